Background: an optimization exercise with open tools, aiming at small area. Do not read the settings as production practice. RTL that was checked went through simulation tests only; none was proved equivalent to the original. Runs are listed by start time; runs that overlapped did not see each other's results, and the first one shown may already differ from the original design. The series may have gaps, and a smaller design here may also do less where the tests do not look. No functional check of the RTL was part of runs 3 to 7. The clock port is modelled as an ideal driver; clocking choices that lean on that would not hold on a real chip.

<file path="flow/run.sh">
#!/bin/bash
# synth_recipe.tcl (not shown) runs the flow's synth.tcl, then flattens the netlist and writes it again
# the make line also repeats each setting of config.mk as NAME=value (left out here)
make -C /OpenROAD-flow-scripts/flow DESIGN_CONFIG=/design/flow/config.mk WORK_HOME=/design/flow/orfs CLKGATE_MAP_FILE= SYNTH_SCRIPT=/design/flow/synth_recipe.tcl finish
</file>
<file path="flow/design.v">
`timescale 1ns/1ns
`default_nettype none
module radar_display_top (
	input logic clock,
	input logic arst_n,
	input logic signed [11:0] target_x,
	input logic signed [11:0] target_y,
	input logic target_load,
	output logic [23:0] pixel,
	output logic hsync,
	output logic vsync,
	output logic de
);
	logic [8:0] x;
	logic [7:0] w;
	logic first;
	logic [15:0] r_sq;
	wire x_end = (x == 9'd175);
	wire w_end = (w == 8'd168);
	wire at_origin = (x == 9'h160) && (w == 8'd177);
	always_ff @(posedge clock or negedge arst_n) begin
		if (!arst_n) begin
			x <= 9'd171;
			w <= 8'd168;
			first <= 1'b1;
		end else begin
			x <= x_end ? 9'h160 : x + 9'd1;
			if (x_end)
				w <= w_end ? 8'd177 : w + 8'd1;
			if (at_origin)
				first <= 1'b0;
		end
	end
	wire x_blank = !x[8] && (x[7:0] >= 8'd160);
	wire x_last = (x == 9'd159);
	logic [9:0] r_step;
	wire w_neg = w[7] && (w[6] || w[5]);
	always_comb begin
		if (x_blank)
			r_step = '0;
		else if (x_last)
			r_step = {w_neg, w, 1'b0};  
		else
			r_step = {x, 1'b1};
	end
	always_ff @(posedge clock) begin
		if (x_end && w_end)
			r_sq <= 16'd17185;  
		else
			r_sq <= r_sq + {{6{r_step[9]}}, r_step};
	end
	wire s = x[8];
	wire [6:0] b = x[6:0] ^ {7{s}};
	wire [7:0] t15 = 8'((({5'd0, b} + {1'b0, b, 4'd0}) + (s ? 12'd80 : 12'd0)) >> 6);
	wire [7:0] t75 = 8'((({b[5:0], 4'd0} - {4'd0, b[5:0]}) + (s ? 10'd18 : 10'd0)) >> 2);
	wire [7:0] s15 = t15 + w;
	wire [7:0] s45 = {1'b0, b} + w + {7'd0, s};
	wire [7:0] s75 = t75 + w;
	wire line = (s15 >= 8'd159 && s15 <= 8'd161) ||
		(s45 >= 8'd159 && s45 <= 8'd161) ||
		(!b[6] && s75 >= 8'd157 && s75 <= 8'd163);
	wire ring_guard = (w >= 8'd97) && (w <= 8'd168);
	wire ring = (r_sq >= 16'd960 && r_sq <= 16'd1088 && ring_guard) ||
		(r_sq >= 16'd3968 && r_sq <= 16'd4224) ||
		(r_sq >= 16'd9088 && r_sq <= 16'd9344) ||
		(r_sq >= 16'd16256 && r_sq <= 16'd16512) ||
		(r_sq >= 16'd25344 && r_sq <= 16'd25856) ||
		(r_sq >= 16'd36608 && r_sq <= 16'd37120) ||
		(r_sq >= 16'd49920 && r_sq <= 16'd50432);
	wire x_in = s ? (x[7:0] >= 8'd125) : (x[7:0] <= 8'd131);
	wire y_in = (w >= 8'd181) || (w <= 8'd163);
	wire on_border = (s ? (x[7:0] <= 8'd128) : (x[7:0] >= 8'd128)) ||
		(w >= 8'd177 && w <= 8'd184) || (w >= 8'd160 && w <= 8'd168);
	wire grid_on = x_in && y_in && (on_border || ring || line);
	wire tx_ok = (target_x[11:8] == {4{target_x[8]}});
	wire ty_ok = (target_y[11:8] == 4'h0) ? (target_y[7:2] != 6'h3f) :
		(target_y[11:8] == 4'hf) && (target_y[7:4] == 4'hf) && (target_y[3:2] != 2'b00);
	logic [8:0] pend_x;
	logic [7:0] pend_y;
	logic pend_ok;
	logic [8:0] act_x;
	logic [7:0] act_y;
	logic act_ok;
	wire swap = (x == 9'd171) && w_end;
	always_ff @(posedge clock) begin
		if (target_load) begin
			pend_x <= target_x[8:0];
			pend_y <= target_y[7:0];
		end
		if (swap) begin
			act_x <= pend_x;
			act_y <= pend_y;
		end
	end
	always_ff @(posedge clock or negedge arst_n) begin
		if (!arst_n) begin
			pend_ok <= 1'b0;
			act_ok <= 1'b0;
		end else begin
			if (target_load)
				pend_ok <= tx_ok && ty_ok;
			if (swap)
				act_ok <= pend_ok;
		end
	end
	wire [8:0] dx = x - act_x;
	wire [7:0] sy = w + act_y;
	wire hit_x = (dx[8:3] == 6'd0 && dx[2:0] <= 3'd4) || (dx[8:2] == 7'h7f);
	wire hit_y = (sy >= 8'd156) && (sy <= 8'd164);
	wire hit = act_ok && hit_x && hit_y;
	wire de_i = !first && (s || (x[7:0] < 8'd160)) && ((w >= 8'd177) || (w <= 8'd160));
	assign de = de_i;
	assign hsync = !first && !s && (x[7:0] >= 8'd164) && (x[7:0] <= 8'd171);
	assign vsync = (w == 8'd163) || (w == 8'd164);
	wire red = de_i && !hit && grid_on;
	wire green = de_i && hit;
	assign pixel = {{8{red}}, {8{green}}, 8'd0};
endmodule
`default_nettype wire
</file>
<file path="flow/constraint.sdc">
create_clock -name core_clock -period 8.0 [get_ports {clock}]
set_input_delay 1.6000 -clock core_clock [delete_from_list [all_inputs] [get_ports {clock}]]
set_output_delay 1.6000 -clock core_clock [all_outputs]
set_load 0.01 [all_outputs]
</file>
<file path="flow/config.mk">
export PLATFORM = sky130hd
export DESIGN_NAME = radar_display_top
export DESIGN_NICKNAME = radar_display_top
export VERILOG_FILES = /design/flow/design.v
export SDC_FILE = /design/flow/constraint.sdc
export NUM_CORES = 4
export LEC_CHECK = 0
export CAP_MARGIN = 20
export CORE_MARGIN = 2
export CORE_UTILIZATION = 40
export SLEW_MARGIN = 20
</file>
==> results of run 1 <==
-- final cells by class --
type | count | area (um^2) | area share, %
clock buffer | 10 | 229 | 3.19
inverter | 43 | 161 | 2.25
multi-input combinational | 570 | 4120 | 57.4
clock inverter | 6 | 70.1 | 0.977
sequential | 70 | 1850 | 25.8
timing repair buffer | 49 | 475 | 6.63
tap | 216 | 270 | 3.77
-- state kept, by name (all words and copies together) (netlist names) --
signal   cells
r_sq        16
act_x        9
pend_x       9
x            9
act_y        8
pend_y       8
w            8
act_ok       1
first        1
pend_ok      1
-- metrics by stage --
stage               instance area [um^2]  hold slack, ns  util [%]  worst slack, ns  instances
floorplan                           6400           0.400         -             1.96        728
global placement                    6880           0.403      43.8             1.33        948
detailed placement                  6880           0.406      43.8             1.15        948
CTS                                 7180           0.419      45.7            0.776        964
global route                        7170           0.427      45.7            0.456        964
finish                              7170           0.419      45.7            0.737        964
-- cells by family (layout without fill, tap and decap cells) --
| family | Yosys count | count (layout) | synth area share (%) |
|---|---|---|---|
| AND/OR/NAND/NOR | 255 | 255 | 21.0 |
| AO/OA/AOI/OAI | 149 | 149 | 15.7 |
| buffers and inverters | 88 | 108 | 6.81 |
| adder cells (fa/ha/maj) | 75 | 75 | 15.7 |
| XOR/XNOR | 72 | 72 | 9.89 |
| flip-flops | 70 | 70 | 29.1 |
| multiplexers | 11 | 11 | 1.84 |
| other | 1 | 8 | 0.0588 |
-- critical path: cells and delay by family, from the launching register on --
kind | cells | cell delay (ns)
AO/OA/AOI/OAI | 8 | 1.93
XOR/XNOR | 3 | 0.87
adder cells (fa/ha/maj) | 2 | 0.53
buffers and inverters | 1 | 0.65
flip-flops | 1 | 0.69
AND/OR/NAND/NOR | 1 | 0.66
-- routing by layer --
layer	vias to the layer above	routed length [um]	global-route usage [%]
met5	-	0	0
met4	0	194	5.50
met3	14	713	2.30
met2	120	7360	31.2
met1	2488	7070	24.9
li1	2649	-	-
-- worst paths after layout --
check / endpoint / cells past startpoint
hold reg to reg: act_x[7]$_DFFE_PP_ / 0
hold / removal: act_x[7]$_DFFE_PP_ / 0
max in group asynchronous: x[7]$_DFF_PN1_ / 1
min in group asynchronous: pend_ok$_DFFE_PN0P_ / 1
setup reg to reg: r_sq[15]$_SDFF_PP0_ / 14
setup / recovery: pixel[18] / 15
-- placed cells by master (no fill, tap or decap), types with 9 or more instances in the layout --
master	Yosys	final
dfxtp_1	16	16
nor2_1	63	63
inv_1	43	43
xnor2_1	39	39
edfxtp_1	34	34
o21ai_0	30	30
dfstp_2	9	9
clkdlybuf4s50_1	0	44
nand2_1	44	44
clkbuf_16	0	9
a21o_1	11	11
ha_1	67	67
nor3_1	21	21
xor2_1	33	33
a21oi_1	33	33
nor4_1	12	12
nand2b_1	13	13
dfrtp_1	11	11
nand3_1	27	27
nor2b_1	11	11
nand4_1	11	11
and3_1	9	9
==> qor.yml, run 1 <==
crit_path_start_kind: "flop"
syn2layout_area_growth_pct: 12.5
clkTransAtPathRegs_ns: 0.06
place_congestion: 0.855
rr_startpoint: "x[8]$_DFF_PN0_"
crit_required_ns: 6.40
seq_area_frac_synth_pct: 29.1
synth_flop_cell: "edfxtp_1"
grtUsageTotal_pct: 18.5
viasPerCell: 5.47
drv_cap: 0
hp-start: "pend_x[7]$_DFFE_PP_"
ioPinCount: 54
cts-htree-levels: 3
grt_overflow: 0
cts-resized-gates: 0
finalSetupTns_ns: 0
cpMaxStageDelayCell: "dfrtp_1"
post-cts-setup-buffers: 0
cts_tree: "built"
synth_edf_count: 34
syn_area_um2: 6380
num_rows: 46
synthTopCellsByArea: "edfxtp_1 (16%), ha_1 (13%), xnor2_1 (5.4%), dfxtp_1 (5.0%), xor2_1 (4.5%)"
synth_cells: 721
post-route-min-period_ns: 7.26
worst_slew_pin_slew_ns: 0.918
reg2reg_setup_slack_ns: 3.91
port_buffers: 45
antenna_left: 0
dpl.hpwl_um: 11900
dr.pass1.iters: 5
grt_pass1_wl_um: 24800
grt_pass1_vias: 5100
num_antenna_cells: 0
n_fill_cell: 1513
drt_iter0_drc: 365
dieWidth_um: 130
hp-class: "reg -> reg"
max_stage_delay_ns: 0.69
cts_sinks: 70
critical_path_class: "reg -> out"
antenna_found_initial: 0
yosysTopAreaCellShare_pct: 16.0
die_area_um2: 17000
grt_max_degree: 23
numCtsBuffers: 9
wl_um: 15300
hold_violations: 0
max_slew_margin_pct: 38.0
status: "no timing/DRC/antenna violations"
crit_start: "x[8]$_DFF_PN0_"
yosysWarnings: 1
cp_max_fo: 14
fin_nets: 845
num_vias: 5271
syn_area_per_cell_um2: 8.84
async_reset_ff_share_pct: 28.6
synthDistinctLibCells: 72
slew_viol_final: 0
period_share_pct: 90.8
synth_area_leader_cell: "edfxtp_1"
drive_gt1_share_pct: 5.75
core_area_um2: 15700
setup_viol: 0
arrival_ns: 5.66
ctsHoldBuffers: 0
initial_core_util_pct: 40.6
drc: 0
avgRoutedWirePerCell_um: 15.9
timing.fmax_mhz: 138
worstSetupEndpointType: "primary output"
cts_root_buffer: "clkbuf_16"
crit_chain: "xor2_1 > xor2_1 > ha_1 > a21o_1 > a21oi_1 > xnor2_1 > ha_1 > a211oi_1 > o21ai_0 > o211a_1 > or4b_2 > a22oi_1 > a2111oi_1 > a31oi_1 > clkdlybuf4s50_1"
synth_commonest_cells: "ha_1 (67), nor2_1 (63), nand2_1 (44)"
ys_seq_elements: 70
clock_latency_ns: 0.33
cts_buffer_depth: 2
dieHeight_um: 130
rsz0062_at_grt: "false"
yosysMostFrequentCell: "ha_1"
fin_skew_ns: 0.00637
Power of run 1 is not shown: the default activity estimate is doubtful for this run.
==> run 2: changes to the inputs <==
==> flow/design.v (replaced) <==
`timescale 1ns/1ns
`default_nettype none
module radar_display_top (
	input logic clock,
	input logic arst_n,
	input logic signed [11:0] target_x,
	input logic signed [11:0] target_y,
	input logic target_load,
	output logic [23:0] pixel,
	output logic hsync,
	output logic vsync,
	output logic de
);
	function automatic logic [15:0] rca(input logic [15:0] a, input logic [15:0] b, input logic cin);
		logic c;
		c = cin;
		for (int i = 0; i < 16; i++) begin
			rca[i] = a[i] ^ b[i] ^ c;
			c = (a[i] & b[i]) | (c & (a[i] ^ b[i]));
		end
	endfunction
	function automatic logic ge(input logic [15:0] v, input logic [15:0] k);
		logic r;
		r = 1'b1;
		for (int i = 0; i < 16; i++)
			r = k[i] ? (v[i] & r) : (v[i] | r);
		ge = r;
	endfunction
	function automatic logic in_range(input logic [15:0] v, input logic [15:0] lo, input logic [15:0] hi);
		in_range = ge(v, lo) && ge(hi, v);
	endfunction
	logic [8:0] x;
	logic [7:0] w;
	logic first;
	logic [15:0] r_sq;
	wire x_end = (x == 9'd175);
	wire w_end = (w == 8'd168);
	wire at_origin = (x == 9'h160) && (w == 8'd177);
	always_ff @(posedge clock or negedge arst_n) begin
		if (!arst_n) begin
			x <= 9'd171;
			w <= 8'd168;
			first <= 1'b1;
		end else begin
			x <= x_end ? 9'h160 : 9'(rca(16'(x), 16'd0, 1'b1));
			if (x_end)
				w <= w_end ? 8'd177 : 8'(rca(16'(w), 16'd0, 1'b1));
			if (at_origin)
				first <= 1'b0;
		end
	end
	wire x_blank = !x[8] && ge(16'(x[7:0]), 16'd160);
	wire x_last = (x == 9'd159);
	logic [9:0] r_step;
	wire w_neg = w[7] && (w[6] || w[5]);
	always_comb begin
		if (x_blank)
			r_step = '0;
		else if (x_last)
			r_step = {w_neg, w, 1'b0};  
		else
			r_step = {x, 1'b1};
	end
	always_ff @(posedge clock) begin
		if (x_end && w_end)
			r_sq <= 16'd17185;  
		else
			r_sq <= rca(r_sq, {{6{r_step[9]}}, r_step}, 1'b0);
	end
	wire s = x[8];
	wire [6:0] b = x[6:0] ^ {7{s}};
	wire [15:0] m15s = rca(16'(b[6:4]), 16'(b), s);
	wire [7:0] s15 = 8'(rca(16'(m15s[7:2]), 16'(w), s));
	wire [7:0] s45 = 8'(rca(16'(b), 16'(w), s));
	wire [15:0] m75 = rca({6'd0, b[5:0], 4'd0}, {6'd0, 4'hf, ~b[5:0]}, 1'b1);
	wire [15:0] m75s = rca(16'(m75[9:0]), {11'd0, s, 2'b0, s, 1'b0}, 1'b0);
	wire [7:0] s75 = 8'(rca(16'(m75s[9:2]), 16'(w), 1'b0));
	wire line = in_range(16'(s15), 16'd159, 16'd161) ||
		in_range(16'(s45), 16'd159, 16'd161) ||
		(!b[6] && in_range(16'(s75), 16'd157, 16'd163));
	wire ring_guard = in_range(16'(w), 16'd97, 16'd168);
	wire ring = (in_range(r_sq, 16'd960, 16'd1088) && ring_guard) ||
		in_range(r_sq, 16'd3968, 16'd4224) ||
		in_range(r_sq, 16'd9088, 16'd9344) ||
		in_range(r_sq, 16'd16256, 16'd16512) ||
		in_range(r_sq, 16'd25344, 16'd25856) ||
		in_range(r_sq, 16'd36608, 16'd37120) ||
		in_range(r_sq, 16'd49920, 16'd50432);
	wire x_in = s ? ge(16'(x[7:0]), 16'd125) : ge(16'd131, 16'(x[7:0]));
	wire y_in = ge(16'(w), 16'd181) || ge(16'd163, 16'(w));
	wire on_border = (s ? ge(16'd128, 16'(x[7:0])) : x[7]) ||
		in_range(16'(w), 16'd177, 16'd184) || in_range(16'(w), 16'd160, 16'd168);
	wire grid_on = x_in && y_in && (on_border || ring || line);
	wire tx_ok = (target_x[11:8] == {4{target_x[8]}});
	wire ty_ok = (target_y[11:8] == 4'h0) ? (target_y[7:2] != 6'h3f) :
		(target_y[11:8] == 4'hf) && (target_y[7:4] == 4'hf) && (target_y[3:2] != 2'b00);
	logic [8:0] pend_x;
	logic [7:0] pend_y;
	logic pend_ok;
	logic [8:0] act_x;
	logic [7:0] act_y;
	logic act_ok;
	wire swap = (x == 9'd171) && w_end;
	always_ff @(posedge clock) begin
		if (target_load) begin
			pend_x <= target_x[8:0];
			pend_y <= target_y[7:0];
		end
		if (swap) begin
			act_x <= pend_x;
			act_y <= pend_y;
		end
	end
	always_ff @(posedge clock or negedge arst_n) begin
		if (!arst_n) begin
			pend_ok <= 1'b0;
			act_ok <= 1'b0;
		end else begin
			if (target_load)
				pend_ok <= tx_ok && ty_ok;
			if (swap)
				act_ok <= pend_ok;
		end
	end
	wire [8:0] dx = 9'(rca(16'(x), 16'(~act_x), 1'b1));
	wire [7:0] sy = 8'(rca(16'(w), 16'(act_y), 1'b0));
	wire hit_x = (dx[8:3] == 6'd0 && dx[2:0] <= 3'd4) || (dx[8:2] == 7'h7f);
	wire hit_y = in_range(16'(sy), 16'd156, 16'd164);
	wire hit = act_ok && hit_x && hit_y;
	wire de_i = !first && (s || !ge(16'(x[7:0]), 16'd160)) && (ge(16'(w), 16'd177) || ge(16'd160, 16'(w)));
	assign de = de_i;
	assign hsync = !first && !s && in_range(16'(x[7:0]), 16'd164, 16'd171);
	assign vsync = (w == 8'd163) || (w == 8'd164);
	wire red = de_i && !hit && grid_on;
	wire green = de_i && hit;
	assign pixel = {{8{red}}, {8{green}}, 8'd0};
endmodule
`default_nettype wire
==> run 2 against run 1 <==
Against the previous run: global-route usage is 2.2 points lower; first-iteration DRC count is 45% lower; die area is 17% lower; final area is 16% lower; critical path type unchanged.
==> qor.yml, run 2 <==
reg2reg_setup_slack_ns: 0.37  # was 3.91 ns
place_congestion: 0.882  # was 0.855
multi_input_area_um2: 2960  # was 4120 um^2
crit_start: "x[1]$_DFF_PN1_"  # was x[8]$_DFF_PN0_
rr_startpoint: "x[0]$_DFF_PN1_"  # was x[8]$_DFF_PN0_
finalSetupTns_ns: 0  # unchanged
grt_max_degree: 21  # was 23
synth-simple-area-share_pct: 16.1  # was 21.0%
hp-class: "reg -> reg"  # unchanged
syn_area_per_cell_um2: 10.8  # was 8.84 um^2
num_antenna_cells: 0  # unchanged
avgRoutedWirePerCell_um: 15.5  # was 15.9 um
antenna_found_initial: 0  # unchanged
hold_violations: 0  # unchanged
ctsHoldBuffers: 0  # unchanged
drv_cap: 0  # unchanged
async_reset_ff_share_pct: 28.6  # unchanged
synth_compound_area_share_pct: 7.05  # was 15.7%
fin_skew_ns: 0.00631  # was 0.00637 ns
hold_path_end: "act_y[3]$_DFFE_PP_"  # was act_x[7]$_DFFE_PP_
worst_slew_pin_slew_ns: 0.967  # was 0.918 ns
post-cts-setup-buffers: 0  # unchanged
timing.fmax_mhz: 130  # was 138 MHz
ys_seq_elements: 70  # unchanged
crit_required_ns: 6.40  # about the same
antenna_left: 0  # unchanged
drt_iter0_drc: 200  # was 365
worstSetupEndpointType: "primary output"  # unchanged
num_vias: 3531  # was 5271
dr.pass1.iters: 4  # was 5
synth_edf_count: 34  # unchanged
initial_core_util_pct: 41.3  # was 40.6%
synthTopCellsByArea: "edfxtp_1 (19%), fa_1 (18%), ha_1 (8.8%), dfxtp_1 (6.1%), dfrtp_1 (5.2%)"  # was edfxtp_1 (16%), ha_1 (13%), xnor2_1 (5.4%), dfxtp_1 (5.0%), xor2_1 (4.5%)
clock_latency_ns: 0.33  # about the same
syn2layout_area_growth_pct: 14.7  # was 12.5%
seq_area_frac_synth_pct: 35.3  # was 29.1%
core_area_um2: 12700  # was 15700 um^2
crit_path_start_kind: "flop"  # unchanged
wl_um: 10700  # was 15300 um
cts_tree: "built"  # unchanged
grt_pass1_wl_um: 18000  # was 24800 um
synthAdderAreaFrac_pct: 27.1  # was 15.7%
synth_cells: 487  # was 721
layout_setup_ws_ns: 0.322  # was 0.737 ns
hp-start: "pend_y[3]$_DFFE_PP_"  # was pend_x[7]$_DFFE_PP_
min_delay_path_depth: 0  # unchanged
num_rows: 41  # was 46
period_share_pct: 96.0  # was 90.8%
fin_util_pct: 47.4  # was 45.7%
cts_buffer_depth: 2  # unchanged
grt_overflow: 0  # unchanged
drive_gt1_share_pct: 9.06  # was 5.75%
cp_max_fo: 8  # was 14
r2r_end: "r_sq[15]$_SDFF_PP0_"  # unchanged
synth_flop_cell: "edfxtp_1"  # unchanged
synth_xor_area_share_pct: 4.17  # was 9.89%
clkTransAtPathRegs_ns: 0.06  # about the same
grt_pass1_vias: 3536  # was 5100
rsz0062_at_grt: "false"  # unchanged
ioPinCount: 54  # unchanged
n_fill_cell: 1206  # was 1513
setup_viol: 0  # unchanged
max_slew_margin_pct: 35.3  # was 38.0%
grtUsageTotal_pct: 16.3  # was 18.5%
dieWidth_um: 119  # was 130 um
slew_viol_final: 0  # unchanged
synth_area_leader_cell: "edfxtp_1"  # unchanged
drc: 0  # unchanged
syn_area_um2: 5260  # was 6380 um^2
seqCellArea_um2: 1860  # was 1850 um^2
critical_path_class: "reg -> out"  # unchanged
numCtsBuffers: 9  # unchanged
top_register: "r_sq"  # unchanged
yosysTopAreaCellShare_pct: 19.4  # was 16.0%
synthDistinctLibCells: 60  # was 72
fin_nets: 626  # was 845
dieHeight_um: 119  # was 130 um
synth_commonest_cells: "inv_1 (58), fa_1 (48), ha_1 (37)"  # was ha_1 (67), nor2_1 (63), nand2_1 (44)
cts_root_buffer: "clkbuf_16"  # unchanged
port_buffers: 45  # unchanged
mostFrequentLayoutCells: "inv_1 (58), fa_1 (48), clkdlybuf4s50_1 (45), ha_1 (37), edfxtp_1 (34)"  # was ha_1 (67), nor2_1 (63), nand2_1 (44), clkdlybuf4s50_1 (44), inv_1 (43)
arrival_ns: 6.08  # was 5.66 ns
fin_hold_ws_ns: 0.416  # was 0.419 ns
cts_sinks: 70  # unchanged
post-route-min-period_ns: 7.68  # was 7.26 ns
layout_commonest_cell: "inv_1"  # was ha_1
dpl.hpwl_um: 8400  # was 11900 um
synth_comb_area_leader: "adder cells"  # was simple AND/OR/NAND/NOR gates
synthMuxAreaShare_pct: 0.976  # was 1.84%
place_worst_setup_slack_ns: 0.369  # was 1.15 ns
yosysWarnings: 1  # unchanged
status: "no timing/DRC/antenna violations"  # unchanged
r2r_cells: 24  # was 14
largest_reg_flops: 16  # unchanged
cts-htree-levels: 3  # unchanged
yosysMostFrequentCell: "inv_1"  # was ha_1
viasPerCell: 5.11  # was 5.47
die_area_um2: 14100  # was 17000 um^2
-- run 2: cell families (layout without fill, tap and decap cells) --
kind of cell | count (synthesis) | in the layout
buf+inv | 99 | 124
other cells | 1 | 8
compound gates | 61 | 61
flops | 70 | 70
mux | 5 | 5
simple gates | 141 | 141
fa+ha+maj | 85 | 85
xor+xnor | 25 | 25
-- run 2: metal layers --
metal | track usage, % | share of wire [%]
met1 | 21.7 | 45
met2 | 26.5 | 48
met3 | 3.62 | 5.9
met4 | 4.99 | 1.1
met5 | 0 | 0
-- run 2: final cells by class --
class                      count  share of cell area, %
tap                          172                   3.57
multi-input combinational    325                   49.1
clock inverter                 6                   1.04
clock buffer                  10                   3.80
timing repair buffer          50                   8.16
inverter                      58                   3.61
sequential                    70                   30.8
-- run 2: per-stage QoR --
stage,cells,cell area (um^2)
finish,691,6030
global route,691,6030
CTS,690,6010
detailed placement,674,5720
global placement,674,5720
floorplan,494,5280
-- run 2: how the worst max path moves through the flow --
stage / cells past startpoint / to / slack (ns)
6_report: 21 / pixel[22] / 0.32
3_5_place_dp: 24 / r_sq[15]$_SDFF_PP0_ / 0.37
5_1_grt: 24 / r_sq[15]$_SDFF_PP0_ / 0.007
3_3_place_gp: 24 / r_sq[15]$_SDFF_PP0_ / 0.54
4_1_cts: 21 / pixel[22] / 0.18
2_1_floorplan: 25 / r_sq[15]$_SDFF_PP0_ / 0.66
-- run 2: worst max-delay path, stage by stage, from the launching register on --
cell	delay, ns
dfstp_2	0.61
xor2_1	0.32
nor2_1	0.09
ha_1	0.21
ha_1	0.21
fa_1	0.54
fa_1	0.44
fa_1	0.42
fa_1	0.37
inv_1	0.07
fa_1	0.16
inv_1	0.05
fa_1	0.36
inv_1	0.08
fa_1	0.18
xnor2_1	0.14
xnor2_1	0.16
xnor2_1	0.13
nand4_1	0.15
nand3_1	0.14
o311a_1	0.32
clkdlybuf4s50_1	0.60
-- run 2: what timing repair did --
action,in CTS,in global routing
resized for setup,0,3
hold endpoints to repair,0,0
endpoints found under the setup margin,0,9
Power of run 2 is not shown: the default activity estimate is doubtful for this run.
==> run 3: changes to the inputs <==
--- a/flow/design.v
+++ b/flow/design.v
@@ -63,7 +63,7 @@
 	end
 	always_ff @(posedge clock) begin
 		if (x_end && w_end)
-			r_sq <= 16'd17185;  
+			r_sq <= 16'd17441;  
 		else
 			r_sq <= rca(r_sq, {{6{r_step[9]}}, r_step}, 1'b0);
 	end
@@ -79,13 +79,13 @@
 		in_range(16'(s45), 16'd159, 16'd161) ||
 		(!b[6] && in_range(16'(s75), 16'd157, 16'd163));
 	wire ring_guard = in_range(16'(w), 16'd97, 16'd168);
-	wire ring = (in_range(r_sq, 16'd960, 16'd1088) && ring_guard) ||
-		in_range(r_sq, 16'd3968, 16'd4224) ||
-		in_range(r_sq, 16'd9088, 16'd9344) ||
-		in_range(r_sq, 16'd16256, 16'd16512) ||
-		in_range(r_sq, 16'd25344, 16'd25856) ||
-		in_range(r_sq, 16'd36608, 16'd37120) ||
-		in_range(r_sq, 16'd49920, 16'd50432);
+	wire ring = (in_range(r_sq, 16'd1216, 16'd1344) && ring_guard) ||
+		in_range(r_sq, 16'd4224, 16'd4480) ||
+		in_range(r_sq, 16'd9344, 16'd9600) ||
+		in_range(r_sq, 16'd16512, 16'd16768) ||
+		in_range(r_sq, 16'd25600, 16'd26112) ||
+		in_range(r_sq, 16'd36864, 16'd37376) ||
+		in_range(r_sq, 16'd50176, 16'd50688);
 	wire x_in = s ? ge(16'(x[7:0]), 16'd125) : ge(16'd131, 16'(x[7:0]));
 	wire y_in = ge(16'(w), 16'd181) || ge(16'd163, 16'(w));
 	wire on_border = (s ? ge(16'd128, 16'(x[7:0])) : x[7]) ||
==> flow/flow/run.sh (new file) <==
#!/bin/bash
# Standard synthesis, then the standard layout with port buffers of the
# smallest buffer cell instead of the resizer's default choice.
set -euo pipefail
bash standard.sh synth > synth.log 2>&1
export BUFFER_PORTS_ARGS="-buffer_cell sky130_fd_sc_hd__buf_1"
bash standard.sh finish > layout.log 2>&1
==> flow/standard.sh (new file) <==
#!/bin/bash
# synth_recipe.tcl (not shown) runs the flow's synth.tcl, then flattens the netlist and writes it again
# the make line also repeats each setting of config.mk as NAME=value (left out here)
make -C /OpenROAD-flow-scripts/flow DESIGN_CONFIG=/design/flow/config.mk WORK_HOME=/design/flow/orfs CLKGATE_MAP_FILE= SYNTH_SCRIPT=/design/flow/synth_recipe.tcl "${@:-finish}"
--- a/flow/config.mk
+++ b/flow/config.mk
@@ -8,4 +8,5 @@
 export CAP_MARGIN = 20
 export CORE_MARGIN = 2
 export CORE_UTILIZATION = 40
+export CTS_BUF_LIST = sky130_fd_sc_hd__clkbuf_4 sky130_fd_sc_hd__clkbuf_8
 export SLEW_MARGIN = 20
removed: flow/run.sh
==> run 3 against run 2 <==
Against the previous run: clock skew increased by 0.0045 ns; final cell count down 3.3%; first-iteration DRC count up 16%; sequential cell count did not move; clock-buffer cell count down 1; sequential share of layout area increased by 3.0 points; final area is 8.9% lower.
==> qor.yml, run 3 <==
layout_commonest_cell: "inv_1"  # unchanged
hp-class: "reg -> reg"  # unchanged
syn_area_um2: 5110  # was 5260 um^2
avgRoutedWirePerCell_um: 15.4  # was 15.5 um
die_area_um2: 13700  # was 14100 um^2
syn2layout_area_growth_pct: 7.52  # was 14.7%
fin_hold_ws_ns: 0.415  # was 0.416 ns
arrival_ns: 7.75  # was 6.08 ns
port_buffers: 45  # unchanged
seqCellArea_um2: 1850  # was 1860 um^2
ioPinCount: 54  # unchanged
synth_edf_count: 34  # unchanged
crit_start: "x[1]$_DFF_PN1_"  # unchanged
crit_path_start_kind: "flop"  # unchanged
crit_required_ns: 8.21  # was 6.40 ns
synth_area_leader_cell: "edfxtp_1"  # unchanged
r2r_end: "r_sq[15]$_SDFF_PP0_"  # unchanged
synth_commonest_cells: "inv_1 (59), fa_1 (48), ha_1 (37)"  # was inv_1 (58), fa_1 (48), ha_1 (37)
cts_root_buffer: "clkbuf_8"  # was clkbuf_16
viasPerCell: 5.01  # was 5.11
grt_pass1_vias: 3539  # was 3536
critical_path_class: "reg -> reg"  # was reg -> out
dieWidth_um: 117  # was 119 um
dieHeight_um: 117  # was 119 um
slew_viol_final: 0  # unchanged
min_delay_path_depth: 0  # unchanged
synth_compound_area_share_pct: 8.05  # was 7.05%
num_rows: 41  # unchanged
synth_comb_area_leader: "adder cells"  # unchanged
grtUsageTotal_pct: 16.9  # was 16.3%
multi_input_area_um2: 2830  # was 2960 um^2
yosysWarnings: 1  # unchanged
cts_buffer_depth: 2  # unchanged
finalSetupTns_ns: 0  # unchanged
ys_seq_elements: 70  # unchanged
num_vias: 3350  # was 3531
dpl.hpwl_um: 8150  # was 8400 um
synthDistinctLibCells: 60  # unchanged
grt_pass1_wl_um: 17500  # was 18000 um
wl_um: 10300  # was 10700 um
antenna_found_initial: 0  # unchanged
place_congestion: 0.890  # was 0.882
drt_iter0_drc: 232  # was 200
post-cts-setup-buffers: 0  # unchanged
num_antenna_cells: 0  # unchanged
period_share_pct: 94.3  # was 96.0%
antenna_left: 0  # unchanged
dr.pass1.iters: 4  # unchanged
cts_sinks: 70  # unchanged
synthAdderAreaFrac_pct: 27.9  # was 27.1%
n_fill_cell: 1195  # was 1206
timing.fmax_mhz: 133  # was 130 MHz
clock_latency_ns: 0.36  # was 0.33 ns
mostFrequentLayoutCells: "inv_1 (59), fa_1 (48), buf_1 (45), ha_1 (37), edfxtp_1 (34)"  # was inv_1 (58), fa_1 (48), clkdlybuf4s50_1 (45), ha_1 (37), edfxtp_1 (34)
setup_viol: 0  # unchanged
initial_core_util_pct: 40.7  # was 41.3%
worstSetupEndpointType: "flop"  # was primary output
fin_skew_ns: 0.0108  # was 0.00631 ns
hold_path_end: "act_x[2]$_DFFE_PP_"  # was act_y[3]$_DFFE_PP_
drive_gt1_share_pct: 7.66  # was 9.06%
hold_violations: 0  # unchanged
synthMuxAreaShare_pct: 0.783  # was 0.976%
r2r_cells: 23  # was 24
seq_area_frac_synth_pct: 36.3  # was 35.3%
rr_startpoint: "x[1]$_DFF_PN1_"  # was x[0]$_DFF_PN1_
cts_tree: "built"  # unchanged
largest_reg_flops: 16  # unchanged
rsz0062_at_grt: "false"  # unchanged
top_register: "r_sq"  # unchanged
fin_nets: 603  # was 626
yosysTopAreaCellShare_pct: 20.0  # was 19.4%
cp_max_fo: 8  # unchanged
status: "no timing/DRC/antenna violations"  # unchanged
reg2reg_setup_slack_ns: 0.46  # was 0.37 ns
drc: 0  # unchanged
numCtsBuffers: 9  # unchanged
synth_flop_cell: "edfxtp_1"  # unchanged
yosysMostFrequentCell: "inv_1"  # unchanged
hp-start: "pend_x[2]$_DFFE_PP_"  # was pend_y[3]$_DFFE_PP_
synth_xor_area_share_pct: 4.24  # was 4.17%
worst_slew_pin_slew_ns: 0.994  # was 0.967 ns
synthTopCellsByArea: "edfxtp_1 (20%), fa_1 (19%), ha_1 (9.1%), dfxtp_1 (6.3%), dfrtp_1 (5.4%)"  # was edfxtp_1 (19%), fa_1 (18%), ha_1 (8.8%), dfxtp_1 (6.1%), dfrtp_1 (5.2%)
cts-htree-levels: 3  # unchanged
grt_overflow: 0  # unchanged
drv_cap: 0  # unchanged
core_area_um2: 12600  # was 12700 um^2
clkTransAtPathRegs_ns: 0.08  # was 0.06 ns
max_slew_margin_pct: 33.5  # was 35.3%
async_reset_ff_share_pct: 28.6  # unchanged
synth-simple-area-share_pct: 13.7  # was 16.1%
syn_area_per_cell_um2: 11.1  # was 10.8 um^2
grt_max_degree: 21  # unchanged
post-route-min-period_ns: 7.54  # was 7.68 ns
synth_cells: 461  # was 487
## run 3: cell types whose count changed in the layout (fill, tap and decap cells not counted), moves of 7 or more
cell,previous run,this run
buf_1,0,45
clkdlybuf4s50_1,45,0
nor2b_1,3,13
clkbuf_16,9,0
clkbuf_8,0,9
nand2_1,24,17
## run 3: per-stage QoR
stage | setup slack, ns | std cells | util (%) | instance area, um^2
floorplan | 0.777 | 468 | - | 5140
global placement | 0.642 | 652 | 42.3 | 5310
detailed placement | 0.447 | 652 | 42.3 | 5310
CTS | 0.295 | 668 | 43.7 | 5490
global route | 0.165 | 668 | 43.7 | 5500
finish | 0.457 | 668 | 43.7 | 5500
## run 3: worst max-delay path by stage
stage / end / slack, ns / cells after the start
after global placement: r_sq[15]$_SDFF_PP0_ / 0.64 / 23
after detailed placement: r_sq[15]$_SDFF_PP0_ / 0.45 / 23
after global routing: pixel[19] / 0.16 / 20
final: r_sq[15]$_SDFF_PP0_ / 0.46 / 23
after floorplan: r_sq[15]$_SDFF_PP0_ / 0.78 / 25
after CTS: pixel[17] / 0.30 / 20
## run 3: area by class of cell
| class | count | share of cell area, % |
|---|---|---|
| clock buffer | 9 | 2.25 |
| clock inverter | 7 | 1.02 |
| inverter | 60 | 4.10 |
| multi-input combinational | 302 | 51.5 |
| sequential | 70 | 33.7 |
| tap | 172 | 3.92 |
| timing repair buffer | 48 | 3.48 |
## run 3: per-layer routing
metal / track usage, % / share of wire [%] / vias to the layer above / wire (um)
li1: - / - / 1614 / -
met1: 21.2 / 44 / 1624 / 4560
met2: 29.2 / 49 / 96 / 5070
met3: 3.71 / 4.9 / 16 / 503
met4: 5.10 / 1.6 / 0 / 161
met5: 0 / 0 / - / 0
## run 3: what timing repair did
item / 4_1_cts / 5_1_grt
setup endpoints to repair: 0 / 8
gates resized for setup: 0 / 1
hold buffers: 0 / 0
## run 3: kinds of logic (layout without fill, tap and decap cells)
family | count (synthesis) | after routing
AOI/OAI and AO/OA | 60 | 60
DFF | 70 | 70
xor gates and xnor gates | 23 | 23
adders and majority gates | 85 | 85
muxes | 4 | 4
and+or+nand+nor | 122 | 122
buffers and inverters | 96 | 124
other | 1 | 8
## run 3: critical path, cell delays in order, from the launching register on
cell and delay, ns:
dfstp_2 0.65, ha_1 0.31, and4_1 0.35, nor2_1 0.07
ha_1 0.19, inv_1 0.06, fa_1 0.16, inv_1 0.05
fa_1 0.39, fa_1 0.41, fa_1 0.40, fa_1 0.41
fa_1 0.40, fa_1 0.40, fa_1 0.42, fa_1 0.40
fa_1 0.39, fa_1 0.40, fa_1 0.39, fa_1 0.39
fa_1 0.39, xor2_1 0.19, xnor2_1 0.13, nor2_1 0.05
Power of run 3 is not shown: the default activity estimate is doubtful for this run.
==> run 4: changes to the inputs <==
--- a/flow/config.mk
+++ b/flow/config.mk
@@ -8,5 +8,5 @@
 export CAP_MARGIN = 20
 export CORE_MARGIN = 2
 export CORE_UTILIZATION = 40
-export CTS_BUF_LIST = sky130_fd_sc_hd__clkbuf_4 sky130_fd_sc_hd__clkbuf_8
+export CTS_BUF_LIST = sky130_fd_sc_hd__clkbuf_8
 export SLEW_MARGIN = 20
==> run 4 against run 3 <==
Against the previous run: still clean; die area is the same; area after synthesis stayed put; clock skew did not move; final area is the same; synthesized cell count unchanged; sequential share of layout area did not move; routed wire length stayed put; sequential cell count unchanged; non-clock buffer count did not move; critical endpoint unchanged; largest cell class unchanged; highest routed layer unchanged.
==> qor.yml, run 4 <==
num_antenna_cells: 0  # unchanged
cts_sinks: 70  # unchanged
yosysTopAreaCellShare_pct: 20.0  # unchanged
reg2reg_setup_slack_ns: 0.46  # about the same
mostFrequentLayoutCells: "inv_1 (59), fa_1 (48), buf_1 (45), ha_1 (37), edfxtp_1 (34)"  # unchanged
synth_commonest_cells: "inv_1 (59), fa_1 (48), ha_1 (37)"  # unchanged
grt_max_degree: 21  # unchanged
crit_path_start_kind: "flop"  # unchanged
min_delay_path_depth: 0  # unchanged
fin_hold_ws_ns: 0.415  # unchanged
cts_tree: "built"  # unchanged
grt_pass1_wl_um: 17500  # unchanged
initial_core_util_pct: 40.7  # unchanged
async_reset_ff_share_pct: 28.6  # unchanged
finalSetupTns_ns: 0  # unchanged
dr.pass1.iters: 4  # unchanged
status: "no timing/DRC/antenna violations"  # unchanged
drt_iter0_drc: 232  # unchanged
drv_cap: 0  # unchanged
synth_cells: 461  # unchanged
timing.fmax_mhz: 133  # unchanged
cp_max_fo: 8  # unchanged
seq_area_frac_synth_pct: 36.3  # unchanged
clkTransAtPathRegs_ns: 0.08  # about the same
r2r_end: "r_sq[15]$_SDFF_PP0_"  # unchanged
worstSetupEndpointType: "flop"  # unchanged
synth_flop_cell: "edfxtp_1"  # unchanged
rr_startpoint: "x[1]$_DFF_PN1_"  # unchanged
period_share_pct: 94.3  # unchanged
clock_latency_ns: 0.36  # about the same
ys_seq_elements: 70  # unchanged
num_vias: 3350  # unchanged
antenna_left: 0  # unchanged
antenna_found_initial: 0  # unchanged
synthTopCellsByArea: "edfxtp_1 (20%), fa_1 (19%), ha_1 (9.1%), dfxtp_1 (6.3%), dfrtp_1 (5.4%)"  # unchanged
fin_skew_ns: 0.0108  # unchanged
cts-resized-gates: 0  # unchanged
syn_area_um2: 5110  # unchanged
critical_path_class: "reg -> reg"  # unchanged
yosysWarnings: 1  # unchanged
ioPinCount: 54  # unchanged
post-route-min-period_ns: 7.54  # unchanged
hp-start: "pend_x[2]$_DFFE_PP_"  # unchanged
post-cts-setup-buffers: 0  # unchanged
syn2layout_area_growth_pct: 7.52  # unchanged
crit_required_ns: 8.21  # about the same
hp-class: "reg -> reg"  # unchanged
grt_pass1_vias: 3539  # unchanged
r2r_cells: 23  # unchanged
max_slew_margin_pct: 33.5  # unchanged
worst_slew_pin_slew_ns: 0.994  # unchanged
cts-htree-levels: 3  # unchanged
synthDistinctLibCells: 60  # unchanged
avgRoutedWirePerCell_um: 15.4  # unchanged
core_area_um2: 12600  # unchanged
yosysMostFrequentCell: "inv_1"  # unchanged
synth_edf_count: 34  # unchanged
hold_violations: 0  # unchanged
num_rows: 41  # unchanged
grt_overflow: 0  # unchanged
arrival_ns: 7.75  # about the same
syn_area_per_cell_um2: 11.1  # unchanged
grtUsageTotal_pct: 16.9  # unchanged
fin_nets: 603  # unchanged
setup_viol: 0  # unchanged
cts_root_buffer: "clkbuf_8"  # unchanged
die_area_um2: 13700  # unchanged
place_congestion: 0.890  # unchanged
largest_reg_flops: 16  # unchanged
wl_um: 10300  # unchanged
drive_gt1_share_pct: 7.66  # unchanged
rsz0062_at_grt: "false"  # unchanged
dieWidth_um: 117  # unchanged
hold_path_end: "act_x[2]$_DFFE_PP_"  # unchanged
top_register: "r_sq"  # unchanged
place_worst_setup_slack_ns: 0.447  # unchanged
layout_setup_ws_ns: 0.457  # unchanged
synth_area_leader_cell: "edfxtp_1"  # unchanged
dpl.hpwl_um: 8150  # unchanged
drc: 0  # unchanged
cts_buffer_depth: 2  # unchanged
dieHeight_um: 117  # unchanged
numCtsBuffers: 9  # unchanged
viasPerCell: 5.01  # unchanged
port_buffers: 45  # unchanged
ctsHoldBuffers: 0  # unchanged
layout_commonest_cell: "inv_1"  # unchanged
slew_viol_final: 0  # unchanged
## run 4: cell counts after synthesis
No cell type changed its count.
## run 4: kinds of logic after synthesis
family          Yosys count  synth area share [%]
xor+xnor                 23                  4.24
buf+inv                  96                  9.01
fa+ha+maj                85                  27.9
mux                       4                 0.783
simple gates            122                  13.7
other cells               1                0.0734
flops                    70                  36.3
compound gates           60                  8.05
## run 4: through the flow
| step | cells | util [%] | instance area (um^2) |
|---|---|---|---|
| final | 668 | 43.7 | 5500 |
| after CTS | 668 | 43.7 | 5490 |
| after detailed placement | 652 | 42.3 | 5310 |
| after global placement | 652 | 42.3 | 5310 |
| after global routing | 668 | 43.7 | 5500 |
| after floorplan | 468 | - | 5140 |
## run 4: final cells by class
cell class              instances  area (um^2)
well taps                     172          215
inverters                      60          225
clock buffers                   9          124
multi-input cells             302         2830
repair buffers                 48          191
clock inverters                 7         56.3
fillers                      1195         7070
flip-flops and latches         70         1850
## run 4: worst max-delay path by stage
stage                              start                   to  cells past startpoint
after global routing      x[1]$_DFF_PN1_            pixel[19]                     20
after CTS                 x[8]$_DFF_PN0_            pixel[17]                     20
after detailed placement  x[8]$_DFF_PN0_  r_sq[15]$_SDFF_PP0_                     23
after floorplan           x[3]$_DFF_PN1_  r_sq[15]$_SDFF_PP0_                     25
final                     x[1]$_DFF_PN1_  r_sq[15]$_SDFF_PP0_                     23
after global placement    x[8]$_DFF_PN0_  r_sq[15]$_SDFF_PP0_                     23
## run 4: routing by layer
| layer | global-route usage (%) | wire [um] | up-vias |
|---|---|---|---|
| met1 | 21.2 | 4560 | 1624 |
| met5 | 0 | 0 | - |
| met4 | 5.10 | 161 | 0 |
| li1 | - | - | 1614 |
| met2 | 29.2 | 5070 | 96 |
| met3 | 3.71 | 503 | 16 |
## run 4: critical path, stage by stage, from the launching register on
cell     delay (ns)
dfstp_2        0.65
ha_1           0.31
and4_1         0.35
nor2_1         0.07
ha_1           0.19
inv_1          0.06
fa_1           0.16
inv_1          0.05
fa_1           0.39
fa_1           0.41
fa_1           0.40
fa_1           0.41
fa_1           0.40
fa_1           0.40
fa_1           0.42
fa_1           0.40
fa_1           0.39
fa_1           0.40
fa_1           0.39
fa_1           0.39
fa_1           0.39
xor2_1         0.19
xnor2_1        0.13
nor2_1         0.05
Power of run 4 is not shown: the default activity estimate is doubtful for this run.
==> run 5: changes to the inputs <==
--- a/flow/design.v
+++ b/flow/design.v
@@ -72,12 +72,12 @@
 	wire [15:0] m15s = rca(16'(b[6:4]), 16'(b), s);
 	wire [7:0] s15 = 8'(rca(16'(m15s[7:2]), 16'(w), s));
 	wire [7:0] s45 = 8'(rca(16'(b), 16'(w), s));
-	wire [15:0] m75 = rca({6'd0, b[5:0], 4'd0}, {6'd0, 4'hf, ~b[5:0]}, 1'b1);
-	wire [15:0] m75s = rca(16'(m75[9:0]), {11'd0, s, 2'b0, s, 1'b0}, 1'b0);
-	wire [7:0] s75 = 8'(rca(16'(m75s[9:2]), 16'(w), 1'b0));
+	wire [15:0] m75 = rca({6'd0, b[5:0], 4'd0}, {10'd0, ~b[5:0]}, 1'b0);
+	wire [9:0] g75 = 10'(rca(16'(m75[9:0]), {6'd0, w, 2'd0}, 1'b0));
+	wire near75 = !b[6] && (s ? in_range(16'(g75), 16'd673, 16'd700) : in_range(16'(g75), 16'd691, 16'd718));
 	wire line = in_range(16'(s15), 16'd159, 16'd161) ||
 		in_range(16'(s45), 16'd159, 16'd161) ||
-		(!b[6] && in_range(16'(s75), 16'd157, 16'd163));
+		near75;
 	wire ring_guard = in_range(16'(w), 16'd97, 16'd168);
 	wire ring = (in_range(r_sq, 16'd1216, 16'd1344) && ring_guard) ||
 		in_range(r_sq, 16'd4224, 16'd4480) ||
--- a/flow/config.mk
+++ b/flow/config.mk
@@ -9,4 +9,6 @@
 export CORE_MARGIN = 2
 export CORE_UTILIZATION = 40
 export CTS_BUF_LIST = sky130_fd_sc_hd__clkbuf_8
+export CTS_CLUSTER_DIAMETER = 100
+export CTS_CLUSTER_SIZE = 30
 export SLEW_MARGIN = 20
==> run 5 against run 4 <==
Against the previous run: still clean; clock skew barely moved; core utilization is 0.77 points higher; routed wire length decreased by 6.2%; first-iteration DRC count decreased by 19%; global-route usage down 0.75 points; clock-buffer cell count unchanged; hold slack improved by 0.0016 ns; worst setup slack got worse by 0.091 ns; highest routed layer unchanged.
==> qor.yml, run 5 <==
place_congestion: 0.902  # was 0.890
grt_pass1_vias: 3250  # was 3539
avgRoutedWirePerCell_um: 15.3  # was 15.4 um
top_register: "r_sq"  # unchanged
clock_latency_ns: 0.35  # was 0.36 ns
antenna_found_initial: 0  # unchanged
n_fill_cell: 1123  # was 1195
synthTopCellsByArea: "edfxtp_1 (21%), fa_1 (19%), ha_1 (7.4%), dfxtp_1 (6.5%), dfrtp_1 (5.6%)"  # was edfxtp_1 (20%), fa_1 (19%), ha_1 (9.1%), dfxtp_1 (6.3%), dfrtp_1 (5.4%)
crit_start: "x[0]$_DFF_PN1_"  # was x[1]$_DFF_PN1_
grtUsageTotal_pct: 16.1  # was 16.9%
timing.fmax_mhz: 131  # was 133 MHz
r2r_end: "r_sq[15]$_SDFF_PP0_"  # unchanged
cts_root_buffer: "clkbuf_8"  # unchanged
cts_buffer_depth: 2  # unchanged
syn_area_per_cell_um2: 11.0  # was 11.1 um^2
crit_path_start_kind: "flop"  # unchanged
drive_gt1_share_pct: 8.23  # was 7.66%
grt_overflow: 0  # unchanged
hold_violations: 0  # unchanged
layout_commonest_cell: "inv_1"  # unchanged
die_area_um2: 13200  # was 13700 um^2
synth_commonest_cells: "inv_1 (53), fa_1 (46), edfxtp_1 (34)"  # was inv_1 (59), fa_1 (48), ha_1 (37)
synth_area_leader_cell: "edfxtp_1"  # unchanged
yosysMostFrequentCell: "inv_1"  # unchanged
cts-htree-levels: 3  # unchanged
ctsHoldBuffers: 0  # unchanged
grt_max_degree: 21  # unchanged
port_buffers: 45  # unchanged
grt_pass1_wl_um: 16200  # was 17500 um
min_delay_path_depth: 0  # unchanged
dieWidth_um: 115  # was 117 um
fin_util_pct: 44.5  # was 43.7%
viasPerCell: 5.21  # was 5.01
top_layer: "met4"  # unchanged
worstSetupEndpointType: "flop"  # unchanged
ioPinCount: 54  # unchanged
rsz0062_at_grt: "false"  # unchanged
met2_length_um: 4510  # was 5070 um
synth_cells: 446  # was 461
syn_area_um2: 4910  # was 5110 um^2
hold_path_end: "act_y[4]$_DFFE_PP_"  # was act_x[2]$_DFFE_PP_
num_vias: 3297  # was 3350
dpl.hpwl_um: 7560  # was 8150 um
critical_path_class: "reg -> reg"  # unchanged
mostFrequentLayoutCells: "inv_1 (56), fa_1 (46), buf_1 (45), edfxtp_1 (34), ha_1 (29)"  # was inv_1 (59), fa_1 (48), buf_1 (45), ha_1 (37), edfxtp_1 (34)
setup_viol: 0  # unchanged
status: "no timing/DRC/antenna violations"  # unchanged
antenna_left: 0  # unchanged
seq_area_frac_synth_pct: 37.7  # was 36.3%
numCtsBuffers: 9  # unchanged
synthDistinctLibCells: 57  # was 60
ys_seq_elements: 70  # unchanged
cp_max_fo: 11  # was 8
crit_required_ns: 8.21  # about the same
synth_edf_count: 34  # unchanged
reg2reg_setup_slack_ns: 0.37  # was 0.46 ns
rr_startpoint: "x[0]$_DFF_PN1_"  # was x[1]$_DFF_PN1_
wl_um: 9660  # was 10300 um
hp-start: "pend_y[4]$_DFFE_PP_"  # was pend_x[2]$_DFFE_PP_
clkTransAtPathRegs_ns: 0.07  # was 0.08 ns
dieHeight_um: 115  # was 117 um
largest_reg_flops: 16  # unchanged
worst_slew_pin_slew_ns: 0.957  # was 0.994 ns
drv_cap: 0  # unchanged
hp-class: "reg -> reg"  # unchanged
drt_iter0_drc: 188  # was 232
dr.pass1.iters: 6  # was 4
num_rows: 40  # was 41
r2r_cells: 25  # was 23
cts_sinks: 70  # unchanged
yosysWarnings: 1  # unchanged
finalSetupTns_ns: 0  # unchanged
synth_flop_cell: "edfxtp_1"  # unchanged
fin_nets: 583  # was 603
max_slew_margin_pct: 36.2  # was 33.5%
arrival_ns: 7.84  # was 7.75 ns
cts_tree: "built"  # unchanged
fin_skew_ns: 0.0105  # was 0.0108 ns
num_antenna_cells: 0  # unchanged
core_area_um2: 12000  # was 12600 um^2
post-route-min-period_ns: 7.63  # was 7.54 ns
async_reset_ff_share_pct: 28.6  # unchanged
drc: 0  # unchanged
syn2layout_area_growth_pct: 8.82  # was 7.52%
yosysTopAreaCellShare_pct: 20.8  # was 20.0%
wl_met3_um: 491  # was 503 um
slew_viol_final: 0  # unchanged
period_share_pct: 95.4  # was 94.3%
initial_core_util_pct: 40.9  # was 40.7%
fin_hold_ws_ns: 0.417  # was 0.415 ns
met1Wirelength_um: 4330  # was 4560 um
==> run 5: cell types whose count changed after synthesis, sizes merged, moves of 4 or more <==
| cell | change |
|---|---|
| nor2 | +7 |
| nor2b | -5 |
| ha | -8 |
| inv | -6 |
| o21ai | -4 |
| a21oi | +4 |
==> run 5: routing by layer <==
metal	track usage, %	vias up
li1	-	1575
met1	21.6	1581
met2	25.7	115
met3	2.85	26
met4	7.63	0
met5	0	-
==> run 5: worst max path at each step <==
stage                                     end  slack [ns]  cells after the start
after floorplan           r_sq[15]$_SDFF_PP0_        0.67                     25
after global placement    r_sq[15]$_SDFF_PP0_        0.37                     25
after detailed placement  r_sq[15]$_SDFF_PP0_        0.19                     25
after CTS                 r_sq[15]$_SDFF_PP0_        0.17                     25
after global routing      r_sq[15]$_SDFF_PP0_       0.009                     25
final                     r_sq[15]$_SDFF_PP0_        0.37                     25
==> run 5: cell families (layout without fill, tap and decap cells) <==
kind of cell,after synthesis,count (layout),synth area share [%]
AO/OA/AOI/OAI,59,59,7.87
XOR/XNOR,25,25,4.46
adder cells (fa/ha/maj),75,75,26.1
buffers and inverters,91,124,9.04
flip-flops,70,70,37.7
multiplexers,4,4,0.841
other,1,8,0.0764
AND/OR/NAND/NOR,121,121,13.8
==> run 5: area by class of cell <==
type,count,area (um^2),share of cell area (%)
multi-input combinational,292,2660,49.7
clock buffer,9,124,2.32
timing repair buffer,55,244,4.57
sequential,70,1850,34.7
tap,147,184,3.44
inverter,53,199,3.72
clock inverter,7,83.8,1.57
==> run 5: metrics by stage <==
step	cell area [um^2]	setup slack, ns	std cells
5_1_grt	5340	0.00920	633
3_5_place_dp	5100	0.193	613
3_3_place_gp	5100	0.374	613
4_1_cts	5310	0.168	629
2_1_floorplan	4940	0.668	453
6_report	5340	0.367	633
==> run 5: critical path, stage by stage (launching register included) <==
cell	delay (ns)
dfstp_2	0.65
ha_1	0.23
and3_1	0.20
nand3_1	0.18
nor2_4	0.22
nor2_1	0.06
ha_1	0.20
inv_1	0.06
fa_1	0.16
inv_1	0.05
fa_1	0.40
fa_1	0.40
fa_1	0.39
fa_1	0.39
fa_1	0.39
fa_1	0.39
fa_1	0.39
fa_1	0.39
fa_1	0.39
fa_1	0.39
fa_1	0.40
fa_1	0.40
fa_1	0.39
xor2_1	0.18
xnor2_1	0.13
nor2_1	0.05
==> run 5: repair_timing <==
item / in CTS / in global routing
gates resized for setup: 0 / 2
setup buffers: 0 / 4
endpoints found under the setup margin: 0 / 2
Power of run 5 is not shown: the default activity estimate is doubtful for this run.
==> run 6: changes to the inputs <==
--- a/flow/config.mk
+++ b/flow/config.mk
@@ -8,7 +8,6 @@
 export CAP_MARGIN = 20
 export CORE_MARGIN = 2
 export CORE_UTILIZATION = 40
-export CTS_BUF_LIST = sky130_fd_sc_hd__clkbuf_8
-export CTS_CLUSTER_DIAMETER = 100
-export CTS_CLUSTER_SIZE = 30
+export CTS_BUF_LIST = sky130_fd_sc_hd__clkbuf_4
+export CTS_CLUSTER_SIZE = 8
 export SLEW_MARGIN = 20
==> run 6 against run 5 <==
Against the previous run: still clean; global-route usage is essentially flat; synthesized cell count is the same; routed wire length grew 0.24%; worst setup slack gained 0.045 ns; critical path depth is the same; first-iteration DRC count grew 2.1%; clock skew grew 0.0052 ns; critical endpoint unchanged; highest routed layer unchanged.
==> qor.yml, run 6 <==
status: "no timing/DRC/antenna violations"  # unchanged
arrival_ns: 7.87  # was 7.84 ns
rr_startpoint: "x[0]$_DFF_PN1_"  # unchanged
hold_violations: 0  # unchanged
antenna_left: 0  # unchanged
wl_um: 9680  # was 9660 um
max_slew_margin_pct: 36.1  # was 36.2%
crit_required_ns: 8.28  # was 8.21 ns
layout_commonest_cell: "inv_1"  # unchanged
drt_iter0_drc: 192  # was 188
ctsHoldBuffers: 0  # unchanged
die_area_um2: 13200  # unchanged
numCtsBuffers: 9  # unchanged
synth-simple-area-share_pct: 13.8  # unchanged
cp_top_family: "adder cells"  # unchanged
avgRoutedWirePerCell_um: 15.2  # was 15.3 um
drv_cap: 0  # unchanged
finalSetupTns_ns: 0  # unchanged
dieHeight_um: 115  # unchanged
syn2layout_area_growth_pct: 8.20  # was 8.82%
drc: 0  # unchanged
synthMuxAreaShare_pct: 0.841  # unchanged
dpl.hpwl_um: 7560  # unchanged
dr.pass1.iters: 4  # was 6
grt_overflow: 0  # unchanged
synth_edf_count: 34  # unchanged
viasPerCell: 5.21  # about the same
max_stage_delay_ns: 0.62  # was 0.65 ns
synth_compound_area_share_pct: 7.87  # unchanged
ys_seq_elements: 70  # unchanged
cts_buffer_depth: 2  # unchanged
syn_area_per_cell_um2: 11.0  # unchanged
crit_path_start_kind: "flop"  # unchanged
post-route-min-period_ns: 7.59  # was 7.63 ns
grt_pass1_vias: 3264  # was 3250
clkTransAtPathRegs_ns: 0.11  # was 0.07 ns
cts_sinks: 70  # unchanged
core_area_um2: 12000  # unchanged
ioPinCount: 54  # unchanged
hp-start: "pend_x[3]$_DFFE_PP_"  # was pend_y[4]$_DFFE_PP_
grtUsageTotal_pct: 16.2  # was 16.1%
synth_area_leader_cell: "edfxtp_1"  # unchanged
yosysWarnings: 1  # unchanged
yosysMostFrequentCell: "inv_1"  # unchanged
crit_start: "x[0]$_DFF_PN1_"  # unchanged
dieWidth_um: 115  # unchanged
synthDistinctLibCells: 57  # unchanged
worst_slew_pin_slew_ns: 0.958  # was 0.957 ns
synth_commonest_cells: "inv_1 (53), fa_1 (46), edfxtp_1 (34)"  # unchanged
cpMaxStageDelayCell: "dfstp_2"  # unchanged
rsz0062_at_grt: "false"  # unchanged
top_register: "r_sq"  # unchanged
synth_flop_cell: "edfxtp_1"  # unchanged
antenna_found_initial: 0  # unchanged
fin_skew_ns: 0.0157  # was 0.0105 ns
crit_buf_inv: 2  # unchanged
hp-class: "reg -> reg"  # unchanged
num_rows: 40  # unchanged
worstSetupEndpointType: "flop"  # unchanged
syn_area_um2: 4910  # unchanged
worst_path_most_repeated_cell: "fa_1"  # unchanged
place_congestion: 0.902  # unchanged
fin_nets: 585  # was 583
cts_tree: "built"  # unchanged
synth_comb_area_leader: "adder cells"  # unchanged
synth_cells: 446  # unchanged
synthTopCellsByArea: "edfxtp_1 (21%), fa_1 (19%), ha_1 (7.4%), dfxtp_1 (6.5%), dfrtp_1 (5.6%)"  # unchanged
yosysTopAreaCellShare_pct: 20.8  # unchanged
synth_xor_area_share_pct: 4.46  # unchanged
mostFrequentLayoutCells: "inv_1 (53), fa_1 (46), buf_1 (45), edfxtp_1 (34), ha_1 (29)"  # was inv_1 (56), fa_1 (46), buf_1 (45), edfxtp_1 (34), ha_1 (29)
critical_path_class: "reg -> reg"  # unchanged
slew_viol_final: 0  # unchanged
setup_viol: 0  # unchanged
largest_reg_flops: 16  # unchanged
grt_max_degree: 21  # unchanged
port_buffers: 45  # unchanged
cts-htree-levels: 3  # unchanged
timing.fmax_mhz: 132  # was 131 MHz
async_reset_ff_share_pct: 28.6  # unchanged
grt_pass1_wl_um: 16200  # about the same
synthAdderAreaFrac_pct: 26.1  # unchanged
num_vias: 3308  # was 3297
num_antenna_cells: 0  # unchanged
fin_hold_ws_ns: 0.420  # was 0.417 ns
cp_max_fo: 7  # was 11
seq_area_frac_synth_pct: 37.7  # unchanged
period_share_pct: 94.9  # was 95.4%
initial_core_util_pct: 40.9  # unchanged
drive_gt1_share_pct: 9.22  # was 8.23%
clock_latency_ns: 0.42  # was 0.35 ns
cts_root_buffer: "clkbuf_4"  # was clkbuf_8
run 6: cell counts after synthesis:
Identical to the previous run, type by type.
run 6: layout make-up:
class / instances / area [um^2]
flip-flops and latches: 70 / 1850
fillers: 1122 / 6700
clock inverters: 4 / 72.6
repair buffers: 57 / 259
inverters: 53 / 199
clock buffers: 12 / 90.1
well taps: 147 / 184
multi-input cells: 292 / 2660
run 6: cell families after synthesis:
group | count (synthesis)
buffers and inverters | 91
xor gates and xnor gates | 25
adders and majority gates | 75
DFF | 70
other | 1
muxes | 4
and+or+nand+nor | 121
AOI/OAI and AO/OA | 59
run 6: per-layer routing:
layer	vias up	global-route usage, %	share of wire [%]
li1	1575	-	-
met1	1585	21.5	44
met2	126	25.8	48
met3	22	3.32	4.9
met4	0	7.15	2.8
met5	-	0	0
run 6: final timing paths:
check	slack [ns]	end	cells past startpoint
max	0.41	r_sq[15]$_SDFF_PP0_	25
min	0.42	act_x[3]$_DFFE_PP_	0
max reg2reg	0.41	r_sq[15]$_SDFF_PP0_	25
min reg2reg	0.42	act_x[3]$_DFFE_PP_	0
max in group asynchronous	6.55	w[7]$_DFFE_PN1N_	2
min in group asynchronous	1.16	w[1]$_DFFE_PN0N_	2
run 6: per-stage QoR:
step	cell area (um^2)	util (%)	setup slack (ns)	cells
after floorplan	4940	-	0.668	453
after global placement	5100	42.4	0.374	613
after detailed placement	5100	42.4	0.193	613
after CTS	5260	43.8	0.159	629
after global routing	5310	44.2	0.0529	635
final	5310	44.2	0.411	635
run 6: repair_timing:
item                                    4_1_cts  5_1_grt
gates resized for setup                       0        2
endpoints found under the setup margin        0        2
setup buffers                                 0        6
Power of run 6 is not shown: the default activity estimate is doubtful for this run.
==> run 7: changes to the inputs <==
==> flow/flow/run.sh (replaced) <==
#!/bin/bash
# Standard synthesis, then the standard layout with two changes: port
# buffers of the smallest buffer cell, and clock tree synthesis without
# dummy load cells.
set -euo pipefail
bash standard.sh synth > synth.log 2>&1
export BUFFER_PORTS_ARGS="-buffer_cell sky130_fd_sc_hd__buf_1"
export CTS_ARGS="-sink_clustering_enable -repair_clock_nets -dont_use_dummy_load -sink_clustering_size 8 -buf_list sky130_fd_sc_hd__clkbuf_4"
bash standard.sh finish > layout.log 2>&1
==> run 7 against run 6 <==
Against the previous run: routed wire length fell by 0.32%; core utilization fell by 0.79 points; clock skew rose by 0.017 ns; synthesized cell count did not move; first-iteration DRC count fell by 6.8%; critical path depth did not move; highest routed layer unchanged; die area did not move; fmax fell by 0.27%; register-to-register slack got worse by 0.02 ns.
==> qor.yml, run 7 <==
status: "no timing/DRC/antenna violations"  # unchanged
dr.pass1.iters: 4  # unchanged
die_area_um2: 13200  # unchanged
placedCellCount: 613  # unchanged
hold_violations: 0  # unchanged
max_slew_margin_pct: 37.3  # was 36.1%
cts_sinks: 70  # unchanged
cts_root_buffer: "clkbuf_4"  # unchanged
yosysMostFrequentCell: "inv_1"  # unchanged
worst_slew_pin_slew_ns: 0.941  # was 0.958 ns
antenna_found_initial: 0  # unchanged
fin_nets: 585  # unchanged
synth_flop_cell: "edfxtp_1"  # unchanged
place_area_um2: 5100  # unchanged
drv_cap: 0  # unchanged
period_share_pct: 95.1  # was 94.9%
synthDistinctLibCells: 57  # unchanged
synth_area_leader_cell: "edfxtp_1"  # unchanged
grtUsageTotal_pct: 16.1  # was 16.2%
syn_area_um2: 4910  # unchanged
grt_overflow: 0  # unchanged
final_area_um2: 5220  # was 5310 um^2
drt_iter0_drc: 179  # was 192
dieHeight_um: 115  # unchanged
wl_um: 9650  # was 9680 um
num_rows: 40  # unchanged
num_antenna_cells: 0  # unchanged
numCtsBuffers: 9  # unchanged
dieWidth_um: 115  # unchanged
initial_core_util_pct: 40.9  # unchanged
async_reset_ff_share_pct: 28.6  # unchanged
ys_seq_elements: 70  # unchanged
fin_util_pct: 43.4  # was 44.2%
arrival_ns: 7.89  # was 7.87 ns
layout_commonest_cell: "inv_1"  # unchanged
worstSetupEndpointType: "flop"  # unchanged
yosysWarnings: 1  # unchanged
dpl.hpwl_um: 7560  # unchanged
post-route-min-period_ns: 7.61  # was 7.59 ns
core_area_um2: 12000  # unchanged
setup_viol: 0  # unchanged
clock_latency_ns: 0.42  # about the same
cts-htree-levels: 3  # unchanged
largest_reg_flops: 16  # unchanged
viasPerCell: 5.23  # was 5.21
hp-class: "reg -> reg"  # unchanged
crit_path_start_kind: "flop"  # unchanged
num_vias: 3285  # was 3308
drc: 0  # unchanged
synth_edf_count: 34  # unchanged
avgRoutedWirePerCell_um: 15.4  # was 15.2 um
synthTopCellsByArea: "edfxtp_1 (21%), fa_1 (19%), ha_1 (7.4%), dfxtp_1 (6.5%), dfrtp_1 (5.6%)"  # unchanged
drive_gt1_share_pct: 7.90  # was 9.22%
critical_path_class: "reg -> reg"  # unchanged
finalSetupTns_ns: 0  # unchanged
ioPinCount: 54  # unchanged
slew_viol_final: 0  # unchanged
finalNonFillerCells: 628  # was 635
fin_skew_ns: 0.0327  # was 0.0157 ns
cts_buffer_depth: 2  # unchanged
synth_cells: 446  # unchanged
cts_tree: "built"  # unchanged
syn_area_per_cell_um2: 11.0  # unchanged
port_buffers: 45  # unchanged
rsz0062_at_grt: "false"  # unchanged
clkTransAtPathRegs_ns: 0.11  # about the same
grt_pass1_vias: 3258  # was 3264
grt_pass1_wl_um: 16100  # was 16200 um
cp_max_fo: 7  # unchanged
antenna_left: 0  # unchanged
place_congestion: 0.902  # unchanged
mostFrequentLayoutCells: "inv_1 (53), fa_1 (46), buf_1 (45), edfxtp_1 (34), ha_1 (29)"  # unchanged
synth_commonest_cells: "inv_1 (53), fa_1 (46), edfxtp_1 (34)"  # unchanged
syn2layout_area_growth_pct: 6.27  # was 8.20%
top_register: "r_sq"  # unchanged
timing.fmax_mhz: 131  # was 132 MHz
seq_area_frac_synth_pct: 37.7  # unchanged
yosysTopAreaCellShare_pct: 20.8  # unchanged
crit_required_ns: 8.29  # was 8.28 ns
grt_max_degree: 21  # unchanged
run 7: cell counts after synthesis:
No cell type changed its count.
run 7: routing by layer:
| metal | part of all wire, % | GRT usage [%] | vias to the layer above | wire length [um] |
|---|---|---|---|---|
| li1 | - | - | 1563 | - |
| met1 | 43 | 21.4 | 1570 | 4130 |
| met2 | 47 | 25.7 | 124 | 4550 |
| met3 | 6.2 | 2.69 | 28 | 598 |
| met4 | 3.9 | 7.87 | 0 | 372 |
| met5 | 0 | 0 | - | 0 |
run 7: cell type report:
| cell class | instances | area, um^2 |
|---|---|---|
| Multi-Input combinational cell | 292 | 2660 |
| Fill cell | 1135 | 6790 |
| Inverter | 53 | 199 |
| Clock buffer | 9 | 67.6 |
| Tap cell | 147 | 184 |
| Sequential cell | 70 | 1850 |
| Timing Repair Buffer | 57 | 259 |
run 7: logic make-up (layout without fill, tap and decap cells):
| group | after synthesis | in the layout | synth area share, % |
|---|---|---|---|
| AO/OA/AOI/OAI | 59 | 59 | 7.87 |
| flip-flops | 70 | 70 | 37.7 |
| adder cells (fa/ha/maj) | 75 | 75 | 26.1 |
| other | 1 | 8 | 0.0764 |
| XOR/XNOR | 25 | 25 | 4.46 |
| multiplexers | 4 | 4 | 0.841 |
| buffers and inverters | 91 | 119 | 9.04 |
| AND/OR/NAND/NOR | 121 | 121 | 13.8 |
run 7: worst max-delay path, stage by stage, from the launching register on:
cell     delay (ns)
dfstp_2        0.62
ha_1           0.22
and3_1         0.20
nand3_1        0.19
nor2_4         0.22
nor2_1         0.06
ha_1           0.20
inv_1          0.06
fa_1           0.16
inv_1          0.05
fa_1           0.40
fa_1           0.40
fa_1           0.39
fa_1           0.39
fa_1           0.39
fa_1           0.39
fa_1           0.39
fa_1           0.39
fa_1           0.39
fa_1           0.39
fa_1           0.40
fa_1           0.40
fa_1           0.39
xor2_1         0.18
xnor2_1        0.13
nor2_1         0.05
run 7: per-stage QoR:
step           setup WS (ns)  hold WS, ns
6_report               0.391        0.400
5_1_grt               0.0601        0.418
4_1_cts                0.159        0.399
3_5_place_dp           0.193        0.405
3_3_place_gp           0.374        0.404
2_1_floorplan          0.668        0.400
run 7: worst paths after layout:
path | start | cells after the start | end | slack [ns]
min in group asynchronous | arst_n | 2 | x[2]$_DFF_PN0_ | 1.16
min | pend_y[4]$_DFFE_PP_ | 0 | act_y[4]$_DFFE_PP_ | 0.40
max in group asynchronous | arst_n | 2 | w[7]$_DFFE_PN1N_ | 6.52
min reg2reg | pend_y[4]$_DFFE_PP_ | 0 | act_y[4]$_DFFE_PP_ | 0.40
max | x[0]$_DFF_PN1_ | 25 | r_sq[15]$_SDFF_PP0_ | 0.39
max reg2reg | x[0]$_DFF_PN1_ | 25 | r_sq[15]$_SDFF_PP0_ | 0.39
run 7: timing repair:
item / 4_1_cts / 5_1_grt
hold buffers: 0 / 0
resized for setup: 0 / 2
setup buffers: 0 / 6
endpoints found under the setup margin: 0 / 2
Power of run 7 is not shown: the default activity estimate is doubtful for this run.
==> run 8: changes to the inputs <==
--- a/flow/design.v
+++ b/flow/design.v
@@ -32,7 +32,7 @@
 	logic [8:0] x;
 	logic [7:0] w;
 	logic first;
-	logic [15:0] r_sq;
+	logic [13:0] r_hi;
 	wire x_end = (x == 9'd175);
 	wire w_end = (w == 8'd168);
 	wire at_origin = (x == 9'h160) && (w == 8'd177);
@@ -51,22 +51,25 @@
 	end
 	wire x_blank = !x[8] && ge(16'(x[7:0]), 16'd160);
 	wire x_last = (x == 9'd159);
-	logic [9:0] r_step;
 	wire w_neg = w[7] && (w[6] || w[5]);
+	wire r0 = x[0] ^ w[0];
+	logic [8:0] r_step;
 	always_comb begin
 		if (x_blank)
 			r_step = '0;
 		else if (x_last)
-			r_step = {w_neg, w, 1'b0};  
+			r_step = {w_neg, w};
 		else
-			r_step = {x, 1'b1};
+			r_step = x;
 	end
+	wire r_cin = !x_blank && !x_last && r0;
 	always_ff @(posedge clock) begin
 		if (x_end && w_end)
-			r_sq <= 16'd17441;  
+			r_hi <= 14'd8720;  
 		else
-			r_sq <= rca(r_sq, {{6{r_step[9]}}, r_step}, 1'b0);
+			r_hi <= 14'(rca(16'(r_hi), {{7{r_step[8]}}, r_step}, r_cin));
 	end
+	wire [14:0] r_sq = {r_hi, r0};
 	wire s = x[8];
 	wire [6:0] b = x[6:0] ^ {7{s}};
 	wire [15:0] m15s = rca(16'(b[6:4]), 16'(b), s);
@@ -78,14 +81,17 @@
 	wire line = in_range(16'(s15), 16'd159, 16'd161) ||
 		in_range(16'(s45), 16'd159, 16'd161) ||
 		near75;
-	wire ring_guard = in_range(16'(w), 16'd97, 16'd168);
-	wire ring = (in_range(r_sq, 16'd1216, 16'd1344) && ring_guard) ||
-		in_range(r_sq, 16'd4224, 16'd4480) ||
-		in_range(r_sq, 16'd9344, 16'd9600) ||
-		in_range(r_sq, 16'd16512, 16'd16768) ||
-		in_range(r_sq, 16'd25600, 16'd26112) ||
-		in_range(r_sq, 16'd36864, 16'd37376) ||
-		in_range(r_sq, 16'd50176, 16'd50688);
+	wire g_near = in_range(16'(w), 16'd32, 16'd184);
+	wire g_5 = !in_range(16'(w), 16'd169, 16'd223);
+	wire g_6 = in_range(16'(w), 16'd0, 16'd94) || in_range(16'(w), 16'd186, 16'd255);
+	wire g_7 = !in_range(16'(w), 16'd25, 16'd184);
+	wire ring = (g_near && (in_range(16'(r_sq), 16'd1216, 16'd1344) ||
+			in_range(16'(r_sq), 16'd4224, 16'd4480) ||
+			in_range(16'(r_sq), 16'd9344, 16'd9600) ||
+			in_range(16'(r_sq), 16'd16512, 16'd16768))) ||
+		(g_5 && in_range(16'(r_sq), 16'd25600, 16'd26112)) ||
+		(g_6 && in_range(16'(r_sq), 16'd4096, 16'd4608)) ||
+		(g_7 && in_range(16'(r_sq), 16'd17408, 16'd17920));
 	wire x_in = s ? ge(16'(x[7:0]), 16'd125) : ge(16'd131, 16'(x[7:0]));
 	wire y_in = ge(16'(w), 16'd181) || ge(16'd163, 16'(w));
 	wire on_border = (s ? ge(16'd128, 16'(x[7:0])) : x[7]) ||
==> run 8 against run 7 <==
Against the previous run: die area grew 2.4%; final cell count up 3.7%; via count is 2.7% higher; area after synthesis up 2.5%; synthesized cell count grew 3.8%; fmax grew 2.9%; clock skew is 0.0016 ns lower; register-to-register slack improved by 0.48 ns; first-iteration DRC count shrank 10%; routed wire length up 9.9%; sequential share of layout area is 0.82 points lower; clock-buffer cell count stayed put; critical path type is now reg -> out; largest cell class unchanged; highest routed layer unchanged.
==> qor.yml, run 8 <==
status: "no timing/DRC/antenna violations"  # unchanged
max_slew_margin_pct: 38.5  # was 37.3%
synth_flop_cell: "edfxtp_1"  # unchanged
cts_buffer_depth: 2  # unchanged
synth_xor_area_share_pct: 4.30  # was 4.46%
worst_slew_pin_slew_ns: 0.923  # was 0.941 ns
synth_comb_area_leader: "adder cells"  # unchanged
wl_um: 10600  # was 9650 um
crit_path_start_kind: "flop"  # unchanged
rsz0062_at_grt: "false"  # unchanged
syn2layout_area_growth_pct: 3.80  # was 6.27%
synth_area_leader_cell: "edfxtp_1"  # unchanged
layout_commonest_cell: "inv_1"  # unchanged
timing.fmax_mhz: 135  # was 131 MHz
yosysMostFrequentCell: "inv_1"  # unchanged
grt_overflow: 0  # unchanged
cts-resized-gates: 0  # unchanged
synthMuxAreaShare_pct: 0.820  # was 0.841%
synth_commonest_cells: "inv_1 (55), fa_1 (45), edfxtp_1 (34)"  # was inv_1 (53), fa_1 (46), edfxtp_1 (34)
ys_seq_elements: 68  # was 70
num_rows: 40  # unchanged
grt_pass1_wl_um: 17600  # was 16100 um
cp_top_family: "adder cells"  # unchanged
mostFrequentLayoutCells: "inv_1 (55), fa_1 (45), buf_1 (45), edfxtp_1 (34), ha_1 (30)"  # was inv_1 (53), fa_1 (46), buf_1 (45), edfxtp_1 (34), ha_1 (29)
synth_edf_count: 34  # unchanged
synth-simple-area-share_pct: 14.6  # was 13.8%
worstSetupEndpointType: "primary output"  # was flop
place_congestion: 0.878  # was 0.902
hp-class: "reg -> reg"  # unchanged
dieHeight_um: 116  # was 115 um
seq_area_frac_synth_pct: 36.0  # was 37.7%
grtUsageTotal_pct: 17.3  # was 16.1%
critical_path_class: "reg -> out"  # was reg -> reg
num_antenna_cells: 0  # unchanged
arrival_ns: 5.80  # was 7.89 ns
fin_util_pct: 43.0  # was 43.4%
initial_core_util_pct: 41.4  # was 40.9%
drv_cap: 0  # unchanged
layout_setup_ws_ns: 0.604  # was 0.391 ns
grt_pass1_vias: 3379  # was 3258
synthTopCellsByArea: "edfxtp_1 (20%), fa_1 (18%), ha_1 (7.5%), dfxtp_1 (5.6%), dfrtp_1 (5.5%)"  # was edfxtp_1 (21%), fa_1 (19%), ha_1 (7.4%), dfxtp_1 (6.5%), dfrtp_1 (5.6%)
crit_required_ns: 6.40  # was 8.29 ns
crit_buf_inv: 5  # was 2
synth_compound_area_share_pct: 8.70  # was 7.87%
syn_area_per_cell_um2: 10.9  # was 11.0 um^2
drc: 0  # unchanged
period_share_pct: 92.5  # was 95.1%
crit_chain: "inv_1 > maj3_1 > xnor2_1 > fa_1 > fa_1 > fa_1 > inv_1 > fa_1 > fa_1 > inv_1 > fa_1 > inv_1 > fa_1 > nor2_1 > nand4_1 > a211o_1 > nand4_1 > nor3_1 > a31oi_1 > buf_1"
antenna_found_initial: 0  # unchanged
slew_viol_final: 0  # unchanged
num_vias: 3373  # was 3285
antenna_left: 0  # unchanged
avgRoutedWirePerCell_um: 16.3  # was 15.4 um
viasPerCell: 5.18  # was 5.23
setup_viol: 0  # unchanged
fin_skew_ns: 0.0311  # was 0.0327 ns
die_area_um2: 13500  # was 13200 um^2
grt_max_degree: 21  # unchanged
ctsHoldBuffers: 0  # unchanged
finalSetupTns_ns: 0  # unchanged
cpMaxStageDelayCell: "dfstp_2"  # unchanged
cts_root_buffer: "clkbuf_4"  # unchanged
largest_reg_flops: 14  # was 16
post-route-min-period_ns: 7.40  # was 7.61 ns
core_area_um2: 12200  # was 12000 um^2
yosysTopAreaCellShare_pct: 20.3  # was 20.8%
numCtsBuffers: 9  # unchanged
synthAdderAreaFrac_pct: 25.5  # was 26.1%
hold_violations: 0  # unchanged
dpl.hpwl_um: 8270  # was 7560 um
syn_area_um2: 5030  # was 4910 um^2
post-cts-setup-buffers: 0  # unchanged
placedCellCount: 642  # was 613
top_register: "r_hi"  # was r_sq
cts_sinks: 68  # was 70
cts-htree-levels: 3  # unchanged
synth_cells: 463  # was 446
synthDistinctLibCells: 64  # was 57
cts_tree: "built"  # unchanged
clkTransAtPathRegs_ns: 0.12  # was 0.11 ns
ioPinCount: 54  # unchanged
drive_gt1_share_pct: 6.42  # was 7.90%
worst_path_most_repeated_cell: "fa_1"  # unchanged
dr.pass1.iters: 5  # was 4
async_reset_ff_share_pct: 29.4  # was 28.6%
yosysWarnings: 1  # unchanged
place_worst_setup_slack_ns: 0.866  # was 0.193 ns
max_stage_delay_ns: 0.71  # was 0.62 ns
drt_iter0_drc: 161  # was 179
cp_max_fo: 10  # was 7
dieWidth_um: 116  # was 115 um
finalNonFillerCells: 651  # was 628
fin_nets: 587  # was 585
port_buffers: 45  # unchanged
clock_latency_ns: 0.42  # about the same
[run 8: changes by cell type after synthesis, sizes merged, moves of 4 or more]
| cell | delta |
|---|---|
| nor2 | -8 |
| buf | +11 |
| nand2 | +11 |
| nor2b | +6 |
| nor4 | +4 |
| a21oi | -5 |
| clkbuf | -7 |
| nor3 | +6 |
[run 8: worst register-to-register path, stage by stage, from the launching register on]
cell	delay, ns
dfstp_2	0.68
ha_1	0.23
nand2_1	0.08
nor3_1	0.24
nand2_1	0.16
inv_1	0.19
or3_1	0.15
fa_1	0.16
inv_1	0.05
fa_1	0.37
fa_1	0.41
fa_1	0.40
fa_1	0.39
fa_1	0.39
fa_1	0.39
fa_1	0.39
fa_1	0.38
fa_1	0.39
fa_1	0.39
fa_1	0.39
fa_1	0.39
xor2_1	0.19
xnor2_1	0.13
o21ai_0	0.09
[run 8: kinds of logic after synthesis]
logic type / Yosys count
compound gates: 62
xor+xnor: 23
fa+ha+maj: 76
buf+inv: 98
flops: 68
mux: 4
other cells: 1
simple gates: 131
[run 8: worst paths after layout]
path                                  endpoint           startpoint  cells past startpoint  slack, ns
hold reg to reg             act_x[1]$_DFFE_PP_  pend_x[1]$_DFFE_PP_                      0       0.39
max in group asynchronous       x[3]$_DFF_PN1_               arst_n                      2       6.55
hold / removal              act_x[1]$_DFFE_PP_  pend_x[1]$_DFFE_PP_                      0       0.39
setup / recovery                     pixel[23]       x[5]$_DFF_PN1_                     20       0.60
setup reg to reg           r_hi[13]$_SDFF_PP1_       x[0]$_DFF_PN1_                     23       0.87
min in group asynchronous       x[8]$_DFF_PN0_               arst_n                      2       1.14
[run 8: routing by layer]
metal | track usage, % | vias to the layer above | routed length [um]
li1 | - | 1589 | -
met3 | 3.48 | 13 | 596
met1 | 24.0 | 1654 | 4940
met4 | 5.63 | 0 | 155
met5 | 0 | - | 0
met2 | 27.3 | 117 | 4910
[run 8: cell type report]
class	count	area, um^2
timing repair buffer	46	176
inverter	56	210
tap	168	210
multi-input combinational	304	2750
clock buffer	9	67.6
sequential	68	1810
fill	1176	6940
[run 8: stage by stage]
stage,instance area [um^2],hold WS (ns)
final,5230,0.394
after global routing,5230,0.400
after CTS,5230,0.393
after detailed placement,5160,0.405
after global placement,5160,0.405
after floorplan,5060,0.400
Power of run 8 is not shown: the default activity estimate is doubtful for this run.
==> run 9: changes to the inputs <==
==> flow/flow/run.sh (replaced) <==
#!/bin/bash
# Standard synthesis; then, keeping every register as synthesis made it:
# inverters around full adders cleaned up (fapol.py) and the remaining
# combinational cells mapped again by ABC with full adders and half adders
# kept; then the standard layout with port buffers of the smallest buffer
# cell and clock tree synthesis without dummy load cells.
set -euo pipefail
HERE=$(pwd)
R=$HERE/orfs/results/$FLOW_PLATFORM/radar_display_top/base
LIB=$FLOW_HOME/platforms/sky130hd/lib/sky130_fd_sc_hd__tt_025C_1v80.lib
YOSYS=$FLOW_HOME/../tools/install/yosys/bin/yosys
bash standard.sh synth > synth.log 2>&1
mkdir -p reopt
cp $R/1_2_yosys.v reopt/standard.v
python3 flow/fapol.py reopt/standard.v reopt/fapol.v > reopt/fapol.log 2>&1
python3 flow/mkmap.py $LIB reopt/fapol.v reopt/comb_map.v > reopt/mkmap.log 2>&1
cat > reopt/reopt.ys <<EOY
read_liberty -lib $LIB
read_verilog reopt/fapol.v
hierarchy -top $FLOW_TOP
techmap -map reopt/comb_map.v
techmap
opt -fast -purge
abc -liberty $LIB $(cat flow/dontuse.txt) -D $(python3 -c "print(int(float('$FLOW_PERIOD_NS')*1000))")
opt_clean -purge
splitnets
opt_clean -purge
hilomap -singleton -hicell sky130_fd_sc_hd__conb_1 HI -locell sky130_fd_sc_hd__conb_1 LO
insbuf -buf sky130_fd_sc_hd__buf_4 A X
check -assert
stat -liberty $LIB
write_verilog -noattr -nohex -nodec reopt/reopt.v
EOY
$YOSYS -s reopt/reopt.ys > reopt/yosys.log 2>&1
cp reopt/reopt.v $R/1_2_yosys.v
bash standard.sh synth > synth_odb.log 2>&1
export BUFFER_PORTS_ARGS="-buffer_cell sky130_fd_sc_hd__buf_1"
export CTS_ARGS="-sink_clustering_enable -repair_clock_nets -dont_use_dummy_load -sink_clustering_size 80 -sink_clustering_max_diameter 500 -buf_list sky130_fd_sc_hd__clkbuf_8"
bash standard.sh finish > layout.log 2>&1
==> flow/flow/dontuse.txt (new file) <==
-dont_use sky130_fd_sc_hd__lpflow_bleeder_1 -dont_use sky130_fd_sc_hd__lpflow_clkbufkapwr_1 -dont_use sky130_fd_sc_hd__lpflow_clkbufkapwr_16 -dont_use sky130_fd_sc_hd__lpflow_clkbufkapwr_2 -dont_use sky130_fd_sc_hd__lpflow_clkbufkapwr_4 -dont_use sky130_fd_sc_hd__lpflow_clkbufkapwr_8 -dont_use sky130_fd_sc_hd__lpflow_clkinvkapwr_1 -dont_use sky130_fd_sc_hd__lpflow_clkinvkapwr_16 -dont_use sky130_fd_sc_hd__lpflow_clkinvkapwr_2 -dont_use sky130_fd_sc_hd__lpflow_clkinvkapwr_4 -dont_use sky130_fd_sc_hd__lpflow_clkinvkapwr_8 -dont_use sky130_fd_sc_hd__lpflow_decapkapwr_12 -dont_use sky130_fd_sc_hd__lpflow_decapkapwr_3 -dont_use sky130_fd_sc_hd__lpflow_decapkapwr_4 -dont_use sky130_fd_sc_hd__lpflow_decapkapwr_6 -dont_use sky130_fd_sc_hd__lpflow_decapkapwr_8 -dont_use sky130_fd_sc_hd__lpflow_inputiso0n_1 -dont_use sky130_fd_sc_hd__lpflow_inputiso0p_1 -dont_use sky130_fd_sc_hd__lpflow_inputiso1n_1 -dont_use sky130_fd_sc_hd__lpflow_inputiso1p_1 -dont_use sky130_fd_sc_hd__lpflow_inputisolatch_1 -dont_use sky130_fd_sc_hd__lpflow_isobufsrc_1 -dont_use sky130_fd_sc_hd__lpflow_isobufsrc_16 -dont_use sky130_fd_sc_hd__lpflow_isobufsrc_2 -dont_use sky130_fd_sc_hd__lpflow_isobufsrc_4 -dont_use sky130_fd_sc_hd__lpflow_isobufsrc_8 -dont_use sky130_fd_sc_hd__lpflow_isobufsrckapwr_16 -dont_use sky130_fd_sc_hd__lpflow_lsbuf_lh_hl_isowell_tap_1 -dont_use sky130_fd_sc_hd__lpflow_lsbuf_lh_hl_isowell_tap_2 -dont_use sky130_fd_sc_hd__lpflow_lsbuf_lh_hl_isowell_tap_4 -dont_use sky130_fd_sc_hd__lpflow_lsbuf_lh_isowell_4 -dont_use sky130_fd_sc_hd__lpflow_lsbuf_lh_isowell_tap_1 -dont_use sky130_fd_sc_hd__lpflow_lsbuf_lh_isowell_tap_2 -dont_use sky130_fd_sc_hd__lpflow_lsbuf_lh_isowell_tap_4 -dont_use sky130_fd_sc_hd__probe_p_8 -dont_use sky130_fd_sc_hd__probec_p_8 
==> flow/flow/fapol.py (new file) <==
#!/usr/bin/env python3
"""Inverter clean-up around full adders in a mapped sky130hd netlist.

A full adder is self-dual: inverting all three inputs inverts both outputs.
Synthesis leaves inverters on the inputs and outputs of some full adders
where the opposite polarity needs none. This script collapses inverter
chains into (source, phase) signals, chooses for every fa cell whether to use
it inverted so that the number of distinct inverted signals is smallest,
and writes the netlist back with one inverter per inverted signal.

usage: fapol.py IN.v OUT.v
"""
import re
import sys
import collections

INV_RE = re.compile(r'sky130_fd_sc_hd__(?:clk)?inv_\d+$')
FA_RE = re.compile(r'sky130_fd_sc_hd__fa_\d+$')
OUT_PINS = {'X', 'Y', 'Q', 'Q_N', 'SUM', 'COUT', 'HI', 'LO'}
INV_CELL = 'sky130_fd_sc_hd__inv_1'


def parse(text):
    m = re.search(r'\bmodule\s+(\w+)\s*\((.*?)\);(.*)\bendmodule', text, re.S)
    name, portlist, body = m.group(1), m.group(2), m.group(3)
    stmts = [s.strip() for s in body.split(';')]
    decls, cells, assigns = [], [], []
    for s in stmts:
        if not s:
            continue
        if re.match(r'(input|output|inout|wire)\b', s):
            decls.append(s)
        elif s.startswith('assign'):
            a = re.match(r'assign\s+(.+?)\s*=\s*(.+)$', s, re.S)
            assigns.append((a.group(1).strip(), a.group(2).strip()))
        else:
            c = re.match(r'(\S+)\s+(\S+)\s*\((.*)\)$', s, re.S)
            if not c:
                raise SystemExit('cannot parse: ' + s[:80])
            pins = [(p, n.strip()) for p, n in re.findall(r'\.(\w+)\(([^()]*)\)', c.group(3))]
            cells.append([c.group(1), c.group(2), pins])
    return name, portlist, decls, cells, assigns


def main():
    text = open(sys.argv[1]).read()
    name, portlist, decls, cells, assigns = parse(text)
    outputs = set()
    for d in decls:
        if d.startswith('output'):
            for n in re.sub(r'^output\s+(\[[^\]]*\]\s*)?', '', d).split(','):
                outputs.add(n.strip())

    def base(net):
        return net.split('[')[0].strip()

    # driver of each net
    driver = {}
    for ci, (typ, inst, pins) in enumerate(cells):
        for p, n in pins:
            if p in OUT_PINS:
                driver[n] = (ci, p)
    fixed = set()
    for l, r in assigns:
        fixed.add(l)
        fixed.add(r)

    def is_fixed(n):
        return n in fixed or base(n) in outputs or n.startswith("1'")

    # signal of a net: (source net, phase) through inverter chains
    memo = {}

    def sig(n):
        if n in memo:
            return memo[n]
        d = driver.get(n)
        if d and INV_RE.match(cells[d[0]][0]):
            a = dict(cells[d[0]][2])['A']
            s, ph = sig(a)
            r = (s, ph ^ 1)
        else:
            r = (n, 0)
        memo[n] = r
        return r

    fa = [ci for ci, c in enumerate(cells) if FA_RE.match(c[0])]
    fa_set = set(fa)
    flip = {ci: 0 for ci in fa}
    # consumers: (cell index, pin) -> wanted signal given current flips.
    # a consumer pin of an fa wants sig(net) xor flip; fa outputs produce
    # source ^ flip; inverters are dropped and rebuilt.
    inv_cells = {ci for ci, c in enumerate(cells) if INV_RE.match(c[0])}
    # nets whose value is needed by fixed consumers (ports / assigns)
    consumers = []  # (ci or None, pin, net)
    for ci, (typ, inst, pins) in enumerate(cells):
        if ci in inv_cells:
            continue
        for p, n in pins:
            if p not in OUT_PINS:
                consumers.append((ci, p, n))
    for n in list(fixed):
        if n in driver or n in memo or True:
            consumers.append((None, 'port', n))

    def need(ci, n):
        s, ph = sig(n)
        if ci is not None and ci in fa_set:
            ph ^= flip[ci]
        d = driver.get(s)
        if d and d[0] in fa_set:
            ph ^= flip[d[0]]
        return s, ph

    def cost():
        inv = set()
        for ci, p, n in consumers:
            s, ph = need(ci, n)
            if ph:
                inv.add(s)
        return len(inv)

    # an fa driving a fixed net keeps its polarity
    locked = set()
    for ci in fa:
        for p, n in cells[ci][2]:
            if p in OUT_PINS and is_fixed(n):
                locked.add(ci)
    best = cost()
    before = best
    improved = True
    while improved:
        improved = False
        for ci in fa:
            if ci in locked:
                continue
            flip[ci] ^= 1
            c = cost()
            if c < best:
                best = c
                improved = True
            else:
                flip[ci] ^= 1
    sys.stderr.write('fapol: inverted signals %d -> %d, inverter cells before %d, fa flipped %d\n'
                     % (before, best, len(inv_cells), sum(flip.values())))

    # rebuild: every consumer connects to source net or its single inverter
    inv_of = {}
    new_cells = []
    k = 0

    def inv_net(s):
        nonlocal k
        if s not in inv_of:
            k += 1
            w = '_fapol_n%d_' % k
            inv_of[s] = w
            new_cells.append([INV_CELL, '_fapol_i%d_' % k, [('A', s), ('Y', w)]])
        return inv_of[s]

    # fa output nets keep their names; consumers see source ^ flip
    extra_decl = []
    for ci, (typ, inst, pins) in enumerate(cells):
        if ci in inv_cells:
            continue
        newpins = []
        for p, n in pins:
            if p in OUT_PINS:
                newpins.append((p, n))
                continue
            s, ph = need(ci, n)
            newpins.append((p, inv_net(s) if ph else s))
        cells[ci][2] = newpins
    # fixed nets (ports, assign operands) that inverters used to drive
    for n in sorted(fixed):
        if n.startswith("1'"):
            continue
        d = driver.get(n)
        if d and d[0] in inv_cells:
            s, ph = need(None, n)
            if ph:
                new_cells.append([INV_CELL, '_fapol_p%d_' % len(new_cells), [('A', s), ('Y', n)]])
            else:
                new_cells.append(['sky130_fd_sc_hd__buf_1', '_fapol_b%d_' % len(new_cells), [('A', s), ('X', n)]])
        elif d and d[0] in fa_set and flip[d[0]]:
            raise SystemExit('fapol: flipped fa drives a port directly')
    # a flipped fa whose output net is a port would need care; refuse above.
    out = ['module %s(%s);' % (name, portlist)]
    for d in decls:
        out.append('  %s ;' % d)
    for w in inv_of.values():
        out.append('  wire %s;' % w)
    for typ, inst, pins in [c for ci, c in enumerate(cells) if ci not in inv_cells] + new_cells:
        out.append('  %s %s (%s);' % (typ, inst, ', '.join('.%s(%s )' % (p, n) for p, n in pins)))
    for l, r in assigns:
        out.append('  assign %s = %s ;' % (l, r))
    out.append('endmodule')
    open(sys.argv[2], 'w').write('\n'.join(out) + '\n')


main()
==> flow/flow/mkmap.py (new file) <==
#!/usr/bin/env python3
"""Write a yosys techmap file that turns every combinational sky130hd cell
used in a netlist, except full and half adders, into its liberty function.

usage: mkmap.py LIB NETLIST OUT.v
"""
import re
import sys

lib = open(sys.argv[1]).read()
used = set(re.findall(r'^\s*(sky130_fd_sc_hd__\w+)\s', open(sys.argv[2]).read(), re.M))
pos = [(m.start(), m.group(1)) for m in re.finditer(r'\n\s*cell\s*\(\s*"?(\w+)"?\s*\)', lib)]
out = []
for i, (p, n) in enumerate(pos):
    if n not in used or re.search(r'__(fa|ha)_\d+$', n):
        continue
    body = lib[p:pos[i + 1][0] if i + 1 < len(pos) else len(lib)]
    if re.search(r'\b(ff|latch|statetable)\s*\(', body):
        continue
    pins = []
    for m in re.finditer(r'\n\s*pin\s*\(\s*"?(\w+)"?\s*\)\s*\{', body):
        pb = body[m.end():m.end() + 20000]
        d = re.search(r'direction\s*:\s*"?(\w+)"?', pb).group(1)
        f = re.search(r'\bfunction\s*:\s*"([^"]*)"', pb[:pb.find('\n    }') if '\n    }' in pb else 3000])
        pins.append((m.group(1), d, f.group(1) if (f and d == 'output') else None))
    outs = [q for q in pins if q[1] == 'output']
    if not outs or any(o[2] is None for o in outs) or n.endswith('conb_1'):
        continue
    ins = [q[0] for q in pins if q[1] == 'input']
    s = 'module %s(%s);\n' % (n, ', '.join(['input ' + x for x in ins] + ['output ' + o[0] for o in outs]))
    for o in outs:
        s += '  assign %s = %s;\n' % (o[0], o[2].replace('!', '~').replace('+', '|'))
    out.append(s + 'endmodule\n')
open(sys.argv[3], 'w').write('\n'.join(out))
==> run 9 against run 8 <==
Against the previous run: critical path type unchanged; via count is 5.2% lower; sequential share of layout area rose by 0.80 points; non-clock buffer count increased by 2; still clean on timing, DRC and antenna; clock skew rose by 0.0041 ns; fmax rose by 1.9%; final area is 2.3% lower; core utilization is 1.4 points higher.
==> qor.yml, run 9 <==
syn2layout_area_growth_pct: 7.25  # was 3.80%
period_share_pct: 90.7  # was 92.5%
cts_buffer_depth: 2  # unchanged
fin_nets: 565  # was 587
critical_path_class: "reg -> out"  # unchanged
cts-resized-gates: 0  # unchanged
hold_violations: 0  # unchanged
crit_chain: "clkinv_1 > xnor2_1 > fa_1 > clkinv_1 > ha_1 > clkinv_1 > fa_1 > clkinv_1 > fa_1 > fa_1 > fa_1 > fa_1 > nand4b_1 > nor3_1 > o21ai_0 > o211ai_1 > a21oi_1 > a31oi_1 > buf_1"  # was inv_1 > maj3_1 > xnor2_1 > fa_1 > fa_1 > fa_1 > inv_1 > fa_1 > fa_1 > inv_1 > fa_1 > inv_1 > fa_1 > nor2_1 > nand4_1 > a211o_1 > nand4_1 > nor3_1 > a31oi_1 > buf_1
drc: 0  # unchanged
slew_viol_final: 0  # unchanged
crit_buf_inv: 5  # unchanged
dr.pass1.iters: 15  # was 5
dpl.hpwl_um: 7500  # was 8270 um
clock_latency_ns: 0.35  # was 0.42 ns
grt_pass1_vias: 3286  # was 3379
cts_sinks: 68  # unchanged
arrival_ns: 5.66  # was 5.80 ns
num_vias: 3199  # was 3373
crit_required_ns: 6.40  # about the same
post-route-min-period_ns: 7.26  # was 7.40 ns
worst_path_most_repeated_cell: "fa_1"  # unchanged
numCtsBuffers: 9  # unchanged
num_antenna_cells: 0  # unchanged
antenna_left: 0  # unchanged
core_area_um2: 11500  # was 12200 um^2
cpMaxStageDelayCell: "dfrtp_1"  # was dfstp_2
avgRoutedWirePerCell_um: 15.9  # was 16.3 um
fin_skew_ns: 0.0352  # was 0.0311 ns
max_slew_margin_pct: 35.7  # was 38.5%
rsz0062_at_grt: "false"  # unchanged
status: "no timing/DRC/antenna violations"  # unchanged
grt_overflow: 0  # unchanged
finalSetupTns_ns: 0  # unchanged
num_rows: 39  # was 40
worst_slew_pin_slew_ns: 0.961  # was 0.923 ns
dieWidth_um: 113  # was 116 um
cp_max_fo: 15  # was 10
post-cts-setup-buffers: 0  # unchanged
ioPinCount: 54  # unchanged
crit_path_start_kind: "flop"  # unchanged
dieHeight_um: 113  # was 116 um
clkTransAtPathRegs_ns: 0.08  # was 0.12 ns
largest_reg_flops: 14  # unchanged
cts_tree: "built"  # unchanged
setup_viol: 0  # unchanged
top_register: "r_hi"  # unchanged
antenna_found_initial: 0  # unchanged
yosysWarnings: 1  # unchanged
place_area_um2: 4980  # was 5160 um^2
hp-class: "reg -> reg"  # unchanged
wl_um: 9600  # was 10600 um
syn_area_um2: 4760  # was 5030 um^2
worstSetupEndpointType: "primary output"  # unchanged
place_congestion: 0.871  # was 0.878
mostFrequentLayoutCells: "fa_1 (45), buf_1 (45), clkinv_1 (35), edfxtp_1 (34), ha_1 (30)"  # was inv_1 (55), fa_1 (45), buf_1 (45), edfxtp_1 (34), ha_1 (30)
cts-htree-levels: 3  # unchanged
drt_iter0_drc: 165  # was 161
drv_cap: 0  # unchanged
ctsHoldBuffers: 0  # unchanged
viasPerCell: 5.30  # was 5.18
max_stage_delay_ns: 0.70  # was 0.71 ns
cts_root_buffer: "clkbuf_8"  # was clkbuf_4
die_area_um2: 12800  # was 13500 um^2
timing.fmax_mhz: 138  # was 135 MHz
port_buffers: 45  # unchanged
grt_max_degree: 21  # unchanged
synth_cells: 421  # was 463
grtUsageTotal_pct: 16.4  # was 17.3%
cp_top_family: "adder cells"  # unchanged
syn_area_per_cell_um2: 11.3  # was 10.9 um^2
grt_pass1_wl_um: 16300  # was 17600 um
drive_gt1_share_pct: 4.77  # was 6.42%
final_area_um2: 5110  # was 5230 um^2
initial_core_util_pct: 41.4  # about the same
[run 9: final cells by class]
| type | count | area, um^2 |
|---|---|---|
| fill | 1100 | 6410 |
| tap | 143 | 179 |
| clock buffer | 9 | 124 |
| sequential | 68 | 1810 |
| multi-input combinational | 301 | 2670 |
| timing repair buffer | 48 | 191 |
| inverter | 35 | 131 |
[run 9: worst paths after layout]
kind | start | end | slack [ns] | depth (start not counted)
max reg2reg | x[0]$_DFF_PN1_ | r_hi[13]$_SDFF_PP1_ | 0.77 | 21
min reg2reg | pend_y[6]$_DFFE_PP_ | act_y[6]$_DFFE_PP_ | 0.40 | 0
min in group asynchronous | arst_n | x[4]$_DFF_PN0_ | 1.20 | 2
max in group asynchronous | arst_n | first$_DFFE_PN1P_ | 6.51 | 2
max | x[8]$_DFF_PN0_ | pixel[20] | 0.74 | 19
min | pend_y[6]$_DFFE_PP_ | act_y[6]$_DFFE_PP_ | 0.40 | 0
[run 9: routing by layer]
metal | vias to the layer above | track usage, % | routed length [um]
li1 | 1546 | - | -
met1 | 1542 | 22.2 | 4380
met2 | 94 | 27.0 | 4590
met3 | 17 | 3.80 | 477
met4 | 0 | 3.58 | 151
met5 | - | 0 | 0
[run 9: stage by stage]
stage | worst slack, ns | hold slack (ns) | utilization, % | std cells
after floorplan | 1.22 | 0.400 | - | 428
after global placement | 1.01 | 0.402 | 43.3 | 595
after detailed placement | 0.873 | 0.405 | 43.3 | 595
after CTS | 0.754 | 0.406 | 44.4 | 604
after global routing | 0.253 | 0.415 | 44.4 | 604
final | 0.744 | 0.403 | 44.4 | 604
Power of run 9 is not shown: the default activity estimate is doubtful for this run.
==> run 10: changes to the inputs <==
--- a/flow/flow/run.sh
+++ b/flow/flow/run.sh
@@ -35,5 +35,5 @@
 cp reopt/reopt.v $R/1_2_yosys.v
 bash standard.sh synth > synth_odb.log 2>&1
 export BUFFER_PORTS_ARGS="-buffer_cell sky130_fd_sc_hd__buf_1"
-export CTS_ARGS="-sink_clustering_enable -repair_clock_nets -dont_use_dummy_load -sink_clustering_size 80 -sink_clustering_max_diameter 500 -buf_list sky130_fd_sc_hd__clkbuf_8"
+export CTS_ARGS="-sink_clustering_enable -repair_clock_nets -dont_use_dummy_load -sink_clustering_size 8 -buf_list sky130_fd_sc_hd__clkbuf_4"
 bash standard.sh finish > layout.log 2>&1
--- a/flow/config.mk
+++ b/flow/config.mk
@@ -7,7 +7,7 @@
 export LEC_CHECK = 0
 export CAP_MARGIN = 20
 export CORE_MARGIN = 2
-export CORE_UTILIZATION = 40
+export CORE_UTILIZATION = 65
 export CTS_BUF_LIST = sky130_fd_sc_hd__clkbuf_4
-export CTS_CLUSTER_SIZE = 8
+export PLACE_DENSITY = 0.75
 export SLEW_MARGIN = 20
==> run 10 against run 9 <==
Against the previous run: still clean on timing, DRC and antenna; area after synthesis stayed put; fmax fell by 2.4%; first-iteration DRC count is 42% higher; critical path type unchanged; highest routed layer unchanged.
==> qor.yml, run 10 <==
reg2reg_setup_slack_ns: 0.75  # was 0.77 ns
post-route-min-period_ns: 7.43  # was 7.26 ns
ctsHoldBuffers: 0  # unchanged
drive_gt1_share_pct: 5.19  # was 4.77%
grt_pass1_wl_um: 16100  # was 16300 um
port_buffers: 45  # unchanged
drc: 0  # unchanged
fin_skew_ns: 0.0334  # was 0.0352 ns
core_area_um2: 7180  # was 11500 um^2
worst_slew_pin_slew_ns: 0.932  # was 0.961 ns
dr.pass1.iters: 5  # was 15
post-cts-setup-buffers: 0  # unchanged
antenna_found_initial: 0  # unchanged
crit_required_ns: 6.40  # about the same
max_slew_margin_pct: 37.6  # was 35.7%
rsz0062_at_grt: "false"  # unchanged
cp.depth: 19  # unchanged
crit_path_start_kind: "flop"  # unchanged
dpl.hpwl_um: 7630  # was 7500 um
num_rows: 31  # was 39
cts_buffer_depth: 2  # unchanged
status: "no timing/DRC/antenna violations"  # unchanged
worstSetupEndpointType: "primary output"  # unchanged
max_stage_delay_ns: 0.72  # was 0.70 ns
dieHeight_um: 89.6  # was 113 um
die_area_um2: 8030  # was 12800 um^2
timing.fmax_mhz: 135  # was 138 MHz
cts_tree: "built"  # unchanged
finalSetupTns_ns: 0  # unchanged
layout_commonest_cell: "fa_1"
worst_path_most_repeated_cell: "fa_1"  # unchanged
crit_path_end: "pixel[18]"  # was pixel[20]
syn_area_per_cell_um2: 11.3  # unchanged
antenna_left: 0  # unchanged
num_antenna_cells: 0  # unchanged
setup_viol: 0  # unchanged
viasPerCell: 5.87  # was 5.30
crit_chain: "clkinv_1 > xnor2_1 > fa_1 > clkinv_1 > ha_1 > clkinv_1 > fa_1 > clkinv_1 > fa_1 > fa_1 > fa_1 > fa_1 > nand4b_1 > nor3_1 > o21ai_0 > o211ai_1 > a21oi_1 > a31oi_1 > buf_1"  # unchanged
avgRoutedWirePerCell_um: 17.5  # was 15.9 um
place_congestion: 0.937  # was 0.871
cts-resized-gates: 0  # unchanged
grt_pass1_vias: 3238  # was 3286
critical_path_class: "reg -> out"  # unchanged
cp_max_fo: 15  # unchanged
dieWidth_um: 89.6  # was 113 um
cpMaxStageDelayCell: "dfrtp_1"  # unchanged
cts_sinks: 68  # unchanged
hold_violations: 0  # unchanged
syn2layout_area_growth_pct: 5.10  # was 7.25%
r2r_end: "r_hi[13]$_SDFF_PP1_"  # unchanged
clock_latency_ns: 0.41  # was 0.35 ns
crit_start: "x[8]$_DFF_PN0_"  # unchanged
place_area_um2: 4940  # was 4980 um^2
clkTransAtPathRegs_ns: 0.10  # was 0.08 ns
grtUsageTotal_pct: 27.6  # was 16.4%
grt_max_degree: 21  # unchanged
cts-htree-levels: 3  # unchanged
arrival_ns: 5.83  # was 5.66 ns
rr_startpoint: "x[8]$_DFF_PN0_"  # was x[0]$_DFF_PN1_
final_area_um2: 5010  # was 5110 um^2
wl_um: 9800  # was 9600 um
top_register: "r_hi"  # unchanged
drt_iter0_drc: 234  # was 165
ioPinCount: 54  # unchanged
initial_core_util_pct: 66.4  # was 41.4%
cts_root_buffer: "clkbuf_4"  # was clkbuf_8
synth_cells: 421  # unchanged
cp_top_family: "adder cells"  # unchanged
period_share_pct: 92.9  # was 90.7%
r2r_cells: 21  # unchanged
hp-class: "reg -> reg"  # unchanged
largest_reg_flops: 14  # unchanged
slew_viol_final: 0  # unchanged
yosysWarnings: 1  # unchanged
numCtsBuffers: 9  # unchanged
crit_buf_inv: 5  # unchanged
drv_cap: 0  # unchanged
n_fill_cell: 539  # was 1100
grt_overflow: 0  # unchanged
syn_area_um2: 4760  # unchanged
num_vias: 3291  # was 3199
mostFrequentLayoutCells: "fa_1 (45), buf_1 (44), clkinv_1 (35), edfxtp_1 (34), ha_1 (30)"  # was fa_1 (45), buf_1 (45), clkinv_1 (35), edfxtp_1 (34), ha_1 (30)
fin_nets: 566  # was 565
==> run 10: final cells by class <==
cell class	count	area, um^2	area share [%]
Tap cell	99	124	2.47
Sequential cell	68	1810	36.2
Timing Repair Buffer	49	200	4.00
Inverter	35	131	2.62
Multi-Input combinational cell	301	2670	53.3
Clock buffer	9	67.6	1.35
==> run 10: worst reg2reg max path, cell delays in order, from the launching register on <==
cell,delay (ns)
dfrtp_1,0.60
nand2b_1,0.29
nor2_1,0.49
a21oi_1,0.09
o21ai_0,0.14
fa_1,0.22
clkinv_1,0.07
fa_1,0.40
fa_1,0.41
fa_1,0.40
fa_1,0.40
fa_1,0.40
fa_1,0.38
fa_1,0.42
fa_1,0.40
fa_1,0.40
fa_1,0.39
fa_1,0.38
fa_1,0.38
xnor2_1,0.14
xnor2_1,0.12
or2_0,0.20
==> run 10: worst min path at each step <==
stage,slack [ns],end,startpoint,cells past startpoint
floorplan,0.40,act_x[0]$_DFFE_PP_,pend_x[0]$_DFFE_PP_,0
CTS,0.43,act_y[2]$_DFFE_PP_,pend_y[2]$_DFFE_PP_,0
global placement,0.40,act_y[3]$_DFFE_PP_,pend_y[3]$_DFFE_PP_,0
global route,0.44,act_y[0]$_DFFE_PP_,pend_y[0]$_DFFE_PP_,0
detailed placement,0.40,act_y[2]$_DFFE_PP_,pend_y[2]$_DFFE_PP_,0
finish,0.43,act_y[2]$_DFFE_PP_,pend_y[2]$_DFFE_PP_,0
==> run 10: layer usage <==
| layer | global-route usage, % | up-vias | wire [um] |
|---|---|---|---|
| met4 | 14.1 | 0 | 394 |
| met3 | 3.75 | 29 | 483 |
| met2 | 43.6 | 109 | 4690 |
| li1 | - | 1546 | - |
| met1 | 37.5 | 1607 | 4230 |
| met5 | 0 | - | 0 |
==> run 10: stage by stage <==
step                      utilization (%)  cells  hold slack [ns]  setup WS (ns)
after floorplan                         -    428            0.400           1.22
after global placement               68.8    552            0.403          0.995
after detailed placement             68.8    552            0.405          0.879
after CTS                            69.7    561            0.431          0.536
after global routing                 69.8    561            0.437         0.0131
final                                69.8    561            0.428          0.568
Power of run 10 is not shown: the default activity estimate is doubtful for this run.
==> run 11: changes to the inputs <==
--- a/flow/flow/run.sh
+++ b/flow/flow/run.sh
@@ -35,5 +35,6 @@
 cp reopt/reopt.v $R/1_2_yosys.v
 bash standard.sh synth > synth_odb.log 2>&1
 export BUFFER_PORTS_ARGS="-buffer_cell sky130_fd_sc_hd__buf_1"
+export POST_CTS_TCL=$HERE/flow/post_cts.tcl
 export CTS_ARGS="-sink_clustering_enable -repair_clock_nets -dont_use_dummy_load -sink_clustering_size 8 -buf_list sky130_fd_sc_hd__clkbuf_4"
 bash standard.sh finish > layout.log 2>&1
==> flow/flow/post_cts.tcl (new file) <==
estimate_parasitics -placement
set changed 0
foreach inst [get_cells clkbuf_*] {
  set name [get_full_name $inst]
  set net [get_nets -of_objects [get_pins $name/X]]
  set worst 0
  foreach load [get_pins -of_objects $net -filter "direction==input"] {
    set s [get_property $load slew_max]
    if { $s > $worst } { set worst $s }
  }
  set ref [get_property $inst ref_name]
  puts "post_cts: $name $ref worst load slew $worst"
  if { $worst > 0.105 && $ref == "sky130_fd_sc_hd__clkbuf_4" } {
    replace_cell $name sky130_fd_sc_hd__clkbuf_8
    puts "post_cts: $name -> sky130_fd_sc_hd__clkbuf_8"
    incr changed
  }
}
if { $changed > 0 } {
  detailed_placement
  check_placement -verbose
  estimate_parasitics -placement
}
--- a/flow/config.mk
+++ b/flow/config.mk
@@ -7,7 +7,7 @@
 export LEC_CHECK = 0
 export CAP_MARGIN = 20
 export CORE_MARGIN = 2
-export CORE_UTILIZATION = 65
+export CORE_UTILIZATION = 40
 export CTS_BUF_LIST = sky130_fd_sc_hd__clkbuf_4
-export PLACE_DENSITY = 0.75
+export CTS_CLUSTER_SIZE = 8
 export SLEW_MARGIN = 20
==> run 11 against run 10 <==
Against the previous run: sequential cell count unchanged; global-route usage decreased by 11 points; still clean; sequential share of layout area decreased by 0.46 points; synthesized cell count unchanged; die area increased by 59%; critical path depth unchanged; hold slack got worse by 0.010 ns.
==> qor.yml, run 11 <==
multi_input_area_um2: 2670  # unchanged
status: "no timing/DRC/antenna violations"  # unchanged
viasPerCell: 5.30  # was 5.87
drt_iter0_drc: 180  # was 234
worstSetupEndpointType: "primary output"  # unchanged
r2r_cells: 21  # unchanged
timing.fmax_mhz: 138  # was 135 MHz
drv_cap: 0  # unchanged
largest_reg_flops: 14  # unchanged
initial_core_util_pct: 41.4  # was 66.4%
hp-start: "pend_x[3]$_DFFE_PP_"  # was pend_y[2]$_DFFE_PP_
syn_area_um2: 4760  # unchanged
grt_overflow: 0  # unchanged
cpMaxStageDelayCell: "dfrtp_1"  # unchanged
num_antenna_cells: 0  # unchanged
hold_violations: 0  # unchanged
crit_path_start_kind: "flop"  # unchanged
top_register: "r_hi"  # unchanged
final_area_um2: 5070  # was 5010 um^2
crit_required_ns: 6.40  # about the same
crit_start: "x[8]$_DFF_PN0_"  # unchanged
num_vias: 3201  # was 3291
port_buffers: 45  # unchanged
avgRoutedWirePerCell_um: 15.9  # was 17.5 um
slew_viol_final: 0  # unchanged
min_delay_path_depth: 0  # unchanged
reg2reg_setup_slack_ns: 0.80  # was 0.75 ns
finalSetupTns_ns: 0  # unchanged
yosysWarnings: 1  # unchanged
ioPinCount: 54  # unchanged
drive_gt1_share_pct: 4.77  # was 5.19%
die_area_um2: 12800  # was 8030 um^2
hp-class: "reg -> reg"  # unchanged
crit_chain: "clkinv_1 > xnor2_1 > fa_1 > clkinv_1 > ha_1 > clkinv_1 > fa_1 > clkinv_1 > fa_1 > fa_1 > fa_1 > fa_1 > nand4b_1 > nor3_1 > o21ai_0 > o211ai_1 > a21oi_1 > a31oi_1 > buf_1"  # unchanged
dpl.hpwl_um: 7500  # was 7630 um
rr_startpoint: "x[0]$_DFF_PN1_"  # was x[8]$_DFF_PN0_
mostFrequentLayoutCells: "fa_1 (45), buf_1 (45), clkinv_1 (35), edfxtp_1 (34), ha_1 (30)"  # was fa_1 (45), buf_1 (44), clkinv_1 (35), edfxtp_1 (34), ha_1 (30)
cts_tree: "built"  # unchanged
dr.pass1.iters: 16  # was 5
grt_pass1_vias: 3282  # was 3238
clock_latency_ns: 0.34  # was 0.41 ns
drc: 0  # unchanged
place_area_um2: 4980  # was 4940 um^2
critical_path_class: "reg -> out"  # unchanged
seqCellArea_um2: 1810  # unchanged
rsz0062_at_grt: "false"  # unchanged
max_slew_margin_pct: 36.3  # was 37.6%
syn2layout_area_growth_pct: 6.46  # was 5.10%
place_congestion: 0.871  # was 0.937
num_rows: 39  # was 31
core_area_um2: 11500  # was 7180 um^2
synth_cells: 421  # unchanged
fin_skew_ns: 0.0287  # was 0.0334 ns
grt_busiest_layer: "met2"  # unchanged
antenna_left: 0  # unchanged
max_stage_delay_ns: 0.70  # was 0.72 ns
antenna_found_initial: 0  # unchanged
period_share_pct: 90.7  # was 92.9%
r2r_end: "r_hi[13]$_SDFF_PP1_"  # unchanged
grtUsageMet3_pct: 3.64  # was 3.75%
grt_max_degree: 21  # unchanged
wl_um: 9630  # was 9800 um
arrival_ns: 5.65  # was 5.83 ns
worst_path_most_repeated_cell: "fa_1"  # unchanged
dieWidth_um: 113  # was 89.6 um
dieHeight_um: 113  # was 89.6 um
setup_viol: 0  # unchanged
clkTransAtPathRegs_ns: 0.09  # was 0.10 ns
fin_nets: 565  # was 566
n_fill_cell: 1105  # was 539
hold_path_end: "act_x[3]$_DFFE_PP_"  # was act_y[2]$_DFFE_PP_
cp_max_fo: 15  # unchanged
cts_sinks: 68  # unchanged
syn_area_per_cell_um2: 11.3  # unchanged
grtUsageTotal_pct: 16.3  # was 27.6%
grtUsageMet1_pct: 22.2  # was 37.5%
grt_pass1_wl_um: 16300  # was 16100 um
use_met2_pct: 26.9  # was 43.6%
worst_slew_pin_slew_ns: 0.952  # was 0.932 ns
post-route-min-period_ns: 7.25  # was 7.43 ns
run 11: changes by cell type in the layout (fill, tap and decap cells not counted), sizes merged:
cell    change
clkbuf      -1
run 11: worst max path at each step:
stage,end,slack (ns)
detailed placement,r_hi[13]$_SDFF_PP1_,0.87
global placement,r_hi[13]$_SDFF_PP1_,1.01
global route,pixel[22],0.23
finish,pixel[20],0.75
floorplan,r_hi[13]$_SDFF_PP1_,1.22
run 11: layout make-up:
| type | count | share of cell area, % |
|---|---|---|
| repair buffers | 48 | 3.77 |
| multi-input cells | 301 | 52.7 |
| inverters | 35 | 2.59 |
| well taps | 143 | 3.53 |
| flip-flops and latches | 68 | 35.8 |
| clock buffers | 9 | 1.70 |
run 11: through the flow:
| step | cells | setup slack, ns | util (%) | hold slack, ns |
|---|---|---|---|---|
| floorplan | 428 | 1.22 | - | 0.400 |
| global placement | 595 | 1.01 | 43.3 | 0.402 |
| detailed placement | 595 | 0.873 | 43.3 | 0.405 |
| global route | 604 | 0.232 | 44.0 | 0.430 |
| finish | 604 | 0.747 | 44.0 | 0.418 |
run 11: layer usage:
layer / share of wire [%] / wire length, um
met5: 0 / 0
met4: 1.2 / 112
met3: 4.9 / 469
met2: 48 / 4630
met1: 46 / 4420
run 11: critical path, delay by kind of cell, from the launching register on:
kind | cells | cell delay, ns
adder cells (fa/ha/maj) | 7 | 2.41
flip-flops | 1 | 0.70
AO/OA/AOI/OAI | 4 | 0.80
buffers and inverters | 5 | 0.82
XOR/XNOR | 1 | 0.26
AND/OR/NAND/NOR | 2 | 0.31
Power of run 11 is not shown: the default activity estimate is doubtful for this run.
==> run 12: changes to the inputs <==
--- a/flow/flow/run.sh
+++ b/flow/flow/run.sh
@@ -35,6 +35,7 @@
 cp reopt/reopt.v $R/1_2_yosys.v
 bash standard.sh synth > synth_odb.log 2>&1
 export BUFFER_PORTS_ARGS="-buffer_cell sky130_fd_sc_hd__buf_1"
+export SKIP_REPAIR_TIE_FANOUT=1
 export POST_CTS_TCL=$HERE/flow/post_cts.tcl
 export CTS_ARGS="-sink_clustering_enable -repair_clock_nets -dont_use_dummy_load -sink_clustering_size 8 -buf_list sky130_fd_sc_hd__clkbuf_4"
 bash standard.sh finish > layout.log 2>&1
--- a/flow/flow/fapol.py
+++ b/flow/flow/fapol.py
@@ -128,12 +128,11 @@
                 locked.add(ci)
     best = cost()
     before = best
+    free = [ci for ci in fa if ci not in locked]
     improved = True
     while improved:
         improved = False
-        for ci in fa:
-            if ci in locked:
-                continue
+        for ci in free:
             flip[ci] ^= 1
             c = cost()
             if c < best:
@@ -141,6 +140,42 @@
                 improved = True
             else:
                 flip[ci] ^= 1
+        if improved:
+            continue
+        # pairs of fa cells
+        for i, ci in enumerate(free):
+            for cj in free[i + 1:]:
+                flip[ci] ^= 1
+                flip[cj] ^= 1
+                c = cost()
+                if c < best:
+                    best = c
+                    improved = True
+                else:
+                    flip[ci] ^= 1
+                    flip[cj] ^= 1
+    import random
+    rng = random.Random(1)
+    keep = dict(flip)
+    for restart in range(40):
+        for ci in free:
+            flip[ci] = rng.randint(0, 1)
+        cur = cost()
+        improved = True
+        while improved:
+            improved = False
+            for ci in free:
+                flip[ci] ^= 1
+                c = cost()
+                if c < cur:
+                    cur = c
+                    improved = True
+                else:
+                    flip[ci] ^= 1
+        if cur < best:
+            best = cur
+            keep = dict(flip)
+    flip.update(keep)
     sys.stderr.write('fapol: inverted signals %d -> %d, inverter cells before %d, fa flipped %d\n'
                      % (before, best, len(inv_cells), sum(flip.values())))
 
--- a/flow/config.mk
+++ b/flow/config.mk
@@ -7,7 +7,7 @@
 export LEC_CHECK = 0
 export CAP_MARGIN = 20
 export CORE_MARGIN = 2
-export CORE_UTILIZATION = 40
+export CORE_UTILIZATION = 65
 export CTS_BUF_LIST = sky130_fd_sc_hd__clkbuf_4
-export CTS_CLUSTER_SIZE = 8
+export PLACE_DENSITY = 0.75
 export SLEW_MARGIN = 20
==> run 12 against run 11 <==
Against the previous run: final cell count shrank 10%; core utilization up 26 points; critical endpoint is now r_hi[13]$_SDFF_PP1_; worst setup slack better by 0.0038 ns; sequential share of layout area up 0.72 points; still clean on timing, DRC and antenna.
==> qor.yml, run 12 <==
fin_skew_ns: 0.0273  # was 0.0287 ns
crit_required_ns: 8.21  # was 6.40 ns
worst_path_most_repeated_cell: "fa_1"  # unchanged
finalSetupTns_ns: 0  # unchanged
num_vias: 3169  # was 3201
wl_um: 9530  # was 9630 um
antenna_found_initial: 0  # unchanged
hp-start: "pend_y[1]$_DFFE_PP_"  # was pend_x[3]$_DFFE_PP_
crit_buf_inv: 2  # was 5
fin_nets: 546  # was 565
drt_iter0_drc: 307  # was 180
core_area_um2: 7140  # was 11500 um^2
worstSetupEndpointType: "flop"  # was primary output
syn2layout_area_growth_pct: 5.22  # was 6.46%
rr_startpoint: "x[0]$_DFF_PN1_"  # unchanged
arrival_ns: 7.46  # was 5.65 ns
top_register: "r_hi"  # unchanged
r2r_end: "r_hi[13]$_SDFF_PP1_"  # unchanged
timing.fmax_mhz: 138  # about the same
grt_overflow: 0  # unchanged
synth_cells: 408  # was 421
hold_violations: 0  # unchanged
dieWidth_um: 89.3  # was 113 um
drive_gt1_share_pct: 5.43  # was 4.77%
rsz0062_at_grt: "false"  # unchanged
viasPerCell: 5.86  # was 5.30
drc: 0  # unchanged
grtUsageTotal_pct: 26.6  # was 16.3%
crit_path_start_kind: "flop"  # unchanged
ioPinCount: 54  # unchanged
syn_area_per_cell_um2: 11.6  # was 11.3 um^2
r2r_cells: 22  # was 21
cts_sinks: 68  # unchanged
hold_path_end: "act_y[1]$_DFFE_PP_"  # was act_x[3]$_DFFE_PP_
mostFrequentLayoutCells: "fa_1 (45), buf_1 (45), edfxtp_1 (34), ha_1 (30), clkinv_1 (29)"  # was fa_1 (45), buf_1 (45), clkinv_1 (35), edfxtp_1 (34), ha_1 (30)
largest_reg_flops: 14  # unchanged
grt_max_degree: 21  # unchanged
die_area_um2: 7970  # was 12800 um^2
grt_pass1_vias: 3180  # was 3282
grt_pass1_wl_um: 15700  # was 16300 um
critical_path_class: "reg -> reg"  # was reg -> out
cp_top_family: "adder cells"  # unchanged
reg2reg_setup_slack_ns: 0.75  # was 0.80 ns
fin_hold_ws_ns: 0.422  # was 0.418 ns
period_share_pct: 90.6  # was 90.7%
dieHeight_um: 89.3  # was 113 um
min_delay_path_depth: 0  # unchanged
cp_max_fo: 8  # was 15
num_rows: 31  # was 39
dr.pass1.iters: 4  # was 16
worst_slew_pin_slew_ns: 0.956  # was 0.952 ns
num_antenna_cells: 0  # unchanged
clock_latency_ns: 0.35  # was 0.34 ns
crit_chain: "ha_1 > clkinv_1 > nor2_1 > nand3_1 > o21ai_0 > fa_1 > clkinv_1 > fa_1 > fa_1 > fa_1 > fa_1 > fa_1 > fa_1 > fa_1 > fa_1 > fa_1 > fa_1 > fa_1 > fa_1 > xnor2_1 > xnor2_1 > or2_0"  # was clkinv_1 > xnor2_1 > fa_1 > clkinv_1 > ha_1 > clkinv_1 > fa_1 > clkinv_1 > fa_1 > fa_1 > fa_1 > fa_1 > nand4b_1 > nor3_1 > o21ai_0 > o211ai_1 > a21oi_1 > a31oi_1 > buf_1
hp-class: "reg -> reg"  # unchanged
clkTransAtPathRegs_ns: 0.10  # was 0.09 ns
cpMaxStageDelayCell: "dfstp_2"  # was dfrtp_1
slew_viol_final: 0  # unchanged
drv_cap: 0  # unchanged
yosysWarnings: 1  # unchanged
setup_viol: 0  # unchanged
syn_area_um2: 4720  # was 4760 um^2
place_congestion: 0.981  # was 0.871
avgRoutedWirePerCell_um: 17.6  # was 15.9 um
post-route-min-period_ns: 7.25  # about the same
port_buffers: 45  # unchanged
cts_tree: "built"  # unchanged
max_stage_delay_ns: 0.63  # was 0.70 ns
n_fill_cell: 544  # was 1105
antenna_left: 0  # unchanged
initial_core_util_pct: 66.2  # was 41.4%
dpl.hpwl_um: 7310  # was 7500 um
status: "no timing/DRC/antenna violations"  # unchanged
max_slew_margin_pct: 36.2  # was 36.3%
run 12: how the worst max path moves through the flow:
| stage | start | endpoint | slack (ns) | cells past startpoint |
|---|---|---|---|---|
| floorplan | x[8]$_DFF_PN0_ | r_hi[13]$_SDFF_PP1_ | 1.22 | 21 |
| global placement | x[1]$_DFF_PN1_ | r_hi[13]$_SDFF_PP1_ | 0.99 | 22 |
| detailed placement | x[1]$_DFF_PN1_ | r_hi[13]$_SDFF_PP1_ | 0.83 | 22 |
| global route | x[0]$_DFF_PN1_ | r_hi[13]$_SDFF_PP1_ | 0.33 | 22 |
| finish | x[0]$_DFF_PN1_ | r_hi[13]$_SDFF_PP1_ | 0.75 | 22 |
run 12: cell type report:
cell class	count	area [um^2]	area share [%]
clock buffer	9	92.6	1.86
inverter	29	109	2.19
multi-input combinational	287	2630	53.0
sequential	68	1810	36.5
tap	99	124	2.49
timing repair buffer	49	199	4.00
run 12: worst reg2reg max path, delay by kind of cell, from the launching register on:
kind | cells | cell delay (ns)
fa+ha+maj | 14 | 5.24
simple gates | 3 | 0.59
flops | 1 | 0.63
xor+xnor | 2 | 0.27
compound gates | 1 | 0.27
buf+inv | 2 | 0.15
run 12: metrics by stage:
stage	utilization, %	instance area [um^2]	std cells	setup WS (ns)
detailed placement	68.3	4870	532	0.829
global route	69.7	4970	541	0.330
global placement	68.3	4870	532	0.991
floorplan	-	4720	408	1.22
finish	69.7	4970	541	0.751
run 12: layer usage:
metal  vias up  GRT usage, %  wire length, um
li1       1514             -                -
met1      1540          35.6             4050
met2        92          43.9             4810
met3        23          3.79              397
met4         0          11.1              274
met5         -             0                0
Power of run 12 is not shown: the default activity estimate is doubtful for this run.
==> run 13: changes to the inputs <==
--- a/flow/flow/post_cts.tcl
+++ b/flow/flow/post_cts.tcl
@@ -5,6 +5,9 @@
   set net [get_nets -of_objects [get_pins $name/X]]
   set worst 0
   foreach load [get_pins -of_objects $net -filter "direction==input"] {
+    if { [string match "*clkbuf*" [get_property [get_cells -of_objects $load] ref_name]] } {
+      continue
+    }
     set s [get_property $load slew_max]
     if { $s > $worst } { set worst $s }
   }
==> run 13 against run 12 <==
Against the previous run: still clean; global-route usage is 0.059 points higher; register-to-register slack is essentially flat; worst setup slack improved by 0.0044 ns; non-clock buffer count stayed put; hold slack gained 0.0014 ns; critical path depth stayed put; fmax hardly changed; die area stayed put; area after synthesis is the same; routed wire length up 0.35%; core utilization shrank 0.088 points.
==> qor.yml, run 13 <==
status: "no timing/DRC/antenna violations"  # unchanged
mostFrequentLayoutCells: "fa_1 (45), buf_1 (45), edfxtp_1 (34), ha_1 (30), clkinv_1 (29)"  # unchanged
hp-class: "reg -> reg"  # unchanged
core_area_um2: 7140  # unchanged
drc: 0  # unchanged
seqCellArea_um2: 1810  # unchanged
timing.fmax_mhz: 138  # about the same
worstSetupEndpointType: "flop"  # unchanged
syn_area_per_cell_um2: 11.6  # unchanged
dieWidth_um: 89.3  # unchanged
yosysWarnings: 1  # unchanged
met2_length_um: 4860  # was 4810 um
largest_reg_flops: 14  # unchanged
hold_violations: 0  # unchanged
place_congestion: 0.981  # unchanged
max_slew_margin_pct: 37.1  # was 36.2%
antenna_found_initial: 0  # unchanged
wl_met3_um: 432  # was 397 um
syn2layout_area_growth_pct: 5.08  # was 5.22%
drt_iter0_drc: 284  # was 307
synth_cells: 408  # unchanged
grtUsageTotal_pct: 26.7  # was 26.6%
arrival_ns: 7.52  # was 7.46 ns
place_area_um2: 4870  # unchanged
n_fill_cell: 545  # was 544
antenna_left: 0  # unchanged
cts_tree: "built"  # unchanged
die_area_um2: 7970  # unchanged
cp_max_fo: 8  # unchanged
period_share_pct: 90.6  # about the same
syn_area_um2: 4720  # unchanged
crit_required_ns: 8.28  # was 8.21 ns
post-route-min-period_ns: 7.24  # was 7.25 ns
rsz0062_at_grt: "false"  # unchanged
setup_viol: 0  # unchanged
dieHeight_um: 89.3  # unchanged
viasPerCell: 5.88  # was 5.86
grt_pass1_wl_um: 15700  # about the same
cts_sinks: 68  # unchanged
grt_overflow: 0  # unchanged
dr.pass1.iters: 5  # was 4
num_rows: 31  # unchanged
initial_core_util_pct: 66.2  # unchanged
clock_latency_ns: 0.41  # was 0.35 ns
port_buffers: 45  # unchanged
fin_skew_ns: 0.0285  # was 0.0273 ns
slew_viol_final: 0  # unchanged
grt_max_degree: 21  # unchanged
met1Wirelength_um: 4000  # was 4050 um
num_vias: 3179  # was 3169
num_antenna_cells: 0  # unchanged
drive_gt1_share_pct: 5.43  # unchanged
grt_pass1_vias: 3180  # unchanged
top_layer: "met4"  # unchanged
dpl.hpwl_um: 7310  # unchanged
drv_cap: 0  # unchanged
crit_path_start_kind: "flop"  # unchanged
worst_slew_pin_slew_ns: 0.943  # was 0.956 ns
clkTransAtPathRegs_ns: 0.09  # was 0.10 ns
final_area_um2: 4960  # was 4970 um^2
wl_um: 9560  # was 9530 um
fin_nets: 546  # unchanged
multi_input_area_um2: 2630  # unchanged
avgRoutedWirePerCell_um: 17.7  # was 17.6 um
critical_path_class: "reg -> reg"  # unchanged
finalSetupTns_ns: 0  # unchanged
ioPinCount: 54  # unchanged
top_register: "r_hi"  # unchanged
==> run 13: routing by layer <==
layer,global-route usage [%],vias to the layer above
met1,35.6,1546
met5,0,-
met3,4.06,25
met4,11.1,0
li1,-,1515
met2,43.9,93
==> run 13: final cells by class <==
type,instances,share of cell area [%]
repair buffers,49,4.01
flip-flops and latches,68,36.5
clock buffers,9,1.74
multi-input cells,287,53.0
well taps,99,2.49
inverters,29,2.19
==> run 13: critical path, cell delays in order (launching register included) <==
cell and delay (ns):
dfstp_2 0.63, ha_1 0.22, clkinv_1 0.07, nor2_1 0.19
nand3_1 0.19, o21ai_0 0.26, fa_1 0.22, clkinv_1 0.08
fa_1 0.38, fa_1 0.39, fa_1 0.40, fa_1 0.42
fa_1 0.42, fa_1 0.40, fa_1 0.43, fa_1 0.40
fa_1 0.39, fa_1 0.39, fa_1 0.39, fa_1 0.38
xnor2_1 0.15, xnor2_1 0.12, or2_0 0.20
==> run 13: per-stage QoR <==
step	hold WS (ns)	util (%)	setup WS [ns]	std cells
floorplan	0.400	-	1.22	408
global placement	0.401	68.3	0.991	532
detailed placement	0.408	68.3	0.829	532
global route	0.430	69.6	0.329	541
finish	0.424	69.6	0.755	541
==> run 13: path summary, 6_finish.rpt <==
kind / to / start / slack (ns) / cells after the start
max in group asynchronous: x[7]$_DFF_PN1_ / arst_n / 6.57 / 2
min: act_x[3]$_DFFE_PP_ / pend_x[3]$_DFFE_PP_ / 0.42 / 0
min in group asynchronous: x[2]$_DFF_PN0_ / arst_n / 1.13 / 2
max reg2reg: r_hi[13]$_SDFF_PP1_ / x[0]$_DFF_PN1_ / 0.76 / 22
min reg2reg: act_x[3]$_DFFE_PP_ / pend_x[3]$_DFFE_PP_ / 0.42 / 0
max: r_hi[13]$_SDFF_PP1_ / x[0]$_DFF_PN1_ / 0.76 / 22
Power of run 13 is not shown: the default activity estimate is doubtful for this run.
==> run 14: changes to the inputs <==
--- a/flow/flow/run.sh
+++ b/flow/flow/run.sh
@@ -1,9 +1,4 @@
 #!/bin/bash
-# Standard synthesis; then, keeping every register as synthesis made it:
-# inverters around full adders cleaned up (fapol.py) and the remaining
-# combinational cells mapped again by ABC with full adders and half adders
-# kept; then the standard layout with port buffers of the smallest buffer
-# cell and clock tree synthesis without dummy load cells.
 set -euo pipefail
 HERE=$(pwd)
 R=$HERE/orfs/results/$FLOW_PLATFORM/radar_display_top/base
@@ -19,6 +14,10 @@
 read_verilog reopt/fapol.v
 hierarchy -top $FLOW_TOP
 techmap -map reopt/comb_map.v
+techmap
+opt -fast -purge
+extract_fa -fa
+techmap -map $FLOW_HOME/platforms/sky130hd/cells_adders_hd.v
 techmap
 opt -fast -purge
 abc -liberty $LIB $(cat flow/dontuse.txt) -D $(python3 -c "print(int(float('$FLOW_PERIOD_NS')*1000))")
@@ -37,5 +36,5 @@
 export BUFFER_PORTS_ARGS="-buffer_cell sky130_fd_sc_hd__buf_1"
 export SKIP_REPAIR_TIE_FANOUT=1
 export POST_CTS_TCL=$HERE/flow/post_cts.tcl
-export CTS_ARGS="-sink_clustering_enable -repair_clock_nets -dont_use_dummy_load -sink_clustering_size 8 -buf_list sky130_fd_sc_hd__clkbuf_4"
+export CTS_ARGS="-sink_clustering_enable -repair_clock_nets -dont_use_dummy_load -buf_list sky130_fd_sc_hd__clkbuf_4"
 bash standard.sh finish > layout.log 2>&1
--- a/flow/flow/fapol.py
+++ b/flow/flow/fapol.py
@@ -64,6 +64,10 @@
     for l, r in assigns:
         fixed.add(l)
         fixed.add(r)
+
+    for n in list(driver):
+        if base(n) in outputs:
+            fixed.add(n)
 
     def is_fixed(n):
         return n in fixed or base(n) in outputs or n.startswith("1'")
@@ -183,14 +187,18 @@
     inv_of = {}
     new_cells = []
     k = 0
+    tag = 0
+    while ('_fp%d_' % tag) in text:
+        tag += 1
+    tag = '_fp%d_' % tag
 
     def inv_net(s):
         nonlocal k
         if s not in inv_of:
             k += 1
-            w = '_fapol_n%d_' % k
+            w = '%sn%d_' % (tag, k)
             inv_of[s] = w
-            new_cells.append([INV_CELL, '_fapol_i%d_' % k, [('A', s), ('Y', w)]])
+            new_cells.append([INV_CELL, '%si%d_' % (tag, k), [('A', s), ('Y', w)]])
         return inv_of[s]
 
     # fa output nets keep their names; consumers see source ^ flip
@@ -214,9 +222,9 @@
         if d and d[0] in inv_cells:
             s, ph = need(None, n)
             if ph:
-                new_cells.append([INV_CELL, '_fapol_p%d_' % len(new_cells), [('A', s), ('Y', n)]])
+                new_cells.append([INV_CELL, '%sp%d_' % (tag, len(new_cells)), [('A', s), ('Y', n)]])
             else:
-                new_cells.append(['sky130_fd_sc_hd__buf_1', '_fapol_b%d_' % len(new_cells), [('A', s), ('X', n)]])
+                new_cells.append(['sky130_fd_sc_hd__buf_1', '%sb%d_' % (tag, len(new_cells)), [('A', s), ('X', n)]])
         elif d and d[0] in fa_set and flip[d[0]]:
             raise SystemExit('fapol: flipped fa drives a port directly')
     # a flipped fa whose output net is a port would need care; refuse above.
--- a/flow/flow/mkmap.py
+++ b/flow/flow/mkmap.py
@@ -1,6 +1,6 @@
 #!/usr/bin/env python3
 """Write a yosys techmap file that turns every combinational sky130hd cell
-used in a netlist, except full and half adders, into its liberty function.
+used in a netlist into its liberty function.
 
 usage: mkmap.py LIB NETLIST OUT.v
 """
@@ -12,7 +12,7 @@
 pos = [(m.start(), m.group(1)) for m in re.finditer(r'\n\s*cell\s*\(\s*"?(\w+)"?\s*\)', lib)]
 out = []
 for i, (p, n) in enumerate(pos):
-    if n not in used or re.search(r'__(fa|ha)_\d+$', n):
+    if n not in used:
         continue
     body = lib[p:pos[i + 1][0] if i + 1 < len(pos) else len(lib)]
     if re.search(r'\b(ff|latch|statetable)\s*\(', body):
--- a/flow/flow/post_cts.tcl
+++ b/flow/flow/post_cts.tcl
@@ -13,7 +13,7 @@
   }
   set ref [get_property $inst ref_name]
   puts "post_cts: $name $ref worst load slew $worst"
-  if { $worst > 0.105 && $ref == "sky130_fd_sc_hd__clkbuf_4" } {
+  if { $worst > 0.118 && $ref == "sky130_fd_sc_hd__clkbuf_4" } {
     replace_cell $name sky130_fd_sc_hd__clkbuf_8
     puts "post_cts: $name -> sky130_fd_sc_hd__clkbuf_8"
     incr changed
==> run 14 against run 13 <==
Against the previous run: global-route usage increased by 3.1 points; largest cell class unchanged; critical endpoint unchanged; final cell count increased by 3.9%; area after synthesis decreased by 3.1%; synthesized cell count increased by 4.2%.
==> qor.yml, run 14 <==
grt_overflow: 0  # unchanged
arrival_ns: 7.79  # was 7.52 ns
fin_skew_ns: 0.0295  # was 0.0285 ns
slew_viol_final: 0  # unchanged
hp-class: "reg -> reg"  # unchanged
dr.pass1.iters: 4  # was 5
timing.fmax_mhz: 133  # was 138 MHz
rsz0062_at_grt: "false"  # unchanged
antenna_found_initial: 0  # unchanged
worst_slew_pin_slew_ns: 0.983  # was 0.943 ns
use_met2_pct: 47.9  # was 43.9%
num_vias: 3336  # was 3179
grtUsageMet3_pct: 5.84  # was 4.06%
syn_area_per_cell_um2: 10.8  # was 11.6 um^2
finalSetupTns_ns: 0  # unchanged
core_area_um2: 6790  # was 7140 um^2
grtUsageTotal_pct: 29.7  # was 26.7%
grt_pass1_vias: 3369  # was 3180
post-route-min-period_ns: 7.51  # was 7.24 ns
clock_latency_ns: 0.43  # was 0.41 ns
rr_startpoint: "x[0]$_DFF_PN1_"  # unchanged
r2r_end: "r_hi[13]$_SDFF_PP1_"  # unchanged
cts_tree: "built"  # unchanged
port_buffers: 45  # unchanged
num_antenna_cells: 0  # unchanged
dpl.hpwl_um: 7800  # was 7310 um
cts_sinks: 68  # unchanged
crit_path_end: "r_hi[13]$_SDFF_PP1_"  # unchanged
grt_busiest_layer: "met2"  # unchanged
fin_nets: 540  # was 546
grtUsageMet1_pct: 40.6  # was 35.6%
synth_cells: 425  # was 408
reg2reg_setup_slack_ns: 0.49  # was 0.76 ns
layout_commonest_cell: "fa_1"
wl_um: 10200  # was 9560 um
setup_viol: 0  # unchanged
r2r_cells: 23  # was 22
drv_cap: 0  # unchanged
drc: 0  # unchanged
critical_path_class: "reg -> reg"  # unchanged
worstSetupEndpointType: "flop"  # unchanged
ioPinCount: 54  # unchanged
dieHeight_um: 87.9  # was 89.3 um
crit_path_start_kind: "flop"  # unchanged
n_fill_cell: 549  # was 545
crit_required_ns: 8.28  # about the same
clkTransAtPathRegs_ns: 0.11  # was 0.09 ns
initial_core_util_pct: 67.4  # was 66.2%
cp_max_fo: 7  # was 8
mostFrequentLayoutCells: "fa_1 (45), buf_1 (44), nor2_1 (42), edfxtp_1 (34), clkinv_1 (28)"  # was fa_1 (45), buf_1 (45), edfxtp_1 (34), ha_1 (30), clkinv_1 (29)
syn_area_um2: 4580  # was 4720 um^2
status: "no timing/DRC/antenna violations"  # unchanged
drt_iter0_drc: 301  # was 284
dieWidth_um: 87.9  # was 89.3 um
avgRoutedWirePerCell_um: 18.1  # was 17.7 um
place_congestion: 0.908  # was 0.981
top_register: "r_hi"  # unchanged
hold_violations: 0  # unchanged
drive_gt1_share_pct: 7.30  # was 5.43%
crit_start: "x[0]$_DFF_PN1_"  # unchanged
die_area_um2: 7730  # was 7970 um^2
period_share_pct: 93.8  # was 90.6%
max_slew_margin_pct: 34.5  # was 37.1%
num_rows: 30  # was 31
antenna_left: 0  # unchanged
yosysWarnings: 1  # unchanged
syn2layout_area_growth_pct: 6.45  # was 5.08%
grt_pass1_wl_um: 16800  # was 15700 um
largest_reg_flops: 14  # unchanged
viasPerCell: 5.94  # was 5.88
grt_max_degree: 21  # unchanged
-- run 14: area by class of cell --
class                           instances  area, um^2  area share, %
Tap cell                               96         120           2.47
Inverter                               28         105           2.16
Timing Repair Buffer                   56         253           5.19
Multi-Input combinational cell        305        2510           51.5
Clock buffer                            9        73.8           1.52
Sequential cell                        68        1810           37.2
-- run 14: worst min path at each step --
stage	start	to	slack, ns	depth (start not counted)
global route	pend_x[4]$_DFFE_PP_	act_x[4]$_DFFE_PP_	0.41	0
finish	pend_x[0]$_DFFE_PP_	act_x[0]$_DFFE_PP_	0.41	0
detailed placement	pend_x[1]$_DFFE_PP_	act_x[1]$_DFFE_PP_	0.41	0
floorplan	pend_x[0]$_DFFE_PP_	act_x[0]$_DFFE_PP_	0.40	0
global placement	pend_y[4]$_DFFE_PP_	act_y[4]$_DFFE_PP_	0.40	0
-- run 14: per-stage QoR --
stage | instances | hold slack, ns | worst slack [ns] | area [um^2] | util (%)
final | 562 | 0.407 | 0.493 | 4870 | 71.7
after floorplan | 425 | 0.400 | 0.595 | 4580 | -
after global routing | 562 | 0.413 | 0.0240 | 4870 | 71.7
after detailed placement | 550 | 0.405 | 0.115 | 4750 | 69.9
after global placement | 550 | 0.401 | 0.340 | 4750 | 69.9
-- run 14: worst max-delay path, cell delays in order (launching register included) --
cell	delay [ns]
dfstp_2	0.61
nand2_1	0.14
nor2_2	0.20
nand2_1	0.13
nor4_4	0.24
nor2_1	0.09
and2_0	0.21
fa_1	0.41
clkinv_1	0.08
fa_1	0.17
clkinv_1	0.08
fa_1	0.42
fa_1	0.42
fa_1	0.43
fa_1	0.44
fa_1	0.43
fa_1	0.43
fa_1	0.44
fa_1	0.42
fa_1	0.43
fa_1	0.42
fa_1	0.41
xnor2_1	0.21
o211ai_1	0.10
-- run 14: routing by layer --
metal / wire (um) / up-vias
met4: 216 / 0
met2: 5090 / 110
met3: 632 / 21
met5: 0 / -
li1: - / 1554
met1: 4260 / 1651
Power of run 14 is not shown: the default activity estimate is doubtful for this run.
==> run 15: changes to the inputs <==
--- a/flow/config.mk
+++ b/flow/config.mk
@@ -9,5 +9,6 @@
 export CORE_MARGIN = 2
 export CORE_UTILIZATION = 65
 export CTS_BUF_LIST = sky130_fd_sc_hd__clkbuf_4
+export GPL_TIMING_DRIVEN = 0
 export PLACE_DENSITY = 0.75
 export SLEW_MARGIN = 20
==> run 15 against run 14 <==
Against the previous run: register-to-register slack worse by 0.08 ns; core utilization up 2.2 points; routed wire length is 4.8% lower; final cell count rose by 3.6%; highest routed layer unchanged; via count grew 3.0%; sequential share of layout area decreased by 1.0 points; sequential cell count unchanged; worst setup slack got worse by 0.076 ns; die area is the same.
==> qor.yml, run 15 <==
finalSetupTns_ns: 0  # unchanged
layout_commonest_cell: "fa_1"  # unchanged
worst_path_most_repeated_cell: "fa_1"  # unchanged
dpl.hpwl_um: 7450  # was 7800 um
cp_max_fo: 5  # was 7
hp-class: "reg -> reg"  # unchanged
drv_cap: 0  # unchanged
period_share_pct: 94.8  # was 93.8%
cpMaxStageDelayCell: "dfstp_2"  # unchanged
viasPerCell: 5.91  # was 5.94
place_congestion: 0.955  # was 0.908
largest_reg_flops: 14  # unchanged
syn2layout_area_growth_pct: 9.65  # was 6.45%
antenna_found_initial: 0  # unchanged
crit_required_ns: 8.25  # was 8.28 ns
grt_overflow: 0  # unchanged
syn_area_um2: 4580  # unchanged
antenna_left: 0  # unchanged
grtUsageTotal_pct: 27.4  # was 29.7%
timing.fmax_mhz: 132  # was 133 MHz
post-route-min-period_ns: 7.58  # was 7.51 ns
slew_viol_final: 0  # unchanged
ioPinCount: 54  # unchanged
final_area_um2: 5020  # was 4870 um^2
grt_pass1_vias: 3383  # was 3369
grt_pass1_wl_um: 16000  # was 16800 um
crit_chain: "nand2_1 > nor2_4 > nand2_1 > nor4_2 > nor2_1 > and2_0 > fa_1 > clkinv_1 > fa_1 > clkinv_1 > fa_1 > fa_1 > fa_1 > fa_1 > fa_1 > fa_1 > fa_1 > fa_1 > fa_1 > fa_1 > fa_1 > xnor2_1 > o211ai_1"  # was nand2_1 > nor2_2 > nand2_1 > nor4_4 > nor2_1 > and2_0 > fa_1 > clkinv_1 > fa_1 > clkinv_1 > fa_1 > fa_1 > fa_1 > fa_1 > fa_1 > fa_1 > fa_1 > fa_1 > fa_1 > fa_1 > fa_1 > xnor2_1 > o211ai_1
place_area_um2: 4890  # was 4750 um^2
wl_um: 9700  # was 10200 um
yosysWarnings: 1  # unchanged
fin_util_pct: 73.9  # was 71.7%
synth_cells: 425  # unchanged
worst_slew_pin_slew_ns: 0.942  # was 0.983 ns
drt_iter0_drc: 318  # was 301
worstSetupEndpointType: "flop"  # unchanged
core_area_um2: 6790  # unchanged
crit_path_start_kind: "flop"  # unchanged
max_stage_delay_ns: 0.59  # was 0.61 ns
setup_viol: 0  # unchanged
num_rows: 30  # unchanged
dr.pass1.iters: 5  # was 4
grt_max_degree: 21  # unchanged
drive_gt1_share_pct: 11.7  # was 7.30%
port_buffers: 45  # unchanged
num_vias: 3437  # was 3336
initial_core_util_pct: 67.4  # unchanged
syn_area_per_cell_um2: 10.8  # unchanged
avgRoutedWirePerCell_um: 16.7  # was 18.1 um
fin_skew_ns: 0.0417  # was 0.0295 ns
dieHeight_um: 87.9  # unchanged
top_register: "r_hi"  # unchanged
mostFrequentLayoutCells: "fa_1 (45), buf_1 (44), nor2_1 (41), edfxtp_1 (34), buf_4 (31)"  # was fa_1 (45), buf_1 (44), nor2_1 (42), edfxtp_1 (34), clkinv_1 (28)
clock_latency_ns: 0.41  # was 0.43 ns
clkTransAtPathRegs_ns: 0.11  # about the same
arrival_ns: 7.83  # was 7.79 ns
max_slew_margin_pct: 37.2  # was 34.5%
num_antenna_cells: 0  # unchanged
drc: 0  # unchanged
cts_tree: "built"  # unchanged
critical_path_class: "reg -> reg"  # unchanged
cts_sinks: 68  # unchanged
fin_nets: 560  # was 540
die_area_um2: 7730  # unchanged
hold_violations: 0  # unchanged
fin_hold_ws_ns: 0.390  # was 0.407 ns
dieWidth_um: 87.9  # unchanged
multi_input_area_um2: 2500  # was 2510 um^2
n_fill_cell: 510  # was 549
status: "no timing/DRC/antenna violations"  # unchanged
seqCellArea_um2: 1820  # was 1810 um^2
run 15: layout make-up:
cell class / instances / share of cell area (%)
flip-flops and latches: 68 / 36.2
inverters: 28 / 2.09
well taps: 96 / 2.39
multi-input cells: 305 / 49.8
repair buffers: 52 / 4.44
plain buffers: 24 / 3.59
clock buffers: 9 / 1.47
run 15: final timing paths:
kind                                      from             endpoint  slack (ns)  cells past startpoint
setup / recovery                x[1]$_DFF_PN1_  r_hi[13]$_SDFF_PP1_        0.42                     23
hold / removal             pend_x[4]$_DFFE_PP_   act_x[4]$_DFFE_PP_        0.39                      0
setup reg to reg                x[1]$_DFF_PN1_  r_hi[13]$_SDFF_PP1_        0.42                     23
hold reg to reg            pend_x[4]$_DFFE_PP_   act_x[4]$_DFFE_PP_        0.39                      0
max in group asynchronous               arst_n    first$_DFFE_PN1P_        6.46                      1
min in group asynchronous               arst_n       x[2]$_DFF_PN0_        1.14                      1
run 15: through the flow:
step           setup WS, ns  cells
3_5_place_dp         0.0312    568
5_1_grt             -0.0409    582
3_3_place_gp         0.0972    566
2_1_floorplan         0.595    425
6_report              0.417    582
run 15: worst max-delay path: cells and delay by family (launching register included):
family | cells | cell delay [ns]
buf+inv | 2 | 0.15
compound gates | 1 | 0.10
simple gates | 6 | 1.09
fa+ha+maj | 13 | 5.23
flops | 1 | 0.59
xor+xnor | 1 | 0.21
run 15: per-layer routing:
layer  part of all wire (%)  GRT usage (%)  up-vias
met2                     48           42.8      154
met3                    7.4           6.69       33
li1                       -              -     1601
met1                     42           37.2     1649
met5                      0              0        -
met4                    2.3           11.2        0
Power of run 15 is not shown: the default activity estimate is doubtful for this run.
==> run 16: changes to the inputs <==
--- a/flow/flow/run.sh
+++ b/flow/flow/run.sh
@@ -20,7 +20,7 @@
 techmap -map $FLOW_HOME/platforms/sky130hd/cells_adders_hd.v
 techmap
 opt -fast -purge
-abc -liberty $LIB $(cat flow/dontuse.txt) -D $(python3 -c "print(int(float('$FLOW_PERIOD_NS')*1000))")
+abc -liberty $LIB $(cat flow/dontuse.txt) -script $HERE/flow/area.abc
 opt_clean -purge
 splitnets
 opt_clean -purge
==> flow/flow/area.abc (new file) <==
strash; dc2; dc2; dch -f; amap; topo; stime -c
--- a/flow/config.mk
+++ b/flow/config.mk
@@ -9,6 +9,5 @@
 export CORE_MARGIN = 2
 export CORE_UTILIZATION = 65
 export CTS_BUF_LIST = sky130_fd_sc_hd__clkbuf_4
-export GPL_TIMING_DRIVEN = 0
 export PLACE_DENSITY = 0.75
 export SLEW_MARGIN = 20
==> run 16 against run 15 <==
Against the previous run: critical path type is now reg -> out; core utilization is 0.89 points lower; synthesized cell count rose by 9.9%; worst setup slack got worse by 0.063 ns.
==> qor.yml, run 16 <==
num_antenna_cells: 0  # unchanged
largest_reg_flops: 14  # unchanged
drive_gt1_share_pct: 10.8  # was 11.7%
clkTransAtPathRegs_ns: 0.09  # was 0.11 ns
slew_viol_final: 0  # unchanged
worst_slew_pin_slew_ns: 0.996  # was 0.942 ns
n_fill_cell: 522  # was 510
syn_area_um2: 4530  # was 4580 um^2
place_worst_setup_slack_ns: 0.0331  # was 0.0312 ns
wl_met3_um: 849  # was 719 um
status: "no timing/DRC/antenna violations"  # unchanged
dpl.hpwl_um: 8450  # was 7450 um
layout_commonest_cell: "nor2_1"  # was fa_1
grt_overflow: 0  # unchanged
wl_um: 10600  # was 9700 um
fin_skew_ns: 0.0165  # was 0.0417 ns
grt_max_degree: 21  # unchanged
fin_nets: 592  # was 560
syn_area_per_cell_um2: 9.70  # was 10.8 um^2
antenna_left: 0  # unchanged
crit_required_ns: 6.40  # was 8.25 ns
grt_pass1_wl_um: 17600  # was 16000 um
final_area_um2: 4930  # was 5020 um^2
post-route-min-period_ns: 7.65  # was 7.58 ns
fin_hold_ws_ns: 0.408  # was 0.390 ns
place_congestion: 0.965  # was 0.955
core_area_um2: 6760  # was 6790 um^2
dieHeight_um: 87.5  # was 87.9 um
mostFrequentLayoutCells: "nor2_1 (64), clkinv_1 (61), buf_1 (45), fa_1 (41), nand2_1 (37)"  # was fa_1 (45), buf_1 (44), nor2_1 (41), edfxtp_1 (34), buf_4 (31)
reg2reg_setup_slack_ns: 0.50  # was 0.42 ns
cts_sinks: 68  # unchanged
max_slew_margin_pct: 33.4  # was 37.2%
ioPinCount: 54  # unchanged
die_area_um2: 7660  # was 7730 um^2
place_area_um2: 4780  # was 4890 um^2
finalSetupTns_ns: 0  # unchanged
top_layer: "met4"  # unchanged
hp-class: "reg -> reg"  # unchanged
dr.pass1.iters: 6  # was 5
initial_core_util_pct: 67.1  # was 67.4%
port_buffers: 45  # unchanged
crit_path_start_kind: "flop"  # unchanged
syn2layout_area_growth_pct: 8.81  # was 9.65%
cp_max_fo: 8  # was 5
grt_pass1_vias: 3612  # was 3383
dieWidth_um: 87.5  # was 87.9 um
antenna_found_initial: 0  # unchanged
cts_tree: "built"  # unchanged
layout_setup_ws_ns: 0.354  # was 0.417 ns
setup_viol: 0  # unchanged
yosysWarnings: 1  # unchanged
period_share_pct: 95.6  # was 94.8%
grtUsageTotal_pct: 30.9  # was 27.4%
timing.fmax_mhz: 131  # was 132 MHz
critical_path_class: "reg -> out"  # was reg -> reg
met1Wirelength_um: 4360  # was 4070 um
hold_violations: 0  # unchanged
avgRoutedWirePerCell_um: 17.8  # was 16.7 um
num_rows: 30  # unchanged
rsz0062_at_grt: "false"
met2_length_um: 5060  # was 4680 um
clock_latency_ns: 0.41  # about the same
viasPerCell: 6.05  # was 5.91
drv_cap: 0  # unchanged
synth_cells: 467  # was 425
drt_iter0_drc: 298  # was 318
drc: 0  # unchanged
worstSetupEndpointType: "primary output"  # was flop
arrival_ns: 6.05  # was 7.83 ns
top_register: "r_hi"  # unchanged
num_vias: 3615  # was 3437
-- run 16: path summary, 6_finish.rpt --
kind | to | from | cells after the start
setup / recovery | pixel[22] | x[8]$_DFF_PN0_ | 22
hold / removal | act_x[1]$_DFFE_PP_ | pend_x[1]$_DFFE_PP_ | 0
setup reg to reg | r_hi[13]$_SDFF_PP1_ | x[0]$_DFF_PN1_ | 29
hold reg to reg | act_x[1]$_DFFE_PP_ | pend_x[1]$_DFFE_PP_ | 0
max in group asynchronous | x[5]$_DFF_PN1_ | arst_n | 2
min in group asynchronous | w[6]$_DFFE_PN0N_ | arst_n | 2
-- run 16: final cells by class --
type,count,area [um^2],share of cell area [%]
timing repair buffer,66,327,6.62
tap,80,100,2.03
multi-input combinational,311,2370,48.0
clock buffer,9,80.1,1.62
sequential,68,1810,36.8
inverter,64,244,4.95
-- run 16: worst max-delay path: stages (launching register included) --
cell and delay, ns:
dfrtp_1 0.39, clkinv_1 0.17, buf_4 0.19, o22ai_1 0.13, buf_4 0.20, nand2_1 0.12
fa_1 0.19, clkinv_1 0.08, fa_1 0.46, fa_1 0.41, fa_1 0.47, fa_1 0.46
fa_1 0.47, a21oi_2 0.20, clkinv_1 0.11, nor2_1 0.10, a211oi_1 0.06, a2111oi_2 0.43
buf_4 0.18, nor4_1 0.05, nor4_1 0.41, buf_4 0.22, buf_1 0.17
-- run 16: through the flow --
step                      util (%)  std cells
final                         73.0        598
after global routing          73.0        598
after detailed placement      70.7        586
after global placement        70.7        586
after floorplan                  -        467
-- run 16: routing by layer --
metal	GRT usage, %	vias up
met4	12.0	0
met2	48.6	183
met5	0	-
li1	-	1700
met3	7.77	40
met1	41.9	1692
Power of run 16 is not shown: the default activity estimate is doubtful for this run.
==> run 17: changes to the inputs <==
--- a/flow/flow/run.sh
+++ b/flow/flow/run.sh
@@ -20,7 +20,7 @@
 techmap -map $FLOW_HOME/platforms/sky130hd/cells_adders_hd.v
 techmap
 opt -fast -purge
-abc -liberty $LIB $(cat flow/dontuse.txt) -script $HERE/flow/area.abc
+abc -liberty $LIB $(cat flow/dontuse.txt) -D $(python3 -c "print(int(float('$FLOW_PERIOD_NS')*1000))")
 opt_clean -purge
 splitnets
 opt_clean -purge
--- a/flow/config.mk
+++ b/flow/config.mk
@@ -7,7 +7,7 @@
 export LEC_CHECK = 0
 export CAP_MARGIN = 20
 export CORE_MARGIN = 2
-export CORE_UTILIZATION = 65
+export CORE_UTILIZATION = 75
 export CTS_BUF_LIST = sky130_fd_sc_hd__clkbuf_4
-export PLACE_DENSITY = 0.75
+export PLACE_DENSITY = 0.85
 export SLEW_MARGIN = 20
removed: flow/flow/area.abc
==> run 17 against run 16 <==
Against the previous run: still clean on timing, DRC and antenna; core utilization grew 8.6 points; via count fell by 4.4%; die area shrank 12%; register-to-register slack worse by 0.11 ns; critical path depth increased by 1; largest cell class unchanged.
==> qor.yml, run 17 <==
status: "no timing/DRC/antenna violations"  # unchanged
cts_tree: "built"  # unchanged
syn2layout_area_growth_pct: 5.58  # was 8.81%
wl_um: 10300  # was 10600 um
mostFrequentLayoutCells: "fa_1 (45), buf_1 (44), nor2_1 (42), edfxtp_1 (34), clkinv_1 (28)"  # was nor2_1 (64), clkinv_1 (61), buf_1 (45), fa_1 (41), nand2_1 (37)
viasPerCell: 6.40  # was 6.05
dieWidth_um: 82.1  # was 87.5 um
arrival_ns: 7.87  # was 6.05 ns
post-route-min-period_ns: 7.61  # was 7.65 ns
seqCellArea_um2: 1810  # unchanged
port_buffers: 45  # unchanged
multi_input_area_um2: 2500  # was 2370 um^2
largest_reg_flops: 14  # unchanged
ioPinCount: 54  # unchanged
drive_gt1_share_pct: 6.88  # was 10.8%
cts_sinks: 68  # unchanged
critical_path_class: "reg -> reg"  # was reg -> out
num_rows: 28  # was 30
grt_max_degree: 21  # unchanged
max_slew_margin_pct: 31.2  # was 33.4%
drv_cap: 0  # unchanged
drc: 0  # unchanged
timing.fmax_mhz: 131  # about the same
syn_area_um2: 4580  # was 4530 um^2
period_share_pct: 95.1  # was 95.6%
hold_violations: 0  # unchanged
hp-class: "reg -> reg"  # unchanged
worst_slew_pin_slew_ns: 1.03  # was 0.996 ns
syn_area_per_cell_um2: 10.8  # was 9.70 um^2
synth_cells: 425  # was 467
setup_viol: 0  # unchanged
cpMaxStageDelayCell: "dfstp_2"  # was fa_1
die_area_um2: 6740  # was 7660 um^2
dr.pass1.iters: 5  # was 6
finalSetupTns_ns: 0  # unchanged
cp_max_fo: 7  # was 8
num_antenna_cells: 0  # unchanged
grt_overflow: 0  # unchanged
fin_nets: 539  # was 592
top_register: "r_hi"  # unchanged
dpl.hpwl_um: 7950  # was 8450 um
worstSetupEndpointType: "flop"  # was primary output
crit_required_ns: 8.26  # was 6.40 ns
slew_viol_final: 0  # unchanged
fin_skew_ns: 0.0240  # was 0.0165 ns
max_stage_delay_ns: 0.61  # was 0.47 ns
crit_path_start_kind: "flop"  # unchanged
rsz0062_at_grt: "false"  # unchanged
grt_pass1_vias: 3409  # was 3612
yosysWarnings: 1  # unchanged
initial_core_util_pct: 77.3  # was 67.1%
num_vias: 3456  # was 3615
n_fill_cell: 358  # was 522
antenna_found_initial: 0  # unchanged
grt_pass1_wl_um: 16700  # was 17600 um
layout_commonest_cell: "fa_1"  # was nor2_1
crit_chain: "nand2_1 > nor2_2 > and2_1 > nand4_1 > nor2_1 > nor3_1 > fa_1 > clkinv_1 > fa_1 > clkinv_1 > fa_1 > fa_1 > fa_1 > fa_1 > fa_1 > fa_1 > fa_1 > fa_1 > fa_1 > fa_1 > fa_1 > xnor2_1 > o211ai_1"  # was clkinv_1 > buf_4 > o22ai_1 > buf_4 > nand2_1 > fa_1 > clkinv_1 > fa_1 > fa_1 > fa_1 > fa_1 > fa_1 > a21oi_2 > clkinv_1 > nor2_1 > a211oi_1 > a2111oi_2 > buf_4 > nor4_1 > nor4_1 > buf_4 > buf_1
clock_latency_ns: 0.41  # about the same
avgRoutedWirePerCell_um: 19.0  # was 17.8 um
core_area_um2: 5920  # was 6760 um^2
antenna_left: 0  # unchanged
place_congestion: 0.954  # was 0.965
clkTransAtPathRegs_ns: 0.09  # about the same
grtUsageTotal_pct: 34.6  # was 30.9%
dieHeight_um: 82.1  # was 87.5 um
worst_path_most_repeated_cell: "fa_1"  # unchanged
drt_iter0_drc: 435  # was 298
## run 17: worst paths after layout
path                                      from  slack (ns)  depth (start not counted)                  end
min reg2reg                pend_x[4]$_DFFE_PP_        0.42                          0   act_x[4]$_DFFE_PP_
max                             x[1]$_DFF_PN1_        0.39                         23  r_hi[13]$_SDFF_PP1_
max reg2reg                     x[1]$_DFF_PN1_        0.39                         23  r_hi[13]$_SDFF_PP1_
min in group asynchronous               arst_n        1.16                          1     w[0]$_DFFE_PN0N_
max in group asynchronous               arst_n        6.44                          1     w[3]$_DFFE_PN1N_
min                        pend_x[4]$_DFFE_PP_        0.42                          0   act_x[4]$_DFFE_PP_
## run 17: per-stage QoR
step / setup WS, ns / instance area (um^2) / hold slack, ns / instances / util (%)
floorplan: 0.595 / 4580 / 0.400 / 425 / -
global route: 0.0224 / 4830 / 0.440 / 540 / 81.6
global placement: 0.371 / 4710 / 0.401 / 527 / 79.5
finish: 0.393 / 4830 / 0.422 / 540 / 81.6
detailed placement: 0.121 / 4710 / 0.405 / 527 / 79.5
## run 17: worst max-delay path, delay by kind of cell, from the launching register on
family                     cells  cell delay, ns
AOI/OAI and AO/OA              1            0.10
xor gates and xnor gates       1            0.21
buffers and inverters          2            0.16
adders and majority gates     13            5.34
and+or+nand+nor                6            1.05
DFF                            1            0.61
## run 17: final cells by class
cell class / count / area share, %
Clock buffer: 9 / 1.53
Inverter: 28 / 2.18
Multi-Input combinational cell: 305 / 51.8
Sequential cell: 68 / 37.5
Tap cell: 75 / 1.94
Timing Repair Buffer: 55 / 5.08
## run 17: layer usage
metal / vias up / GRT usage (%) / wire length (um)
met1: 1669 / 43.5 / 3910
met4: 0 / 12.7 / 325
met2: 205 / 59.2 / 5160
li1: 1550 / - / -
met3: 32 / 7.61 / 893
met5: - / 0 / 0
Power of run 17 is not shown: the default activity estimate is doubtful for this run.
==> run 18: changes to the inputs <==
==> flow/config.mk (replaced) <==
export PLATFORM = sky130hd
export DESIGN_NAME = radar_display_top
export DESIGN_NICKNAME = radar_display_top
export VERILOG_FILES = /design/flow/design.v
export SDC_FILE = /design/flow/constraint.sdc
export NUM_CORES = 4
export LEC_CHECK = 0
export CAP_MARGIN = 0
export CORE_MARGIN = 2
export CORE_UTILIZATION = 65
export CTS_BUF_LIST = sky130_fd_sc_hd__clkbuf_4
export PLACE_DENSITY = 0.75
export SLEW_MARGIN = 0
==> run 18 against run 17 <==
Against the previous run: core utilization fell by 10 points; via count fell by 3.3%; critical endpoint unchanged; critical path type unchanged; synthesized cell count did not move; worst setup slack improved by 0.082 ns; non-clock buffer count rose by 1; hold slack got worse by 0.015 ns; clock-buffer cell count did not move; clock skew rose by 0.0067 ns; register-to-register slack improved by 0.08 ns; final cell count rose by 4.1%; first-iteration DRC count fell by 33%.
==> qor.yml, run 18 <==
status: "no timing/DRC/antenna violations"  # unchanged
hold_violations: 0  # unchanged
cts_tree: "built"  # unchanged
setup_viol: 0  # unchanged
grt_pass1_wl_um: 16800  # was 16700 um
arrival_ns: 7.81  # was 7.87 ns
mostFrequentLayoutCells: "fa_1 (45), buf_1 (45), nor2_1 (42), edfxtp_1 (34), clkinv_1 (28)"  # was fa_1 (45), buf_1 (44), nor2_1 (42), edfxtp_1 (34), clkinv_1 (28)
core_area_um2: 6790  # was 5920 um^2
top_register: "r_hi"  # unchanged
ioPinCount: 54  # unchanged
post-route-min-period_ns: 7.52  # was 7.61 ns
dr.pass1.iters: 5  # unchanged
grtUsageTotal_pct: 29.7  # was 34.6%
cp_max_fo: 7  # unchanged
num_vias: 3341  # was 3456
seqCellArea_um2: 1810  # unchanged
drc: 0  # unchanged
grtUsageMet3_pct: 5.84  # was 7.61%
fin_nets: 540  # was 539
grt_busiest_layer: "met2"  # unchanged
multi_input_area_um2: 2500  # unchanged
r2r_cells: 23  # unchanged
drive_gt1_share_pct: 6.87  # was 6.88%
fin_util_pct: 71.6  # was 81.6%
num_antenna_cells: 0  # unchanged
n_fill_cell: 549  # was 358
use_met2_pct: 47.9  # was 59.2%
hp-class: "reg -> reg"  # unchanged
finalSetupTns_ns: 0  # unchanged
reg2reg_setup_slack_ns: 0.48  # was 0.39 ns
fin_skew_ns: 0.0307  # was 0.0240 ns
final_area_um2: 4860  # was 4830 um^2
largest_reg_flops: 14  # unchanged
worst_slew_pin_slew_ns: 1.11  # was 1.03 ns
clkTransAtPathRegs_ns: 0.11  # was 0.09 ns
period_share_pct: 94.1  # was 95.1%
r2r_end: "r_hi[13]$_SDFF_PP1_"  # unchanged
place_area_um2: 4750  # was 4710 um^2
antenna_found_initial: 0  # unchanged
grt_pass1_vias: 3369  # was 3409
wl_um: 10200  # was 10300 um
fin_hold_ws_ns: 0.407  # was 0.422 ns
crit_path_end: "r_hi[13]$_SDFF_PP1_"  # unchanged
dpl.hpwl_um: 7800  # was 7950 um
dieWidth_um: 87.9  # was 82.1 um
grt_overflow: 0  # unchanged
rr_startpoint: "x[0]$_DFF_PN1_"  # was x[1]$_DFF_PN1_
place_congestion: 0.908  # was 0.954
min_delay_path_depth: 0  # unchanged
dieHeight_um: 87.9  # was 82.1 um
initial_core_util_pct: 67.4  # was 77.3%
syn_area_per_cell_um2: 10.8  # unchanged
timing.fmax_mhz: 133  # was 131 MHz
drv_cap: 0  # unchanged
crit_start: "x[0]$_DFF_PN1_"  # was x[1]$_DFF_PN1_
crit_required_ns: 8.28  # was 8.26 ns
syn_area_um2: 4580  # unchanged
syn2layout_area_growth_pct: 6.29  # was 5.58%
die_area_um2: 7730  # was 6740 um^2
viasPerCell: 5.94  # was 6.40
grtUsageMet1_pct: 40.6  # was 43.5%
synth_cells: 425  # unchanged
grt_max_degree: 21  # unchanged
port_buffers: 45  # unchanged
max_slew_margin_pct: 25.9  # was 31.2%
yosysWarnings: 1  # unchanged
drt_iter0_drc: 293  # was 435
crit_path_start_kind: "flop"  # unchanged
num_rows: 30  # was 28
antenna_left: 0  # unchanged
rsz0062_at_grt: "false"  # unchanged
clock_latency_ns: 0.43  # was 0.41 ns
avgRoutedWirePerCell_um: 18.1  # was 19.0 um
critical_path_class: "reg -> reg"  # unchanged
cts_sinks: 68  # unchanged
slew_viol_final: 0  # unchanged
worstSetupEndpointType: "flop"  # unchanged
run 18: worst min path at each step:
stage | start | to | slack (ns)
after global placement | pend_y[4]$_DFFE_PP_ | act_y[4]$_DFFE_PP_ | 0.40
final | pend_x[0]$_DFFE_PP_ | act_x[0]$_DFFE_PP_ | 0.41
after global routing | pend_x[4]$_DFFE_PP_ | act_x[4]$_DFFE_PP_ | 0.41
after detailed placement | pend_x[1]$_DFFE_PP_ | act_x[1]$_DFFE_PP_ | 0.41
after floorplan | pend_x[0]$_DFFE_PP_ | act_x[0]$_DFFE_PP_ | 0.40
run 18: critical path, cell delays in order (launching register included):
cell and delay, ns:
dfstp_2 0.61, nand2_1 0.14, nor2_2 0.20, nand2_1 0.13
nor4_4 0.25, nor2_1 0.10, and2_0 0.21, fa_1 0.41
clkinv_1 0.08, fa_1 0.17, clkinv_1 0.08, fa_1 0.42
fa_1 0.43, fa_1 0.43, fa_1 0.44, fa_1 0.43
fa_1 0.43, fa_1 0.44, fa_1 0.42, fa_1 0.43
fa_1 0.42, fa_1 0.41, xnor2_1 0.21, o211ai_1 0.10
run 18: stage by stage:
step                      instances  setup WS [ns]
after floorplan                 425          0.595
after global placement          550          0.340
after detailed placement        550          0.115
after global routing            562         0.0240
final                           562          0.475
run 18: area by class of cell:
class                           count  share of cell area, %
Inverter                           28                   2.16
Clock buffer                        9                   1.52
Timing Repair Buffer               56                   5.17
Tap cell                           96                   2.47
Sequential cell                    68                   37.3
Multi-Input combinational cell    305                   51.4
run 18: metal layers:
layer | share of wire, % | routed length (um)
met2 | 50 | 5060
met3 | 6.0 | 606
met5 | 0 | 0
met1 | 42 | 4270
met4 | 2.1 | 218
Power of run 18 is not shown: the default activity estimate is doubtful for this run.
==> run 19: changes to the inputs <==
--- a/flow/config.mk
+++ b/flow/config.mk
@@ -7,7 +7,7 @@
 export LEC_CHECK = 0
 export CAP_MARGIN = 0
 export CORE_MARGIN = 2
-export CORE_UTILIZATION = 65
+export CORE_UTILIZATION = 75
 export CTS_BUF_LIST = sky130_fd_sc_hd__clkbuf_4
-export PLACE_DENSITY = 0.75
+export PLACE_DENSITY = 0.85
 export SLEW_MARGIN = 0
==> run 19 against run 18 <==
Against the previous run: still clean; register-to-register slack lost 0.08 ns; routed wire length grew 1.2%; synthesized cell count is the same; critical path depth is the same; core utilization grew 10 points; first-iteration DRC count grew 48%; global-route usage grew 4.9 points; sequential share of layout area grew 0.26 points; critical path type unchanged.
==> qor.yml, run 19 <==
rr_startpoint: "x[1]$_DFF_PN1_"  # was x[0]$_DFF_PN1_
hold_violations: 0  # unchanged
hp-start: "pend_x[4]$_DFFE_PP_"  # was pend_x[0]$_DFFE_PP_
initial_core_util_pct: 77.3  # was 67.4%
mostFrequentLayoutCells: "fa_1 (45), buf_1 (45), nor2_1 (42), edfxtp_1 (34), clkinv_1 (28)"  # unchanged
crit_required_ns: 8.26  # was 8.28 ns
critical_path_class: "reg -> reg"  # unchanged
max_stage_delay_ns: 0.61  # about the same
status: "no timing/DRC/antenna violations"  # unchanged
post-route-min-period_ns: 7.61  # was 7.52 ns
rsz0062_at_grt: "false"  # unchanged
num_rows: 28  # was 30
worst_slew_pin_slew_ns: 1.18  # was 1.11 ns
hp-class: "reg -> reg"  # unchanged
top_register: "r_hi"  # unchanged
ioPinCount: 54  # unchanged
crit_chain: "nand2_1 > nor2_2 > and2_1 > nand4_1 > nor2_1 > nor3_1 > fa_1 > clkinv_1 > fa_1 > clkinv_1 > fa_1 > fa_1 > fa_1 > fa_1 > fa_1 > fa_1 > fa_1 > fa_1 > fa_1 > fa_1 > fa_1 > xnor2_1 > o211ai_1"  # was nand2_1 > nor2_2 > nand2_1 > nor4_4 > nor2_1 > and2_0 > fa_1 > clkinv_1 > fa_1 > clkinv_1 > fa_1 > fa_1 > fa_1 > fa_1 > fa_1 > fa_1 > fa_1 > fa_1 > fa_1 > fa_1 > fa_1 > xnor2_1 > o211ai_1
multi_input_area_um2: 2500  # unchanged
grt_max_degree: 21  # unchanged
slew_viol_final: 0  # unchanged
setup_viol: 0  # unchanged
top_layer: "met4"  # unchanged
max_slew_margin_pct: 21.5  # was 25.9%
cpMaxStageDelayCell: "dfstp_2"  # unchanged
met2_length_um: 5160  # was 5060 um
antenna_found_initial: 0  # unchanged
seqCellArea_um2: 1810  # unchanged
n_fill_cell: 358  # was 549
placedCellCount: 527  # was 550
cp_max_fo: 7  # unchanged
arrival_ns: 7.87  # was 7.81 ns
place_worst_setup_slack_ns: 0.121  # was 0.115 ns
period_share_pct: 95.1  # was 94.1%
min_delay_path_depth: 0  # unchanged
largest_reg_flops: 14  # unchanged
clkTransAtPathRegs_ns: 0.08  # was 0.11 ns
cts_sinks: 68  # unchanged
fin_skew_ns: 0.0238  # was 0.0307 ns
die_area_um2: 6740  # was 7730 um^2
dieWidth_um: 82.1  # was 87.9 um
antenna_left: 0  # unchanged
num_antenna_cells: 0  # unchanged
grt_pass1_wl_um: 16700  # was 16800 um
num_vias: 3455  # was 3341
drive_gt1_share_pct: 6.67  # was 6.87%
crit_start: "x[1]$_DFF_PN1_"  # was x[0]$_DFF_PN1_
yosysWarnings: 1  # unchanged
core_area_um2: 5920  # was 6790 um^2
clock_latency_ns: 0.41  # was 0.43 ns
dieHeight_um: 82.1  # was 87.9 um
worstSetupEndpointType: "flop"  # unchanged
drt_iter0_drc: 435  # was 293
cts_tree: "built"  # unchanged
port_buffers: 45  # unchanged
drv_cap: 0  # unchanged
syn_area_um2: 4580  # unchanged
finalNonFillerCells: 540  # was 562
drc: 0  # unchanged
dr.pass1.iters: 5  # unchanged
wl_met3_um: 894  # was 606 um
met1Wirelength_um: 3910  # was 4270 um
timing.fmax_mhz: 131  # was 133 MHz
avgRoutedWirePerCell_um: 19.0  # was 18.1 um
finalSetupTns_ns: 0  # unchanged
worst_path_most_repeated_cell: "fa_1"  # unchanged
syn2layout_area_growth_pct: 5.55  # was 6.29%
grt_pass1_vias: 3409  # was 3369
dpl.hpwl_um: 7950  # was 7800 um
r2r_cells: 23  # unchanged
layout_setup_ws_ns: 0.393  # was 0.475 ns
fin_nets: 539  # was 540
viasPerCell: 6.40  # was 5.94
synth_cells: 425  # unchanged
place_congestion: 0.954  # was 0.908
crit_path_start_kind: "flop"  # unchanged
wl_um: 10300  # was 10200 um
syn_area_per_cell_um2: 10.8  # unchanged
grtUsageTotal_pct: 34.6  # was 29.7%
grt_overflow: 0  # unchanged
-- run 19: layout make-up --
cell class	instances	share of cell area (%)
well taps	75	1.94
clock buffers	9	1.53
flip-flops and latches	68	37.5
inverters	28	2.18
multi-input cells	305	51.8
repair buffers	55	5.05
-- run 19: per-layer routing --
layer	vias up	global-route usage, %
met4	0	12.7
met1	1669	43.5
met2	205	59.2
met5	-	0
met3	32	7.61
li1	1549	-
-- run 19: per-stage QoR --
| step | util (%) | hold slack [ns] | cell area [um^2] |
|---|---|---|---|
| after floorplan | - | 0.400 | 4580 |
| after global placement | 79.5 | 0.401 | 4710 |
| after detailed placement | 79.5 | 0.405 | 4710 |
| after global routing | 81.6 | 0.440 | 4830 |
| final | 81.6 | 0.422 | 4830 |
-- run 19: path summary, 6_finish.rpt --
kind                                        to  slack [ns]
setup / recovery           r_hi[13]$_SDFF_PP1_        0.39
hold / removal              act_x[4]$_DFFE_PP_        0.42
setup reg to reg           r_hi[13]$_SDFF_PP1_        0.39
hold reg to reg             act_x[4]$_DFFE_PP_        0.42
max in group asynchronous       x[8]$_DFF_PN0_        5.87
min in group asynchronous     w[0]$_DFFE_PN0N_        1.40
-- run 19: critical path, delay by kind of cell, from the launching register on --
kind            cells  cell delay [ns]
fa+ha+maj          13             5.34
simple gates        6             1.05
flops               1             0.61
xor+xnor            1             0.21
buf+inv             2             0.16
compound gates      1             0.10
Power of run 19 is not shown: the default activity estimate is doubtful for this run.
==> run 20: changes to the inputs <==
--- a/flow/design.v
+++ b/flow/design.v
@@ -74,12 +74,12 @@
 	wire [6:0] b = x[6:0] ^ {7{s}};
 	wire [15:0] m15s = rca(16'(b[6:4]), 16'(b), s);
 	wire [7:0] s15 = 8'(rca(16'(m15s[7:2]), 16'(w), s));
-	wire [7:0] s45 = 8'(rca(16'(b), 16'(w), s));
+	wire [7:0] s45 = 8'(rca(16'(b), 16'(w), 1'b0));
 	wire [15:0] m75 = rca({6'd0, b[5:0], 4'd0}, {10'd0, ~b[5:0]}, 1'b0);
 	wire [9:0] g75 = 10'(rca(16'(m75[9:0]), {6'd0, w, 2'd0}, 1'b0));
 	wire near75 = !b[6] && (s ? in_range(16'(g75), 16'd673, 16'd700) : in_range(16'(g75), 16'd691, 16'd718));
 	wire line = in_range(16'(s15), 16'd159, 16'd161) ||
-		in_range(16'(s45), 16'd159, 16'd161) ||
+		(s ? in_range(16'(s45), 16'd158, 16'd160) : in_range(16'(s45), 16'd159, 16'd161)) ||
 		near75;
 	wire g_near = in_range(16'(w), 16'd32, 16'd184);
 	wire g_5 = !in_range(16'(w), 16'd169, 16'd223);
==> flow/config.mk (replaced) <==
export PLATFORM = sky130hd
export DESIGN_NAME = radar_display_top
export DESIGN_NICKNAME = radar_display_top
export VERILOG_FILES = /design/flow/design.v
export SDC_FILE = /design/flow/constraint.sdc
export NUM_CORES = 4
export LEC_CHECK = 0
export CAP_MARGIN = 20
export CORE_MARGIN = 2
export CORE_UTILIZATION = 65
export CTS_BUF_LIST = sky130_fd_sc_hd__clkbuf_4
export PLACE_DENSITY = 0.75
export SLEW_MARGIN = 20
==> run 20 against run 19 <==
Against the previous run: still clean; sequential cell count stayed put; area after synthesis is 0.77% lower; sequential share of layout area is 0.33 points higher; synthesized cell count is 0.71% lower; worst setup slack better by 0.047 ns; critical path depth is 1 higher; hold slack worse by 0.021 ns; routed wire length is 6.5% lower; largest cell class unchanged; highest routed layer unchanged.
==> qor.yml, run 20 <==
dieHeight_um: 87.6  # was 82.1 um
rr_startpoint: "x[3]$_DFF_PN1_"  # was x[1]$_DFF_PN1_
grtUsageMet1_pct: 37.8  # was 43.5%
post-route-min-period_ns: 7.56  # was 7.61 ns
syn_area_um2: 4540  # was 4580 um^2
status: "no timing/DRC/antenna violations"  # unchanged
cts_tree: "built"  # unchanged
grt_max_degree: 21  # unchanged
rsz0062_at_grt: "false"  # unchanged
crit_required_ns: 8.30  # was 8.26 ns
num_antenna_cells: 0  # unchanged
antenna_found_initial: 0  # unchanged
syn_area_per_cell_um2: 10.8  # about the same
num_vias: 3314  # was 3455
hold_violations: 0  # unchanged
top_register: "r_hi"  # unchanged
setup_viol: 0  # unchanged
grt_busiest_layer: "met2"  # unchanged
drv_cap: 0  # unchanged
synth_cells: 422  # was 425
yosysWarnings: 1  # unchanged
arrival_ns: 7.86  # was 7.87 ns
antenna_left: 0  # unchanged
cp_max_fo: 7  # unchanged
port_buffers: 45  # unchanged
use_met2_pct: 44.0  # was 59.2%
syn2layout_area_growth_pct: 5.51  # was 5.55%
grt_pass1_vias: 3347  # was 3409
num_rows: 30  # was 28
initial_core_util_pct: 66.9  # was 77.3%
dieWidth_um: 87.6  # was 82.1 um
core_area_um2: 6790  # was 5920 um^2
dpl.hpwl_um: 7340  # was 7950 um
viasPerCell: 5.97  # was 6.40
grt_pass1_wl_um: 15900  # was 16700 um
slew_viol_final: 0  # unchanged
drc: 0  # unchanged
critical_path_class: "reg -> reg"  # unchanged
drive_gt1_share_pct: 6.54  # was 6.67%
largest_reg_flops: 14  # unchanged
placedCellCount: 546  # was 527
max_slew_margin_pct: 30.1  # was 21.5%
clkTransAtPathRegs_ns: 0.11  # was 0.08 ns
die_area_um2: 7670  # was 6740 um^2
fin_skew_ns: 0.0353  # was 0.0238 ns
worst_slew_pin_slew_ns: 1.05  # was 1.18 ns
worstSetupEndpointType: "flop"  # unchanged
grtUsageTotal_pct: 28.2  # was 34.6%
timing.fmax_mhz: 132  # was 131 MHz
clock_latency_ns: 0.42  # was 0.41 ns
mostFrequentLayoutCells: "fa_1 (45), buf_1 (45), nor2_1 (40), edfxtp_1 (34), clkinv_1 (27)"  # was fa_1 (45), buf_1 (45), nor2_1 (42), edfxtp_1 (34), clkinv_1 (28)
finalNonFillerCells: 555  # was 540
avgRoutedWirePerCell_um: 17.3  # was 19.0 um
cts_sinks: 68  # unchanged
crit_start: "x[3]$_DFF_PN1_"  # was x[1]$_DFF_PN1_
drt_iter0_drc: 283  # was 435
grtUsageMet3_pct: 6.60  # was 7.61%
crit_path_start_kind: "flop"  # unchanged
fin_nets: 533  # was 539
ioPinCount: 54  # unchanged
period_share_pct: 94.5  # was 95.1%
wl_um: 9610  # was 10300 um
finalSetupTns_ns: 0  # unchanged
place_congestion: 0.971  # was 0.954
hp-class: "reg -> reg"  # unchanged
hp-start: "pend_y[0]$_DFFE_PP_"  # was pend_x[4]$_DFFE_PP_
dr.pass1.iters: 5  # unchanged
grt_overflow: 0  # unchanged
==> run 20: critical path: stages (launching register included) <==
cell,delay [ns]
dfstp_2,0.61
nand2_1,0.15
nor2_1,0.19
and2_2,0.24
and3_2,0.25
nor2_1,0.06
and2_0,0.18
fa_1,0.42
clkinv_1,0.08
fa_1,0.17
clkinv_1,0.08
fa_1,0.42
fa_1,0.42
fa_1,0.42
fa_1,0.43
fa_1,0.43
fa_1,0.43
fa_1,0.42
fa_1,0.42
fa_1,0.43
fa_1,0.43
fa_1,0.41
xnor2_1,0.14
a21oi_1,0.13
o21ai_0,0.10
==> run 20: stage by stage <==
stage | utilization, % | worst slack [ns] | cell area [um^2] | hold slack (ns)
final | 70.5 | 0.441 | 4790 | 0.401
after global routing | 70.5 | 0.0111 | 4790 | 0.412
after detailed placement | 69.3 | 0.270 | 4710 | 0.405
after global placement | 69.3 | 0.463 | 4710 | 0.400
after floorplan | - | 0.517 | 4540 | 0.400
==> run 20: final cells by class <==
cell class	count	area, um^2
Multi-Input combinational cell	302	2450
Fill cell	530	2000
Tap cell	96	120
Clock buffer	9	73.8
Sequential cell	68	1810
Inverter	28	109
Timing Repair Buffer	52	221
==> run 20: final timing paths <==
path	to	slack (ns)	cells past startpoint
setup / recovery	r_hi[13]$_SDFF_PP1_	0.44	24
hold / removal	act_y[0]$_DFFE_PP_	0.40	0
setup reg to reg	r_hi[13]$_SDFF_PP1_	0.44	24
hold reg to reg	act_y[0]$_DFFE_PP_	0.40	0
max in group asynchronous	x[3]$_DFF_PN1_	6.57	2
min in group asynchronous	pend_ok$_DFFE_PN0P_	1.12	2
==> run 20: per-layer routing <==
metal  routed length, um  vias up
li1                    -     1541
met1                4050     1604
met2                4600      144
met3                 692       25
met4                 281        0
met5                   0        -
Power of run 20 is not shown: the default activity estimate is doubtful for this run.
==> run 21: changes to the inputs <==
--- a/flow/design.v
+++ b/flow/design.v
@@ -74,12 +74,12 @@
 	wire [6:0] b = x[6:0] ^ {7{s}};
 	wire [15:0] m15s = rca(16'(b[6:4]), 16'(b), s);
 	wire [7:0] s15 = 8'(rca(16'(m15s[7:2]), 16'(w), s));
-	wire [7:0] s45 = 8'(rca(16'(b), 16'(w), 1'b0));
+	wire [7:0] s45 = 8'(rca(16'(b), 16'(w), s));
 	wire [15:0] m75 = rca({6'd0, b[5:0], 4'd0}, {10'd0, ~b[5:0]}, 1'b0);
 	wire [9:0] g75 = 10'(rca(16'(m75[9:0]), {6'd0, w, 2'd0}, 1'b0));
 	wire near75 = !b[6] && (s ? in_range(16'(g75), 16'd673, 16'd700) : in_range(16'(g75), 16'd691, 16'd718));
 	wire line = in_range(16'(s15), 16'd159, 16'd161) ||
-		(s ? in_range(16'(s45), 16'd158, 16'd160) : in_range(16'(s45), 16'd159, 16'd161)) ||
+		in_range(16'(s45), 16'd159, 16'd161) ||
 		near75;
 	wire g_near = in_range(16'(w), 16'd32, 16'd184);
 	wire g_5 = !in_range(16'(w), 16'd169, 16'd223);
--- a/flow/flow/run.sh
+++ b/flow/flow/run.sh
@@ -36,5 +36,5 @@
 export BUFFER_PORTS_ARGS="-buffer_cell sky130_fd_sc_hd__buf_1"
 export SKIP_REPAIR_TIE_FANOUT=1
 export POST_CTS_TCL=$HERE/flow/post_cts.tcl
-export CTS_ARGS="-sink_clustering_enable -repair_clock_nets -dont_use_dummy_load -buf_list sky130_fd_sc_hd__clkbuf_4"
+export CTS_ARGS="-sink_clustering_enable -repair_clock_nets -dont_use_dummy_load -sink_clustering_size 70 -sink_clustering_max_diameter 300 -sink_clustering_levels 1 -buf_list sky130_fd_sc_hd__clkbuf_8"
 bash standard.sh finish > layout.log 2>&1
==> flow/config.mk (replaced) <==
export PLATFORM = sky130hd
export DESIGN_NAME = radar_display_top
export DESIGN_NICKNAME = radar_display_top
export VERILOG_FILES = /design/flow/design.v
export SDC_FILE = /design/flow/constraint.sdc
export NUM_CORES = 4
export LEC_CHECK = 0
export CAP_MARGIN = 0
export CORE_MARGIN = 2
export CORE_UTILIZATION = 75
export CTS_BUF_LIST = sky130_fd_sc_hd__clkbuf_4
export PLACE_DENSITY = 0.85
export SLEW_MARGIN = 0
==> run 21 against run 20 <==
Against the previous run: clock-buffer cell count did not move; worst setup slack got worse by 0.10 ns; still clean on timing, DRC and antenna; highest routed layer unchanged; largest cell class unchanged; hold slack improved by 0.023 ns; area after synthesis rose by 0.77%; synthesized cell count rose by 0.71%; sequential share of layout area fell by 0.61 points.
==> qor.yml, run 21 <==
avgRoutedWirePerCell_um: 19.7  # was 17.3 um
mostFrequentLayoutCells: "fa_1 (45), buf_1 (45), nor2_1 (42), edfxtp_1 (34), clkinv_1 (28)"  # was fa_1 (45), buf_1 (45), nor2_1 (40), edfxtp_1 (34), clkinv_1 (27)
grt_max_degree: 21  # unchanged
n_fill_cell: 351  # was 530
syn_area_um2: 4580  # was 4540 um^2
hold_violations: 0  # unchanged
setup_viol: 0  # unchanged
dr.pass1.iters: 7  # was 5
cts_tree: "built"  # unchanged
num_antenna_cells: 0  # unchanged
die_area_um2: 6740  # was 7670 um^2
core_area_um2: 5920  # was 6790 um^2
num_vias: 3504  # was 3314
grt_pass1_vias: 3467  # was 3347
crit_required_ns: 8.19  # was 8.30 ns
drv_cap: 0  # unchanged
worstSetupEndpointType: "flop"  # unchanged
arrival_ns: 7.85  # was 7.86 ns
crit_chain: "nand2_1 > nor2_2 > and2_2 > nand4_1 > nor2_1 > nor3_1 > fa_1 > clkinv_1 > fa_1 > clkinv_1 > fa_1 > fa_1 > fa_1 > fa_1 > fa_1 > fa_1 > fa_1 > fa_1 > fa_1 > fa_1 > fa_1 > xnor2_1 > o211ai_1"  # was nand2_1 > nor2_1 > and2_2 > and3_2 > nor2_1 > and2_0 > fa_1 > clkinv_1 > fa_1 > clkinv_1 > fa_1 > fa_1 > fa_1 > fa_1 > fa_1 > fa_1 > fa_1 > fa_1 > fa_1 > fa_1 > fa_1 > xnor2_1 > a21oi_1 > o21ai_0
largest_reg_flops: 14  # unchanged
crit_buf_inv: 2  # unchanged
initial_core_util_pct: 77.3  # was 66.9%
clkTransAtPathRegs_ns: 0.08  # was 0.11 ns
max_stage_delay_ns: 0.66  # was 0.61 ns
cp_max_fo: 11  # was 7
viasPerCell: 6.51  # was 5.97
timing.fmax_mhz: 130  # was 132 MHz
wl_um: 10600  # was 9610 um
drc: 0  # unchanged
fin_hold_ws_ns: 0.425  # was 0.401 ns
dpl.hpwl_um: 7950  # was 7340 um
antenna_left: 0  # unchanged
place_area_um2: 4710  # unchanged
antenna_found_initial: 0  # unchanged
grtUsageTotal_pct: 35.5  # was 28.2%
syn_area_per_cell_um2: 10.8  # about the same
fin_skew_ns: 0.0281  # was 0.0353 ns
final_area_um2: 4870  # was 4790 um^2
ioPinCount: 54  # unchanged
slew_viol_final: 0  # unchanged
drive_gt1_share_pct: 6.48  # was 6.54%
hp-start: "pend_y[1]$_DFFE_PP_"  # was pend_y[0]$_DFFE_PP_
grt_pass1_wl_um: 17200  # was 15900 um
port_buffers: 45  # unchanged
crit_path_start_kind: "flop"  # unchanged
cp_top_family: "adder cells"  # unchanged
grt_overflow: 0  # unchanged
worst_path_most_repeated_cell: "fa_1"  # unchanged
place_congestion: 0.954  # was 0.971
fin_nets: 537  # was 533
dieWidth_um: 82.1  # was 87.6 um
yosysWarnings: 1  # unchanged
crit_start: "x[0]$_DFF_PN1_"  # was x[3]$_DFF_PN1_
drt_iter0_drc: 446  # was 283
dieHeight_um: 82.1  # was 87.6 um
hp-class: "reg -> reg"  # unchanged
worst_slew_pin_slew_ns: 1.18  # was 1.05 ns
syn2layout_area_growth_pct: 6.34  # was 5.51%
post-route-min-period_ns: 7.66  # was 7.56 ns
critical_path_class: "reg -> reg"  # unchanged
num_rows: 28  # was 30
rr_startpoint: "x[0]$_DFF_PN1_"  # was x[3]$_DFF_PN1_
status: "no timing/DRC/antenna violations"  # unchanged
max_slew_margin_pct: 21.4  # was 30.1%
clock_latency_ns: 0.35  # was 0.42 ns
cpMaxStageDelayCell: "dfstp_2"  # unchanged
synth_cells: 425  # was 422
cts_sinks: 68  # unchanged
top_register: "r_hi"  # unchanged
period_share_pct: 95.8  # was 94.5%
==> run 21: final timing paths <==
| path | slack (ns) | depth (start not counted) | end |
|---|---|---|---|
| setup / recovery | 0.34 | 23 | r_hi[13]$_SDFF_PP1_ |
| hold / removal | 0.42 | 0 | act_y[1]$_DFFE_PP_ |
| setup reg to reg | 0.34 | 23 | r_hi[13]$_SDFF_PP1_ |
| hold reg to reg | 0.42 | 0 | act_y[1]$_DFFE_PP_ |
| max in group asynchronous | 5.81 | 1 | x[8]$_DFF_PN0_ |
| min in group asynchronous | 1.46 | 1 | act_ok$_DFFE_PN0P_ |
==> run 21: worst register-to-register path, cell delays in order, from the launching register on <==
cell and delay, ns:
dfstp_2 0.66, nand2_1 0.16, nor2_2 0.20, and2_2 0.23, nand4_1 0.22, nor2_1 0.15, nor3_1 0.08, fa_1 0.45
clkinv_1 0.08, fa_1 0.17, clkinv_1 0.08, fa_1 0.42, fa_1 0.43, fa_1 0.45, fa_1 0.43, fa_1 0.43
fa_1 0.43, fa_1 0.44, fa_1 0.43, fa_1 0.43, fa_1 0.43, fa_1 0.41, xnor2_1 0.21, o211ai_1 0.10
==> run 21: layout make-up <==
type / instances / area [um^2] / area share, %
clock buffers: 9 / 124 / 2.54
multi-input cells: 305 / 2500 / 51.4
well taps: 75 / 93.8 / 1.93
inverters: 28 / 105 / 2.16
flip-flops and latches: 68 / 1810 / 37.2
repair buffers: 53 / 229 / 4.70
==> run 21: stage by stage <==
step,worst slack [ns],TNS (ns),instances,util [%]
after floorplan,0.595,0,425,-
after global placement,0.371,0,527,79.5
after detailed placement,0.121,0,527,79.5
after global routing,-0.00400,-0.00400,538,82.2
final,0.336,0,538,82.2
==> run 21: layer usage <==
metal | routed length (um) | GRT usage [%]
met3 | 893 | 8.04
met4 | 399 | 15.5
met5 | 0 | 0
met1 | 4040 | 45.2
met2 | 5240 | 58.5
Power of run 21 is not shown: the default activity estimate is doubtful for this run.
==> run 22: changes to the inputs <==
--- a/flow/design.v
+++ b/flow/design.v
@@ -74,12 +74,12 @@
 	wire [6:0] b = x[6:0] ^ {7{s}};
 	wire [15:0] m15s = rca(16'(b[6:4]), 16'(b), s);
 	wire [7:0] s15 = 8'(rca(16'(m15s[7:2]), 16'(w), s));
-	wire [7:0] s45 = 8'(rca(16'(b), 16'(w), s));
+	wire [7:0] s45 = 8'(rca(16'(b), 16'(w), 1'b0));
 	wire [15:0] m75 = rca({6'd0, b[5:0], 4'd0}, {10'd0, ~b[5:0]}, 1'b0);
 	wire [9:0] g75 = 10'(rca(16'(m75[9:0]), {6'd0, w, 2'd0}, 1'b0));
 	wire near75 = !b[6] && (s ? in_range(16'(g75), 16'd673, 16'd700) : in_range(16'(g75), 16'd691, 16'd718));
 	wire line = in_range(16'(s15), 16'd159, 16'd161) ||
-		in_range(16'(s45), 16'd159, 16'd161) ||
+		(s ? in_range(16'(s45), 16'd158, 16'd160) : in_range(16'(s45), 16'd159, 16'd161)) ||
 		near75;
 	wire g_near = in_range(16'(w), 16'd32, 16'd184);
 	wire g_5 = !in_range(16'(w), 16'd169, 16'd223);
--- a/flow/flow/run.sh
+++ b/flow/flow/run.sh
@@ -36,5 +36,5 @@
 export BUFFER_PORTS_ARGS="-buffer_cell sky130_fd_sc_hd__buf_1"
 export SKIP_REPAIR_TIE_FANOUT=1
 export POST_CTS_TCL=$HERE/flow/post_cts.tcl
-export CTS_ARGS="-sink_clustering_enable -repair_clock_nets -dont_use_dummy_load -sink_clustering_size 70 -sink_clustering_max_diameter 300 -sink_clustering_levels 1 -buf_list sky130_fd_sc_hd__clkbuf_8"
+export CTS_ARGS="-sink_clustering_enable -repair_clock_nets -dont_use_dummy_load -buf_list sky130_fd_sc_hd__clkbuf_4"
 bash standard.sh finish > layout.log 2>&1
==> run 22 against run 21 <==
Against the previous run: worst setup slack improved by 0.035 ns; clock skew rose by 0.0031 ns; clock-buffer cell count did not move; area after synthesis fell by 0.77%; routed wire length fell by 4.6%; highest routed layer unchanged; largest cell class unchanged; first-iteration DRC count fell by 29%; fmax rose by 0.46%; critical path type unchanged; non-clock buffer count did not move; hold slack got worse by 0.015 ns; global-route usage fell by 1.7 points; still clean.
==> qor.yml, run 22 <==
grtUsageMet3_pct: 7.69  # was 8.04%
hp-class: "reg -> reg"  # unchanged
clock_latency_ns: 0.42  # was 0.35 ns
hp-start: "pend_y[5]$_DFFE_PP_"  # was pend_y[1]$_DFFE_PP_
dieWidth_um: 81.8  # was 82.1 um
core_area_um2: 5890  # was 5920 um^2
antenna_found_initial: 0  # unchanged
fin_skew_ns: 0.0313  # was 0.0281 ns
drt_iter0_drc: 318  # was 446
place_congestion: 0.954  # unchanged
worst_slew_pin_slew_ns: 1.00  # was 1.18 ns
cp_max_fo: 7  # was 11
drive_gt1_share_pct: 6.30  # was 6.48%
arrival_ns: 7.93  # was 7.85 ns
rr_startpoint: "x[3]$_DFF_PN1_"  # was x[0]$_DFF_PN1_
mostFrequentLayoutCells: "fa_1 (45), buf_1 (45), nor2_1 (40), edfxtp_1 (34), clkinv_1 (28)"  # was fa_1 (45), buf_1 (45), nor2_1 (42), edfxtp_1 (34), clkinv_1 (28)
ioPinCount: 54  # unchanged
initial_core_util_pct: 77.2  # was 77.3%
crit_required_ns: 8.30  # was 8.19 ns
setup_viol: 0  # unchanged
num_antenna_cells: 0  # unchanged
clkTransAtPathRegs_ns: 0.10  # was 0.08 ns
hold_path_end: "act_y[5]$_DFFE_PP_"  # was act_y[1]$_DFFE_PP_
min_delay_path_depth: 0  # unchanged
syn2layout_area_growth_pct: 4.85  # was 6.34%
wl_um: 10100  # was 10600 um
crit_chain: "nand2_1 > nor2_1 > and2_2 > and3_2 > nor2_1 > and2_0 > fa_1 > clkinv_1 > fa_1 > clkinv_1 > fa_1 > fa_1 > fa_1 > fa_1 > fa_1 > fa_1 > fa_1 > fa_1 > fa_1 > fa_1 > fa_1 > xnor2_1 > a21oi_1 > o21ai_0"  # was nand2_1 > nor2_2 > and2_2 > nand4_1 > nor2_1 > nor3_1 > fa_1 > clkinv_1 > fa_1 > clkinv_1 > fa_1 > fa_1 > fa_1 > fa_1 > fa_1 > fa_1 > fa_1 > fa_1 > fa_1 > fa_1 > fa_1 > xnor2_1 > o211ai_1
grt_pass1_wl_um: 16200  # was 17200 um
cts_tree: "built"  # unchanged
r2r_end: "r_hi[13]$_SDFF_PP1_"  # unchanged
grtUsageTotal_pct: 33.7  # was 35.5%
cpMaxStageDelayCell: "dfstp_2"  # unchanged
r2r_cells: 24  # was 23
use_met2_pct: 53.8  # was 58.5%
status: "no timing/DRC/antenna violations"  # unchanged
die_area_um2: 6690  # was 6740 um^2
port_buffers: 45  # unchanged
yosysWarnings: 1  # unchanged
num_vias: 3427  # was 3504
drc: 0  # unchanged
viasPerCell: 6.41  # was 6.51
worstSetupEndpointType: "flop"  # unchanged
grt_busiest_layer: "met2"  # unchanged
slew_viol_final: 0  # unchanged
crit_path_start_kind: "flop"  # unchanged
grtUsageMet1_pct: 44.8  # was 45.2%
fin_nets: 534  # was 537
placedCellCount: 526  # was 527
dieHeight_um: 81.8  # was 82.1 um
avgRoutedWirePerCell_um: 18.9  # was 19.7 um
cts_sinks: 68  # unchanged
hold_violations: 0  # unchanged
grt_max_degree: 21  # unchanged
critical_path_class: "reg -> reg"  # unchanged
worst_path_most_repeated_cell: "fa_1"  # unchanged
finalSetupTns_ns: 0  # unchanged
drv_cap: 0  # unchanged
dr.pass1.iters: 5  # was 7
post-route-min-period_ns: 7.63  # was 7.66 ns
grt_overflow: 0  # unchanged
syn_area_per_cell_um2: 10.8  # about the same
finalNonFillerCells: 535  # was 538
dpl.hpwl_um: 7670  # was 7950 um
num_rows: 28  # unchanged
fin_hold_ws_ns: 0.410  # was 0.425 ns
reg2reg_setup_slack_ns: 0.37  # was 0.34 ns
syn_area_um2: 4540  # was 4580 um^2
max_slew_margin_pct: 32.8  # was 21.4%
n_fill_cell: 388  # was 351
period_share_pct: 95.4  # was 95.8%
antenna_left: 0  # unchanged
top_register: "r_hi"  # unchanged
crit_buf_inv: 2  # unchanged
grt_pass1_vias: 3405  # was 3467
max_stage_delay_ns: 0.63  # was 0.66 ns
timing.fmax_mhz: 131  # was 130 MHz
cp_top_family: "adder cells"  # unchanged
crit_start: "x[3]$_DFF_PN1_"  # was x[0]$_DFF_PN1_
synth_cells: 422  # was 425
largest_reg_flops: 14  # unchanged
-- run 22: cell type report --
class / count / area [um^2] / share of cell area (%)
inverter: 28 / 105 / 2.21
tap: 75 / 93.8 / 1.97
sequential: 68 / 1810 / 38.1
timing repair buffer: 53 / 229 / 4.81
multi-input combinational: 302 / 2450 / 51.5
clock buffer: 9 / 67.6 / 1.42
-- run 22: worst max-delay path by stage --
stage                                endpoint  slack [ns]  cells past startpoint
final                     r_hi[13]$_SDFF_PP1_        0.37                     24
after global routing      r_hi[13]$_SDFF_PP1_       -0.07                     24
after detailed placement  r_hi[13]$_SDFF_PP1_        0.24                     24
after global placement    r_hi[13]$_SDFF_PP1_        0.48                     24
after floorplan           r_hi[13]$_SDFF_PP1_        0.52                     24
-- run 22: layer usage --
metal  share of wire (%)  vias up  wire length (um)
met1                  39     1627              3920
met4                 4.3        0               439
met5                   0        -                 0
li1                    -     1539                 -
met3                 9.1       65               915
met2                  48      196              4820
-- run 22: per-stage QoR --
step	worst slack, ns	utilization (%)	instance area (um^2)
2_1_floorplan	0.517	-	4540
3_3_place_gp	0.480	79.7	4690
3_5_place_dp	0.243	79.7	4690
5_1_grt	-0.0667	80.9	4760
6_report	0.371	80.9	4760
-- run 22: worst reg2reg max path, delay by kind of cell, from the launching register on --
kind | cells | cell delay (ns)
XOR/XNOR | 1 | 0.14
AND/OR/NAND/NOR | 6 | 1.12
adder cells (fa/ha/maj) | 13 | 5.21
flip-flops | 1 | 0.63
AO/OA/AOI/OAI | 2 | 0.24
buffers and inverters | 2 | 0.16
Power of run 22 is not shown: the default activity estimate is doubtful for this run.
==> run 23: changes to the inputs <==
--- a/flow/flow/run.sh
+++ b/flow/flow/run.sh
@@ -33,6 +33,7 @@
 $YOSYS -s reopt/reopt.ys > reopt/yosys.log 2>&1
 cp reopt/reopt.v $R/1_2_yosys.v
 bash standard.sh synth > synth_odb.log 2>&1
+export DONT_USE_CELLS="sky130_fd_sc_hd__buf_4 sky130_fd_sc_hd__buf_6 sky130_fd_sc_hd__buf_8 sky130_fd_sc_hd__buf_12 sky130_fd_sc_hd__buf_16"
 export BUFFER_PORTS_ARGS="-buffer_cell sky130_fd_sc_hd__buf_1"
 export SKIP_REPAIR_TIE_FANOUT=1
 export POST_CTS_TCL=$HERE/flow/post_cts.tcl
==> run 23 against run 22 <==
Against the previous run: still clean; worst setup slack unchanged; first-iteration DRC count unchanged; area after synthesis unchanged; final cell count unchanged; global-route usage unchanged; critical path type unchanged; largest cell class unchanged; highest routed layer unchanged.
==> qor.yml, run 23 <==
status: "no timing/DRC/antenna violations"  # unchanged
max_stage_delay_ns: 0.63  # about the same
drt_iter0_drc: 318  # unchanged
post-route-min-period_ns: 7.63  # unchanged
syn2layout_area_growth_pct: 4.85  # unchanged
cpMaxStageDelayCell: "dfstp_2"  # unchanged
final_area_um2: 4760  # unchanged
port_buffers: 45  # unchanged
worst_slew_pin_slew_ns: 1.00  # unchanged
syn_area_per_cell_um2: 10.8  # unchanged
slew_viol_final: 0  # unchanged
finalSetupTns_ns: 0  # unchanged
synth_cells: 422  # unchanged
crit_required_ns: 8.30  # about the same
fin_skew_ns: 0.0313  # unchanged
crit_buf_inv: 2  # unchanged
clock_latency_ns: 0.42  # about the same
ioPinCount: 54  # unchanged
critical_path_class: "reg -> reg"  # unchanged
timing.fmax_mhz: 131  # unchanged
period_share_pct: 95.4  # unchanged
seqCellArea_um2: 1810  # unchanged
grt_pass1_wl_um: 16200  # unchanged
grt_overflow: 0  # unchanged
grt_max_degree: 21  # unchanged
num_antenna_cells: 0  # unchanged
multi_input_area_um2: 2450  # unchanged
drc: 0  # unchanged
dieWidth_um: 81.8  # unchanged
antenna_found_initial: 0  # unchanged
fin_nets: 534  # unchanged
mostFrequentLayoutCells: "fa_1 (45), buf_1 (45), nor2_1 (40), edfxtp_1 (34), clkinv_1 (28)"  # unchanged
syn_area_um2: 4540  # unchanged
avgRoutedWirePerCell_um: 18.9  # unchanged
dpl.hpwl_um: 7670  # unchanged
yosysWarnings: 1  # unchanged
clkTransAtPathRegs_ns: 0.10  # about the same
crit_chain: "nand2_1 > nor2_1 > and2_2 > and3_2 > nor2_1 > and2_0 > fa_1 > clkinv_1 > fa_1 > clkinv_1 > fa_1 > fa_1 > fa_1 > fa_1 > fa_1 > fa_1 > fa_1 > fa_1 > fa_1 > fa_1 > fa_1 > xnor2_1 > a21oi_1 > o21ai_0"  # unchanged
antenna_left: 0  # unchanged
cp_max_fo: 7  # unchanged
place_congestion: 0.954  # unchanged
die_area_um2: 6690  # unchanged
max_slew_margin_pct: 32.8  # unchanged
initial_core_util_pct: 77.2  # unchanged
cts_tree: "built"  # unchanged
cts_sinks: 68  # unchanged
dieHeight_um: 81.8  # unchanged
place_worst_setup_slack_ns: 0.243  # unchanged
wl_um: 10100  # unchanged
hold_violations: 0  # unchanged
drv_cap: 0  # unchanged
largest_reg_flops: 14  # unchanged
num_vias: 3427  # unchanged
place_area_um2: 4690  # unchanged
fin_hold_ws_ns: 0.410  # unchanged
viasPerCell: 6.41  # unchanged
drive_gt1_share_pct: 6.30  # unchanged
dr.pass1.iters: 5  # unchanged
hp-class: "reg -> reg"  # unchanged
top_register: "r_hi"  # unchanged
layout_setup_ws_ns: 0.371  # unchanged
num_rows: 28  # unchanged
core_area_um2: 5890  # unchanged
cp_top_family: "adder cells"  # unchanged
worstSetupEndpointType: "flop"  # unchanged
grt_pass1_vias: 3405  # unchanged
setup_viol: 0  # unchanged
n_fill_cell: 388  # unchanged
grtUsageTotal_pct: 33.7  # unchanged
arrival_ns: 7.93  # about the same
worst_path_most_repeated_cell: "fa_1"  # unchanged
crit_path_start_kind: "flop"  # unchanged
run 23: cell counts in the layout (fill, tap and decap cells not counted):
No cell type changed its count.
run 23: layer usage:
layer  GRT usage, %  share of wire, %  up-vias
li1               -                 -     1539
met1           44.8                39     1627
met2           53.8                48      196
met3           7.69               9.1       65
met4           14.8               4.3        0
met5              0                 0        -
run 23: final cells by class:
class | count | share of cell area (%)
Multi-Input combinational cell | 302 | 51.5
Sequential cell | 68 | 38.1
Timing Repair Buffer | 53 | 4.81
Inverter | 28 | 2.21
Tap cell | 75 | 1.97
Clock buffer | 9 | 1.42
run 23: final timing paths:
kind,start,depth (start not counted),end,slack [ns]
setup / recovery,x[3]$_DFF_PN1_,24,r_hi[13]$_SDFF_PP1_,0.37
hold / removal,pend_y[5]$_DFFE_PP_,0,act_y[5]$_DFFE_PP_,0.41
setup reg to reg,x[3]$_DFF_PN1_,24,r_hi[13]$_SDFF_PP1_,0.37
hold reg to reg,pend_y[5]$_DFFE_PP_,0,act_y[5]$_DFFE_PP_,0.41
max in group asynchronous,arst_n,2,first$_DFFE_PN1P_,6.56
min in group asynchronous,arst_n,2,act_ok$_DFFE_PN0P_,1.13
run 23: through the flow:
| step | utilization, % | std cells |
|---|---|---|
| 3_3_place_gp | 79.7 | 526 |
| 3_5_place_dp | 79.7 | 526 |
| 6_report | 80.9 | 535 |
| 2_1_floorplan | - | 422 |
| 5_1_grt | 80.9 | 535 |
Power of run 23 is not shown: the default activity estimate is doubtful for this run.
==> run 24: changes to the inputs <==
--- a/flow/flow/run.sh
+++ b/flow/flow/run.sh
@@ -33,7 +33,6 @@
 $YOSYS -s reopt/reopt.ys > reopt/yosys.log 2>&1
 cp reopt/reopt.v $R/1_2_yosys.v
 bash standard.sh synth > synth_odb.log 2>&1
-export DONT_USE_CELLS="sky130_fd_sc_hd__buf_4 sky130_fd_sc_hd__buf_6 sky130_fd_sc_hd__buf_8 sky130_fd_sc_hd__buf_12 sky130_fd_sc_hd__buf_16"
 export BUFFER_PORTS_ARGS="-buffer_cell sky130_fd_sc_hd__buf_1"
 export SKIP_REPAIR_TIE_FANOUT=1
 export POST_CTS_TCL=$HERE/flow/post_cts.tcl
--- a/flow/config.mk
+++ b/flow/config.mk
@@ -7,7 +7,7 @@
 export LEC_CHECK = 0
 export CAP_MARGIN = 0
 export CORE_MARGIN = 2
-export CORE_UTILIZATION = 75
+export CORE_UTILIZATION = 80
 export CTS_BUF_LIST = sky130_fd_sc_hd__clkbuf_4
-export PLACE_DENSITY = 0.85
+export PLACE_DENSITY = 0.9
 export SLEW_MARGIN = 0
==> run 24 against run 23 <==
Against the previous run: die area is 6.0% lower; area after synthesis stayed put; via count up 3.2%; critical endpoint unchanged; hold slack worse by 0.013 ns; highest routed layer unchanged; synthesized cell count is the same; non-clock buffer count increased by 2; still clean on timing, DRC and antenna; sequential share of layout area down 0.24 points.
==> qor.yml, run 24 <==
avgRoutedWirePerCell_um: 20.3  # was 18.9 um
viasPerCell: 6.62  # was 6.41
syn_area_um2: 4540  # unchanged
antenna_left: 0  # unchanged
grt_max_degree: 21  # unchanged
num_rows: 27  # was 28
ioPinCount: 54  # unchanged
num_vias: 3535  # was 3427
hold_violations: 0  # unchanged
initial_core_util_pct: 82.5  # was 77.2%
max_stage_delay_ns: 0.66  # was 0.63 ns
grt_pass1_wl_um: 17000  # was 16200 um
critical_path_class: "reg -> reg"  # unchanged
cp_max_fo: 10  # was 7
wl_um: 10800  # was 10100 um
dieWidth_um: 79.3  # was 81.8 um
status: "no timing/DRC/antenna violations"  # unchanged
drc: 0  # unchanged
cts_sinks: 68  # unchanged
slew_viol_final: 0  # unchanged
grt_pass1_vias: 3560  # was 3405
setup_viol: 0  # unchanged
num_antenna_cells: 0  # unchanged
post-route-min-period_ns: 7.57  # was 7.63 ns
drt_iter0_drc: 442  # was 318
syn_area_per_cell_um2: 10.8  # unchanged
top_register: "r_hi"  # unchanged
finalNonFillerCells: 534  # was 535
placedCellCount: 522  # was 526
worst_slew_pin_slew_ns: 1.03  # was 1.00 ns
drive_gt1_share_pct: 7.58  # was 6.30%
timing.fmax_mhz: 132  # was 131 MHz
clkTransAtPathRegs_ns: 0.11  # was 0.10 ns
drv_cap: 0  # unchanged
core_area_um2: 5510  # was 5890 um^2
period_share_pct: 94.6  # was 95.4%
largest_reg_flops: 14  # unchanged
cts_tree: "built"  # unchanged
dr.pass1.iters: 5  # unchanged
grt_overflow: 0  # unchanged
yosysWarnings: 1  # unchanged
crit_start: "x[0]$_DFF_PN1_"  # was x[3]$_DFF_PN1_
worstSetupEndpointType: "flop"  # unchanged
fin_util_pct: 87.0  # was 80.9%
fin_nets: 536  # was 534
crit_path_start_kind: "flop"  # unchanged
clock_latency_ns: 0.44  # was 0.42 ns
rr_startpoint: "x[0]$_DFF_PN1_"  # was x[3]$_DFF_PN1_
arrival_ns: 7.90  # was 7.93 ns
die_area_um2: 6300  # was 6690 um^2
n_fill_cell: 294  # was 388
syn2layout_area_growth_pct: 5.51  # was 4.85%
synth_cells: 422  # unchanged
worst_path_most_repeated_cell: "fa_1"  # unchanged
mostFrequentLayoutCells: "fa_1 (45), buf_1 (45), nor2_1 (38), edfxtp_1 (34), clkinv_1 (28)"  # was fa_1 (45), buf_1 (45), nor2_1 (40), edfxtp_1 (34), clkinv_1 (28)
dpl.hpwl_um: 8030  # was 7670 um
hp-class: "reg -> reg"  # unchanged
finalSetupTns_ns: 0  # unchanged
crit_required_ns: 8.33  # was 8.30 ns
place_congestion: 0.990  # was 0.954
dieHeight_um: 79.3  # was 81.8 um
max_slew_margin_pct: 31.1  # was 32.8%
antenna_found_initial: 0  # unchanged
rsz0062_at_grt: "false"
fin_skew_ns: 0.0336  # was 0.0313 ns
port_buffers: 45  # unchanged
grtUsageTotal_pct: 37.5  # was 33.7%
cpMaxStageDelayCell: "dfstp_2"  # unchanged
crit_chain: "nand2_1 > nor2_2 > and2_2 > and3_2 > nor2_1 > and2_0 > fa_1 > clkinv_1 > fa_1 > clkinv_1 > fa_1 > fa_1 > fa_1 > fa_1 > fa_1 > fa_1 > fa_1 > fa_1 > fa_1 > fa_1 > fa_1 > xnor2_1 > a21oi_1 > o21ai_0"  # was nand2_1 > nor2_1 > and2_2 > and3_2 > nor2_1 > and2_0 > fa_1 > clkinv_1 > fa_1 > clkinv_1 > fa_1 > fa_1 > fa_1 > fa_1 > fa_1 > fa_1 > fa_1 > fa_1 > fa_1 > fa_1 > fa_1 > xnor2_1 > a21oi_1 > o21ai_0
hp-start: "pend_x[4]$_DFFE_PP_"  # was pend_y[5]$_DFFE_PP_
==> run 24: stage by stage <==
stage,hold slack (ns),instance area [um^2],setup WS [ns]
6_report,0.397,4790,0.430
3_3_place_gp,0.401,4680,0.493
5_1_grt,0.404,4790,0.0102
2_1_floorplan,0.400,4540,0.517
3_5_place_dp,0.405,4680,0.189
==> run 24: metal layers <==
metal  vias to the layer above  wire length (um)  global-route usage, %  part of all wire, %
li1                       1554                 -                      -                    -
met1                      1668              3970                   45.4                   37
met3                        54              1120                   11.1                   10
met2                       259              5370                   62.7                   50
met5                         -                 0                      0                    0
met4                         0               384                   16.2                  3.5
==> run 24: final timing paths <==
check | end | slack [ns] | cells past startpoint
hold / removal | act_x[4]$_DFFE_PP_ | 0.40 | 0
setup reg to reg | r_hi[13]$_SDFF_PP1_ | 0.43 | 24
setup / recovery | r_hi[13]$_SDFF_PP1_ | 0.43 | 24
max in group asynchronous | x[5]$_DFF_PN1_ | 6.58 | 2
min in group asynchronous | x[6]$_DFF_PN0_ | 1.10 | 2
hold reg to reg | act_x[4]$_DFFE_PP_ | 0.40 | 0
==> run 24: critical path, delay by kind of cell (launching register included) <==
kind	cells	cell delay, ns
flops	1	0.66
buf+inv	2	0.17
xor+xnor	1	0.15
fa+ha+maj	13	5.28
compound gates	2	0.26
simple gates	6	0.96
==> run 24: cell type report <==
cell class,instances,area (um^2),area share [%]
clock buffer,9,73.8,1.54
inverter,28,105,2.19
multi-input combinational,302,2470,51.5
sequential,68,1810,37.8
tap,72,90.1,1.88
timing repair buffer,55,244,5.09
Power of run 24 is not shown: the default activity estimate is doubtful for this run.
==> run 25: changes to the inputs <==
--- a/flow/config.mk
+++ b/flow/config.mk
@@ -7,7 +7,8 @@
 export LEC_CHECK = 0
 export CAP_MARGIN = 0
 export CORE_MARGIN = 2
-export CORE_UTILIZATION = 80
+export CORE_UTILIZATION = 75
 export CTS_BUF_LIST = sky130_fd_sc_hd__clkbuf_4
-export PLACE_DENSITY = 0.9
+export GPL_ROUTABILITY_DRIVEN = 0
+export PLACE_DENSITY = 0.85
 export SLEW_MARGIN = 0
==> run 25 against run 24 <==
Against the previous run: final area barely moved; fmax fell by 0.58%; routed wire length fell by 3.0%; global-route usage fell by 3.7 points; clock skew fell by 0.0066 ns.
==> qor.yml, run 25 <==
status: "no timing/DRC/antenna violations"  # unchanged
syn_area_per_cell_um2: 10.8  # unchanged
core_area_um2: 5890  # was 5510 um^2
dpl.hpwl_um: 7630  # was 8030 um
port_buffers: 45  # unchanged
period_share_pct: 95.2  # was 94.6%
max_slew_margin_pct: 23.9  # was 31.1%
fin_hold_ws_ns: 0.404  # was 0.397 ns
drt_iter0_drc: 429  # was 442
cp_top_family: "adder cells"  # unchanged
dr.pass1.iters: 6  # was 5
cts_tree: "built"  # unchanged
crit_path_start_kind: "flop"  # unchanged
grt_overflow: 0  # unchanged
cp_max_fo: 14  # was 10
clock_latency_ns: 0.42  # was 0.44 ns
ioPinCount: 54  # unchanged
avgRoutedWirePerCell_um: 19.6  # was 20.3 um
worst_path_most_repeated_cell: "fa_1"  # unchanged
worstSetupEndpointType: "primary output"  # was flop
num_rows: 28  # was 27
drv_cap: 0  # unchanged
critical_path_class: "reg -> out"  # was reg -> reg
post-route-min-period_ns: 7.61  # was 7.57 ns
drc: 0  # unchanged
num_vias: 3510  # was 3535
dieWidth_um: 81.8  # was 79.3 um
num_antenna_cells: 0  # unchanged
dieHeight_um: 81.8  # was 79.3 um
crit_required_ns: 6.40  # was 8.33 ns
crit_chain: "xnor2_1 > fa_1 > fa_1 > fa_1 > fa_1 > clkinv_1 > fa_1 > fa_1 > fa_1 > nor4bb_1 > a21oi_1 > o2111ai_1 > a21o_1 > a2111oi_1 > a21oi_1 > buf_1"  # was nand2_1 > nor2_2 > and2_2 > and3_2 > nor2_1 > and2_0 > fa_1 > clkinv_1 > fa_1 > clkinv_1 > fa_1 > fa_1 > fa_1 > fa_1 > fa_1 > fa_1 > fa_1 > fa_1 > fa_1 > fa_1 > fa_1 > xnor2_1 > a21oi_1 > o21ai_0
grt_pass1_vias: 3419  # was 3560
grtUsageTotal_pct: 33.7  # was 37.5%
hp-class: "reg -> reg"  # unchanged
arrival_ns: 6.01  # was 7.90 ns
syn2layout_area_growth_pct: 5.54  # was 5.51%
clkTransAtPathRegs_ns: 0.11  # about the same
largest_reg_flops: 14  # unchanged
mostFrequentLayoutCells: "fa_1 (45), buf_1 (45), nor2_1 (38), edfxtp_1 (34), clkinv_1 (28)"  # unchanged
top_register: "r_hi"  # unchanged
antenna_found_initial: 0  # unchanged
yosysWarnings: 1  # unchanged
fin_skew_ns: 0.0270  # was 0.0336 ns
grt_max_degree: 21  # unchanged
synth_cells: 422  # unchanged
syn_area_um2: 4540  # unchanged
crit_buf_inv: 2  # unchanged
cts_sinks: 68  # unchanged
fin_nets: 536  # unchanged
setup_viol: 0  # unchanged
n_fill_cell: 358  # was 294
grt_pass1_wl_um: 16300  # was 17000 um
timing.fmax_mhz: 131  # was 132 MHz
worst_slew_pin_slew_ns: 1.14  # was 1.03 ns
hold_violations: 0  # unchanged
drive_gt1_share_pct: 7.79  # was 7.58%
initial_core_util_pct: 77.2  # was 82.5%
viasPerCell: 6.54  # was 6.62
max_stage_delay_ns: 0.70  # was 0.66 ns
slew_viol_final: 0  # unchanged
die_area_um2: 6690  # was 6300 um^2
antenna_left: 0  # unchanged
cpMaxStageDelayCell: "xnor2_1"  # was dfstp_2
wl_um: 10500  # was 10800 um
-- run 25: metal layers --
| metal | global-route usage, % | up-vias | share of wire, % |
|---|---|---|---|
| li1 | - | 1544 | - |
| met1 | 43.8 | 1691 | 37 |
| met2 | 54.3 | 222 | 49 |
| met3 | 8.24 | 53 | 10 |
| met4 | 15.0 | 0 | 4.1 |
| met5 | 0 | - | 0 |
-- run 25: worst paths after layout --
path	from	to	slack, ns	cells after the start
min in group asynchronous	arst_n	x[8]$_DFF_PN0_	1.38	1
hold / removal	pend_y[1]$_DFFE_PP_	act_y[1]$_DFFE_PP_	0.40	0
setup reg to reg	x[3]$_DFF_PN1_	r_hi[13]$_SDFF_PP1_	0.41	24
setup / recovery	x[8]$_DFF_PN0_	pixel[17]	0.39	16
max in group asynchronous	arst_n	x[2]$_DFF_PN0_	5.86	1
hold reg to reg	pend_y[1]$_DFFE_PP_	act_y[1]$_DFFE_PP_	0.40	0
-- run 25: cell type report --
type                    instances  area (um^2)  area share (%)
clock buffers                   9         73.8            1.54
inverters                      28          105            2.19
multi-input cells             302         2460            51.3
flip-flops and latches         68         1820            37.9
well taps                      75         93.8            1.96
repair buffers                 55          244            5.09
-- run 25: stage by stage --
step / setup TNS [ns] / instance area [um^2] / util, % / instances / setup WS [ns]
floorplan: 0 / 4540 / - / 422 / 0.517
global placement: 0 / 4660 / 79.2 / 522 / 0.475
detailed placement: 0 / 4660 / 79.2 / 522 / 0.177
global route: -0.0406 / 4790 / 81.4 / 537 / -0.0406
finish: 0 / 4790 / 81.4 / 537 / 0.385
Power of run 25 is not shown: the default activity estimate is doubtful for this run.

==> afterwards: timing with drivers on the ports <==
The results above use ideal ports. As a check the final layouts listed here were re-extracted and re-timed, cells and wires unchanged. Step 1 assumes that a clkbuf_16 drives the clock port and a buf_2 every other input. Step 2 moves the port delays by t, midway between the first and last clock arrival at a register: inputs arrive t later, outputs are due t later. That takes back most of the time a late clock gives input paths. Slacks: no drivers / after step 1 / after step 2; pairs: no drivers / after step 1.
run	t (ns)	setup slack, ns	hold WS [ns]	worst setup path after step 2	clock arrival spread, ns
run 1	0.369	0.737 / 0.698 / 1.067	0.419 / 0.419 / 0.419	register to output	0.007 / 0.006
run 2	0.361	0.322 / 0.290 / 0.370	0.416 / 0.416 / 0.416	register to register	0.006 / 0.007
run 3	0.383	0.457 / 0.457 / 0.457	0.415 / 0.415 / 0.415	register to register	0.011 / 0.011
run 4	0.383	0.457 / 0.457 / 0.457	0.415 / 0.415 / 0.415	register to register	0.011 / 0.011
run 5	0.370	0.367 / 0.367 / 0.367	0.417 / 0.417 / 0.417	register to register	0.010 / 0.011
run 6	0.433	0.411 / 0.411 / 0.411	0.420 / 0.420 / 0.420	register to register	0.016 / 0.016
run 7	0.428	0.391 / 0.391 / 0.391	0.400 / 0.400 / 0.400	register to register	0.033 / 0.033
run 8	0.436	0.604 / 0.572 / 0.875	0.394 / 0.394 / 0.394	register to register	0.032 / 0.032
run 9	0.362	0.744 / 0.713 / 0.767	0.403 / 0.403 / 0.403	register to register	0.036 / 0.035
run 10	0.421	0.568 / 0.537 / 0.754	0.428 / 0.428 / 0.428	register to register	0.033 / 0.033
run 11	0.357	0.747 / 0.717 / 0.798	0.418 / 0.418 / 0.418	register to register	0.029 / 0.029
run 12	0.363	0.751 / 0.751 / 0.751	0.422 / 0.422 / 0.422	register to register	0.027 / 0.028
run 13	0.428	0.755 / 0.755 / 0.755	0.424 / 0.424 / 0.424	register to register	0.029 / 0.029
run 14	0.447	0.493 / 0.493 / 0.493	0.407 / 0.407 / 0.407	register to register	0.030 / 0.030
run 15	0.421	0.417 / 0.417 / 0.417	0.390 / 0.390 / 0.390	register to register	0.042 / 0.042
run 16	0.428	0.354 / 0.326 / 0.499	0.408 / 0.408 / 0.408	register to register	0.017 / 0.016
run 17	0.424	0.393 / 0.393 / 0.393	0.422 / 0.422 / 0.422	register to register	0.024 / 0.024
run 18	0.446	0.475 / 0.475 / 0.475	0.407 / 0.407 / 0.407	register to register	0.031 / 0.031
run 19	0.424	0.393 / 0.393 / 0.393	0.422 / 0.422 / 0.422	register to register	0.024 / 0.024
run 20	0.432	0.441 / 0.441 / 0.441	0.401 / 0.401 / 0.401	register to register	0.036 / 0.035
run 21	0.368	0.336 / 0.336 / 0.336	0.425 / 0.425 / 0.425	register to register	0.028 / 0.029
run 22	0.436	0.371 / 0.371 / 0.371	0.410 / 0.410 / 0.410	register to register	0.031 / 0.031
run 23	0.436	0.371 / 0.371 / 0.371	0.410 / 0.410 / 0.410	register to register	0.031 / 0.031
run 24	0.453	0.430 / 0.428 / 0.430	0.397 / 0.397 / 0.397	register to register	0.033 / 0.034
run 25	0.434	0.385 / 0.359 / 0.406	0.404 / 0.404 / 0.404	register to register	0.027 / 0.027
After both steps every run listed still meets setup and hold.
